This is an optimization exercise on Yosys and OpenROAD, whose aim is small area, not a production implementation. RTL that was checked went through simulation tests only; none was proved equivalent to the original. The runs stand in the order in which they began. Some may have run side by side, so a run need not build on the results above it, and the first need not be the original design. Not every run is shown, and edits may drop behaviour that the tests do not exercise. The RTL of runs 2 and 3 was laid out without a check of its function. No activity file was given, so power comes from the tool's default toggle rates.

$ cat design/flow/run.sh
#!/bin/bash
# synth_recipe.tcl (not shown) runs the flow's synth.tcl, then flattens the netlist and writes it again
# the make line also repeats each setting of config.mk as NAME=value (left out here)
make -C /OpenROAD-flow-scripts/flow DESIGN_CONFIG=/design/flow/config.mk WORK_HOME=/design/flow/orfs CLKGATE_MAP_FILE= SYNTH_SCRIPT=/design/flow/synth_recipe.tcl finish
$ cat design/flow/config.mk
export PLATFORM = sky130hd
export DESIGN_NAME = vsn_sparam_coef_loader
export DESIGN_NICKNAME = vsn_sparam_coef_loader
export VERILOG_FILES = /design/flow/design.v
export SDC_FILE = /design/flow/constraint.sdc
export NUM_CORES = 4
export LEC_CHECK = 0
export CAP_MARGIN = 20
export CORE_MARGIN = 2
export CORE_UTILIZATION = 40
export SLEW_MARGIN = 20
$ cat design/flow/constraint.sdc
create_clock -name core_clock -period 5.0 [get_ports {clk}]
set_input_delay 1.0000 -clock core_clock [delete_from_list [all_inputs] [get_ports {clk}]]
set_output_delay 1.0000 -clock core_clock [all_outputs]
set_load 0.01 [all_outputs]
$ cat design/flow/design.v
package vsn_sparam_pkg;
    localparam int NPORTS_DEFAULT     = 3;
    localparam int COEF_WIDTH_DEFAULT = 16;
    typedef logic signed [15:0] coef_t;
    typedef enum logic {
        IDLE = 1'b0,
        RAMP = 1'b1
    } ld_state_t;
endpackage
module vsn_coef_ramp #(
    parameter int COEF_WIDTH = 16,
    parameter int RAMP_LOG2  = 4
) (
    input  logic                         clk,
    input  logic                         resetn,
    input  logic signed [COEF_WIDTH-1:0] start,
    input  logic signed [COEF_WIDTH-1:0] target,
    input  logic                         load,
    input  logic                         step,
    output logic signed [COEF_WIDTH-1:0] value
);
    localparam int ACCW = COEF_WIDTH + RAMP_LOG2 + 1;
    logic signed [COEF_WIDTH:0] delta_q;
    logic signed [COEF_WIDTH:0] delta_d;
    logic signed [ACCW-1:0]     acc_q;
    logic signed [ACCW-1:0]     acc_start;
    logic signed [ACCW-1:0]     acc_target;
    logic                       acc_unused;
    assign delta_d    = (COEF_WIDTH+1)'(target) - (COEF_WIDTH+1)'(start);
    assign acc_start  = ACCW'(start) <<< RAMP_LOG2;
    assign acc_target = ACCW'(target);
    always_ff @(posedge clk or negedge resetn) begin
        if (!resetn) begin
            acc_q   <= '0;
            delta_q <= '0;
        end else if (load) begin
            delta_q <= delta_d;
            acc_q   <= (RAMP_LOG2 == 0) ? acc_target : acc_start;
        end else if (step) begin
            acc_q   <= acc_q + ACCW'(delta_q);
        end
    end
    assign value      = acc_q[RAMP_LOG2 +: COEF_WIDTH];
    assign acc_unused = ^acc_q;
endmodule
module vsn_sparam_coef_loader #(
    parameter int NPORTS     = vsn_sparam_pkg::NPORTS_DEFAULT,
    parameter int COEF_WIDTH = vsn_sparam_pkg::COEF_WIDTH_DEFAULT,
    parameter int RAMP_LOG2  = 4
) (
    input  logic                                 clk,
    input  logic                                 resetn,
    input  logic                                 wr_valid,
    output logic                                 wr_ready,
    input  logic [1:0]                           wr_row,
    input  logic [1:0]                           wr_col,
    input  logic [COEF_WIDTH-1:0]                wr_data,
    input  logic                                 commit_valid,
    output logic                                 commit_ready,
    input  logic                                 err_clear,
    output logic                                 err_addr,
    output logic                                 busy,
    output logic [NPORTS*NPORTS*COEF_WIDTH-1:0]  S_out
);
    localparam int              NCOEF    = NPORTS * NPORTS;
    localparam int              CNTW     = (RAMP_LOG2 > 0) ? RAMP_LOG2 : 1;
    localparam logic [CNTW-1:0] CNT_LAST = CNTW'((1 << RAMP_LOG2) - 1);
    localparam logic [2:0]      NP3      = 3'(NPORTS);
    vsn_sparam_pkg::ld_state_t state_q, state_d;
    logic [CNTW-1:0] cnt_q, cnt_d;
    logic            err_q;
    logic            wr_bad;
    logic            wr_ok;
    logic            commit_fire;
    logic            ramp_step;
    assign wr_ready     = 1'b1;
    assign wr_bad       = ({1'b0, wr_row} >= NP3) || ({1'b0, wr_col} >= NP3);
    assign wr_ok        = wr_valid && !wr_bad;
    assign commit_ready = (state_q == vsn_sparam_pkg::IDLE);
    assign commit_fire  = commit_valid && (state_q == vsn_sparam_pkg::IDLE);
    assign ramp_step    = (state_q == vsn_sparam_pkg::RAMP);
    assign busy         = (state_q == vsn_sparam_pkg::RAMP);
    assign err_addr     = err_q;
    always_ff @(posedge clk or negedge resetn) begin
        if (!resetn) begin
            state_q <= vsn_sparam_pkg::IDLE;
            cnt_q   <= '0;
        end else begin
            state_q <= state_d;
            cnt_q   <= cnt_d;
        end
    end
    always_comb begin
        state_d = state_q;
        cnt_d   = cnt_q;
        case (state_q)
            vsn_sparam_pkg::IDLE: begin
                if (commit_fire && (RAMP_LOG2 > 0)) begin
                    state_d = vsn_sparam_pkg::RAMP;
                    cnt_d   = '0;
                end
            end
            vsn_sparam_pkg::RAMP: begin
                cnt_d = cnt_q + 1'b1;
                if (cnt_q == CNT_LAST) begin
                    state_d = vsn_sparam_pkg::IDLE;
                end
            end
            default: state_d = vsn_sparam_pkg::IDLE;
        endcase
    end
    always_ff @(posedge clk or negedge resetn) begin
        if (!resetn) begin
            err_q <= 1'b0;
        end else if (wr_valid && wr_bad) begin
            err_q <= 1'b1;
        end else if (err_clear) begin
            err_q <= 1'b0;
        end
    end
    for (genvar i = 0; i < NCOEF; i++) begin : g_coef
        localparam int ROW = i / NPORTS;
        localparam int COL = i % NPORTS;
        logic                         hit;
        logic        [COEF_WIDTH-1:0] shadow_q;
        logic signed [COEF_WIDTH-1:0] target;
        logic signed [COEF_WIDTH-1:0] live;
        assign hit    = wr_ok && (wr_row == 2'(ROW)) && (wr_col == 2'(COL));
        assign target = hit ? wr_data : shadow_q;
        always_ff @(posedge clk or negedge resetn) begin
            if (!resetn) begin
                shadow_q <= '0;
            end else if (hit) begin
                shadow_q <= wr_data;
            end
        end
        vsn_coef_ramp #(
            .COEF_WIDTH (COEF_WIDTH),
            .RAMP_LOG2  (RAMP_LOG2)
        ) u_ramp (
            .clk    (clk),
            .resetn (resetn),
            .start  (live),
            .target (target),
            .load   (commit_fire),
            .step   (ramp_step),
            .value  (live)
        );
        assign S_out[i*COEF_WIDTH +: COEF_WIDTH] = live;
    end
endmodule
==> impl_metrics.json, run 1 <==
{
  "slowest_delay_ps": 540,
  "synth_cell_types": 82,
  "clkTransAtPathRegs_ps": 60,
  "netlist_area_sq_mm": 0.0340,
  "cp_data_required_time_ps": 5510,
  "dr.pass1.iters": 5,
  "grt_pass1_wl_um": 145000,
  "slowest_stage": "or4b_1",
  "clk_path_buf_depth": 3,
  "fin_util": 0.455,
  "start_util": 0.405,
  "ys.flop_type": "dfrtp_1",
  "yosysSeqAreaShare": 0.356,
  "avgRoutedWirePerCell_um": 18.8,
  "crit_type": "primary input to flop",
  "port_buffers": 171,
  "syn_area_per_cell_sq_um": 9.24,
  "globalplace.congestion": 0.891,
  "drive_gt1_frac": 0.0909,
  "grt_overflow": 0,
  "mostFrequentLayoutCell": "dfrtp_1",
  "multi_input_area_sq_mm": 0.0195,
  "r2r_start": "g_coef[6].shadow_q[0]",
  "crit_chain": "clkdlybuf4s50_1, nand3b_1, or3_1, buf_4, mux2_2, fa_1, a2111o_1, a31oi_4, a211oi_2, or4b_1, a31oi_2, xor2_1, o21ai_1",
  "hp-class": "primary input to async pin",
  "regArea_sq_mm": 0.0121,
  "coreArea_sq_mm": 0.0838,
  "synth_edf_count": 0,
  "fill_cells": 8095,
  "cp_data_arrival_time_ps": 4770,
  "core.rowCount": 106,
  "startpoint": "wr_row[0]",
  "die_w_um": 295,
  "cts-hold-fix-buffers": 0,
  "skew_ps": 21.8,
  "track_usage": 0.210,
  "wirelength_um": 92000,
  "postSynth.asyncResetShare": 1.00,
  "fin_tns_setup_ps": 0,
  "drv_cap": 0,
  "hold_viol": 0,
  "cts.repair.resized": 0,
  "fmax_mhz": 235,
  "nets": 4065,
  "dieArea_sq_mm": 0.0872,
  "rsz0062_at_grt": "no",
  "cp.depth": 13,
  "finalSetupViolCount": 0,
  "drv_slew": 0,
  "io_pins": 173,
  "syn_inst": 3673,
  "rr_endpoint": "g_coef[6].u_ramp.delta_q[14]",
  "dr_total_vias": 26703,
  "area_delta_synth_final_pct": 12.4,
  "tritoncts": "done",
  "synth_warnings": 2,
  "root_buffer": "clkbuf_16",
  "ys_ff_latch": 483,
  "relSlewSlack": 0.267,
  "postCtsSetupBuffers": 0,
  "ant_nets": 0,
  "htreeDepth": 2,
  "endpoint": "g_coef[6].u_ramp.delta_q[14]",
  "finalCritPeriodShare": 0.853,
  "powerDensity_mw_per_mm2": 818,
  "post-route-drc-count": 0,
  "placed_area_sq_mm": 0.0362,
  "crit_buf_inv": 2,
  "cellLeakagePower_uw": 0.0179,
  "vias_per_cell": 5.46,
  "drt-initial-drc-count": 1869,
  "grt_pass1_vias": 25695,
  "crit_family": "simple AND/OR/NAND/NOR gates",
  "final_cells": 4889,
  "finalPower_uw": 31200,
  "worstPathMaxFanout": 15,
  "status": "no timing/DRC/antenna violations",
  "start_kind": "primary input",
  "dp_cells": 4780,
  "clk-insertion-delay-late_ps": 630,
  "ff2ff_path_depth": 11,
  "place_hpwl_um": 67700,
  "final_cell_mix": "482 x dfrtp_1, 338 x o21ai_0, 332 x nand2_1, 316 x ha_1, 243 x a21oi_1",
  "cts_num_sinks": 483,
  "antenna_found_initial": 5,
  "worst_pin_slew_ps": 1100,
  "cts_buffers": 58,
  "min_period_ps": 4260,
  "grt_start_max_net_pins": 149,
  "ir_drop_mv": 0.330,
  "fin_area_sq_mm": 0.0382,
  "end_kind": "flop",
  "die_h_um": 295,
  "reg2reg_slack_ps": 1860
}
[state kept, by name, summed over array words and instances, names as in the netlist]
name                   flops
cnt_q                      4
err_q                      1
g_coef.shadow_q          144
g_coef.u_ramp.acc_q      180
g_coef.u_ramp.delta_q    153
state_q                    1
[Yosys cell counts (22+ instances only)]
| master | instances | share of area |
|---|---|---|
| a211oi_1 | 67 | 0.015 |
| a21o_1 | 102 | 0.023 |
| a21oi_1 | 243 | 0.036 |
| a22o_1 | 22 | 0.0057 |
| a31oi_1 | 31 | 0.0057 |
| and3_1 | 22 | 0.0041 |
| buf_1 | 27 | 0.0030 |
| buf_4 | 145 | 0.032 |
| clkbuf_1 | 88 | 0.0097 |
| dfrtp_1 | 483 | 0.36 |
| ha_1 | 316 | 0.12 |
| inv_1 | 234 | 0.026 |
| mux2_2 | 144 | 0.048 |
| mux2i_1 | 56 | 0.017 |
| nand2_1 | 333 | 0.037 |
| nand2b_1 | 46 | 0.0085 |
| nand3_1 | 49 | 0.0072 |
| nand4_1 | 33 | 0.0061 |
| nor2_1 | 152 | 0.017 |
| nor2b_1 | 33 | 0.0061 |
| nor3_1 | 63 | 0.0093 |
| nor3b_1 | 22 | 0.0049 |
| o211ai_1 | 23 | 0.0051 |
| o21a_1 | 49 | 0.011 |
| o21ai_0 | 338 | 0.050 |
| o21bai_1 | 29 | 0.0064 |
| o31ai_1 | 55 | 0.012 |
| or3_1 | 22 | 0.0041 |
| xnor2_1 | 103 | 0.027 |
| xor2_1 | 94 | 0.024 |
[per-stage QoR]
step / worst slack [ps] / hold slack [ps]
2_1_floorplan: 455 / 443
5_1_grt: 507 / 451
3_3_place_gp: 113 / 468
4_1_cts: 757 / 411
3_5_place_dp: 91.3 / 475
6_report: 736 / 386
[cell families after synthesis]
kind of cell,count (synthesis),synth area share
compound gates,1115,0.211
simple gates,847,0.120
buf+inv,496,0.0709
flops,483,0.356
fa+ha+maj,334,0.127
mux,200,0.0643
xor+xnor,197,0.0508
other cells,1,0.000110
[cell type report]
class                           instances  area share
Antenna cell                            2    0.000131
Clock buffer                           80      0.0450
Clock inverter                         27     0.00653
Inverter                              234      0.0231
Multi-Input combinational cell       2694       0.511
Sequential cell                       483       0.317
Tap cell                             1134      0.0372
Timing Repair Buffer                  235      0.0605
[where the power goes]
group	internal [uW]	switching, uW	total [uW]
Sequential	5700	1440	7140
Combinational	8840	10900	19700
Clock	2590	1790	4380
Total	17100	14100	31200
[worst min-delay path by stage]
| stage | cells after the start | slack (ps) | end | from |
|---|---|---|---|---|
| finish | 1 | 390 | g_coef[5].u_ramp.acc_q[10] | resetn |
| detailed placement | 2 | 470 | g_coef[5].u_ramp.delta_q[14] | g_coef[5].u_ramp.delta_q[14] |
| floorplan | 2 | 440 | g_coef[0].u_ramp.delta_q[4] | g_coef[0].u_ramp.delta_q[4] |
| global placement | 2 | 470 | g_coef[4].u_ramp.delta_q[8] | g_coef[4].u_ramp.delta_q[8] |
| global route | 1 | 450 | g_coef[5].u_ramp.delta_q[7] | resetn |
| CTS | 1 | 410 | g_coef[5].u_ramp.acc_q[10] | resetn |
[routing by layer]
metal	global-route usage	vias to the layer above	share of wire
li1	-	13251	-
met1	0.295	12733	0.47
met2	0.339	601	0.45
met3	0.0290	118	0.051
met4	0.0572	0	0.024
met5	0	-	0
==> run 2, diff against run 1 <==
==> design/flow/design.v (replaced) <==
package vsn_sparam_pkg;
    localparam int NPORTS_DEFAULT     = 3;
    localparam int COEF_WIDTH_DEFAULT = 16;
endpackage
module vsn_coef_ramp #(
    parameter int COEF_WIDTH = 16,
    parameter int RAMP_LOG2  = 4
) (
    input  logic                  clk,
    input  logic                  resetn,
    input  logic [COEF_WIDTH-1:0] target,
    input  logic                  load,
    input  logic                  keep,
    output logic [COEF_WIDTH-1:0] value
);
    localparam int ACCW = COEF_WIDTH + RAMP_LOG2;
    logic [COEF_WIDTH:0] delta_q;
    logic [COEF_WIDTH:0] delta_d;
    logic [ACCW-1:0]     acc_q;
    logic [COEF_WIDTH:0]   sub_a, sub_b;
    logic [COEF_WIDTH+1:0] sub_c;
    logic [ACCW-1:0]       add_b;
    logic [ACCW:0]         add_c;
    logic [ACCW-1:0]       acc_d;
    assign sub_a    = {target[COEF_WIDTH-1], target};
    assign sub_b    = ~{value[COEF_WIDTH-1], value};
    assign sub_c[0] = 1'b1;
    for (genvar b = 0; b <= COEF_WIDTH; b++) begin : g_sub
        assign delta_d[b]  = sub_a[b] ^ sub_b[b] ^ sub_c[b];
        assign sub_c[b+1]  = (sub_a[b] & sub_b[b]) | (sub_c[b] & (sub_a[b] ^ sub_b[b]));
    end
    assign add_b    = {{(RAMP_LOG2-1){delta_q[COEF_WIDTH]}}, delta_q};
    assign add_c[0] = 1'b0;
    for (genvar b = 0; b < ACCW; b++) begin : g_add
        assign acc_d[b]    = acc_q[b] ^ add_b[b] ^ add_c[b];
        assign add_c[b+1]  = (acc_q[b] & add_b[b]) | (add_c[b] & (acc_q[b] ^ add_b[b]));
    end
    always_ff @(posedge clk or negedge resetn) begin
        if (!resetn) begin
            delta_q <= '0;
        end else if (load) begin
            delta_q <= delta_d;
        end else if (!keep) begin
            delta_q <= '0;
        end
    end
    always_ff @(posedge clk or negedge resetn) begin
        if (!resetn) begin
            acc_q <= '0;
        end else begin
            acc_q <= acc_d;
        end
    end
    assign value = acc_q[RAMP_LOG2 +: COEF_WIDTH];
endmodule
module vsn_sparam_coef_loader #(
    parameter int NPORTS     = vsn_sparam_pkg::NPORTS_DEFAULT,
    parameter int COEF_WIDTH = vsn_sparam_pkg::COEF_WIDTH_DEFAULT,
    parameter int RAMP_LOG2  = 4
) (
    input  logic                                 clk,
    input  logic                                 resetn,
    input  logic                                 wr_valid,
    output logic                                 wr_ready,
    input  logic [1:0]                           wr_row,
    input  logic [1:0]                           wr_col,
    input  logic [COEF_WIDTH-1:0]                wr_data,
    input  logic                                 commit_valid,
    output logic                                 commit_ready,
    input  logic                                 err_clear,
    output logic                                 err_addr,
    output logic                                 busy,
    output logic [NPORTS*NPORTS*COEF_WIDTH-1:0]  S_out
);
    localparam int NCOEF = NPORTS * NPORTS;
    logic                 busy_q;
    logic [RAMP_LOG2-1:0] cnt_q;
    logic                 err_q;
    logic                 wr_bad;
    logic                 commit_fire;
    logic                 keep;
    assign wr_ready     = 1'b1;
    assign wr_bad       = (wr_row == 2'd3) || (wr_col == 2'd3);
    assign commit_ready = !busy_q;
    assign busy         = busy_q;
    assign commit_fire  = commit_valid && !busy_q;
    assign keep         = busy_q && !(&cnt_q);
    assign err_addr     = err_q;
    always_ff @(posedge clk or negedge resetn) begin
        if (!resetn) begin
            busy_q <= 1'b0;
            cnt_q  <= '0;
        end else begin
            if (commit_fire) begin
                busy_q <= 1'b1;
            end else if (&cnt_q) begin
                busy_q <= 1'b0;
            end
            if (busy_q) begin
                cnt_q <= cnt_q + 1'b1;
            end
        end
    end
    always_ff @(posedge clk or negedge resetn) begin
        if (!resetn) begin
            err_q <= 1'b0;
        end else if (wr_valid && wr_bad) begin
            err_q <= 1'b1;
        end else if (err_clear) begin
            err_q <= 1'b0;
        end
    end
    for (genvar i = 0; i < NCOEF; i++) begin : g_coef
        localparam int ROW = i / NPORTS;
        localparam int COL = i % NPORTS;
        logic                  hit;
        logic [COEF_WIDTH-1:0] shadow_q;
        logic [COEF_WIDTH-1:0] target;
        assign hit    = wr_valid && (wr_row == 2'(ROW)) && (wr_col == 2'(COL));
        assign target = hit ? wr_data : shadow_q;
        always_ff @(posedge clk or negedge resetn) begin
            if (!resetn) begin
                shadow_q <= '0;
            end else begin
                shadow_q <= target;
            end
        end
        vsn_coef_ramp #(
            .COEF_WIDTH (COEF_WIDTH),
            .RAMP_LOG2  (RAMP_LOG2)
        ) u_ramp (
            .clk    (clk),
            .resetn (resetn),
            .target (target),
            .load   (commit_fire),
            .keep   (keep),
            .value  (S_out[i*COEF_WIDTH +: COEF_WIDTH])
        );
    end
endmodule
==> impl_metrics.json, run 2 <==
{
  "status": "finished with violations",
  "so.violations": "negative setup slack",
  "avgRoutedWirePerCell_um": 20.1,
  "grt_pass1_wl_um": 81700,
  "cts_num_sinks": 483,
  "fin_util": 0.495,
  "worst_pin_slew_ps": 1080,
  "fin_area_sq_mm": 0.0292,
  "clk_path_buf_depth": 3,
  "min_period_ps": 7340,
  "cellLeakagePower_uw": 0.0128,
  "nets": 2031,
  "grt_pass1_vias": 13987,
  "vias_per_cell": 4.78,
  "grt_overflow": 0,
  "hold_viol": 0,
  "worstPathMaxFanout": 2,
  "final_cell_mix": "483 x dfrtp_1, 281 x fa_2, 164 x clkdlybuf4s50_1, 135 x buf_4, 125 x mux2_2",
  "syn_area_per_cell_sq_um": 15.8,
  "synth_edf_count": 0,
  "ant_nets": 0,
  "pwr-share-comb": 0.437,
  "fill_cells": 5012,
  "largest_reg_flops": 180,
  "synth_largest_area_cell": "dfrtp_1",
  "synth_warnings": 2,
  "die_h_um": 248,
  "post-route-drc-count": 0,
  "largestRegisters": "g_coef.u_ramp.acc_q: 180 flops, g_coef.u_ramp.delta_q: 153 flops, g_coef.shadow_q: 144 flops",
  "synthTopCellsByArea": "dfrtp_1 51%, fa_1 25%, mux2_2 5.9%",
  "cts-hold-fix-buffers": 0,
  "p_int_uw": 12300,
  "clkTransAtPathRegs_ps": 60,
  "finalCritPeriodShare": 1.47,
  "skew_ps": 14.2,
  "mostFrequentLayoutCell": "dfrtp_1",
  "cp_data_required_time_ps": 5470,
  "ir_drop_mv": 0.446,
  "syn_inst": 1511,
  "drv_cap": 0,
  "tritoncts": "done",
  "ys.flop_type": "dfrtp_1",
  "drive_gt1_frac": 0.421,
  "fin_ws_ps": -2340,
  "start_util": 0.404,
  "busiest_layer": "met2",
  "port_buffers": 171,
  "r2r_start": "g_coef[6].u_ramp.delta_q[0]",
  "root_buffer": "clkbuf_16",
  "pwr-share-seq": 0.364,
  "antenna_found_initial": 2,
  "grtUsageMet3": 0.0331,
  "dieArea_sq_mm": 0.0616,
  "startpoint": "g_coef[6].u_ramp.delta_q[0]",
  "grt_start_max_net_pins": 120,
  "regArea_sq_mm": 0.0121,
  "dr.pass1.iters": 4,
  "finalSetupViolCount": 126,
  "cp_data_arrival_time_ps": 7810,
  "io_pins": 173,
  "hp-start": "g_coef[4].u_ramp.acc_q[0]",
  "hp-class": "flop to flop",
  "multi_input_area_sq_mm": 0.0109,
  "globalplace.congestion": 0.764,
  "ys_ff_latch": 483,
  "coreArea_sq_mm": 0.0590,
  "relSlewSlack": 0.279,
  "clock_power_share": 0.199,
  "end_kind": "flop",
  "synth_cell_types": 29,
  "yosysMostFrequentCell": "dfrtp_1",
  "dr_total_vias": 11964,
  "wirelength_um": 50500,
  "cts_buffers": 52,
  "regMostFlops": "g_coef.u_ramp.acc_q",
  "core.rowCount": 89,
  "clk-insertion-delay-late_ps": 590,
  "die_w_um": 248,
  "ys_top_cells_by_count": "483 x dfrtp_1, 297 x fa_1, 153 x buf_4",
  "area_delta_synth_final_pct": 22.4,
  "rsz0062_at_grt": "yes",
  "start_kind": "flop",
  "grt_use_met1": 0.243,
  "placed_area_sq_mm": 0.0272,
  "swShare": 0.358,
  "switchingPower_uw": 6870,
  "antenna_cells": 0,
  "track_usage": 0.175,
  "netlist_area_sq_mm": 0.0239,
  "use_met2": 0.288,
  "yosysSeqAreaShare": 0.506,
  "drt-initial-drc-count": 591,
  "yosysTopAreaCellShare": 0.506,
  "postSynth.asyncResetShare": 1.00,
  "powerDensity_mw_per_mm2": 657,
  "place_hpwl_um": 34400,
  "drv_slew": 0,
  "htreeDepth": 2,
  "crit_type": "flop to flop",
  "fmax_mhz": 136
}
[run 2: cell types whose count changed in the layout (fill, tap and decap cells not counted), sizes merged, moves of 102 or more]
| cell | change |
|---|---|
| nor2 | -147 |
| fa | +279 |
| inv | -104 |
| a21oi | -243 |
| a21o | -102 |
| nand2 | -329 |
| ha | -297 |
| o21ai | -338 |
[run 2: layout make-up]
type | count | share of cell area
flip-flops and latches | 483 | 0.414
multi-input cells | 696 | 0.372
repair buffers | 329 | 0.107
clock buffers | 83 | 0.0534
well taps | 773 | 0.0331
inverters | 128 | 0.0164
clock inverters | 13 | 0.00428
[run 2: timing repair]
item	4_1_cts	5_1_grt
resized for setup	69	18
pin swaps	31	10
gates cloned	1	0
setup buffers	8	5
setup endpoints to repair	140	135
[run 2: power groups by stage]
stage | registers (uW) | clock network (uW) | logic, uW
global route | 7250 | 4100 | 9700
floorplan | 6700 | 0 | 5890
finish | 6980 | 3810 | 8390
global placement | 7020 | 0 | 7980
CTS | 7040 | 3940 | 8610
detailed placement | 7080 | 0 | 8470
[run 2: worst max-delay path, stage by stage (launching register included)]
cell and delay (ps):
dfrtp_1 380, ha_2 180, fa_2 340, fa_2 350, fa_2 350, fa_2 350, fa_2 350, fa_2 350
fa_2 340, fa_2 350, fa_2 340, fa_2 360, fa_2 350, fa_2 340, fa_2 340, fa_2 350
fa_2 370, fa_2 410, fa_2 370, fa_2 380, xnor2_2 140, xnor2_1 130
[run 2: routing by layer]
| metal | wire length, um | part of all wire |
|---|---|---|
| met3 | 2270 | 0.045 |
| met2 | 25100 | 0.50 |
| met5 | 0 | 0 |
| met1 | 22400 | 0.44 |
| met4 | 730 | 0.014 |
[run 2: path summary, 6_finish.rpt]
check | end | slack, ps | depth (start not counted)
max | g_coef[6].u_ramp.acc_q[19] | -2340 | 21
min | g_coef[4].u_ramp.acc_q[0] | 490 | 1
max reg2reg | g_coef[6].u_ramp.acc_q[19] | -2340 | 21
min reg2reg | g_coef[4].u_ramp.acc_q[0] | 490 | 1
max in group asynchronous | g_coef[6].u_ramp.acc_q[17] | 3240 | 2
min in group asynchronous | g_coef[2].u_ramp.acc_q[8] | 510 | 1
[run 2: cell families (layout without fill, tap and decap cells)]
logic type      Yosys count  in the layout  share of synthesized area
compound gates          156            156                     0.0570
xor+xnor                 21             21                    0.00771
fa+ha+maj               316            316                      0.259
buf+inv                 332            553                     0.0784
flops                   483            483                      0.506
mux                     181            181                     0.0860
other cells               1              1                   0.000157
simple gates             21             21                    0.00519
[run 2: metrics by stage]
stage | worst slack, ps | setup TNS, ps | std cells | hold slack, ps | power (uW)
finish | -2340 | -143900 | 2505 | 489 | 19200
global route | -2520 | -162530 | 2505 | 501 | 21100
CTS | -2400 | -143830 | 2500 | 495 | 19600
detailed placement | -2750 | -227100 | 2395 | 481 | 15500
global placement | -2650 | -216250 | 2395 | 474 | 15000
floorplan | -2200 | -150600 | 1511 | 447 | 12600
==> run 3, diff against run 2 <==
--- a/design/flow/design.v
+++ b/design/flow/design.v
@@ -19,20 +19,15 @@
     logic [ACCW-1:0]     acc_q;
-    logic [COEF_WIDTH:0]   sub_a, sub_b;
-    logic [COEF_WIDTH+1:0] sub_c;
-    logic [ACCW-1:0]       add_b;
-    logic [ACCW:0]         add_c;
-    logic [ACCW-1:0]       acc_d;
-    assign sub_a    = {target[COEF_WIDTH-1], target};
-    assign sub_b    = ~{value[COEF_WIDTH-1], value};
-    assign sub_c[0] = 1'b1;
-    for (genvar b = 0; b <= COEF_WIDTH; b++) begin : g_sub
-        assign delta_d[b]  = sub_a[b] ^ sub_b[b] ^ sub_c[b];
-        assign sub_c[b+1]  = (sub_a[b] & sub_b[b]) | (sub_c[b] & (sub_a[b] ^ sub_b[b]));
-    end
-    assign add_b    = {{(RAMP_LOG2-1){delta_q[COEF_WIDTH]}}, delta_q};
-    assign add_c[0] = 1'b0;
-    for (genvar b = 0; b < ACCW; b++) begin : g_add
-        assign acc_d[b]    = acc_q[b] ^ add_b[b] ^ add_c[b];
-        assign add_c[b+1]  = (acc_q[b] & add_b[b]) | (add_c[b] & (acc_q[b] ^ add_b[b]));
-    end
+    logic [ACCW-1:0]     acc_d;
+    vsn_split_add #(.W(COEF_WIDTH + 1), .L(8)) u_sub (
+        .a   ({target[COEF_WIDTH-1], target}),
+        .b   (~{value[COEF_WIDTH-1], value}),
+        .cin (1'b1),
+        .sum (delta_d)
+    );
+    vsn_split_add #(.W(ACCW), .L(10)) u_acc (
+        .a   (acc_q),
+        .b   ({{(RAMP_LOG2-1){delta_q[COEF_WIDTH]}}, delta_q}),
+        .cin (1'b0),
+        .sum (acc_d)
+    );
     always_ff @(posedge clk or negedge resetn) begin
@@ -54,2 +49,30 @@
     assign value = acc_q[RAMP_LOG2 +: COEF_WIDTH];
+endmodule
+module vsn_split_add #(
+    parameter int W = 20,
+    parameter int L = 10
+) (
+    input  logic [W-1:0] a,
+    input  logic [W-1:0] b,
+    input  logic         cin,
+    output logic [W-1:0] sum
+);
+    localparam int H = W - L;
+    logic [L:0]   c;
+    logic [H:0]   ch;
+    logic [H-1:0] s0;
+    logic [H:0]   all1;
+    assign c[0] = cin;
+    for (genvar i = 0; i < L; i++) begin : g_lo
+        assign sum[i] = a[i] ^ b[i] ^ c[i];
+        assign c[i+1] = (a[i] & b[i]) | (c[i] & (a[i] ^ b[i]));
+    end
+    assign ch[0]   = 1'b0;
+    assign all1[0] = 1'b1;
+    for (genvar i = 0; i < H; i++) begin : g_hi
+        assign s0[i]      = a[L+i] ^ b[L+i] ^ ch[i];
+        assign ch[i+1]    = (a[L+i] & b[L+i]) | (ch[i] & (a[L+i] ^ b[L+i]));
+        assign all1[i+1]  = all1[i] & s0[i];
+        assign sum[L+i]   = s0[i] ^ (c[L] & all1[i]);
+    end
 endmodule
@@ -81,2 +104,3 @@
     logic                 keep;
+    logic                 clean_q;
     assign wr_ready     = 1'b1;
@@ -105,2 +129,9 @@
         if (!resetn) begin
+            clean_q <= 1'b0;
+        end else begin
+            clean_q <= 1'b1;
+        end
+    end
+    always_ff @(posedge clk or negedge resetn) begin
+        if (!resetn) begin
             err_q <= 1'b0;
@@ -119,9 +150,5 @@
         assign hit    = wr_valid && (wr_row == 2'(ROW)) && (wr_col == 2'(COL));
-        assign target = hit ? wr_data : shadow_q;
-        always_ff @(posedge clk or negedge resetn) begin
-            if (!resetn) begin
-                shadow_q <= '0;
-            end else begin
-                shadow_q <= target;
-            end
+        assign target = hit ? wr_data : (shadow_q & {COEF_WIDTH{clean_q}});
+        always_ff @(posedge clk) begin
+            shadow_q <= target;
         end
==> impl_metrics.json, run 3 <==
{
  "htreeDepth": 2,
  "rr_endpoint": "g_coef[8].u_ramp.delta_q[15]",
  "multi_input_area_sq_mm": 0.0144,
  "drive_gt1_frac": 0.260,
  "grt_overflow": 0,
  "dr_total_vias": 17104,
  "status": "finished with violations",
  "postSynth.asyncResetShare": 0.702,
  "synth_edf_count": 0,
  "ys.flop_type": "dfrtp_1",
  "port_buffers": 171,
  "fmax_mhz": 190,
  "min_period_ps": 5270,
  "grt_pass1_wl_um": 107000,
  "ir_drop_mv": 0.292,
  "yosysMostFrequentCell": "dfrtp_1",
  "pwr-share-comb": 0.507,
  "powerDensity_mw_per_mm2": 659,
  "worstPathMaxFanout": 3,
  "p_int_uw": 13400,
  "finalSetupViolCount": 7,
  "yosysTopAreaCellShare": 0.312,
  "ant_nets": 0,
  "tritoncts": "done",
  "crit_chain": "buf_6, nand3b_1, nor2_4, mux2_4, ha_4, fa_2, fa_2, fa_2, fa_2, fa_2, fa_2, fa_2, or4b_4, or4_4, a32o_1",
  "yosysSeqAreaShare": 0.418,
  "grt_pass1_vias": 18194,
  "die_w_um": 265,
  "clk_path_buf_depth": 3,
  "so.violations": "negative setup slack",
  "netlist_area_sq_mm": 0.0273,
  "r2r_start": "clean_q",
  "switchingPower_uw": 8500,
  "end_kind": "flop",
  "die_h_um": 265,
  "synthTopCellsByArea": "dfrtp_1 31%, fa_1 20%, dfxtp_1 11%",
  "mostFrequentLayoutCell": "dfrtp_1",
  "hold_viol": 0,
  "area_delta_synth_final_pct": 21.9,
  "syn_inst": 2234,
  "reg2reg_slack_ps": 140,
  "hp-class": "primary input to async pin",
  "swShare": 0.388,
  "regArea_sq_mm": 0.0114,
  "start_kind": "primary input",
  "drt-initial-drc-count": 935,
  "dr.pass1.iters": 5,
  "ys_ff_latch": 484,
  "relSlewSlack": 0.341,
  "rsz0062_at_grt": "yes",
  "worst_path_most_repeated_cell": "fa_2",
  "coreArea_sq_mm": 0.0674,
  "drv_slew": 0,
  "avgRoutedWirePerCell_um": 20.1,
  "clk-insertion-delay-late_ps": 600,
  "largest_reg_flops": 180,
  "worst_pin_slew_ps": 987,
  "largestRegisters": "g_coef.u_ramp.acc_q: 180 flops, g_coef.u_ramp.delta_q: 153 flops, g_coef.shadow_q: 144 flops",
  "ff2ff_path_depth": 13,
  "place_hpwl_um": 48400,
  "io_pins": 173,
  "crit_type": "primary input to flop",
  "fill_cells": 5770,
  "start_util": 0.405,
  "fin_ws_ps": -274,
  "clkTransAtPathRegs_ps": 60,
  "fin_area_sq_mm": 0.0333,
  "cts_num_sinks": 484,
  "cts-hold-fix-buffers": 0,
  "nets": 2798,
  "post-route-drc-count": 0,
  "cp_data_arrival_time_ps": 5760,
  "finalPower_uw": 21900,
  "cp_data_required_time_ps": 5490,
  "track_usage": 0.196,
  "regMostFlops": "g_coef.u_ramp.acc_q",
  "finalCritPeriodShare": 1.05,
  "globalplace.congestion": 0.872,
  "placed_area_sq_mm": 0.0304,
  "slowest_stage": "or4b_4",
  "antenna_found_initial": 0,
  "cts_buffers": 54,
  "slowest_delay_ps": 530,
  "final_cell_mix": "339 x dfrtp_1, 224 x inv_1, 190 x buf_4, 163 x fa_2, 163 x clkdlybuf4s50_1",
  "clock_power_share": 0.186,
  "pwr-share-seq": 0.307,
  "ys_top_cells_by_count": "340 x dfrtp_1, 279 x fa_1, 239 x inv_1",
  "vias_per_cell": 5.10,
  "cellLeakagePower_uw": 0.0140,
  "dieArea_sq_mm": 0.0703,
  "root_buffer": "clkbuf_16",
  "grt_start_max_net_pins": 105,
  "skew_ps": 9.60,
  "wirelength_um": 67400,
  "core.rowCount": 95,
  "antenna_cells": 0,
  "syn_area_per_cell_sq_um": 12.2,
  "synth_largest_area_cell": "dfrtp_1",
  "synth_warnings": 2,
  "synth_cell_types": 62,
  "drv_cap": 0
}
==> run 3: how the worst max path moves through the flow <==
stage | startpoint | to | slack, ps | cells past startpoint
2_1_floorplan | wr_col[0] | g_coef[8].u_ramp.delta_q[15] | -700 | 14
3_3_place_gp | wr_col[0] | g_coef[8].u_ramp.delta_q[15] | -1180 | 15
3_5_place_dp | wr_col[0] | g_coef[8].u_ramp.delta_q[15] | -1230 | 15
4_1_cts | wr_col[0] | g_coef[8].u_ramp.delta_q[15] | -380 | 15
5_1_grt | wr_col[0] | g_coef[8].u_ramp.delta_q[15] | -350 | 15
6_report | wr_col[0] | g_coef[8].u_ramp.delta_q[15] | -270 | 15
==> run 3: area by class of cell <==
class	instances	share of cell area
Tap cell	873	0.0328
Clock buffer	84	0.0499
Multi-Input combinational cell	1261	0.433
Timing Repair Buffer	391	0.109
Inverter	247	0.0279
Sequential cell	484	0.343
Clock inverter	16	0.00474
==> run 3: layer usage <==
layer  part of all wire  track usage
met3              0.040       0.0298
met2               0.47        0.309
met1               0.47        0.284
met4              0.022       0.0487
met5                  0            0
==> run 3: worst max-delay path: cells and delay by family <==
family                     cells  cell delay, ps
and+or+nand+nor                4            1430
muxes                          1             330
buffers and inverters          1              90
adders and majority gates      8            2660
AOI/OAI and AO/OA              1             260
==> run 3: through the flow <==
stage | setup TNS [ps] | hold WS, ps | setup WS (ps) | util | cells
finish | -1250 | 460 | -274 | 0.493 | 3356
global route | -2180 | 490 | -352 | 0.493 | 3356
CTS | -1600 | 475 | -383 | 0.486 | 3335
detailed placement | -79580 | 466 | -1230 | 0.452 | 3218
global placement | -70330 | 456 | -1180 | 0.452 | 3218
floorplan | -8070 | 441 | -700 | - | 2235
==> run 3: logic make-up after synthesis <==
| group | Yosys count | share of synthesized area |
|---|---|---|
| AOI/OAI and AO/OA | 227 | 0.0712 |
| xor gates and xnor gates | 102 | 0.0328 |
| and+or+nand+nor | 375 | 0.0747 |
| adders and majority gates | 334 | 0.230 |
| other | 1 | 0.000137 |
| buffers and inverters | 490 | 0.0890 |
| muxes | 221 | 0.0846 |
| DFF | 484 | 0.418 |
==> run 3: power by group through the flow <==
stage	sequential (uW)	combinational (uW)	clock [uW]
floorplan	6280	7880	0
global placement	6750	10200	0
detailed placement	6790	10700	0
CTS	6750	11000	4160
global route	6920	12500	4320
finish	6730	11100	4070
==> run 3: what timing repair did <==
item	4_1_cts	5_1_grt
resized for setup	119	97
endpoints found under the setup margin	130	116
setup buffers	20	22
pin swaps	62	69
endpoints found under the hold margin	0	0
==> run 4, diff against run 3 <==
--- a/design/flow/design.v
+++ b/design/flow/design.v
@@ -20,3 +20,3 @@
     logic [ACCW-1:0]     acc_d;
-    vsn_split_add #(.W(COEF_WIDTH + 1), .L(8)) u_sub (
+    vsn_split_add #(.W(COEF_WIDTH + 1), .B0(6), .B(6)) u_sub (
         .a   ({target[COEF_WIDTH-1], target}),
@@ -26,3 +26,3 @@
     );
-    vsn_split_add #(.W(ACCW), .L(10)) u_acc (
+    vsn_split_add #(.W(ACCW), .B0(7), .B(7)) u_acc (
         .a   (acc_q),
@@ -51,4 +51,5 @@
 module vsn_split_add #(
-    parameter int W = 20,
-    parameter int L = 10
+    parameter int W  = 20,
+    parameter int B0 = 7,
+    parameter int B  = 7
 ) (
@@ -59,9 +60,7 @@
 );
-    localparam int H = W - L;
-    logic [L:0]   c;
-    logic [H:0]   ch;
-    logic [H-1:0] s0;
-    logic [H:0]   all1;
+    localparam int NB = 1 + (W - B0 + B - 1) / B;
+    logic [NB:0] bc;
+    logic [B0:0] c;
     assign c[0] = cin;
-    for (genvar i = 0; i < L; i++) begin : g_lo
+    for (genvar i = 0; i < B0; i++) begin : g_lo
         assign sum[i] = a[i] ^ b[i] ^ c[i];
@@ -69,9 +68,18 @@
     end
-    assign ch[0]   = 1'b0;
-    assign all1[0] = 1'b1;
-    for (genvar i = 0; i < H; i++) begin : g_hi
-        assign s0[i]      = a[L+i] ^ b[L+i] ^ ch[i];
-        assign ch[i+1]    = (a[L+i] & b[L+i]) | (ch[i] & (a[L+i] ^ b[L+i]));
-        assign all1[i+1]  = all1[i] & s0[i];
-        assign sum[L+i]   = s0[i] ^ (c[L] & all1[i]);
+    assign bc[1] = c[B0];
+    for (genvar k = 1; k < NB; k++) begin : g_blk
+        localparam int LO = B0 + (k - 1) * B;
+        localparam int N  = (W - LO < B) ? (W - LO) : B;
+        logic [N:0]   ch;
+        logic [N-1:0] s0;
+        logic [N:0]   all1;
+        assign ch[0]   = 1'b0;
+        assign all1[0] = 1'b1;
+        for (genvar i = 0; i < N; i++) begin : g_bit
+            assign s0[i]       = a[LO+i] ^ b[LO+i] ^ ch[i];
+            assign ch[i+1]     = (a[LO+i] & b[LO+i]) | (ch[i] & (a[LO+i] ^ b[LO+i]));
+            assign all1[i+1]   = all1[i] & s0[i];
+            assign sum[LO+i]   = s0[i] ^ (bc[k] & all1[i]);
+        end
+        assign bc[k+1] = ch[N] | (all1[N] & bc[k]);
     end
==> impl_metrics.json, run 4 <==
{
  "wirelength_um": 64400,
  "grt_pass1_vias": 19224,
  "post-route-drc-count": 0,
  "yosysMostFrequentCell": "nand2_1",
  "clkTransAtPathRegs_ps": 60,
  "fmax_mhz": 206,
  "crit_type": "primary input to flop",
  "cellLeakagePower_uw": 0.0137,
  "drv_slew": 0,
  "fin_tns_setup_ps": 0,
  "htreeDepth": 2,
  "ys.flop_type": "dfrtp_1",
  "drive_gt1_frac": 0.102,
  "cp_data_required_time_ps": 5450,
  "synth_largest_area_cell": "dfrtp_1",
  "fin_ws_ps": 135,
  "grt_start_max_net_pins": 155,
  "min_period_ps": 4860,
  "finalSetupViolCount": 0,
  "start_kind": "primary input",
  "syn_inst": 2604,
  "drv_cap": 0,
  "worst_pin_slew_ps": 1010,
  "ys_ff_latch": 484,
  "nets": 3100,
  "area_delta_synth_final_pct": 16.8,
  "fill_cells": 6068,
  "grt_overflow": 0,
  "cp_data_arrival_time_ps": 5310,
  "cts_buffers": 55,
  "avgRoutedWirePerCell_um": 17.7,
  "rsz0062_at_grt": "yes",
  "synth_fa_ha_area_frac": 0.233,
  "fin_area_sq_mm": 0.0319,
  "clk_path_buf_depth": 3,
  "coreArea_sq_mm": 0.0674,
  "synth_cell_types": 53,
  "status": "no timing/DRC/antenna violations",
  "port_buffers": 171,
  "dr_total_vias": 17841,
  "finalCritPeriodShare": 0.973,
  "yosysSeqAreaShare": 0.416,
  "relSlewSlack": 0.324,
  "largest_reg_flops": 180,
  "post-place-ws_ps": -825,
  "grt_pass1_wl_um": 105000,
  "synthTopCellsByArea": "dfrtp_1 31%, fa_1 19%, dfxtp_1 11%",
  "synth-compound-area-share": 0.0902,
  "mostFrequentLayoutCell": "nand2_1",
  "tritoncts": "done",
  "yosys.area_share.simple": 0.116,
  "synth_xor_area_frac": 0.0474,
  "skew_ps": 15.3,
  "end_kind": "flop",
  "wl_met1_um": 27700,
  "dieArea_sq_mm": 0.0705,
  "ir_drop_mv": 0.725,
  "track_usage": 0.190,
  "dr_wl_met3_um": 3490,
  "globalplace.congestion": 0.839,
  "yosysTopAreaCellShare": 0.311,
  "root_buffer": "clkbuf_16",
  "antenna_found_initial": 2,
  "worstPathMaxFanout": 6,
  "start_util": 0.406,
  "synth_comb_area_leader": "adder cells",
  "largestRegisters": "g_coef.u_ramp.acc_q: 180 flops, g_coef.u_ramp.delta_q: 153 flops, g_coef.shadow_q: 144 flops",
  "cts-hold-fix-buffers": 0,
  "clk-insertion-delay-late_ps": 600,
  "powerDensity_mw_per_mm2": 660,
  "synthMuxAreaShare": 0.000412,
  "hp-class": "flop to flop",
  "routed.top_layer": "met5",
  "syn_area_per_cell_sq_um": 10.5,
  "drt-initial-drc-count": 854,
  "met2_length_um": 31100,
  "die_w_um": 265,
  "place_hpwl_um": 46000,
  "synth_edf_count": 0,
  "die_h_um": 265,
  "netlist_area_sq_mm": 0.0274,
  "io_pins": 173,
  "ys_top_cells_by_count": "439 x nand2_1, 340 x dfrtp_1, 300 x inv_1",
  "regMostFlops": "g_coef.u_ramp.acc_q",
  "postSynth.asyncResetShare": 0.702,
  "ant_nets": 0,
  "final_cell_mix": "438 x nand2_1, 339 x dfrtp_1, 300 x inv_1, 247 x fa_1, 209 x o21ai_0",
  "core.rowCount": 95,
  "placed_area_sq_mm": 0.0300,
  "hold_viol": 0,
  "synth_warnings": 2,
  "cts_num_sinks": 484,
  "dr.pass1.iters": 5,
  "vias_per_cell": 4.90
}
-- run 4: logic make-up (layout without fill, tap and decap cells) --
group / count (synthesis) / count (layout)
compound gates: 383 / 383
fa+ha+maj: 352 / 352
other cells: 1 / 3
xor+xnor: 148 / 148
buf+inv: 547 / 711
simple gates: 688 / 688
flops: 484 / 484
mux: 1 / 1
-- run 4: layer usage --
layer  vias up  GRT usage
li1       8466          -
met5         -          0
met2       324      0.313
met1      8935      0.247
met4         2     0.0683
met3       114     0.0405
-- run 4: final cells by class --
class | instances | area [sq um] | share of cell area
inverter | 300 | 1130 | 0.0353
sequential | 484 | 11400 | 0.357
clock buffer | 92 | 1740 | 0.0544
tap | 873 | 1090 | 0.0342
antenna | 1 | 2.50 | 0.0000783
multi-input combinational | 1574 | 13600 | 0.426
clock inverter | 11 | 88.8 | 0.00278
timing repair buffer | 308 | 2880 | 0.0901
-- run 4: worst paths after layout --
check / start / endpoint / slack, ps / cells past startpoint
max: wr_row[0] / g_coef[2].u_ramp.delta_q[13] / 140 / 19
min: g_coef[3].shadow_q[9] / g_coef[3].shadow_q[9] / 480 / 2
max reg2reg: g_coef[2].u_ramp.acc_q[7] / g_coef[2].u_ramp.acc_q[15] / 300 / 14
min reg2reg: g_coef[3].shadow_q[9] / g_coef[3].shadow_q[9] / 480 / 2
max in group asynchronous: resetn / g_coef[3].u_ramp.acc_q[13] / 3400 / 2
min in group asynchronous: resetn / g_coef[8].u_ramp.acc_q[6] / 490 / 1
-- run 4: worst max-delay path, cell delays in order --
cell	delay, ps
clkdlybuf4s15_1	380
buf_4	230
nor3_4	70
buf_4	150
buf_4	130
o21ai_0	270
ha_1	200
inv_1	50
fa_1	420
fa_1	440
fa_1	400
inv_1	80
fa_1	190
fa_1	480
a31oi_4	250
inv_1	80
ha_1	190
xnor2_1	170
o21ai_0	90
-- run 4: timing repair --
action                     in CTS  in global routing
gates resized for setup        17                 16
gates cloned                    0                  0
pin swaps                       3                  8
setup buffers                   1                  2
setup endpoints to repair      50                 58
-- run 4: power breakdown --
group          switching [uW]  total, uW  internal (uW)
Clock                    1650       4060           2410
Combinational            5340      10400           5060
Sequential               1260       6630           5370
Total                    8250      21100          12800
-- run 4: through the flow --
stage / power [uW] / util / hold slack [ps] / instances
finish: 21100 / 0.474 / 476 / 3643
global route: 23000 / 0.474 / 488 / 3643
CTS: 21400 / 0.473 / 477 / 3640
detailed placement: 17200 / 0.445 / 467 / 3536
global placement: 16700 / 0.445 / 456 / 3536
floorplan: 14200 / - / 445 / 2605
==> run 5, diff against run 4 <==
--- a/design/flow/config.mk
+++ b/design/flow/config.mk
@@ -10,2 +10,4 @@
 export CORE_UTILIZATION = 40
+export CTS_BUF_LIST = sky130_fd_sc_hd__clkbuf_4
+export GPL_TIMING_DRIVEN = 0
 export SLEW_MARGIN = 20
==> impl_metrics.json, run 5 <==
{
  "status": "no timing/DRC/antenna violations",
  "min_period_ps": 4780,
  "cts_num_sinks": 484,
  "largest_reg_flops": 180,
  "crit_type": "primary input to flop",
  "wirelength_um": 72700,
  "synth_fa_ha_area_frac": 0.233,
  "hold_viol": 0,
  "dr.pass1.iters": 5,
  "core.rowCount": 95,
  "clk-insertion-delay-late_ps": 980,
  "slowest_stage": "fa_1",
  "cellLeakagePower_uw": 0.0142,
  "cp.depth": 18,
  "fill_cells": 6197,
  "cts_buffers": 137,
  "cp_data_required_time_ps": 5870,
  "multi_input_area_sq_mm": 0.0136,
  "ys_top_cells_by_count": "439 x nand2_1, 340 x dfrtp_1, 300 x inv_1",
  "drv_slew": 0,
  "port_buffers": 155,
  "r2r_start": "clean_q",
  "tritoncts": "done",
  "htreeDepth": 4,
  "fmax_mhz": 209,
  "netlist_area_sq_mm": 0.0274,
  "synth_comb_area_leader": "adder cells",
  "mostFrequentLayoutCell": "nand2_1",
  "worst_path_most_repeated_cell": "fa_1",
  "post-route-drc-count": 0,
  "clkTransAtPathRegs_ps": 70,
  "yosysSeqAreaShare": 0.416,
  "startpoint": "wr_row[1]",
  "yosys.area_share.simple": 0.116,
  "coreArea_sq_mm": 0.0674,
  "yosysTopAreaCellShare": 0.311,
  "avgRoutedWirePerCell_um": 18.7,
  "end_kind": "flop",
  "worst_pin_slew_ps": 1240,
  "skew_ps": 54.7,
  "reg2reg_slack_ps": 250,
  "fin_tns_setup_ps": 0,
  "ys_ff_latch": 484,
  "synth_edf_count": 0,
  "yosysMostFrequentCell": "nand2_1",
  "cp_data_arrival_time_ps": 5650,
  "synth_largest_area_cell": "dfrtp_1",
  "antenna_found_initial": 3,
  "synth_warnings": 2,
  "grt_overflow": 0,
  "slowest_delay_ps": 460,
  "regArea_sq_mm": 0.0114,
  "worst_hold_slack_ps": 443,
  "start_util": 0.406,
  "synth-compound-area-share": 0.0902,
  "grt_start_max_net_pins": 95,
  "grt_pass1_wl_um": 116000,
  "largestRegisters": "g_coef.u_ramp.acc_q: 180 flops, g_coef.u_ramp.delta_q: 153 flops, g_coef.shadow_q: 144 flops",
  "ant_nets": 0,
  "powerDensity_mw_per_mm2": 672,
  "hp-class": "primary input to flop",
  "rr_endpoint": "g_coef[2].u_ramp.delta_q[13]",
  "final_cell_mix": "439 x nand2_1, 340 x dfrtp_1, 300 x inv_1, 250 x fa_1, 232 x clkbuf_4",
  "ir_drop_mv": 0.277,
  "drv_cap": 0,
  "clk_path_buf_depth": 3,
  "worstPathMaxFanout": 10,
  "drive_gt1_frac": 0.160,
  "vias_per_cell": 4.97,
  "rsz0062_at_grt": "no",
  "regMostFlops": "g_coef.u_ramp.acc_q",
  "start_kind": "primary input",
  "area_delta_synth_final_pct": 18.4,
  "syn_inst": 2604,
  "globalplace.congestion": 0.875,
  "crit_buf_inv": 4,
  "io_pins": 173,
  "place_hpwl_um": 53200,
  "endpoint": "g_coef[4].u_ramp.delta_q[14]",
  "grt_pass1_vias": 20679,
  "crit_family": "adder cells",
  "synth_cell_types": 53,
  "postSynth.asyncResetShare": 0.702,
  "relSlewSlack": 0.171,
  "nets": 3288,
  "fin_util": 0.481,
  "track_usage": 0.217,
  "die_h_um": 265,
  "synthMuxAreaShare": 0.000412,
  "crit_chain": "clkbuf_2, nand2b_2, nor2_4, clkbuf_4, nand2_1, o21a_1, ha_1, fa_1, fa_1, fa_1, inv_1, fa_1, inv_1, fa_1, nor4b_4, a31oi_4, or3_1, a32o_1",
  "syn_area_per_cell_sq_um": 10.5,
  "drt-initial-drc-count": 1174,
  "finalCritPeriodShare": 0.956,
  "root_buffer": "clkbuf_4",
  "dr_total_vias": 19358,
  "ff2ff_path_depth": 17,
  "ys.flop_type": "dfrtp_1",
  "finalSetupViolCount": 0,
  "synth_xor_area_frac": 0.0474,
  "synthTopCellsByArea": "dfrtp_1 31%, fa_1 19%, dfxtp_1 11%",
  "dieArea_sq_mm": 0.0705,
  "die_w_um": 265
}
## run 5: worst min-delay path by stage
stage	from	endpoint	slack, ps	cells after the start
after floorplan	g_coef[5].shadow_q[9]	g_coef[5].shadow_q[9]	450	2
after global placement	g_coef[3].shadow_q[2]	g_coef[3].shadow_q[2]	460	2
after detailed placement	g_coef[5].shadow_q[9]	g_coef[5].shadow_q[9]	470	2
after CTS	resetn	g_coef[0].u_ramp.acc_q[8]	400	2
after global routing	wr_valid	err_q	410	3
final	wr_valid	err_q	440	3
## run 5: layout make-up
type,count,share of cell area
well taps,873,0.0337
diodes,2,0.000155
plain buffers,246,0.0485
clock inverters,24,0.00452
inverters,300,0.0348
multi-input cells,1574,0.420
repair buffers,168,0.0540
flip-flops and latches,484,0.352
clock buffers,226,0.0524
## run 5: per-layer routing
metal	global-route usage	wire length, um
met1	0.287	30900
met2	0.348	34700
met3	0.0491	4880
met4	0.0815	2170
met5	0	0
## run 5: per-stage QoR
step	std cells	instance area, sq um	setup WS (ps)	total power (uW)
floorplan	2605	27500	-25.2	14200
global placement	3633	30200	-12300	17500
detailed placement	3637	30300	-1340	18000
CTS	3890	32200	-15.3	22000
global route	3896	32400	16.0	23800
finish	3897	32400	221	21800
## run 5: report_power, final
part / internal [uW] / leakage, uW / switching [uW] / total, uW
combinational: 5560 / 0.00775 / 5690 / 11300
sequential: 5360 / 0.00536 / 1280 / 6640
clock: 2130 / 0.00111 / 1750 / 3880
## run 5: tightest hold or removal path, delay by kind of cell
kind	cells	cell delay [ps]
and+or+nand+nor	1	90
buffers and inverters	1	200
AOI/OAI and AO/OA	1	70
## run 5: timing repair
action / in CTS / in global routing
hold buffers: 1 / 0
gates resized for setup: 18 / 36
setup buffers: 2 / 5
hold endpoints to repair: 29 / 0
pin swaps: 0 / 7
setup endpoints to repair: 37 / 54
## run 5: logic make-up after synthesis
| logic type | count (synthesis) |
|---|---|
| and+or+nand+nor | 688 |
| adders and majority gates | 352 |
| AOI/OAI and AO/OA | 383 |
| buffers and inverters | 547 |
| xor gates and xnor gates | 148 |
| DFF | 484 |
| muxes | 1 |
| other | 1 |
==> run 6, diff against run 5 <==
--- a/design/flow/config.mk
+++ b/design/flow/config.mk
@@ -10,4 +10,4 @@
 export CORE_UTILIZATION = 40
-export CTS_BUF_LIST = sky130_fd_sc_hd__clkbuf_4
-export GPL_TIMING_DRIVEN = 0
+export CTS_CLUSTER_DIAMETER = 100
+export CTS_CLUSTER_SIZE = 30
 export SLEW_MARGIN = 20
==> impl_metrics.json, run 6 <==
{
  "io_pins": 173,
  "clk-insertion-delay-late_ps": 600,
  "min_period_ps": 4860,
  "synth-compound-area-share": 0.0902,
  "worst_path_most_repeated_cell": "fa_1",
  "cts_buffers": 24,
  "grt_overflow": 0,
  "multi_input_area_sq_mm": 0.0137,
  "nets": 3074,
  "fin_area_sq_mm": 0.0311,
  "yosysSeqAreaShare": 0.416,
  "syn_inst": 2604,
  "largestRegisters": "g_coef.u_ramp.acc_q: 180 flops, g_coef.u_ramp.delta_q: 153 flops, g_coef.shadow_q: 144 flops",
  "htreeDepth": 1,
  "mostFrequentLayoutCell": "nand2_1",
  "dr_wl_met3_um": 3550,
  "grt_start_max_net_pins": 155,
  "globalplace.congestion": 0.839,
  "r2r_start": "g_coef[2].u_ramp.acc_q[7]",
  "post-route-drc-count": 0,
  "crit_chain": "dlygate4sd2_1, nand2b_2, nor2_4, buf_4, o21a_1, ha_1, fa_1, fa_1, fa_1, inv_1, fa_1, inv_1, fa_2, nor4b_4, a31oi_4, buf_4, o31a_1, o31ai_1",
  "finalCritPeriodShare": 0.971,
  "cellLeakagePower_uw": 0.0133,
  "p_int_uw": 11400,
  "fin_ws_ps": 143,
  "die_w_um": 265,
  "worst_hold_slack_ps": 480,
  "synthTopCellsByArea": "dfrtp_1 31%, fa_1 19%, dfxtp_1 11%",
  "worst_pin_slew_ps": 991,
  "track_usage": 0.185,
  "slowest_stage": "fa_1",
  "antenna_found_initial": 2,
  "relSlewSlack": 0.337,
  "start_kind": "primary input",
  "cts-hold-fix-buffers": 0,
  "ys_ff_latch": 484,
  "finalSetupViolCount": 0,
  "finalPower_uw": 19500,
  "die_h_um": 265,
  "met2_length_um": 30800,
  "reg2reg_slack_ps": 290,
  "end_kind": "flop",
  "powerDensity_mw_per_mm2": 627,
  "avgRoutedWirePerCell_um": 17.6,
  "netlist_area_sq_mm": 0.0274,
  "tritoncts": "done",
  "startpoint": "wr_row[0]",
  "synth_warnings": 2,
  "synthMuxAreaShare": 0.000412,
  "hp-class": "flop to flop",
  "slowest_delay_ps": 430,
  "vias_per_cell": 4.91,
  "ff2ff_path_depth": 14,
  "regMostFlops": "g_coef.u_ramp.acc_q",
  "final_cell_mix": "438 x nand2_1, 339 x dfrtp_1, 300 x inv_1, 234 x fa_1, 209 x o21ai_0",
  "wl_met1_um": 27300,
  "wirelength_um": 63300,
  "synth_comb_area_leader": "adder cells",
  "endpoint": "g_coef[7].u_ramp.delta_q[15]",
  "drt-initial-drc-count": 979,
  "ys_top_cells_by_count": "439 x nand2_1, 340 x dfrtp_1, 300 x inv_1",
  "coreArea_sq_mm": 0.0674,
  "hold_viol": 0,
  "yosysTopAreaCellShare": 0.311,
  "drv_slew": 0,
  "ys.flop_type": "dfrtp_1",
  "synth_xor_area_frac": 0.0474,
  "ir_drop_mv": 0.722,
  "yosys.area_share.simple": 0.116,
  "status": "no timing/DRC/antenna violations",
  "dieArea_sq_mm": 0.0705,
  "swShare": 0.413,
  "routed.top_layer": "met5",
  "fin_tns_setup_ps": 0,
  "grt_pass1_vias": 18772,
  "crit_type": "primary input to flop",
  "cp_data_arrival_time_ps": 5340,
  "root_buffer": "clkbuf_16",
  "clkTransAtPathRegs_ps": 110,
  "clk_path_buf_depth": 3,
  "rr_endpoint": "g_coef[2].u_ramp.acc_q[15]",
  "pwr-share-seq": 0.339,
  "post-place-ws_ps": -825,
  "start_util": 0.406,
  "switchingPower_uw": 8060,
  "fmax_mhz": 206,
  "postSynth.asyncResetShare": 0.702,
  "cp_data_required_time_ps": 5490,
  "drv_cap": 0,
  "place_hpwl_um": 46000,
  "syn_area_per_cell_sq_um": 10.5,
  "dr.pass1.iters": 5,
  "yosysMostFrequentCell": "nand2_1",
  "placed_area_sq_mm": 0.0300,
  "synth_largest_area_cell": "dfrtp_1",
  "synth_fa_ha_area_frac": 0.233,
  "cts_num_sinks": 484,
  "core.rowCount": 95,
  "port_buffers": 171,
  "fill_cells": 6146,
  "regArea_sq_mm": 0.0114,
  "pwr-share-comb": 0.535,
  "clock_power_share": 0.126,
  "synth_cell_types": 53,
  "grt_pass1_wl_um": 103000,
  "drive_gt1_frac": 0.0980,
  "worstPathMaxFanout": 4,
  "area_delta_synth_final_pct": 13.7,
  "largest_reg_flops": 180,
  "ant_nets": 0,
  "dr_total_vias": 17618,
  "skew_ps": 30.1,
  "synth_edf_count": 0,
  "rsz0062_at_grt": "no"
}
-- run 6: cell counts after synthesis --
No cell type changed its count.
-- run 6: worst max-delay path, delay by kind of cell --
| kind | cells | cell delay (ps) |
|---|---|---|
| compound gates | 4 | 800 |
| fa+ha+maj | 6 | 1980 |
| buf+inv | 5 | 830 |
| simple gates | 3 | 720 |
-- run 6: metrics by stage --
step,util,instances
floorplan,-,2605
global placement,0.445,3536
detailed placement,0.445,3536
CTS,0.458,3580
global route,0.461,3589
finish,0.461,3589
-- run 6: cells by family after synthesis --
group,count (synthesis)
AOI/OAI and AO/OA,383
xor gates and xnor gates,148
adders and majority gates,352
buffers and inverters,547
DFF,484
muxes,1
other,1
and+or+nand+nor,688
-- run 6: power groups by stage --
stage / clock network [uW] / registers (uW) / logic [uW]
after floorplan: 0 / 6230 / 7950
after global placement: 0 / 6720 / 9990
after detailed placement: 0 / 6740 / 10400
after CTS: 2530 / 6670 / 10500
after global routing: 2690 / 6840 / 11900
final: 2450 / 6620 / 10400
-- run 6: layout make-up --
class / count / share of cell area
antenna: 1 / 0.0000805
clock buffer: 30 / 0.0207
clock inverter: 14 / 0.00579
inverter: 300 / 0.0362
multi-input combinational: 1574 / 0.442
sequential: 484 / 0.366
tap: 873 / 0.0351
timing repair buffer: 313 / 0.0941
-- run 6: repair_timing --
| item | 4_1_cts | 5_1_grt |
|---|---|---|
| pin swaps | 3 | 23 |
| endpoints found under the setup margin | 48 | 56 |
| gates resized for setup | 18 | 45 |
| setup buffers | 0 | 8 |
-- run 6: routing by layer --
layer | up-vias | track usage
met4 | 2 | 0.0502
met3 | 77 | 0.0373
met1 | 8859 | 0.247
li1 | 8381 | -
met5 | - | 0
met2 | 299 | 0.308
-- run 6: how the worst min path moves through the flow --
| stage | from | to | slack, ps | cells past startpoint |
|---|---|---|---|---|
| 2_1_floorplan | g_coef[5].shadow_q[9] | g_coef[5].shadow_q[9] | 450 | 2 |
| 3_3_place_gp | g_coef[5].shadow_q[9] | g_coef[5].shadow_q[9] | 460 | 2 |
| 3_5_place_dp | g_coef[6].shadow_q[9] | g_coef[6].shadow_q[9] | 470 | 2 |
| 4_1_cts | g_coef[5].shadow_q[9] | g_coef[5].shadow_q[9] | 480 | 2 |
| 6_report | g_coef[5].shadow_q[9] | g_coef[5].shadow_q[9] | 480 | 2 |
| 5_1_grt | g_coef[6].shadow_q[5] | g_coef[6].shadow_q[5] | 500 | 2 |
==> run 7, diff against run 6 <==
==> design/flow/flow/run.sh (new file) <==
#!/bin/bash
# Own layout flow: the standard ORFS flow, with the port buffers that
# buffer_ports inserts on every input and output made the smallest buffer cell.
# The make output (all tools) goes to standard.log in the work folder; ORFS
# keeps each step's own log under orfs/logs/.
set -euo pipefail
export BUFFER_PORTS_ARGS="-buffer_cell sky130_fd_sc_hd__buf_1"
bash standard.sh > standard.log 2>&1
==> design/flow/standard.sh (new file) <==
#!/bin/bash
# synth_recipe.tcl (not shown) runs the flow's synth.tcl, then flattens the netlist and writes it again
# the make line also repeats each setting of config.mk as NAME=value (left out here)
make -C /OpenROAD-flow-scripts/flow DESIGN_CONFIG=/design/flow/config.mk WORK_HOME=/design/flow/orfs CLKGATE_MAP_FILE= SYNTH_SCRIPT=/design/flow/synth_recipe.tcl "${@:-finish}"
--- a/design/flow/config.mk
+++ b/design/flow/config.mk
@@ -10,4 +10,2 @@
 export CORE_UTILIZATION = 40
-export CTS_CLUSTER_DIAMETER = 100
-export CTS_CLUSTER_SIZE = 30
 export SLEW_MARGIN = 20
removed: design/flow/run.sh
==> impl_metrics.json, run 7 <==
{
  "drive_gt1_frac": 0.0920,
  "final_cell_mix": "438 x nand2_1, 339 x dfrtp_1, 300 x inv_1, 250 x fa_1, 213 x o21ai_0",
  "holdPathEnd": "g_coef[6].shadow_q[14]",
  "skew_ps": 15.6,
  "status": "no timing/DRC/antenna violations",
  "synth_fa_ha_area_frac": 0.233,
  "hp-start": "g_coef[6].shadow_q[14]",
  "synth_xor_area_frac": 0.0474,
  "drv_slew": 0,
  "io_pins": 173,
  "cellLeakagePower_uw": 0.0131,
  "avgRoutedWirePerCell_um": 17.5,
  "ff2ff_path_depth": 14,
  "grtUsageMet3": 0.0338,
  "post-route-drc-count": 0,
  "post-place-ws_ps": -454,
  "fmax_mhz": 211,
  "track_usage": 0.187,
  "vias_per_cell": 4.91,
  "yosysSeqAreaShare": 0.416,
  "coreArea_sq_mm": 0.0674,
  "hold_depth": 2,
  "ys.flop_type": "dfrtp_1",
  "largestRegisters": "g_coef.u_ramp.acc_q: 180 flops, g_coef.u_ramp.delta_q: 153 flops, g_coef.shadow_q: 144 flops",
  "synth_warnings": 2,
  "synth_largest_area_cell": "dfrtp_1",
  "drv_cap": 0,
  "root_buffer": "clkbuf_16",
  "die_h_um": 265,
  "place_hpwl_um": 45200,
  "yosys.area_share.simple": 0.116,
  "ir_drop_mv": 0.423,
  "grt_start_max_net_pins": 155,
  "port_buffers": 171,
  "worstPathMaxFanout": 5,
  "grt_use_met1": 0.248,
  "core.rowCount": 95,
  "globalplace.congestion": 0.808,
  "reg2reg_slack_ps": 330,
  "grt_overflow": 0,
  "start_kind": "primary input",
  "die_w_um": 265,
  "dieArea_sq_mm": 0.0705,
  "syn_area_per_cell_sq_um": 10.5,
  "clk-insertion-delay-late_ps": 610,
  "area_delta_synth_final_pct": 12.2,
  "syn_inst": 2604,
  "finalCritPeriodShare": 0.947,
  "clkTransAtPathRegs_ps": 60,
  "grt_pass1_wl_um": 104000,
  "hold_viol": 0,
  "fin_tns_setup_ps": 0,
  "wirelength_um": 63100,
  "yosysMostFrequentCell": "nand2_1",
  "rr_endpoint": "g_coef[2].u_ramp.acc_q[15]",
  "start_util": 0.406,
  "tritoncts": "done",
  "crit_type": "primary input to flop",
  "drt-initial-drc-count": 725,
  "busiest_layer": "met2",
  "htreeDepth": 2,
  "end_kind": "flop",
  "cts_num_sinks": 484,
  "synthMuxAreaShare": 0.000412,
  "cts_buffers": 55,
  "worst_hold_slack_ps": 471,
  "synthTopCellsByArea": "dfrtp_1 31%, fa_1 19%, dfxtp_1 11%",
  "clk_path_buf_depth": 3,
  "cp_data_required_time_ps": 5500,
  "powerDensity_mw_per_mm2": 664,
  "min_period_ps": 4730,
  "antenna_found_initial": 4,
  "dr.pass1.iters": 5,
  "ys_top_cells_by_count": "439 x nand2_1, 340 x dfrtp_1, 300 x inv_1",
  "mostFrequentLayoutCell": "nand2_1",
  "synth-compound-area-share": 0.0902,
  "largest_reg_flops": 180,
  "hp-class": "flop to flop",
  "r2r_start": "g_coef[2].u_ramp.acc_q[7]",
  "grt_pass1_vias": 18849,
  "rsz0062_at_grt": "no",
  "relSlewSlack": 0.201,
  "cp_data_arrival_time_ps": 5230,
  "synth_edf_count": 0,
  "netlist_area_sq_mm": 0.0274,
  "nets": 3070,
  "regMostFlops": "g_coef.u_ramp.acc_q",
  "synth_cell_types": 53,
  "dr_total_vias": 17757,
  "finalSetupViolCount": 0,
  "worst_pin_slew_ps": 1200,
  "ys_ff_latch": 484,
  "postSynth.asyncResetShare": 0.702,
  "synth_comb_area_leader": "adder cells",
  "ant_nets": 0,
  "fin_ws_ps": 266,
  "yosysTopAreaCellShare": 0.311,
  "use_met2": 0.312
}
run 7: cell counts after synthesis:
No cell type changed its count.
run 7: through the flow:
| stage | instance area, sq um | total power, uW | std cells | utilization |
|---|---|---|---|---|
| 2_1_floorplan | 27500 | 14200 | 2605 | - |
| 3_3_place_gp | 28700 | 15800 | 3509 | 0.426 |
| 3_5_place_dp | 28700 | 16300 | 3509 | 0.426 |
| 4_1_cts | 30700 | 20700 | 3612 | 0.455 |
| 5_1_grt | 30700 | 22400 | 3612 | 0.455 |
| 6_report | 30700 | 20400 | 3613 | 0.455 |
run 7: how the worst max path moves through the flow:
stage          startpoint                      endpoint  slack (ps)  depth (start not counted)
6_report         wr_valid  g_coef[3].u_ramp.delta_q[15]         270                         18
5_1_grt         wr_col[1]  g_coef[7].u_ramp.delta_q[13]          10                         19
4_1_cts          wr_valid  g_coef[3].u_ramp.delta_q[15]         170                         18
3_5_place_dp     wr_valid  g_coef[3].u_ramp.delta_q[14]        -450                         17
3_3_place_gp     wr_valid  g_coef[0].u_ramp.delta_q[14]        -410                         17
2_1_floorplan   wr_col[1]  g_coef[6].u_ramp.delta_q[14]         -30                         17
run 7: power by group:
part / switching (uW) / total (uW) / internal [uW]
clock network: 1680 / 4310 / 2630
registers: 1240 / 6610 / 5360
logic: 5270 / 9460 / 4190
run 7: logic make-up (layout without fill, tap and decap cells):
kind of cell | Yosys count | in the layout
adders and majority gates | 352 | 352
xor gates and xnor gates | 148 | 148
buffers and inverters | 547 | 681
DFF | 484 | 484
AOI/OAI and AO/OA | 383 | 383
and+or+nand+nor | 688 | 688
other | 1 | 3
muxes | 1 | 1
run 7: critical path: stages:
cell	delay, ps
clkbuf_2	160
or3b_4	470
nor2_4	120
nand2_1	80
and2_1	140
ha_1	190
fa_1	410
fa_1	430
fa_1	400
inv_1	70
fa_1	150
inv_1	50
fa_1	450
nor4b_4	280
a31oi_2	170
buf_4	170
o31a_1	270
o31ai_1	210
run 7: timing repair:
action	CTS	global route
setup buffers	0	0
setup endpoints to repair	0	14
hold buffers	0	0
resized for setup	0	4
run 7: final cells by class:
cell class,instances,area (sq um)
Antenna cell,1,2.50
Clock buffer,89,1810
Clock inverter,14,154
Fill cell,6226,36700
Inverter,300,1130
Multi-Input combinational cell,1574,13500
Sequential cell,484,11400
Tap cell,873,1090
Timing Repair Buffer,278,1580
run 7: layer usage:
metal	up-vias	wire length, um
li1	8411	-
met1	8931	27700
met2	302	30600
met3	105	3110
met4	8	1680
met5	-	46
==> run 8, diff against run 7 <==
--- a/design/flow/design.v
+++ b/design/flow/design.v
@@ -26,3 +26,3 @@
     );
-    vsn_split_add #(.W(ACCW), .B0(7), .B(7)) u_acc (
+    vsn_split_add #(.W(ACCW), .B0(10), .B(10)) u_acc (
         .a   (acc_q),
--- a/design/flow/config.mk
+++ b/design/flow/config.mk
@@ -10,2 +10,5 @@
 export CORE_UTILIZATION = 40
+export CTS_BUF_LIST = sky130_fd_sc_hd__clkbuf_8
+export CTS_CLUSTER_DIAMETER = 60
+export CTS_CLUSTER_SIZE = 16
 export SLEW_MARGIN = 20
==> impl_metrics.json, run 8 <==
{
  "clk-insertion-delay-late_ps": 670,
  "mostFrequentLayoutCell": "nand2_1",
  "min_period_ps": 4840,
  "status": "no timing/DRC/antenna violations",
  "root_buffer": "clkbuf_8",
  "powerDensity_mw_per_mm2": 616,
  "finalSetupViolCount": 0,
  "post-place-ws_ps": -249,
  "finalCritPeriodShare": 0.969,
  "worstPathMaxFanout": 4,
  "start_util": 0.405,
  "grt_overflow": 0,
  "ys.flop_type": "dfrtp_1",
  "place_hpwl_um": 45000,
  "avgRoutedWirePerCell_um": 17.7,
  "antenna_found_initial": 1,
  "ir_drop_mv": 0.526,
  "track_usage": 0.186,
  "nets": 2927,
  "die_w_um": 263,
  "drive_gt1_frac": 0.126,
  "grt_pass1_wl_um": 101000,
  "hold_viol": 0,
  "dr.pass1.iters": 5,
  "grt_pass1_vias": 18221,
  "fin_tns_setup_ps": 0,
  "yosysSeqAreaShare": 0.426,
  "regMostFlops": "g_coef.u_ramp.acc_q",
  "netlist_area_sq_mm": 0.0267,
  "vias_per_cell": 4.85,
  "wirelength_um": 61200,
  "final_cell_mix": "414 x nand2_1, 339 x dfrtp_1, 263 x inv_1, 214 x o21ai_0, 200 x fa_1",
  "fmax_mhz": 206,
  "cp_data_arrival_time_ps": 5400,
  "end_kind": "flop",
  "synthTopCellsByArea": "dfrtp_1 32%, fa_1 20%, dfxtp_1 11%",
  "synth_largest_area_cell": "dfrtp_1",
  "yosysMostFrequentCell": "nand2_1",
  "ant_nets": 0,
  "drt-initial-drc-count": 977,
  "crit_type": "flop to flop",
  "synth_cell_types": 51,
  "port_buffers": 171,
  "fill_cells": 6179,
  "relSlewSlack": 0.260,
  "syn_area_per_cell_sq_um": 10.8,
  "globalplace.congestion": 0.797,
  "io_pins": 173,
  "core.rowCount": 94,
  "synth_edf_count": 0,
  "ys_top_cells_by_count": "415 x nand2_1, 340 x dfrtp_1, 270 x fa_1",
  "cts_buffers": 46,
  "largestRegisters": "g_coef.u_ramp.acc_q: 180 flops, g_coef.u_ramp.delta_q: 153 flops, g_coef.shadow_q: 144 flops",
  "area_delta_synth_final_pct": 9.92,
  "dieArea_sq_mm": 0.0689,
  "cts-hold-fix-buffers": 0,
  "die_h_um": 263,
  "start_kind": "flop",
  "largest_reg_flops": 180,
  "hp-class": "primary input to async pin",
  "cts_num_sinks": 484,
  "drv_slew": 0,
  "tritoncts": "done",
  "yosysTopAreaCellShare": 0.318,
  "synth_warnings": 2,
  "skew_ps": 32.4,
  "fin_ws_ps": 156,
  "grt_start_max_net_pins": 155,
  "post-route-drc-count": 0,
  "clk_path_buf_depth": 3,
  "dr_total_vias": 16793,
  "cp_data_required_time_ps": 5560,
  "worst_pin_slew_ps": 1110,
  "cellLeakagePower_uw": 0.0124,
  "ys_ff_latch": 484,
  "clkTransAtPathRegs_ps": 100,
  "coreArea_sq_mm": 0.0660,
  "htreeDepth": 2,
  "drv_cap": 0,
  "syn_inst": 2469,
  "postSynth.asyncResetShare": 0.702
}
==> run 8: where the power goes <==
part           total (uW)  leakage (uW)  internal [uW]  switching [uW]
clock network        2740      0.000548           1160            1580
logic                8850       0.00651           3980            4870
registers            6510       0.00536           5310            1200
total               18100        0.0124          10500            7650
==> run 8: path summary, 6_finish.rpt <==
path	depth (start not counted)	slack [ps]	to	start
min	1	440	g_coef[2].u_ramp.acc_q[1]	resetn
max	15	160	g_coef[0].u_ramp.acc_q[18]	g_coef[0].u_ramp.delta_q[0]
max in group asynchronous	2	3450	g_coef[8].u_ramp.delta_q[8]	resetn
min reg2reg	2	480	g_coef[3].shadow_q[14]	g_coef[3].shadow_q[14]
max reg2reg	15	160	g_coef[0].u_ramp.acc_q[18]	g_coef[0].u_ramp.delta_q[0]
min in group core_clock	2	480	g_coef[3].shadow_q[14]	g_coef[3].shadow_q[14]
==> run 8: timing repair <==
item,in CTS,in global routing
setup buffers,0,8
resized for setup,30,33
pin swaps,4,10
setup endpoints to repair,62,60
==> run 8: final cells by class <==
cell class,instances,area (sq um),share of cell area
antenna,1,2.50,0.0000851
clock inverter,35,328,0.0112
timing repair buffer,290,1600,0.0545
tap,864,1080,0.0368
inverter,255,957,0.0326
multi-input combinational,1482,13300,0.453
sequential,484,11400,0.388
clock buffer,51,702,0.0239
==> run 8: layer usage <==
| metal | vias to the layer above | share of wire | track usage |
|---|---|---|---|
| met5 | - | 0 | 0 |
| met4 | 0 | 0.032 | 0.0632 |
| met3 | 107 | 0.053 | 0.0381 |
| met2 | 305 | 0.50 | 0.316 |
| met1 | 8447 | 0.42 | 0.236 |
| li1 | 7934 | - | - |
==> run 8: cells by family (layout without fill, tap and decap cells) <==
family	Yosys count	count (layout)	share of synthesized area
other	1	3	0.000140
buffers and inverters	504	631	0.0925
and+or+nand+nor	632	632	0.109
DFF	484	484	0.426
muxes	1	1	0.000421
AOI/OAI and AO/OA	361	361	0.0887
adders and majority gates	343	343	0.236
xor gates and xnor gates	143	143	0.0468
==> run 8: critical path: stages, from the launching register on <==
cell and delay, ps:
dfrtp_1 400, ha_1 220, fa_2 420, fa_2 400, fa_1 460, fa_2 410, fa_2 400, fa_2 400
fa_2 400, fa_1 430, inv_1 90, fa_2 230, or4b_4 160, nand2b_4 150, nor2_1 60, xnor2_1 130
==> run 8: per-stage QoR <==
step / total power [uW] / utilization / instance area [sq um] / hold WS [ps] / std cells
after floorplan: 13500 / - / 27000 / 435 / 2470
after global placement: 14900 / 0.426 / 28100 / 444 / 3367
after detailed placement: 15400 / 0.426 / 28100 / 461 / 3367
after CTS: 18300 / 0.443 / 29200 / 423 / 3453
after global routing: 19900 / 0.446 / 29400 / 470 / 3462
final: 18100 / 0.446 / 29400 / 441 / 3462
==> run 9, diff against run 8 <==
--- a/design/flow/config.mk
+++ b/design/flow/config.mk
@@ -10,5 +10,4 @@
 export CORE_UTILIZATION = 40
-export CTS_BUF_LIST = sky130_fd_sc_hd__clkbuf_8
-export CTS_CLUSTER_DIAMETER = 60
-export CTS_CLUSTER_SIZE = 16
+export CTS_CLUSTER_DIAMETER = 100
+export CTS_CLUSTER_SIZE = 26
 export SLEW_MARGIN = 20
==> impl_metrics.json, run 9 <==
{
  "dp_cells": 3367,
  "wirelength_um": 60600,
  "core.rowCount": 94,
  "final_cells": 3418,
  "start_kind": "flop",
  "post-route-drc-count": 0,
  "root_buffer": "clkbuf_16",
  "grt_overflow": 0,
  "antenna_cells": 0,
  "grt_use_met1": 0.233,
  "dr_total_vias": 16539,
  "die_w_um": 263,
  "drt-initial-drc-count": 962,
  "hold_depth": 2,
  "grt_start_max_net_pins": 155,
  "synth_cell_types": 51,
  "relSlewSlack": 0.264,
  "min_period_ps": 4840,
  "ant_nets": 0,
  "finalCritPeriodShare": 0.968,
  "drv_slew": 0,
  "htreeDepth": 1,
  "use_met2": 0.317,
  "die_h_um": 263,
  "worst_hold_slack_ps": 476,
  "largestRegisters": "g_coef.u_ramp.acc_q: 180 flops, g_coef.u_ramp.delta_q: 153 flops, g_coef.shadow_q: 144 flops",
  "cts-hold-fix-buffers": 0,
  "finalSetupViolCount": 0,
  "ys.flop_type": "dfrtp_1",
  "cp_data_required_time_ps": 5480,
  "skew_ps": 18.1,
  "rr_endpoint": "g_coef[0].u_ramp.acc_q[18]",
  "clkTransAtPathRegs_ps": 110,
  "nets": 2904,
  "antenna_found_initial": 0,
  "area_delta_synth_final_pct": 8.92,
  "crit_chain": "ha_1, fa_2, fa_2, fa_1, fa_2, fa_2, fa_2, fa_2, fa_1, inv_1, fa_2, or4b_4, nand2b_4, nor2_1, xnor2_1",
  "postSynth.asyncResetShare": 0.702,
  "hp-class": "flop to flop",
  "dieArea_sq_mm": 0.0689,
  "avgRoutedWirePerCell_um": 17.7,
  "grtUsageMet3": 0.0367,
  "fill_cells": 6194,
  "cellLeakagePower_uw": 0.0122,
  "ys_ff_latch": 484,
  "cts_buffers": 24,
  "fin_tns_setup_ps": 0,
  "worst_pin_slew_ps": 1100,
  "slowest_delay_ps": 460,
  "yosysMostFrequentCell": "nand2_1",
  "io_pins": 173,
  "r2r_start": "g_coef[0].u_ramp.delta_q[0]",
  "busiest_layer": "met2",
  "crit_family": "adder cells",
  "drv_cap": 0,
  "powerDensity_mw_per_mm2": 610,
  "status": "no timing/DRC/antenna violations",
  "reg2reg_slack_ps": 160,
  "synthTopCellsByArea": "dfrtp_1 32%, fa_1 20%, dfxtp_1 11%",
  "synth_warnings": 2,
  "end_kind": "flop",
  "synth_largest_area_cell": "dfrtp_1",
  "start_util": 0.405,
  "yosysTopAreaCellShare": 0.318,
  "hp-start": "g_coef[3].shadow_q[14]",
  "largest_reg_flops": 180,
  "worst_path_most_repeated_cell": "fa_2",
  "crit_type": "flop to flop",
  "port_buffers": 171,
  "ys_top_cells_by_count": "415 x nand2_1, 340 x dfrtp_1, 270 x fa_1",
  "cp_data_arrival_time_ps": 5320,
  "crit_buf_inv": 1,
  "cts_num_sinks": 484,
  "hold_viol": 0,
  "place_hpwl_um": 45000,
  "holdPathEnd": "g_coef[3].shadow_q[14]",
  "regMostFlops": "g_coef.u_ramp.acc_q",
  "worstPathMaxFanout": 4,
  "globalplace.congestion": 0.797,
  "coreArea_sq_mm": 0.0660,
  "netlist_area_sq_mm": 0.0267,
  "final_cell_mix": "414 x nand2_1, 339 x dfrtp_1, 255 x inv_1, 214 x o21ai_0, 199 x fa_1",
  "fin_util": 0.441,
  "mostFrequentLayoutCell": "nand2_1",
  "ff2ff_path_depth": 15,
  "grt_pass1_wl_um": 100000,
  "clk_path_buf_depth": 3,
  "syn_area_per_cell_sq_um": 10.8,
  "synth_edf_count": 0,
  "syn_inst": 2469,
  "tritoncts": "done",
  "track_usage": 0.183,
  "fmax_mhz": 207,
  "drive_gt1_frac": 0.111,
  "dr.pass1.iters": 7,
  "slowest_stage": "fa_1",
  "ir_drop_mv": 0.485,
  "vias_per_cell": 4.84,
  "grt_pass1_vias": 17938,
  "clk-insertion-delay-late_ps": 590,
  "yosysSeqAreaShare": 0.426
}
==> run 9: what timing repair did <==
item | CTS | global route
endpoints found under the setup margin | 61 | 61
pin swaps | 4 | 10
gates resized for setup | 30 | 33
hold endpoints to repair | 0 | 0
setup buffers | 0 | 7
==> run 9: layout make-up <==
class,instances,area [sq um],area share
Inverter,255,957,0.0329
Tap cell,864,1080,0.0371
Multi-Input combinational cell,1482,13300,0.458
Timing Repair Buffer,289,1590,0.0547
Clock inverter,9,101,0.00348
Clock buffer,35,673,0.0231
Sequential cell,484,11400,0.391
==> run 9: cells by family (layout without fill, tap and decap cells) <==
kind of cell / count (synthesis) / count (layout) / share of synthesized area
simple gates: 632 / 632 / 0.109
buf+inv: 504 / 588 / 0.0925
flops: 484 / 484 / 0.426
compound gates: 361 / 361 / 0.0887
fa+ha+maj: 343 / 343 / 0.236
xor+xnor: 143 / 143 / 0.0468
other cells: 1 / 2 / 0.000140
mux: 1 / 1 / 0.000421
==> run 9: metrics by stage <==
step	total power, uW	area (sq um)	setup slack (ps)
floorplan	13500	27000	9.01
global placement	14900	28100	-140
detailed placement	15400	28100	-249
CTS	17900	29000	6.82
global route	19600	29100	-3.06
finish	17800	29100	161
==> run 9: worst reg2reg max path, cell delays in order, from the launching register on <==
cell,delay [ps]
dfrtp_1,400
ha_1,210
fa_2,410
fa_2,400
fa_1,460
fa_2,410
fa_2,400
fa_2,400
fa_2,400
fa_1,430
inv_1,80
fa_2,230
or4b_4,160
nand2b_4,150
nor2_1,60
xnor2_1,130
==> run 9: report_power, final <==
| part | total [uW] | switching, uW | internal, uW |
|---|---|---|---|
| clock network | 2390 | 1370 | 1030 |
| logic | 8850 | 4870 | 3980 |
| registers | 6520 | 1210 | 5310 |
==> run 9: how the worst max path moves through the flow <==
stage,startpoint,to,cells after the start
after detailed placement,wr_col[1],g_coef[8].u_ramp.delta_q[13],18
final,g_coef[0].u_ramp.delta_q[0],g_coef[0].u_ramp.acc_q[18],15
after global routing,g_coef[2].u_ramp.acc_q[10],g_coef[2].u_ramp.acc_q[19],13
after floorplan,wr_col[1],g_coef[0].u_ramp.delta_q[14],17
after global placement,wr_col[0],g_coef[8].u_ramp.delta_q[12],17
after CTS,g_coef[3].u_ramp.delta_q[0],g_coef[3].u_ramp.acc_q[19],15
==> run 9: metal layers <==
metal	part of all wire	up-vias
li1	-	7860
met1	0.42	8346
met2	0.50	260
met3	0.049	73
met4	0.027	0
met5	0	-
==> run 10, diff against run 9 <==
==> design/flow/flow/run.sh (replaced) <==
#!/bin/bash
# Own layout flow: the standard ORFS flow, with the port buffers that
# buffer_ports inserts on every input and output made the smallest buffer cell,
# and ORFS's power recovery (downsizing gates off the critical paths after
# global routing) enabled. The make output (all tools) goes to standard.log in
# the work folder; ORFS keeps each step's own log under orfs/logs/.
set -euo pipefail
export BUFFER_PORTS_ARGS="-buffer_cell sky130_fd_sc_hd__buf_1"
export RECOVER_POWER=100
bash standard.sh > standard.log 2>&1
==> impl_metrics.json, run 10 <==
{
  "ir_drop_mv": 0.482,
  "end_kind": "flop",
  "finalSetupViolCount": 0,
  "grt_pass1_vias": 17938,
  "worstPathMaxFanout": 4,
  "grt_start_max_net_pins": 155,
  "synthMuxAreaShare": 0.000421,
  "min_period_ps": 4840,
  "tritoncts": "done",
  "worst_pin_slew_ps": 2920,
  "largestRegisters": "g_coef.u_ramp.acc_q: 180 flops, g_coef.u_ramp.delta_q: 153 flops, g_coef.shadow_q: 144 flops",
  "slowest_stage": "fa_1",
  "track_usage": 0.183,
  "io_pins": 173,
  "largest_reg_flops": 180,
  "syn_inst": 2469,
  "ys.flop_type": "dfrtp_1",
  "skew_ps": 17.7,
  "synth_xor_area_frac": 0.0468,
  "yosys.area_share.simple": 0.109,
  "antenna_cells": 0,
  "yosysSeqAreaShare": 0.426,
  "drive_gt1_frac": 0.0963,
  "place_hpwl_um": 45000,
  "synth_cell_types": 51,
  "regMostFlops": "g_coef.u_ramp.acc_q",
  "netlist_area_sq_mm": 0.0267,
  "start_kind": "flop",
  "die_h_um": 263,
  "cp_data_required_time_ps": 5480,
  "antenna_found_initial": 0,
  "vias_per_cell": 4.84,
  "placed_area_sq_mm": 0.0281,
  "synth_edf_count": 0,
  "synth-compound-area-share": 0.0887,
  "clk_path_buf_depth": 3,
  "synth_largest_area_cell": "dfrtp_1",
  "yosysTopAreaCellShare": 0.318,
  "syn_area_per_cell_sq_um": 10.8,
  "globalplace.congestion": 0.797,
  "crit_buf_inv": 1,
  "fin_ws_ps": 165,
  "crit_type": "flop to flop",
  "fin_util": 0.438,
  "fill_cells": 6237,
  "grt_overflow": 0,
  "fin_tns_setup_ps": 0,
  "cts_num_sinks": 484,
  "powerDensity_mw_per_mm2": 612,
  "fmax_mhz": 207,
  "grt_pass1_wl_um": 100000,
  "post-route-drc-count": 0,
  "synth_warnings": 2,
  "regArea_sq_mm": 0.0114,
  "synth_fa_ha_area_frac": 0.236,
  "drt-initial-drc-count": 924,
  "crit_family": "adder cells",
  "relSlewSlack": -0.946,
  "finalPower_uw": 17700,
  "finalCritPeriodShare": 0.967,
  "port_buffers": 171,
  "cp_data_arrival_time_ps": 5320,
  "ant_nets": 0,
  "dieArea_sq_mm": 0.0689,
  "fin_area_sq_mm": 0.0289,
  "root_buffer": "clkbuf_16",
  "clkTransAtPathRegs_ps": 110,
  "status": "finished with violations",
  "coreArea_sq_mm": 0.0660,
  "slowest_delay_ps": 460,
  "hp-class": "flop to flop",
  "ys_top_cells_by_count": "415 x nand2_1, 340 x dfrtp_1, 270 x fa_1",
  "dr.pass1.iters": 7,
  "final_cell_mix": "414 x nand2_1, 339 x dfrtp_1, 255 x inv_1, 214 x o21ai_0, 201 x fa_1",
  "core.rowCount": 94,
  "hold_viol": 0,
  "post-place-ws_ps": -249,
  "wirelength_um": 60500,
  "yosysMostFrequentCell": "nand2_1",
  "crit_chain": "ha_1, fa_2, fa_2, fa_1, fa_2, fa_2, fa_2, fa_2, fa_1, inv_1, fa_2, or4b_4, nand2b_4, nor2_1, xnor2_1",
  "synthTopCellsByArea": "dfrtp_1 32%, fa_1 20%, dfxtp_1 11%",
  "start_util": 0.405,
  "worst_path_most_repeated_cell": "fa_2",
  "area_delta_synth_final_pct": 8.16,
  "dr_total_vias": 16551,
  "ys_ff_latch": 484,
  "cellLeakagePower_uw": 0.0121,
  "so.violations": "max-capacitance violations, max-slew violations",
  "nets": 2904,
  "mostFrequentLayoutCell": "nand2_1",
  "avgRoutedWirePerCell_um": 17.7,
  "synth_comb_area_leader": "adder cells",
  "postSynth.asyncResetShare": 0.702,
  "htreeDepth": 1,
  "cts_buffers": 24,
  "die_w_um": 263,
  "drv_cap": 1,
  "drv_slew": 53,
  "clk-insertion-delay-late_ps": 590,
  "multi_input_area_sq_mm": 0.0133
}
==> run 10: cell counts after synthesis <==
Identical to the previous run, type by type.
==> run 10: worst paths after layout <==
| kind | slack (ps) | startpoint | depth (start not counted) | endpoint |
|---|---|---|---|---|
| setup / recovery | 160 | g_coef[0].u_ramp.delta_q[0] | 15 | g_coef[0].u_ramp.acc_q[18] |
| hold / removal | 480 | g_coef[3].shadow_q[7] | 2 | g_coef[3].shadow_q[7] |
| setup reg to reg | 160 | g_coef[0].u_ramp.delta_q[0] | 15 | g_coef[0].u_ramp.acc_q[18] |
| hold reg to reg | 480 | g_coef[3].shadow_q[7] | 2 | g_coef[3].shadow_q[7] |
| max in group asynchronous | 1010 | resetn | 2 | clean_q |
| min in group asynchronous | 1360 | resetn | 1 | g_coef[2].u_ramp.acc_q[1] |
==> run 10: area by class of cell <==
class	count	share of cell area
Inverter	255	0.0331
Sequential cell	484	0.394
Tap cell	864	0.0374
Clock buffer	35	0.0233
Clock inverter	9	0.00350
Multi-Input combinational cell	1482	0.459
Timing Repair Buffer	289	0.0501
==> run 10: logic make-up (layout without fill, tap and decap cells) <==
logic type | count (synthesis) | count (layout)
fa+ha+maj | 343 | 343
buf+inv | 504 | 588
mux | 1 | 1
compound gates | 361 | 361
flops | 484 | 484
xor+xnor | 143 | 143
simple gates | 632 | 632
other cells | 1 | 2
==> run 10: through the flow <==
step	std cells	hold slack [ps]
6_report	3418	479
5_1_grt	3418	500
3_3_place_gp	3367	444
3_5_place_dp	3367	461
4_1_cts	3411	477
2_1_floorplan	2470	435
==> run 10: worst min-delay path, cell delays in order, from the launching register on <==
cell and delay (ps):
dfxtp_1 310, nand3_1 80, nand2_1 50
==> run 10: per-layer routing <==
layer / routed length, um / vias up / track usage
met5: 0 / - / 0
met3: 2910 / 74 / 0.0367
met2: 30400 / 250 / 0.317
li1: - / 7855 / -
met1: 25600 / 8372 / 0.233
met4: 1640 / 0 / 0.0466
==> run 10: timing repair <==
item / 4_1_cts / 5_1_grt
endpoints found under the hold margin: 0 / 0
gates resized for setup: 30 / 33
setup buffers: 0 / 7
pin swaps: 4 / 10
setup endpoints to repair: 61 / 61
hold buffers: 0 / 0
==> run 10: where the power goes <==
group	switching, uW	total (uW)	internal [uW]
Combinational	4850	8790	3940
Sequential	1210	6520	5310
Clock	1360	2390	1030
==> run 11, diff against run 10 <==
==> design/flow/flow/run.sh (replaced) <==
#!/bin/bash
# Own layout flow: the standard ORFS flow, with
# - the port buffers that buffer_ports inserts on every input and output made
#   the smallest buffer cell;
# - ORFS's power recovery (downsizing gates off the critical paths after global
#   routing) enabled.
# The make output (all tools) goes to standard.log in the work folder; ORFS
# keeps each step's own log under orfs/logs/.
set -euo pipefail
export BUFFER_PORTS_ARGS="-buffer_cell sky130_fd_sc_hd__buf_1"
export RECOVER_POWER=100
export PRE_GLOBAL_PLACE_TCL="$PWD/flow/pre_global_place.tcl"
bash standard.sh > standard.log 2>&1
==> design/flow/flow/pre_global_place.tcl (new file) <==
remove_buffers
--- a/design/flow/config.mk
+++ b/design/flow/config.mk
@@ -12,2 +12,3 @@
 export CTS_CLUSTER_SIZE = 26
+export GPL_TIMING_DRIVEN = 0
 export SLEW_MARGIN = 20
==> impl_metrics.json, run 11 <==
{
  "finalCritPeriodShare": 0.975,
  "yosysMostFrequentCell": "nand2_1",
  "end_kind": "flop",
  "avgRoutedWirePerCell_um": 17.9,
  "dr.pass1.iters": 5,
  "endpoint": "g_coef[8].u_ramp.delta_q[14]",
  "worst_hold_slack_ps": 470,
  "dr_total_vias": 16504,
  "track_usage": 0.179,
  "io_pins": 173,
  "largestRegisters": "g_coef.u_ramp.acc_q: 180 flops, g_coef.u_ramp.delta_q: 153 flops, g_coef.shadow_q: 144 flops",
  "synth_edf_count": 0,
  "relSlewSlack": -0.204,
  "htreeDepth": 1,
  "fill_cells": 6086,
  "globalplace.congestion": 0.773,
  "final_cell_mix": "414 x nand2_1, 339 x dfrtp_1, 255 x inv_1, 213 x o21ai_0, 192 x fa_1",
  "multi_input_area_sq_mm": 0.0135,
  "worst_pin_slew_ps": 1810,
  "synth_cell_types": 51,
  "start_util": 0.405,
  "antenna_cells": 0,
  "drv_slew": 93,
  "hp-class": "flop to flop",
  "die_h_um": 263,
  "ys.flop_type": "dfrtp_1",
  "place_hpwl_um": 43000,
  "port_buffers": 171,
  "fin_area_sq_mm": 0.0292,
  "grt_overflow": 0,
  "worst_path_most_repeated_cell": "fa_1",
  "hold_viol": 0,
  "cp_data_required_time_ps": 5490,
  "hp-start": "g_coef[3].shadow_q[14]",
  "tritoncts": "done",
  "ant_nets": 0,
  "grt_pass1_wl_um": 97400,
  "skew_ps": 28.0,
  "placed_area_sq_mm": 0.0279,
  "cellLeakagePower_uw": 0.0122,
  "root_buffer": "clkbuf_16",
  "clkTransAtPathRegs_ps": 100,
  "nets": 2856,
  "crit_chain": "buf_2, nand3b_1, buf_6, buf_4, nor2_4, nand2_1, o21a_1, ha_1, fa_1, fa_1, inv_1, fa_1, inv_1, fa_1, fa_2, and3b_2, a41oi_2, or3_1, a32o_1",
  "slowest_stage": "fa_1",
  "cp_data_arrival_time_ps": 5370,
  "slowest_delay_ps": 430,
  "mostFrequentLayoutCell": "nand2_1",
  "fin_tns_setup_ps": 0,
  "grt_pass1_vias": 17281,
  "wirelength_um": 60200,
  "cts_buffers": 27,
  "clk-insertion-delay-late_ps": 600,
  "fin_ws_ps": 124,
  "synthTopCellsByArea": "dfrtp_1 32%, fa_1 20%, dfxtp_1 11%",
  "largest_reg_flops": 180,
  "synth_largest_area_cell": "dfrtp_1",
  "cts-hold-fix-buffers": 0,
  "status": "finished with violations",
  "post-route-drc-count": 0,
  "ir_drop_mv": 0.323,
  "antenna_found_initial": 1,
  "syn_area_per_cell_sq_um": 10.8,
  "post-place-ws_ps": -1270,
  "dieArea_sq_mm": 0.0689,
  "drt-initial-drc-count": 852,
  "rr_endpoint": "g_coef[0].u_ramp.acc_q[18]",
  "yosysTopAreaCellShare": 0.318,
  "ys_top_cells_by_count": "415 x nand2_1, 340 x dfrtp_1, 270 x fa_1",
  "coreArea_sq_mm": 0.0660,
  "drive_gt1_frac": 0.104,
  "grt_start_max_net_pins": 70,
  "r2r_start": "g_coef[0].u_ramp.delta_q[0]",
  "startpoint": "wr_col[0]",
  "die_w_um": 263,
  "cts_num_sinks": 484,
  "syn_inst": 2469,
  "ys_ff_latch": 484,
  "netlist_area_sq_mm": 0.0267,
  "synth_warnings": 2,
  "crit_type": "primary input to flop",
  "finalPower_uw": 17900,
  "vias_per_cell": 4.90,
  "regMostFlops": "g_coef.u_ramp.acc_q",
  "min_period_ps": 4880,
  "postSynth.asyncResetShare": 0.702,
  "powerDensity_mw_per_mm2": 613,
  "clk_path_buf_depth": 3,
  "worstPathMaxFanout": 4,
  "reg2reg_slack_ps": 170,
  "fmax_mhz": 205,
  "so.violations": "max-capacitance violations, max-slew violations",
  "drv_cap": 3,
  "area_delta_synth_final_pct": 9.30,
  "yosysSeqAreaShare": 0.426,
  "start_kind": "primary input",
  "ff2ff_path_depth": 15,
  "regArea_sq_mm": 0.0114,
  "finalSetupViolCount": 0,
  "core.rowCount": 94
}
## run 11: cell types whose count changed in the layout (fill, tap and decap cells not counted), sizes merged
cell | previous run | this run
nor3 | 22 | 24
buf | 242 | 223
nor2 | 35 | 40
clkbuf | 82 | 40
clkinv | 2 | 3
clkinvlp | 1 | 0
inv | 260 | 266
bufinv | 1 | 0
## run 11: cell families (layout without fill, tap and decap cells)
logic type                 Yosys count  count (layout)  share of synthesized area
AOI/OAI and AO/OA                  361             361                     0.0887
xor gates and xnor gates           143             143                     0.0468
adders and majority gates          343             343                      0.236
buffers and inverters              504             532                     0.0925
DFF                                484             484                      0.426
muxes                                1               1                   0.000421
other                                1               2                   0.000140
and+or+nand+nor                    632             639                      0.109
## run 11: repair_timing
| action | 4_1_cts | 5_1_grt |
|---|---|---|
| setup buffers | 8 | 21 |
| endpoints found under the setup margin | 99 | 90 |
| gates resized for setup | 45 | 49 |
| pin swaps | 9 | 16 |
| cloned | 5 | 2 |
## run 11: cell type report
class	count	share of cell area
inverters	255	0.0327
well taps	864	0.0370
flip-flops and latches	484	0.390
multi-input cells	1489	0.461
repair buffers	231	0.0497
clock buffers	32	0.0238
clock inverters	14	0.00565
## run 11: metal layers
metal  GRT usage  routed length [um]  share of wire  vias up
met5           0                   0              0        -
met4      0.0336                1200          0.020        0
met3      0.0423                3760          0.062       66
met2       0.303               29400           0.49      282
met1       0.236               25800           0.43     8360
li1            -                   -              -     7796
## run 11: critical path: cells and delay by family
kind / cells / cell delay [ps]
adders and majority gates: 6 / 1920
and+or+nand+nor: 5 / 1210
AOI/OAI and AO/OA: 3 / 590
buffers and inverters: 5 / 640
## run 11: worst min-delay path by stage
stage | to | slack [ps] | cells past startpoint
floorplan | g_coef[3].shadow_q[14] | 430 | 2
global placement | g_coef[3].shadow_q[14] | 440 | 2
detailed placement | g_coef[3].shadow_q[14] | 460 | 2
CTS | g_coef[2].u_ramp.delta_q[2] | 340 | 1
global route | g_coef[1].u_ramp.acc_q[0] | 500 | 1
finish | g_coef[3].shadow_q[14] | 470 | 2
## run 11: where the power goes
group / internal [uW] / total [uW] / switching, uW
Clock: 1070 / 2540 / 1470
Sequential: 5310 / 6440 / 1130
Combinational: 4040 / 8950 / 4900
## run 11: metrics by stage
stage          instances   util
6_report            3369  0.443
5_1_grt             3369  0.443
3_3_place_gp        3256  0.412
3_5_place_dp        3287  0.423
2_1_floorplan       2470      -
4_1_cts             3346  0.439
==> run 12, diff against run 11 <==
--- a/design/flow/design.v
+++ b/design/flow/design.v
@@ -8,17 +8,19 @@
 ) (
-    input  logic                  clk,
-    input  logic                  resetn,
-    input  logic [COEF_WIDTH-1:0] target,
-    input  logic                  load,
-    input  logic                  keep,
-    output logic [COEF_WIDTH-1:0] value
+    input  logic                        clk,
+    input  logic                        resetn,
+    input  logic [COEF_WIDTH-1:0]       target,
+    input  logic                        load,
+    input  logic                        keep,
+    input  logic [(1<<RAMP_LOG2)-1:0]   frac_carry,
+    output logic [COEF_WIDTH-1:0]       value
 );
-    localparam int ACCW = COEF_WIDTH + RAMP_LOG2;
-    logic [COEF_WIDTH:0] delta_q;
-    logic [COEF_WIDTH:0] delta_d;
-    logic [ACCW-1:0]     acc_q;
-    logic [ACCW-1:0]     acc_d;
+    localparam int QW = COEF_WIDTH + 1 - RAMP_LOG2;
+    logic [COEF_WIDTH:0]   delta_q;
+    logic [COEF_WIDTH:0]   delta_d;
+    logic [COEF_WIDTH-1:0] value_q;
+    logic [COEF_WIDTH-1:0] value_d;
+    logic                  carry;
     vsn_split_add #(.W(COEF_WIDTH + 1), .B0(6), .B(6)) u_sub (
         .a   ({target[COEF_WIDTH-1], target}),
-        .b   (~{value[COEF_WIDTH-1], value}),
+        .b   (~{value_q[COEF_WIDTH-1], value_q}),
         .cin (1'b1),
@@ -26,7 +28,8 @@
     );
-    vsn_split_add #(.W(ACCW), .B0(10), .B(10)) u_acc (
-        .a   (acc_q),
-        .b   ({{(RAMP_LOG2-1){delta_q[COEF_WIDTH]}}, delta_q}),
-        .cin (1'b0),
-        .sum (acc_d)
+    assign carry = frac_carry[delta_q[RAMP_LOG2-1:0]];
+    vsn_split_add #(.W(COEF_WIDTH), .B0(8), .B(8)) u_step (
+        .a   (value_q),
+        .b   ({{(RAMP_LOG2-1){delta_q[COEF_WIDTH]}}, delta_q[COEF_WIDTH:RAMP_LOG2]}),
+        .cin (carry),
+        .sum (value_d)
     );
@@ -43,8 +46,8 @@
         if (!resetn) begin
-            acc_q <= '0;
+            value_q <= '0;
         end else begin
-            acc_q <= acc_d;
-        end
-    end
-    assign value = acc_q[RAMP_LOG2 +: COEF_WIDTH];
+            value_q <= value_d;
+        end
+    end
+    assign value = value_q;
 endmodule
@@ -106,2 +109,14 @@
     localparam int NCOEF = NPORTS * NPORTS;
+    localparam int NSTEP = 1 << RAMP_LOG2;
+    function automatic logic [NSTEP*NSTEP-1:0] fc_table(input int n);
+        logic [NSTEP*NSTEP-1:0] t;
+        t = '0;
+        for (int k = 0; k < n; k++) begin
+            for (int r = 0; r < NSTEP; r++) begin
+                t[k*NSTEP + r] = (((k + 1) * r) / NSTEP) != ((k * r) / NSTEP);
+            end
+        end
+        fc_table = t;
+    endfunction
+    localparam logic [NSTEP*NSTEP-1:0] FC_TABLE = fc_table(NSTEP);
     logic                 busy_q;
@@ -113,2 +128,3 @@
     logic                 clean_q;
+    logic [(1<<RAMP_LOG2)-1:0] frac_carry;
     assign wr_ready     = 1'b1;
@@ -130,7 +146,16 @@
             end
-            if (busy_q) begin
-                cnt_q <= cnt_q + 1'b1;
-            end
-        end
-    end
+            cnt_q <= cnt_d;
+        end
+    end
+    logic [RAMP_LOG2-1:0] cnt_d;
+    logic [(1<<RAMP_LOG2)-1:1] frac_carry_q;
+    logic [(1<<RAMP_LOG2)-1:1] frac_carry_d;
+    assign cnt_d = busy_q ? cnt_q + 1'b1 : cnt_q;
+    always_comb begin
+        frac_carry_d = FC_TABLE[cnt_d*NSTEP+1 +: NSTEP-1];
+    end
+    always_ff @(posedge clk) begin
+        frac_carry_q <= frac_carry_d;
+    end
+    assign frac_carry = {frac_carry_q, 1'b0};
     always_ff @(posedge clk or negedge resetn) begin
@@ -171,2 +196,3 @@
             .keep   (keep),
+            .frac_carry (frac_carry),
             .value  (S_out[i*COEF_WIDTH +: COEF_WIDTH])
==> design/flow/flow/run.sh (replaced) <==
#!/bin/bash
# Own layout flow: the standard ORFS flow, with the port buffers that
# buffer_ports inserts on every input and output made the smallest buffer cell.
# The make output (all tools) goes to standard.log in the work folder; ORFS
# keeps each step's own log under orfs/logs/.
set -euo pipefail
export BUFFER_PORTS_ARGS="-buffer_cell sky130_fd_sc_hd__buf_1"
bash standard.sh > standard.log 2>&1
--- a/design/flow/config.mk
+++ b/design/flow/config.mk
@@ -12,3 +12,2 @@
 export CTS_CLUSTER_SIZE = 26
-export GPL_TIMING_DRIVEN = 0
 export SLEW_MARGIN = 20
removed: design/flow/flow/pre_global_place.tcl
==> impl_metrics.json, run 12 <==
{
  "grt_use_met1": 0.250,
  "hold_viol": 0,
  "cp_data_arrival_time_ps": 5380,
  "worst_pin_slew_ps": 972,
  "clkTransAtPathRegs_ps": 100,
  "use_met2": 0.330,
  "ant_nets": 0,
  "pwr-share-comb": 0.506,
  "synth_largest_area_cell": "dfrtp_1",
  "reg2reg_slack_ps": 110,
  "rsz0062_at_grt": "yes",
  "netlist_area_sq_mm": 0.0254,
  "clock_power_share": 0.130,
  "yosysMostFrequentCell": "nand2_1",
  "nets": 2878,
  "status": "no timing/DRC/antenna violations",
  "fmax_mhz": 204,
  "port_buffers": 171,
  "relSlewSlack": 0.350,
  "yosysSeqAreaShare": 0.425,
  "powerDensity_mw_per_mm2": 619,
  "post-place-ws_ps": -301,
  "clk_path_buf_depth": 3,
  "grt_start_max_net_pins": 97,
  "synth_cell_types": 52,
  "end_kind": "flop",
  "dp_cells": 3354,
  "final_cells": 3403,
  "grt_pass1_wl_um": 99000,
  "start_kind": "flop",
  "fin_ws_ps": 107,
  "antenna_found_initial": 0,
  "fin_util": 0.457,
  "dr.pass1.iters": 7,
  "synth_edf_count": 0,
  "min_period_ps": 4890,
  "place_hpwl_um": 43900,
  "drt-initial-drc-count": 1058,
  "syn_inst": 2326,
  "start_util": 0.403,
  "drv_cap": 0,
  "core.rowCount": 92,
  "ys.flop_type": "dfrtp_1",
  "cp_data_required_time_ps": 5490,
  "ff2ff_path_depth": 17,
  "area_delta_synth_final_pct": 13.4,
  "synthTopCellsByArea": "dfrtp_1 30%, fa_1 19%, dfxtp_1 13%",
  "wirelength_um": 60900,
  "grt_overflow": 0,
  "swShare": 0.428,
  "largestRegisters": "g_coef.u_ramp.delta_q: 153 flops, g_coef.shadow_q: 144 flops, g_coef.u_ramp.value_q: 144 flops",
  "grt_pass1_vias": 17819,
  "final_cell_mix": "422 x nand2_1, 294 x dfrtp_1, 247 x inv_1, 222 x o21ai_0, 176 x fa_1",
  "tritoncts": "done",
  "drv_slew": 0,
  "track_usage": 0.190,
  "drive_gt1_frac": 0.142,
  "dr_total_vias": 16864,
  "ys_top_cells_by_count": "423 x nand2_1, 304 x dfrtp_1, 262 x inv_1",
  "hp-class": "primary input to async pin",
  "mostFrequentLayoutCell": "nand2_1",
  "ir_drop_mv": 0.310,
  "p_int_uw": 10200,
  "largest_reg_flops": 153,
  "syn_area_per_cell_sq_um": 10.9,
  "htreeDepth": 1,
  "dieArea_sq_mm": 0.0655,
  "io_pins": 173,
  "root_buffer": "clkbuf_16",
  "worstPathMaxFanout": 4,
  "clk-insertion-delay-late_ps": 600,
  "ys_ff_latch": 463,
  "fill_cells": 5909,
  "globalplace.congestion": 0.831,
  "grtUsageMet3": 0.0316,
  "coreArea_sq_mm": 0.0630,
  "busiest_layer": "met2",
  "post-route-drc-count": 0,
  "synth_warnings": 2,
  "die_h_um": 256,
  "regMostFlops": "g_coef.u_ramp.delta_q",
  "postSynth.asyncResetShare": 0.657,
  "skew_ps": 27.1,
  "antenna_cells": 0,
  "die_w_um": 256,
  "switchingPower_uw": 7640,
  "cts_buffers": 24,
  "finalCritPeriodShare": 0.979,
  "finalSetupViolCount": 0,
  "crit_type": "flop to flop",
  "cellLeakagePower_uw": 0.0121,
  "yosysTopAreaCellShare": 0.300,
  "finalPower_uw": 17800,
  "pwr-share-seq": 0.364,
  "vias_per_cell": 4.96,
  "cts_num_sinks": 463,
  "avgRoutedWirePerCell_um": 17.9
}
## run 12: cell count changes after synthesis, sizes merged, moves of 9 or more
cell,delta
fa,-27
nor4,-15
dfxtp,+15
buf,-138
dfrtp,-36
nor2,-10
xnor2,-33
mux4,+38
xor2,+14
mux2i,+19
o21ai,+9
## run 12: what timing repair did
action                     4_1_cts  5_1_grt
pin swaps                       18       46
resized for setup               47       43
setup endpoints to repair       68       55
setup buffers                    3        2
hold buffers                     0        0
## run 12: power by group through the flow
stage / combinational (uW) / clock, uW / sequential (uW)
floorplan: 6290 / 0 / 6360
detailed placement: 8940 / 0 / 6570
finish: 9020 / 2310 / 6490
CTS: 9060 / 2390 / 6530
global route: 10300 / 2520 / 6730
global placement: 8570 / 0 / 6530
## run 12: final timing paths
kind / from / to
setup / recovery: g_coef[4].u_ramp.delta_q[0] / g_coef[4].u_ramp.value_q[15]
hold / removal: resetn / g_coef[4].u_ramp.value_q[15]
setup reg to reg: g_coef[4].u_ramp.delta_q[0] / g_coef[4].u_ramp.value_q[15]
hold reg to reg: g_coef[1].shadow_q[7] / g_coef[1].shadow_q[7]
max in group asynchronous: resetn / clean_q
min in group core_clock: g_coef[1].shadow_q[7] / g_coef[1].shadow_q[7]
## run 12: cell families after synthesis
family | count (synthesis) | synth area share
and+or+nand+nor | 619 | 0.111
DFF | 463 | 0.425
buffers and inverters | 377 | 0.0575
AOI/OAI and AO/OA | 370 | 0.0954
adders and majority gates | 314 | 0.227
xor gates and xnor gates | 124 | 0.0428
muxes | 58 | 0.0416
other | 1 | 0.000148
## run 12: stage by stage
stage	setup TNS (ps)	area [sq um]	hold slack (ps)
after floorplan	0	25500	445
after global placement	-7410	27800	458
after detailed placement	-13030	27800	464
after CTS	0	28700	432
after global routing	-340	28800	459
final	0	28800	428
## run 12: layout make-up
| type | count | area, sq um | share of cell area |
|---|---|---|---|
| multi-input cells | 1487 | 13500 | 0.467 |
| flip-flops and latches | 463 | 10800 | 0.376 |
| repair buffers | 301 | 1720 | 0.0598 |
| well taps | 846 | 1060 | 0.0368 |
| inverters | 262 | 983 | 0.0342 |
| clock buffers | 34 | 638 | 0.0222 |
| clock inverters | 10 | 115 | 0.00400 |
## run 12: per-layer routing
metal	part of all wire	routed length, um	up-vias
li1	-	-	7983
met1	0.42	25800	8479
met2	0.50	30500	350
met3	0.057	3490	52
met4	0.019	1130	0
met5	0	0	-
## run 12: worst max-delay path, cell delays in order, from the launching register on
cell	delay (ps)
dfrtp_2	440
mux4_2	520
mux4_2	530
inv_2	90
fa_2	190
inv_2	40
fa_2	350
fa_2	400
fa_2	350
fa_2	410
fa_2	400
fa_2	340
inv_2	60
fa_2	180
nand3b_1	140
or4_4	170
nor3_2	50
xnor2_1	130
==> run 13, diff against run 12 <==
--- a/design/flow/config.mk
+++ b/design/flow/config.mk
@@ -9,3 +9,3 @@
 export CORE_MARGIN = 2
-export CORE_UTILIZATION = 40
+export CORE_UTILIZATION = 60
 export CTS_CLUSTER_DIAMETER = 100
==> impl_metrics.json, run 13 <==
{
  "status": "no timing/DRC/antenna violations",
  "coreArea_sq_mm": 0.0419,
  "grt_pass1_vias": 17687,
  "syn_area_per_cell_sq_um": 10.9,
  "port_buffers": 171,
  "synth_edf_count": 0,
  "drive_gt1_frac": 0.139,
  "fmax_mhz": 201,
  "worst_pin_slew_ps": 1170,
  "ant_nets": 0,
  "nets": 2882,
  "clk_path_buf_depth": 3,
  "cts_num_sinks": 463,
  "worstPathMaxFanout": 4,
  "swShare": 0.427,
  "largestRegisters": "g_coef.u_ramp.delta_q: 153 flops, g_coef.shadow_q: 144 flops, g_coef.u_ramp.value_q: 144 flops",
  "dieArea_sq_mm": 0.0440,
  "yosysMostFrequentCell": "nand2_1",
  "die_w_um": 210,
  "cts_buffers": 21,
  "ys.flop_type": "dfrtp_1",
  "synthTopCellsByArea": "dfrtp_1 30%, fa_1 19%, dfxtp_1 13%",
  "rsz0062_at_grt": "yes",
  "cp_data_arrival_time_ps": 5430,
  "syn_inst": 2326,
  "synth_cell_types": 52,
  "mostFrequentLayoutCell": "nand2_1",
  "end_kind": "flop",
  "avgRoutedWirePerCell_um": 18.8,
  "yosysSeqAreaShare": 0.425,
  "die_h_um": 210,
  "drv_slew": 0,
  "clock_power_share": 0.115,
  "root_buffer": "clkbuf_16",
  "grt_start_max_net_pins": 155,
  "netlist_area_sq_mm": 0.0254,
  "place_hpwl_um": 42300,
  "wirelength_um": 58200,
  "min_period_ps": 4970,
  "cellLeakagePower_uw": 0.0120,
  "post-place-ws_ps": -293,
  "start_kind": "flop",
  "skew_ps": 16.0,
  "pwr-share-seq": 0.365,
  "ys_top_cells_by_count": "423 x nand2_1, 304 x dfrtp_1, 262 x inv_1",
  "powerDensity_mw_per_mm2": 625,
  "drv_cap": 0,
  "tritoncts": "done",
  "post-route-drc-count": 0,
  "antenna_found_initial": 0,
  "ir_drop_mv": 0.485,
  "clk-insertion-delay-late_ps": 560,
  "finalSetupViolCount": 0,
  "htreeDepth": 1,
  "grt_overflow": 0,
  "final_cells": 3096,
  "postSynth.asyncResetShare": 0.657,
  "grt_pass1_wl_um": 96300,
  "p_int_uw": 10200,
  "relSlewSlack": 0.220,
  "synth_largest_area_cell": "dfrtp_1",
  "yosysTopAreaCellShare": 0.300,
  "drt-initial-drc-count": 1052,
  "pwr-share-comb": 0.520,
  "vias_per_cell": 5.41,
  "cp_data_required_time_ps": 5460,
  "largest_reg_flops": 153,
  "ys_ff_latch": 463,
  "dr.pass1.iters": 8,
  "area_delta_synth_final_pct": 11.5,
  "dp_cells": 3053,
  "hp-class": "primary input to async pin",
  "synth_warnings": 2,
  "final_cell_mix": "422 x nand2_1, 294 x dfrtp_1, 247 x inv_1, 221 x o21ai_0, 177 x fa_1",
  "cts-hold-fix-buffers": 0,
  "clkTransAtPathRegs_ps": 110,
  "hold_viol": 0,
  "dr_total_vias": 16746,
  "crit_type": "flop to flop",
  "core.rowCount": 75,
  "fin_ws_ps": 27.4,
  "start_util": 0.607,
  "antenna_cells": 0,
  "regMostFlops": "g_coef.u_ramp.delta_q",
  "finalCritPeriodShare": 0.995,
  "switchingPower_uw": 7560,
  "track_usage": 0.281,
  "globalplace.congestion": 0.848,
  "io_pins": 173
}
## run 13: worst paths after layout
kind	end	slack (ps)	cells after the start	startpoint
max in group asynchronous	g_coef[6].u_ramp.value_q[12]	3540	2	resetn
min reg2reg	g_coef[1].shadow_q[5]	480	2	g_coef[1].shadow_q[5]
min in group core_clock	g_coef[1].shadow_q[5]	480	2	g_coef[1].shadow_q[5]
max reg2reg	g_coef[7].u_ramp.value_q[15]	30	16	g_coef[7].u_ramp.delta_q[0]
max	g_coef[7].u_ramp.value_q[15]	30	16	g_coef[7].u_ramp.delta_q[0]
min	g_coef[5].u_ramp.value_q[2]	370	1	resetn
## run 13: routing by layer
layer	vias up	part of all wire	GRT usage
li1	7952	-	-
met1	8338	0.43	0.387
met2	379	0.50	0.477
met3	77	0.046	0.0371
met4	0	0.028	0.0692
met5	-	0	0
## run 13: kinds of logic (layout without fill, tap and decap cells)
logic type | after synthesis | after routing | synth area share
buffers and inverters | 377 | 607 | 0.0575
AND/OR/NAND/NOR | 619 | 619 | 0.111
AO/OA/AOI/OAI | 370 | 370 | 0.0954
flip-flops | 463 | 463 | 0.425
other | 1 | 2 | 0.000148
XOR/XNOR | 124 | 124 | 0.0428
adder cells (fa/ha/maj) | 314 | 314 | 0.227
multiplexers | 58 | 58 | 0.0416
## run 13: stage by stage
| step | instance area [sq um] | power [uW] | TNS [ps] | hold slack (ps) | utilization |
|---|---|---|---|---|---|
| after global routing | 28300 | 19400 | -989 | 384 | 0.677 |
| after global placement | 27400 | 15100 | -7260 | 457 | 0.656 |
| after floorplan | 25500 | 12600 | 0 | 445 | - |
| after CTS | 28200 | 17700 | 0 | 367 | 0.673 |
| final | 28300 | 17700 | 0 | 373 | 0.677 |
| after detailed placement | 27400 | 15500 | -14520 | 466 | 0.656 |
## run 13: critical path, cell delays in order, from the launching register on
cell,delay (ps)
dfrtp_2,440
mux4_2,530
mux4_2,540
inv_2,80
fa_2,190
inv_2,40
fa_2,330
fa_2,350
fa_2,410
fa_2,390
fa_2,350
fa_2,370
fa_2,360
nand4b_1,150
or3_4,180
nor3_2,50
xnor2_1,130
## run 13: what timing repair did
action | 4_1_cts | 5_1_grt
setup buffers | 5 | 1
endpoints found under the setup margin | 70 | 59
pin swaps | 22 | 55
gates resized for setup | 43 | 50
## run 13: area by class of cell
type	instances	area [sq um]
multi-input combinational	1487	13500
clock inverter	1	5.00
clock buffer	36	592
fill	3287	13500
timing repair buffer	308	1750
inverter	262	986
sequential	463	10800
tap	539	674
## run 13: power groups by stage
stage | Combinational [uW] | Sequential [uW] | Clock, uW
2_1_floorplan | 6290 | 6360 | 0
4_1_cts | 9150 | 6480 | 2100
5_1_grt | 10500 | 6680 | 2200
3_5_place_dp | 9010 | 6540 | 0
6_report | 9210 | 6470 | 2030
3_3_place_gp | 8610 | 6480 | 0
==> run 14, diff against run 13 <==
--- a/design/flow/config.mk
+++ b/design/flow/config.mk
@@ -7,3 +7,3 @@
 export LEC_CHECK = 0
-export CAP_MARGIN = 20
+export CAP_MARGIN = 0
 export CORE_MARGIN = 2
@@ -12,2 +12,2 @@
 export CTS_CLUSTER_SIZE = 26
-export SLEW_MARGIN = 20
+export SLEW_MARGIN = 0
==> impl_metrics.json, run 14 <==
{
  "status": "no timing/DRC/antenna violations",
  "yosysSeqAreaShare": 0.425,
  "wirelength_um": 58200,
  "grt_start_max_net_pins": 155,
  "drv_cap": 0,
  "postSynth.asyncResetShare": 0.657,
  "worst_path_most_repeated_cell": "fa_2",
  "drive_gt1_frac": 0.139,
  "fin_tns_setup_ps": 0,
  "root_buffer": "clkbuf_16",
  "relSlewSlack": 0.220,
  "largest_reg_flops": 153,
  "fmax_mhz": 201,
  "place_hpwl_um": 42300,
  "switchingPower_uw": 7560,
  "syn_area_per_cell_sq_um": 10.9,
  "io_pins": 173,
  "final_cells": 3096,
  "ys_ff_latch": 463,
  "powerDensity_mw_per_mm2": 625,
  "fill_cells": 3287,
  "cp_data_arrival_time_ps": 5430,
  "core.rowCount": 75,
  "antenna_cells": 0,
  "finalPower_uw": 17700,
  "nets": 2882,
  "dieArea_sq_mm": 0.0440,
  "regMostFlops": "g_coef.u_ramp.delta_q",
  "drt-initial-drc-count": 1052,
  "ant_nets": 0,
  "start_util": 0.607,
  "tritoncts": "done",
  "min_period_ps": 4970,
  "ir_drop_mv": 0.485,
  "start_kind": "flop",
  "pwr-share-comb": 0.520,
  "netlist_area_sq_mm": 0.0254,
  "die_w_um": 210,
  "p_int_uw": 10200,
  "crit_chain": "mux4_2, mux4_2, inv_2, fa_2, inv_2, fa_2, fa_2, fa_2, fa_2, fa_2, fa_2, fa_2, nand4b_1, or3_4, nor3_2, xnor2_1",
  "post-route-drc-count": 0,
  "skew_ps": 16.0,
  "vias_per_cell": 5.41,
  "slowest_stage": "mux4_2",
  "die_h_um": 210,
  "globalplace.congestion": 0.848,
  "clock_power_share": 0.115,
  "cp_data_required_time_ps": 5460,
  "coreArea_sq_mm": 0.0419,
  "cts-hold-fix-buffers": 0,
  "clkTransAtPathRegs_ps": 110,
  "rsz0062_at_grt": "yes",
  "area_delta_synth_final_pct": 11.5,
  "cellLeakagePower_uw": 0.0120,
  "dr_total_vias": 16746,
  "grt_pass1_vias": 17687,
  "fin_util": 0.677,
  "syn_inst": 2326,
  "htreeDepth": 1,
  "avgRoutedWirePerCell_um": 18.8,
  "cts_num_sinks": 463,
  "finalCritPeriodShare": 0.995,
  "drv_slew": 0,
  "ys.flop_type": "dfrtp_1",
  "synth_warnings": 2,
  "clk_path_buf_depth": 3,
  "final_cell_mix": "422 x nand2_1, 294 x dfrtp_1, 247 x inv_1, 221 x o21ai_0, 177 x fa_1",
  "port_buffers": 171,
  "swShare": 0.427,
  "slowest_delay_ps": 540,
  "hold_viol": 0,
  "crit_family": "adder cells",
  "ys_top_cells_by_count": "423 x nand2_1, 304 x dfrtp_1, 262 x inv_1",
  "dr.pass1.iters": 8,
  "grt_overflow": 0,
  "synthTopCellsByArea": "dfrtp_1 30%, fa_1 19%, dfxtp_1 13%",
  "antenna_found_initial": 0,
  "mostFrequentLayoutCell": "nand2_1",
  "worstPathMaxFanout": 4,
  "crit_buf_inv": 2,
  "largestRegisters": "g_coef.u_ramp.delta_q: 153 flops, g_coef.shadow_q: 144 flops, g_coef.u_ramp.value_q: 144 flops",
  "yosysMostFrequentCell": "nand2_1",
  "synth_largest_area_cell": "dfrtp_1",
  "crit_type": "flop to flop",
  "pwr-share-seq": 0.365,
  "hp-class": "primary input to async pin",
  "worst_pin_slew_ps": 1170,
  "grt_pass1_wl_um": 96300,
  "finalSetupViolCount": 0,
  "synth_cell_types": 52,
  "end_kind": "flop",
  "track_usage": 0.281,
  "cts_buffers": 21,
  "clk-insertion-delay-late_ps": 560,
  "synth_edf_count": 0,
  "fin_ws_ps": 27.4,
  "dp_cells": 3053,
  "post-place-ws_ps": -293,
  "yosysTopAreaCellShare": 0.300
}
run 14: cell counts after synthesis:
Identical to the previous run, type by type.
run 14: what timing repair did:
item / CTS / global route
gates resized for setup: 43 / 50
pin swaps: 22 / 55
setup buffers: 5 / 1
setup endpoints to repair: 70 / 59
run 14: power groups by stage:
stage	combinational, uW	sequential (uW)	clock [uW]
after global routing	10500	6680	2200
final	9210	6470	2030
after floorplan	6290	6360	0
after global placement	8610	6480	0
after detailed placement	9010	6540	0
after CTS	9150	6480	2100
run 14: final cells by class:
cell class / count / area [sq um] / share of cell area
clock buffer: 36 / 592 / 0.0209
clock inverter: 1 / 5.00 / 0.000177
tap: 539 / 674 / 0.0238
timing repair buffer: 308 / 1750 / 0.0617
inverter: 262 / 986 / 0.0348
multi-input combinational: 1487 / 13500 / 0.477
sequential: 463 / 10800 / 0.382
run 14: path summary, 6_finish.rpt:
path                                                  start                      endpoint  slack (ps)  depth (start not counted)
worst max-delay path            g_coef[7].u_ramp.delta_q[0]  g_coef[7].u_ramp.value_q[15]          30                         16
worst min-delay path                                 resetn   g_coef[5].u_ramp.value_q[2]         370                          1
worst max register to register  g_coef[7].u_ramp.delta_q[0]  g_coef[7].u_ramp.value_q[15]          30                         16
worst min register to register        g_coef[1].shadow_q[5]         g_coef[1].shadow_q[5]         480                          2
max in group asynchronous                            resetn  g_coef[6].u_ramp.value_q[12]        3540                          2
min in group core_clock               g_coef[1].shadow_q[5]         g_coef[1].shadow_q[5]         480                          2
run 14: cell families after synthesis:
group	Yosys count	synth area share
flip-flops	463	0.425
AND/OR/NAND/NOR	619	0.111
adder cells (fa/ha/maj)	314	0.227
buffers and inverters	377	0.0575
other	1	0.000148
multiplexers	58	0.0416
XOR/XNOR	124	0.0428
AO/OA/AOI/OAI	370	0.0954
run 14: per-layer routing:
layer	track usage	vias up	part of all wire
met5	0	-	0
met4	0.0692	0	0.028
met3	0.0371	77	0.046
met2	0.477	379	0.50
met1	0.387	8338	0.43
li1	-	7952	-
run 14: through the flow:
stage	hold WS (ps)	instance area (sq um)
after floorplan	445	25500
after global placement	457	27400
after detailed placement	466	27400
after CTS	367	28200
after global routing	384	28300
final	373	28300
==> run 15, diff against run 14 <==
--- a/design/flow/design.v
+++ b/design/flow/design.v
@@ -21,3 +21,3 @@
     logic [COEF_WIDTH-1:0] value_d;
-    logic                  carry;
+    logic                  carry_q;
     vsn_split_add #(.W(COEF_WIDTH + 1), .B0(6), .B(6)) u_sub (
@@ -28,7 +28,13 @@
     );
-    assign carry = frac_carry[delta_q[RAMP_LOG2-1:0]];
-    vsn_split_add #(.W(COEF_WIDTH), .B0(8), .B(8)) u_step (
+    always_ff @(posedge clk or negedge resetn) begin
+        if (!resetn) begin
+            carry_q <= 1'b0;
+        end else begin
+            carry_q <= frac_carry[delta_q[RAMP_LOG2-1:0]];
+        end
+    end
+    vsn_split_add #(.W(COEF_WIDTH), .B0(10), .B(6)) u_step (
         .a   (value_q),
         .b   ({{(RAMP_LOG2-1){delta_q[COEF_WIDTH]}}, delta_q[COEF_WIDTH:RAMP_LOG2]}),
-        .cin (carry),
+        .cin (carry_q),
         .sum (value_d)
@@ -146,3 +152,3 @@
             end
-            cnt_q <= cnt_d;
+            cnt_q  <= cnt_d;
         end
@@ -150,12 +156,4 @@
     logic [RAMP_LOG2-1:0] cnt_d;
-    logic [(1<<RAMP_LOG2)-1:1] frac_carry_q;
-    logic [(1<<RAMP_LOG2)-1:1] frac_carry_d;
-    assign cnt_d = busy_q ? cnt_q + 1'b1 : cnt_q;
-    always_comb begin
-        frac_carry_d = FC_TABLE[cnt_d*NSTEP+1 +: NSTEP-1];
-    end
-    always_ff @(posedge clk) begin
-        frac_carry_q <= frac_carry_d;
-    end
-    assign frac_carry = {frac_carry_q, 1'b0};
+    assign cnt_d      = busy_q ? cnt_q + 1'b1 : cnt_q;
+    assign frac_carry = FC_TABLE[cnt_d*NSTEP +: NSTEP];
     always_ff @(posedge clk or negedge resetn) begin
==> design/flow/flow/run.sh (replaced) <==
#!/bin/bash
# Own layout flow: the standard ORFS flow, with
# - the port buffers that buffer_ports inserts on every input and output made
#   the smallest buffer cell;
# - timing-driven global placement kept, but its resizer changes not kept in the
#   netlist (GPL_KEEP_OVERFLOW 0): buffering and sizing are left to the later
#   repair steps, which see the final placement.
# The make output (all tools) goes to standard.log in the work folder; ORFS
# keeps each step's own log under orfs/logs/.
set -euo pipefail
export BUFFER_PORTS_ARGS="-buffer_cell sky130_fd_sc_hd__buf_1"
export GPL_KEEP_OVERFLOW=0
bash standard.sh > standard.log 2>&1
--- a/design/flow/config.mk
+++ b/design/flow/config.mk
@@ -7,7 +7,7 @@
 export LEC_CHECK = 0
-export CAP_MARGIN = 0
+export CAP_MARGIN = 20
 export CORE_MARGIN = 2
-export CORE_UTILIZATION = 60
+export CORE_UTILIZATION = 40
 export CTS_CLUSTER_DIAMETER = 100
 export CTS_CLUSTER_SIZE = 26
-export SLEW_MARGIN = 0
+export SLEW_MARGIN = 20
==> impl_metrics.json, run 15 <==
{
  "status": "no timing/DRC/antenna violations",
  "ys.flop_type": "dfrtp_1",
  "antenna_cells": 0,
  "finalCritPeriodShare": 0.958,
  "cts_buffers": 22,
  "yosysTopAreaCellShare": 0.309,
  "place_hpwl_um": 45400,
  "htreeDepth": 1,
  "start_kind": "flop",
  "synth_fa_ha_area_frac": 0.226,
  "fmax_mhz": 209,
  "grt_pass1_wl_um": 102000,
  "synth_warnings": 2,
  "crit_type": "flop to flop",
  "drive_gt1_frac": 0.0808,
  "yosysMostFrequentCell": "nand2_1",
  "ant_nets": 0,
  "cts_num_sinks": 457,
  "netlist_area_sq_mm": 0.0254,
  "wirelength_um": 62800,
  "finalPower_uw": 17400,
  "post-route-drc-count": 0,
  "relSlewSlack": 0.202,
  "syn_area_per_cell_sq_um": 10.3,
  "yosys.area_share.simple": 0.113,
  "synth_xor_area_frac": 0.0428,
  "hold_viol": 0,
  "fin_util": 0.452,
  "grt_start_max_net_pins": 71,
  "start_util": 0.403,
  "antenna_found_initial": 1,
  "avgRoutedWirePerCell_um": 18.2,
  "synth_comb_area_leader": "adder cells",
  "largest_reg_flops": 153,
  "skew_ps": 18.6,
  "cellLeakagePower_uw": 0.0122,
  "postSynth.asyncResetShare": 0.685,
  "vias_per_cell": 5.07,
  "ys_top_cells_by_count": "432 x nand2_1, 318 x inv_1, 313 x dfrtp_1",
  "root_buffer": "clkbuf_16",
  "fin_ws_ps": 210,
  "dr_total_vias": 17467,
  "regMostFlops": "g_coef.u_ramp.delta_q",
  "die_h_um": 256,
  "dr.pass1.iters": 7,
  "synth-compound-area-share": 0.124,
  "worst_hold_slack_ps": 363,
  "end_kind": "flop",
  "core.rowCount": 92,
  "synthTopCellsByArea": "dfrtp_1 31%, fa_1 19%, dfxtp_1 11%",
  "grt_pass1_vias": 18510,
  "io_pins": 173,
  "tritoncts": "done",
  "syn_inst": 2454,
  "grt_overflow": 0,
  "ys_ff_latch": 457,
  "drv_slew": 0,
  "clk_path_buf_depth": 3,
  "hp-class": "primary input to async pin",
  "final_cells": 3446,
  "area_delta_synth_final_pct": 12.0,
  "finalSetupViolCount": 0,
  "powerDensity_mw_per_mm2": 614,
  "synth_largest_area_cell": "dfrtp_1",
  "coreArea_sq_mm": 0.0629,
  "synth_edf_count": 0,
  "yosysSeqAreaShare": 0.423,
  "fill_cells": 5960,
  "port_buffers": 171,
  "mostFrequentLayoutCell": "nand2_1",
  "drt-initial-drc-count": 1456,
  "dp_cells": 3378,
  "largestRegisters": "g_coef.u_ramp.delta_q: 153 flops, g_coef.shadow_q: 144 flops, g_coef.u_ramp.value_q: 144 flops",
  "clk-insertion-delay-late_ps": 570,
  "die_w_um": 256,
  "clkTransAtPathRegs_ps": 110,
  "cp_data_arrival_time_ps": 5260,
  "post-place-ws_ps": -753,
  "worst_pin_slew_ps": 1200,
  "synthMuxAreaShare": 0.00370,
  "dieArea_sq_mm": 0.0654,
  "globalplace.congestion": 0.889,
  "synth_cell_types": 84,
  "drv_cap": 0,
  "track_usage": 0.194,
  "nets": 2921,
  "worstPathMaxFanout": 2,
  "min_period_ps": 4790,
  "ir_drop_mv": 0.359,
  "cp_data_required_time_ps": 5470,
  "final_cell_mix": "431 x nand2_1, 318 x inv_1, 312 x dfrtp_1, 228 x o21ai_0, 186 x fa_1"
}
[run 15: cell count changes after synthesis, moves of 16 or more]
| cell | before | now |
|---|---|---|
| mux4_2 | 38 | 1 |
| clkbuf_1 | 84 | 102 |
| inv_1 | 262 | 318 |
| xnor2_1 | 57 | 74 |
| or3_1 | 19 | 3 |
| xor2_1 | 67 | 48 |
| o21a_1 | 54 | 34 |
| a22o_1 | 38 | 56 |
| nor2_1 | 25 | 57 |
| and2_1 | 26 | 4 |
[run 15: what timing repair did]
| item | in CTS | in global routing |
|---|---|---|
| cloned | 1 | 2 |
| gates resized for setup | 34 | 32 |
| setup endpoints to repair | 50 | 66 |
| pin swaps | 3 | 13 |
| hold buffers | 0 | 0 |
| setup buffers | 9 | 16 |
[run 15: layer usage]
| layer | up-vias | global-route usage | wire length [um] |
|---|---|---|---|
| met1 | 8737 | 0.260 | 27100 |
| li1 | 8211 | - | - |
| met3 | 126 | 0.0210 | 2950 |
| met4 | 2 | 0.0585 | 2050 |
| met2 | 391 | 0.333 | 30600 |
| met5 | - | 0 | 18 |
[run 15: cell type report]
cell class                      instances  area (sq um)  area share
Sequential cell                       457         10700       0.378
Multi-Input combinational cell       1552         13200       0.466
Inverter                              322          1210      0.0426
Tap cell                              846          1060      0.0373
Clock inverter                          5          46.3     0.00163
Clock buffer                           35           621      0.0219
Timing Repair Buffer                  229          1510      0.0533
[run 15: kinds of logic after synthesis]
logic type / count (synthesis)
AO/OA/AOI/OAI: 464
XOR/XNOR: 123
adder cells (fa/ha/maj): 312
buffers and inverters: 449
flip-flops: 457
multiplexers: 8
other: 1
AND/OR/NAND/NOR: 640
[run 15: final timing paths]
| check | startpoint | to | slack (ps) | cells past startpoint |
|---|---|---|---|---|
| max in group asynchronous | resetn | g_coef[3].u_ramp.value_q[12] | 3190 | 6 |
| min | resetn | g_coef[1].u_ramp.value_q[15] | 360 | 1 |
| max | g_coef[1].u_ramp.carry_q | g_coef[1].u_ramp.value_q[11] | 210 | 16 |
| max reg2reg | g_coef[1].u_ramp.carry_q | g_coef[1].u_ramp.value_q[11] | 210 | 16 |
| min reg2reg | g_coef[1].u_ramp.delta_q[13] | g_coef[1].u_ramp.delta_q[13] | 490 | 2 |
| min in group core_clock | g_coef[1].u_ramp.delta_q[13] | g_coef[1].u_ramp.delta_q[13] | 490 | 2 |
[run 15: through the flow]
| stage | area [sq um] | TNS [ps] |
|---|---|---|
| floorplan | 25400 | -0.207 |
| global placement | 26600 | -5353220 |
| detailed placement | 27300 | -25500 |
| CTS | 28200 | -5.22 |
| global route | 28400 | -10.5 |
| finish | 28400 | 0 |
[run 15: critical path, stage by stage, from the launching register on]
cell and delay, ps:
dfrtp_1 390, inv_1 100, fa_1 180, inv_1 50, fa_1 450, fa_2 410
fa_2 410, fa_2 410, fa_2 420, fa_2 400, fa_2 400, fa_1 420
inv_1 90, fa_1 160, inv_1 60, ha_1 190, xor2_1 160
[run 15: where the power goes]
| part | total, uW | internal (uW) | switching (uW) |
|---|---|---|---|
| clock network | 2140 | 884 | 1260 |
| registers | 6250 | 4890 | 1360 |
| logic | 9040 | 3800 | 5240 |
==> run 16, diff against run 15 <==
==> design/flow/flow/run.sh (replaced) <==
#!/bin/bash
# Own layout flow: the standard ORFS flow, with the port buffers that
# buffer_ports inserts on every input and output made the smallest buffer cell.
# The make output (all tools) goes to standard.log in the work folder; ORFS
# keeps each step's own log under orfs/logs/.
set -euo pipefail
export BUFFER_PORTS_ARGS="-buffer_cell sky130_fd_sc_hd__buf_1"
bash standard.sh > standard.log 2>&1
==> impl_metrics.json, run 16 <==
{
  "hp-class": "primary input to async pin",
  "worst_path_most_repeated_cell": "fa_1",
  "port_buffers": 171,
  "avgRoutedWirePerCell_um": 17.6,
  "ys.flop_type": "dfrtp_1",
  "regMostFlops": "g_coef.u_ramp.delta_q",
  "antenna_found_initial": 0,
  "slowest_delay_ps": 400,
  "hold_viol": 0,
  "io_pins": 173,
  "start_util": 0.403,
  "ir_drop_mv": 0.310,
  "netlist_area_sq_mm": 0.0254,
  "start_kind": "flop",
  "ys_top_cells_by_count": "432 x nand2_1, 318 x inv_1, 313 x dfrtp_1",
  "crit_buf_inv": 2,
  "synth_edf_count": 0,
  "core.rowCount": 92,
  "clk-insertion-delay-late_ps": 570,
  "largest_reg_flops": 153,
  "antenna_cells": 0,
  "cellLeakagePower_uw": 0.0123,
  "relSlewSlack": 0.268,
  "dieArea_sq_mm": 0.0654,
  "min_period_ps": 4810,
  "finalSetupViolCount": 0,
  "placed_area_sq_mm": 0.0276,
  "drv_cap": 0,
  "mostFrequentLayoutCell": "nand2_1",
  "syn_inst": 2454,
  "slowest_stage": "fa_1",
  "fin_area_sq_mm": 0.0284,
  "synthTopCellsByArea": "dfrtp_1 31%, fa_1 19%, dfxtp_1 11%",
  "grtUsageMet3": 0.0272,
  "dp_cells": 3462,
  "skew_ps": 19.6,
  "die_w_um": 256,
  "grt_pass1_vias": 18564,
  "final_cell_mix": "431 x nand2_1, 318 x inv_1, 312 x dfrtp_1, 229 x o21ai_0, 187 x fa_1",
  "use_met2": 0.333,
  "clk_path_buf_depth": 3,
  "yosysTopAreaCellShare": 0.309,
  "clkTransAtPathRegs_ps": 100,
  "cp_data_arrival_time_ps": 5260,
  "dr_total_vias": 17579,
  "largestRegisters": "g_coef.u_ramp.delta_q: 153 flops, g_coef.shadow_q: 144 flops, g_coef.u_ramp.value_q: 144 flops",
  "fin_ws_ps": 190,
  "dr.pass1.iters": 5,
  "tritoncts": "done",
  "area_delta_synth_final_pct": 12.0,
  "post-route-drc-count": 0,
  "fin_tns_setup_ps": 0,
  "yosysSeqAreaShare": 0.423,
  "yosysMostFrequentCell": "nand2_1",
  "coreArea_sq_mm": 0.0629,
  "reg2reg_slack_ps": 190,
  "vias_per_cell": 5.02,
  "htreeDepth": 1,
  "busiest_layer": "met2",
  "cp_data_required_time_ps": 5450,
  "grt_pass1_wl_um": 102000,
  "drv_slew": 0,
  "drive_gt1_frac": 0.0979,
  "globalplace.congestion": 0.907,
  "root_buffer": "clkbuf_16",
  "syn_area_per_cell_sq_um": 10.3,
  "synth_cell_types": 84,
  "drt-initial-drc-count": 1048,
  "crit_family": "adder cells",
  "track_usage": 0.193,
  "cts_num_sinks": 457,
  "synth_largest_area_cell": "dfrtp_1",
  "grt_overflow": 0,
  "final_cells": 3502,
  "nets": 2978,
  "grt_start_max_net_pins": 138,
  "status": "no timing/DRC/antenna violations",
  "worst_pin_slew_ps": 1100,
  "finalCritPeriodShare": 0.962,
  "ant_nets": 0,
  "cts_buffers": 22,
  "die_h_um": 256,
  "end_kind": "flop",
  "place_hpwl_um": 44100,
  "wirelength_um": 61700,
  "crit_chain": "inv_1, fa_1, inv_1, fa_1, fa_1, fa_1, fa_1, fa_1, fa_1, fa_1, fa_1, fa_1, nand3_1, or2_2, nor3_1, xnor2_1",
  "postSynth.asyncResetShare": 0.685,
  "crit_type": "flop to flop",
  "powerDensity_mw_per_mm2": 612,
  "ys_ff_latch": 457,
  "worstPathMaxFanout": 3,
  "synth_warnings": 2,
  "post-place-ws_ps": -361,
  "fmax_mhz": 208,
  "grt_use_met1": 0.257,
  "fin_util": 0.452
}
[run 16: layout make-up]
type | instances | area (sq um)
Clock inverter | 3 | 41.3
Clock buffer | 36 | 634
Tap cell | 846 | 1060
Sequential cell | 457 | 10700
Timing Repair Buffer | 289 | 1590
Inverter | 322 | 1210
Multi-Input combinational cell | 1549 | 13100
Fill cell | 5974 | 34400
[run 16: final timing paths]
check                                             from                            to  cells past startpoint
max                        g_coef[0].u_ramp.value_q[0]  g_coef[0].u_ramp.value_q[15]                     16
max reg2reg                g_coef[0].u_ramp.value_q[0]  g_coef[0].u_ramp.value_q[15]                     16
min                                             resetn  g_coef[1].u_ramp.delta_q[13]                      1
min reg2reg                      g_coef[5].shadow_q[1]         g_coef[5].shadow_q[1]                      2
max in group asynchronous                       resetn   g_coef[3].u_ramp.value_q[1]                      2
min in group core_clock          g_coef[5].shadow_q[1]         g_coef[5].shadow_q[1]                      2
[run 16: cells by family after synthesis]
kind of cell | after synthesis | synth area share
and+or+nand+nor | 640 | 0.113
AOI/OAI and AO/OA | 464 | 0.124
DFF | 457 | 0.423
buffers and inverters | 449 | 0.0682
adders and majority gates | 312 | 0.226
xor gates and xnor gates | 123 | 0.0428
muxes | 8 | 0.00370
other | 1 | 0.000148
[run 16: metrics by stage]
| stage | hold slack, ps | power (uW) |
|---|---|---|
| after floorplan | 450 | 12200 |
| after global placement | 468 | 14800 |
| after detailed placement | 478 | 15300 |
| after CTS | 378 | 17600 |
| after global routing | 389 | 19100 |
| final | 405 | 17400 |
[run 16: what timing repair did]
item | CTS | global route
setup buffers | 0 | 1
hold buffers | 0 | 0
pin swaps | 0 | 3
resized for setup | 25 | 27
setup endpoints to repair | 41 | 50
[run 16: metal layers]
metal | up-vias | share of wire
met3 | 84 | 0.044
met1 | 8827 | 0.44
met5 | - | 0
met2 | 343 | 0.49
li1 | 8325 | -
met4 | 0 | 0.023
[run 16: where the power goes]
group	internal [uW]	leakage, uW	switching (uW)
clock	900	0.000324	1250
combinational	3780	0.00692	5270
sequential	4890	0.00505	1300
total	9570	0.0123	7820
==> run 17, diff against run 16 <==
--- a/design/flow/config.mk
+++ b/design/flow/config.mk
@@ -9,3 +9,3 @@
 export CORE_MARGIN = 2
-export CORE_UTILIZATION = 40
+export CORE_UTILIZATION = 60
 export CTS_CLUSTER_DIAMETER = 100
==> impl_metrics.json, run 17 <==
{
  "yosysMostFrequentCell": "nand2_1",
  "fin_util": 0.668,
  "ant_nets": 0,
  "cts_buffers": 21,
  "start_util": 0.606,
  "wirelength_um": 58400,
  "synth_edf_count": 0,
  "worst_pin_slew_ps": 1160,
  "place_hpwl_um": 41900,
  "post-route-drc-count": 0,
  "grt_start_max_net_pins": 155,
  "fin_tns_setup_ps": 0,
  "regMostFlops": "g_coef.u_ramp.delta_q",
  "min_period_ps": 4810,
  "globalplace.congestion": 0.927,
  "drv_cap": 0,
  "ys_top_cells_by_count": "432 x nand2_1, 318 x inv_1, 313 x dfrtp_1",
  "rsz0062_at_grt": "no",
  "ir_drop_mv": 0.725,
  "placed_area_sq_mm": 0.0272,
  "synth_warnings": 2,
  "die_w_um": 210,
  "clk_path_buf_depth": 3,
  "area_delta_synth_final_pct": 10.3,
  "status": "no timing/DRC/antenna violations",
  "nets": 2977,
  "grt_pass1_wl_um": 97200,
  "coreArea_sq_mm": 0.0419,
  "track_usage": 0.279,
  "crit_type": "flop to flop",
  "cp_data_required_time_ps": 5470,
  "synthTopCellsByArea": "dfrtp_1 31%, fa_1 19%, dfxtp_1 11%",
  "cellLeakagePower_uw": 0.0123,
  "grt_pass1_vias": 18348,
  "worstPathMaxFanout": 3,
  "final_cells": 3194,
  "drt-initial-drc-count": 1252,
  "io_pins": 173,
  "port_buffers": 171,
  "fin_area_sq_mm": 0.0280,
  "syn_area_per_cell_sq_um": 10.3,
  "postSynth.asyncResetShare": 0.685,
  "largest_reg_flops": 153,
  "finalCritPeriodShare": 0.962,
  "ys_ff_latch": 457,
  "synth_cell_types": 84,
  "grt_overflow": 0,
  "finalPower_uw": 17200,
  "yosysTopAreaCellShare": 0.309,
  "largestRegisters": "g_coef.u_ramp.delta_q: 153 flops, g_coef.shadow_q: 144 flops, g_coef.u_ramp.value_q: 144 flops",
  "avgRoutedWirePerCell_um": 18.3,
  "mostFrequentLayoutCell": "nand2_1",
  "dr_total_vias": 17545,
  "drive_gt1_frac": 0.0976,
  "netlist_area_sq_mm": 0.0254,
  "final_cell_mix": "431 x nand2_1, 318 x inv_1, 312 x dfrtp_1, 229 x o21ai_0, 183 x fa_1",
  "core.rowCount": 75,
  "htreeDepth": 1,
  "tritoncts": "done",
  "drv_slew": 0,
  "cts_num_sinks": 457,
  "powerDensity_mw_per_mm2": 615,
  "fmax_mhz": 208,
  "antenna_found_initial": 0,
  "cp_data_arrival_time_ps": 5280,
  "vias_per_cell": 5.49,
  "synth_largest_area_cell": "dfrtp_1",
  "yosysSeqAreaShare": 0.423,
  "die_h_um": 210,
  "dieArea_sq_mm": 0.0439,
  "hp-class": "primary input to async pin",
  "root_buffer": "clkbuf_16",
  "hold_viol": 0,
  "relSlewSlack": 0.228,
  "finalSetupViolCount": 0,
  "clk-insertion-delay-late_ps": 590,
  "dp_cells": 3155,
  "syn_inst": 2454,
  "ys.flop_type": "dfrtp_1",
  "skew_ps": 46.7,
  "end_kind": "flop",
  "start_kind": "flop",
  "clkTransAtPathRegs_ps": 110,
  "dr.pass1.iters": 5,
  "antenna_cells": 0
}
run 17: cell counts after synthesis:
No cell type changed its count.
run 17: worst paths after layout:
check	start	to	slack, ps	cells after the start
min in group core_clock	g_coef[3].u_ramp.delta_q[13]	g_coef[3].u_ramp.delta_q[13]	490	2
max reg2reg	g_coef[0].u_ramp.value_q[0]	g_coef[0].u_ramp.value_q[15]	190	16
max	g_coef[0].u_ramp.value_q[0]	g_coef[0].u_ramp.value_q[15]	190	16
min reg2reg	g_coef[3].u_ramp.delta_q[13]	g_coef[3].u_ramp.delta_q[13]	490	2
min	resetn	g_coef[0].u_ramp.value_q[11]	450	1
max in group asynchronous	resetn	g_coef[6].u_ramp.value_q[15]	3440	2
run 17: power breakdown:
| group | switching, uW | total, uW | internal (uW) |
|---|---|---|---|
| Sequential | 1280 | 6170 | 4900 |
| Clock | 1200 | 2020 | 814 |
| Combinational | 5220 | 9010 | 3790 |
run 17: per-stage QoR:
stage,setup slack [ps],hold WS [ps]
global placement,-265,470
finish,190,450
floorplan,-0.207,450
CTS,8.38,461
detailed placement,-374,475
global route,5.38,490
run 17: cell type report:
cell class,count,area (sq um)
repair buffers,289,1610
fillers,3417,13900
flip-flops and latches,457,10700
clock buffers,36,582
inverters,322,1210
well taps,539,674
multi-input cells,1549,13200
clock inverters,2,20.0
run 17: cell families after synthesis:
logic type,count (synthesis),share of synthesized area
xor+xnor,123,0.0428
mux,8,0.00370
fa+ha+maj,312,0.226
simple gates,640,0.113
compound gates,464,0.124
buf+inv,449,0.0682
other cells,1,0.000148
flops,457,0.423
run 17: worst max-delay path, stage by stage, from the launching register on:
cell and delay [ps]:
dfrtp_1 410, inv_1 80, fa_1 160, inv_1 50
fa_1 370, fa_2 360, fa_1 390, fa_1 390
fa_1 400, fa_1 410, fa_1 410, fa_1 410
fa_2 370, nand3_1 130, or2_2 160, nor3_1 70
xnor2_1 130
run 17: per-layer routing:
layer,share of wire,up-vias,wire length [um],global-route usage
met5,0,-,0,0
met2,0.48,357,27900,0.458
met4,0.024,0,1400,0.0729
met1,0.45,8785,26200,0.396
li1,-,8333,-,-
met3,0.050,70,2920,0.0406
run 17: timing repair:
action | 4_1_cts | 5_1_grt
pin swaps | 1 | 3
endpoints found under the setup margin | 43 | 52
hold buffers | 0 | 0
setup buffers | 0 | 1
resized for setup | 28 | 29
==> run 18, diff against run 17 <==
==> design/flow/flow/run.sh (replaced) <==
#!/bin/bash
# Own layout flow: the standard ORFS flow, with
# - the port buffers that buffer_ports inserts on every input and output made
#   the smallest buffer cell;
set -euo pipefail
export BUFFER_PORTS_ARGS="-buffer_cell sky130_fd_sc_hd__buf_1"
export CTS_ARGS="-sink_clustering_enable -repair_clock_nets -sink_clustering_size 26 -sink_clustering_max_diameter 100 -dont_use_dummy_load"
bash standard.sh > standard.log 2>&1
==> impl_metrics.json, run 18 <==
{
  "grt_pass1_wl_um": 97000,
  "yosysTopAreaCellShare": 0.309,
  "fill_cells": 3405,
  "drv_slew": 0,
  "hp-class": "primary input to async pin",
  "relSlewSlack": 0.229,
  "worstPathMaxFanout": 3,
  "drt-initial-drc-count": 1238,
  "dp_cells": 3155,
  "min_period_ps": 4820,
  "synthTopCellsByArea": "dfrtp_1 31%, fa_1 19%, dfxtp_1 11%",
  "place_hpwl_um": 41900,
  "dr_total_vias": 17498,
  "synth_largest_area_cell": "dfrtp_1",
  "multi_input_area_sq_mm": 0.0132,
  "start_util": 0.606,
  "placed_area_sq_mm": 0.0272,
  "fin_ws_ps": 184,
  "grt_overflow": 0,
  "area_delta_synth_final_pct": 10.0,
  "cp_data_required_time_ps": 5460,
  "track_usage": 0.279,
  "cts_buffers": 21,
  "cp_data_arrival_time_ps": 5280,
  "ys_top_cells_by_count": "432 x nand2_1, 318 x inv_1, 313 x dfrtp_1",
  "dr.pass1.iters": 5,
  "hold_viol": 0,
  "clkTransAtPathRegs_ps": 100,
  "yosysMostFrequentCell": "nand2_1",
  "htreeDepth": 1,
  "synth_warnings": 2,
  "netlist_area_sq_mm": 0.0254,
  "cts_num_sinks": 457,
  "start_kind": "flop",
  "endpoint": "g_coef[0].u_ramp.value_q[15]",
  "regArea_sq_mm": 0.0107,
  "port_buffers": 171,
  "powerDensity_mw_per_mm2": 613,
  "ys_ff_latch": 457,
  "tritoncts": "done",
  "mostFrequentLayoutCell": "nand2_1",
  "post-route-drc-count": 0,
  "drv_cap": 0,
  "worst_pin_slew_ps": 1160,
  "antenna_found_initial": 0,
  "regMostFlops": "g_coef.u_ramp.delta_q",
  "largest_reg_flops": 153,
  "clk-insertion-delay-late_ps": 580,
  "startpoint": "g_coef[0].u_ramp.value_q[0]",
  "status": "no timing/DRC/antenna violations",
  "cellLeakagePower_uw": 0.0122,
  "ff2ff_path_depth": 16,
  "clk_path_buf_depth": 3,
  "synth_edf_count": 0,
  "nets": 2977,
  "end_kind": "flop",
  "io_pins": 173,
  "ys.flop_type": "dfrtp_1",
  "post-place-ws_ps": -374,
  "coreArea_sq_mm": 0.0419,
  "finalPower_uw": 17100,
  "syn_area_per_cell_sq_um": 10.3,
  "rsz0062_at_grt": "no",
  "die_h_um": 210,
  "root_buffer": "clkbuf_16",
  "worst_hold_slack_ps": 455,
  "ir_drop_mv": 0.721,
  "r2r_start": "g_coef[0].u_ramp.value_q[0]",
  "finalSetupViolCount": 0,
  "drive_gt1_frac": 0.0978,
  "rr_endpoint": "g_coef[0].u_ramp.value_q[15]",
  "vias_per_cell": 5.51,
  "reg2reg_slack_ps": 180,
  "postSynth.asyncResetShare": 0.685,
  "yosysSeqAreaShare": 0.423,
  "wirelength_um": 58500,
  "synth_cell_types": 84,
  "dieArea_sq_mm": 0.0439,
  "fmax_mhz": 208,
  "antenna_cells": 0,
  "largestRegisters": "g_coef.u_ramp.delta_q: 153 flops, g_coef.shadow_q: 144 flops, g_coef.u_ramp.value_q: 144 flops",
  "crit_type": "flop to flop",
  "grt_pass1_vias": 18317,
  "globalplace.congestion": 0.927,
  "skew_ps": 43.3,
  "core.rowCount": 75,
  "finalCritPeriodShare": 0.963,
  "grt_start_max_net_pins": 155,
  "final_cell_mix": "431 x nand2_1, 318 x inv_1, 312 x dfrtp_1, 229 x o21ai_0, 182 x fa_1",
  "ant_nets": 0,
  "syn_inst": 2454,
  "final_cells": 3177,
  "fin_area_sq_mm": 0.0279,
  "die_w_um": 210,
  "avgRoutedWirePerCell_um": 18.4
}
run 18: cell counts after synthesis:
No cell type changed its count.
run 18: cell families after synthesis:
| family | Yosys count | synth area share |
|---|---|---|
| compound gates | 464 | 0.124 |
| xor+xnor | 123 | 0.0428 |
| fa+ha+maj | 312 | 0.226 |
| buf+inv | 449 | 0.0682 |
| flops | 457 | 0.423 |
| mux | 8 | 0.00370 |
| other cells | 1 | 0.000148 |
| simple gates | 640 | 0.113 |
run 18: layout make-up:
type,count,share of cell area
inverters,322,0.0433
clock buffers,21,0.0188
multi-input cells,1549,0.472
flip-flops and latches,457,0.384
well taps,539,0.0242
repair buffers,289,0.0576
run 18: worst min path at each step:
stage	startpoint	to	slack, ps	cells after the start
after floorplan	g_coef[1].u_ramp.delta_q[13]	g_coef[1].u_ramp.delta_q[13]	450	2
after global placement	g_coef[5].u_ramp.delta_q[13]	g_coef[5].u_ramp.delta_q[13]	470	2
after global routing	resetn	g_coef[0].u_ramp.value_q[10]	500	1
after detailed placement	g_coef[3].u_ramp.delta_q[13]	g_coef[3].u_ramp.delta_q[13]	470	2
final	resetn	g_coef[0].u_ramp.value_q[10]	450	1
after CTS	resetn	g_coef[0].u_ramp.value_q[11]	470	1
run 18: metrics by stage:
step                setup TNS, ps  utilization
floorplan                  -0.207            -
global placement            -5650        0.650
detailed placement         -10670        0.650
CTS                             0        0.664
global route                    0        0.667
finish                          0        0.667
run 18: timing repair:
action / CTS / global route
gates resized for setup: 27 / 31
pin swaps: 1 / 5
endpoints found under the hold margin: 0 / 0
hold buffers: 0 / 0
setup buffers: 0 / 1
endpoints found under the setup margin: 44 / 53
run 18: routing by layer:
layer,vias up,track usage,share of wire
li1,8312,-,-
met1,8779,0.400,0.45
met2,328,0.455,0.48
met3,79,0.0370,0.047
met4,0,0.0758,0.026
met5,-,0,0
run 18: power breakdown:
group	leakage (uW)	internal, uW	total [uW]	switching (uW)
Combinational	0.00691	3790	9010	5220
Sequential	0.00505	4900	6170	1280
Clock	0.000259	757	1920	1160
Total	0.0122	9450	17100	7660
run 18: critical path, stage by stage (launching register included):
cell and delay, ps:
dfrtp_1 410, inv_1 80, fa_1 160, inv_1 50
fa_1 370, fa_2 360, fa_1 390, fa_1 390
fa_1 400, fa_1 410, fa_1 410, fa_1 410
fa_2 370, nand3_1 140, or2_2 160, nor3_1 70
xnor2_1 130

-- afterwards: timing with drivers on the ports --
No port has a modelled driver above. Below, the same layouts with a new extraction and two added sets of constraints.
Step 1, drivers: a clkbuf_16 drives clk and a buf_2 each remaining input, both assumed.
Step 2 moves the port delays by t, midway between the first and last clock arrival at a register: inputs arrive t later, outputs are due t later. That takes back most of the time a late clock gives input paths.
Slacks: ideal / step 1 / step 2; pairs: ideal / step 1.
| run | t, ns | setup WS [ns] | hold slack, ns | cell pins on the clock port's net |
|---|---|---|---|---|
| run 1 | 0.680 | 0.736 / 0.779 / 0.099 | 0.386 / 0.397 / 0.481 | 1 |
| run 2 | 0.638 | -2.335 / -2.335 / -2.335 | 0.489 / 0.489 / 0.489 | 1 |
| run 3 | 0.651 | -0.274 / -0.251 / -0.902 | 0.460 / 0.452 / 0.472 | 1 |
| run 4 | 0.659 | 0.135 / 0.173 / -0.486 | 0.476 / 0.476 / 0.476 | 1 |
| run 5 | 1.012 | 0.221 / 0.248 / -0.758 | 0.443 / 0.407 / 0.477 | 1 |
| run 6 | 0.643 | 0.143 / 0.185 / -0.459 | 0.480 / 0.480 / 0.480 | 1 |
| run 7 | 0.661 | 0.266 / 0.270 / -0.391 | 0.471 / 0.451 / 0.471 | 1 |
| run 8 | 0.708 | 0.156 / 0.156 / -0.306 | 0.441 / 0.416 / 0.476 | 1 |
| run 9 | 0.641 | 0.161 / 0.161 / -0.298 | 0.476 / 0.476 / 0.476 | 1 |
| run 10 | 0.640 | 0.165 / 0.165 / -0.377 | 0.479 / 0.479 / 0.479 | 1 |
| run 11 | 0.649 | 0.124 / 0.163 / -0.486 | 0.470 / 0.462 / 0.470 | 1 |
| run 12 | 0.641 | 0.107 / 0.107 / -0.329 | 0.428 / 0.398 / 0.478 | 1 |
| run 13 | 0.615 | 0.027 / 0.027 / -0.248 | 0.373 / 0.339 / 0.482 | 1 |
| run 14 | 0.615 | 0.027 / 0.027 / -0.248 | 0.373 / 0.339 / 0.482 | 1 |
| run 15 | 0.621 | 0.210 / 0.210 / -0.351 | 0.363 / 0.327 / 0.494 | 1 |
| run 16 | 0.615 | 0.190 / 0.190 / -0.249 | 0.405 / 0.372 / 0.488 | 1 |
| run 17 | 0.621 | 0.190 / 0.190 / -0.331 | 0.450 / 0.418 / 0.490 | 1 |
| run 18 | 0.618 | 0.184 / 0.184 / -0.316 | 0.455 / 0.424 / 0.490 | 1 |
The setup slack of run 5, which loses most, moves by +0.027 ns with the drivers and by -0.979 ns with both steps.
